This design comes from an exercise in tuning for small area, a short achievable clock period and few clock cycles per item on the open sky130 flow, not from production work.
Where RTL was checked, it was by simulation tests only, not by an equivalence proof against the original.
The runs stand in the order in which they began. Some may have run side by side, so a run need not build on the results above it, and the first need not be the original design.
The series may have gaps, and a smaller design here may also do less where the tests do not look.
For runs 2, 3 and 12, only the layout was checked, not whether the RTL still works.

[flow/run.sh]
#!/bin/bash
# synth_recipe.tcl (not shown) runs the flow's synth.tcl, then flattens the netlist and writes it again
# the make line also repeats each setting of config.mk as NAME=value (left out here)
make -C /OpenROAD-flow-scripts/flow DESIGN_CONFIG=/design/flow/config.mk WORK_HOME=/design/flow/orfs CLKGATE_MAP_FILE= SYNTH_SCRIPT=/design/flow/synth_recipe.tcl finish
[flow/config.mk]
export PLATFORM = sky130hd
export DESIGN_NAME = sorter_top
export DESIGN_NICKNAME = sorter_top
export VERILOG_FILES = /design/flow/design.v
export SDC_FILE = /design/flow/constraint.sdc
export NUM_CORES = 4
export LEC_CHECK = 0
export CAP_MARGIN = 20
export CORE_MARGIN = 2
export CORE_UTILIZATION = 25
export PLACE_DENSITY = 0.35
export SLEW_MARGIN = 20
[flow/constraint.sdc]
create_clock -name core_clock -period 6.0 [get_ports {clk_i}]
set_input_delay 1.2000 -clock core_clock [delete_from_list [all_inputs] [get_ports {clk_i}]]
set_output_delay 1.2000 -clock core_clock [all_outputs]
set_load 0.01 [all_outputs]
[flow/design.v]
module sorter_top (
    input  logic                                        clk_i,
    input  logic                                        rst_i,
    input  logic                                        src_vld_i,
    input  logic [16-1:0]                   src_data_i,
    output logic                                        reorder_vld_o,
    output logic [8*16-1:0] reorder_ranks_o
);
    localparam int DW     = 16;
    localparam int TW     = 4;
    localparam int WIN    = 15;
    localparam int NSTORE = 15 - 1;
    localparam int OUTR   = 8;
    logic [DW-1:0]      val_q [NSTORE];
    logic [TW-1:0]      tag_q [NSTORE];
    logic [TW-1:0]      ptr_q;
    logic [DW-1:0]      x_q;
    logic [NSTORE-1:0]  lt_q;
    logic               pend_q;
    logic [DW-1:0]      mval [WIN];
    logic [TW-1:0]      mtag [WIN];
    logic [TW-1:0]      ptr_nxt;
    logic [NSTORE-1:0]  is_old;
    logic [NSTORE-1:0]  at_or_past;
    logic [NSTORE-1:0]  shift;
    always_ff @(posedge clk_i) begin
        x_q <= src_data_i;
        for (int i = 0; i < NSTORE; i++) begin
            lt_q[i] <= (src_data_i < val_q[i]);
        end
        if (rst_i) begin
            pend_q <= 1'b0;
        end else begin
            pend_q <= src_vld_i;
        end
    end
    always_comb begin
        for (int j = 0; j < WIN; j++) begin
            if (j > 0 && lt_q[(j > 0) ? j-1 : 0]) begin
                mval[j] = val_q[(j > 0) ? j-1 : 0];
                mtag[j] = tag_q[(j > 0) ? j-1 : 0];
            end else if (j == NSTORE || lt_q[(j < NSTORE) ? j : 0]) begin
                mval[j] = x_q;
                mtag[j] = ptr_q;
            end else begin
                mval[j] = val_q[(j < NSTORE) ? j : 0];
                mtag[j] = tag_q[(j < NSTORE) ? j : 0];
            end
        end
    end
    assign ptr_nxt = (ptr_q == TW'(WIN - 1)) ? '0 : ptr_q + 1'b1;
    always_comb begin
        for (int i = 0; i < NSTORE; i++) begin
            is_old[i] = (tag_q[i] == ptr_nxt);
        end
        for (int j = 0; j < NSTORE; j++) begin
            at_or_past[j] = is_old[j] | ((j > 0) ? at_or_past[(j > 0) ? j-1 : 0] : 1'b0);
            shift[j]      = at_or_past[j] & ~(is_old[j] & lt_q[j]);
        end
    end
    always_ff @(posedge clk_i) begin
        if (rst_i) begin
            for (int i = 0; i < NSTORE; i++) begin
                val_q[i] <= '0;
                tag_q[i] <= TW'(i + 1);
            end
            ptr_q <= '0;
        end else if (pend_q) begin
            for (int j = 0; j < NSTORE; j++) begin
                val_q[j] <= shift[j] ? mval[j+1] : mval[j];
                tag_q[j] <= shift[j] ? mtag[j+1] : mtag[j];
            end
            ptr_q <= ptr_nxt;
        end
    end
    assign reorder_vld_o = pend_q;
    always_comb begin
        for (int r = 0; r < OUTR; r++) begin
            reorder_ranks_o[r*DW +: DW] = mval[r];
        end
    end
endmodule
==> results.py, run 1 <==
metrics = {
    "status": {
        "status": "complete, no violations",
    },
    "critical_path": {
        "cp_data_arrival_time_ns": 3.38,
        "end_kind": "output port",
        "slowest_stage": "dfxtp_2",
        "path_max_fanout": 40,
        "cp_slowest_stage_delay_ns": 1.02,
        "critical_path_class": "flop to output port",
        "crit_chain": "buf_4 > mux2i_1 > nor2_1 > a21oi_1 > inv_1 > clkdlybuf4s50_1",
        "worst_setup_path_start_kind": "flop",
        "critPathRequiredTime_ns": 4.80,
    },
    "yosys": {
        "synth_seq_area_share": 0.244,
        "ys_ff_latch": 315,
        "synthDominantCellAreaShare": 0.244,
        "synth_edf_count": 0,
        "yosys_warnings": 5,
        "yosysUniqueCellTypes": 75,
        "async_reset_ff_frac": 0,
        "synthCells": 3426,
        "synth-main-ff-cell": "dfxtp_1",
        "synth_fp_nets": 3655,
        "synth_most_common_cell": "nor2_1",
        "syn_avg_cell_area_sq_um": 7.54,
        "synth_top_area_cell": "dfxtp_1",
        "syn_area_sq_mm": 0.0258,
        "synthTopCellsByCount": "nor2_1, mux2i_1, a21oi_1, inv_1, dfxtp_1",
        "synth_area_leaders": "dfxtp_1, mux2i_1, ha_1",
    },
    "final_layout": {
        "post-route-util": 0.293,
        "post_route_cells_drive_above_1_share": 0.0747,
        "nets": 3637,
        "area_delta_synth_final_pct": 16.0,
    },
    "clock_network": {
        "post_cts_resized": 0,
        "clk_latency_ns": 0.61,
        "cts-buffers-inserted": 45,
        "cts_max_path_buffers": 3,
        "h-tree-depth": 2,
        "postCtsSetupRepairBufs": 0,
        "clkSinkCount": 315,
        "cts_tree": "done",
        "clockRootBuffer": "clkbuf_16",
        "clk_pin_slew_ns": 0.06,
        "holdBufCountCts": 0,
    },
    "placed_design": {
        "hpwl_mm": 75.7,
        "place_congestion": 0.758,
        "numPortBuffers": 147,
    },
    "grt": {
        "grt_pass1_wl_mm": 159,
        "grt_usage": 0.196,
        "grt_pass1_vias": 23083,
        "overflow": 0,
        "antenna_found_initial": 2,
        "grt_max_degree": 132,
    },
    "floorplan": {
        "core_sq_mm": 0.102,
        "fp.dieH_microns": 325,
        "die_w_microns": 325,
        "start_util": 0.253,
        "ioPinCount": 148,
        "rows": 117,
        "die_area_sq_mm": 0.106,
    },
    "drt": {
        "drtIter0Drc": 1565,
        "drt.antenna.violating_nets": 0,
        "vias_per_cell": 4.89,
        "drcViolationCount": 0,
        "dr.pass1.iters": 6,
        "totalWireLength_mm": 106,
        "post_drt_wl_per_cell_microns": 22.0,
        "via_count": 23537,
    },
    "job": {
        "max-cap-violations": 0,
    },
    "worst_hold_path": {
        "hold_class": "flop to flop",
    },
    "timing": {
        "skew_ns": 0.0273,
        "final_hold_viol_count": 0,
        "setup_tns_ns": 0,
        "fin_crit_sh": 0.763,
        "min_period_ns": 4.58,
        "rsz0062_at_grt": "no",
        "worst_slew_margin_rel": 0.286,
        "finalSetupViolCount": 0,
        "tightest_slew_ns": 1.07,
        "fmax_mhz": 218,
        "maxSlewViolCount": 0,
    },
}
-- cell usage in the layout, fill, tap and decap left out, types with 9 or more instances in the layout --
master	count
inv_1	318
dfxtp_2	17
o311ai_0	19
o21ai_0	162
clkdlybuf4s50_1	142
a211oi_1	148
nor2_1	453
o21a_1	19
o221ai_1	17
a21oi_1	328
xor2_1	31
o21bai_1	10
buf_4	72
mux2i_1	346
nor3b_1	12
nand2b_1	52
o22ai_1	48
clkbuf_16	47
nand3_1	45
dfxtp_1	297
ha_1	210
nor3_1	61
o22a_1	17
a21o_1	73
a2bb2oi_1	9
clkbuf_8	10
nand3b_1	16
nor2b_1	47
clkbuf_1	13
nand2_1	172
and2_1	23
mux2_2	62
-- stage by stage --
stage	instances	worst slack, ns	hold WS (ns)	cell area (sq um)
floorplan	3426	3.20	0.460	25800
global placement	4729	1.71	0.495	28500
detailed placement	4729	1.66	0.486	28500
CTS	4810	1.40	0.501	30000
global route	4811	1.19	0.524	30000
finish	4812	1.42	0.503	30000
-- flip-flops by register name, summed over array words and instances, names as in the netlist --
signal and count:
pend_q 1, ptr_q 4, x_q 16, val_q 224, lt_q 14, tag_q 56
-- critical path, delay by kind of cell (launching register included) --
| kind | cells | cell delay (ns) |
|---|---|---|
| and+or+nand+nor | 1 | 0.05 |
| buffers and inverters | 3 | 1.21 |
| AOI/OAI and AO/OA | 1 | 0.27 |
| muxes | 1 | 0.22 |
| DFF | 1 | 1.02 |
-- metal layers --
| layer | global-route usage | wire, microns | share of wire |
|---|---|---|---|
| met2 | 0.291 | 44300 | 0.42 |
| met4 | 0.0491 | 2450 | 0.023 |
| met1 | 0.298 | 56300 | 0.53 |
| met5 | 0 | 0 | 0 |
| met3 | 0.0185 | 3080 | 0.029 |
-- final cells by class --
type / count / area, sq um
Inverter: 319 / 1200
Clock buffer: 70 / 1360
Antenna cell: 2 / 5.00
Sequential cell: 315 / 6330
Multi-Input combinational cell: 2506 / 17200
Clock inverter: 11 / 95.1
Tap cell: 1368 / 1710
Timing Repair Buffer: 221 / 2030
Fill cell: 11285 / 72200
-- cells by family (layout without fill, tap and decap cells) --
family / after synthesis / count (layout) / share of synthesized area
muxes: 412 / 412 / 0.163
other: 0 / 2 / 0
DFF: 315 / 315 / 0.244
adders and majority gates: 210 / 210 / 0.102
xor gates and xnor gates: 35 / 35 / 0.0119
AOI/OAI and AO/OA: 933 / 933 / 0.229
and+or+nand+nor: 916 / 916 / 0.158
buffers and inverters: 605 / 621 / 0.0921
-- path summary, 6_finish.rpt --
check,slack (ns),startpoint,depth (start not counted),end
worst min register to register,0.50,val_q[0][15],2,val_q[0][15]
worst max-delay path,1.42,lt_q[4],6,reorder_ranks_o[64]
worst min-delay path,0.50,val_q[0][15],2,val_q[0][15]
worst max register to register,1.77,ptr_q[3],9,tag_q[9][0]
Testbench counts, summed over its fixed seeds: cycles 6,400, items 3,200.
Power of run 1 is not shown: the default activity estimate is doubtful for this run.
==> run 2, diff against run 1 <==
==> flow/design.v (replaced) <==
module sorter_top (
    input  logic                                        clk_i,
    input  logic                                        rst_i,
    input  logic                                        src_vld_i,
    input  logic [16-1:0]                   src_data_i,
    output logic                                        reorder_vld_o,
    output logic [8*16-1:0] reorder_ranks_o
);
    localparam int DW   = 16;
    localparam int TW   = 4;
    localparam int WIN  = 15;
    localparam int OUTR = 8;
    logic [DW-1:0]      val_q [WIN];
    logic [TW-1:0]      tag_q [WIN];
    logic [TW-1:0]      ptr_q;
    logic               vld_q;
    logic [WIN-1:0]     lt;           
    logic [WIN-1:0]     is_old;       
    logic [WIN-1:0]     past_old;     
    logic [WIN-1:0]     s_up, s_hold, s_new, s_dn;
    logic               load;
    function automatic logic less_than(input logic [DW-1:0] a, input logic [DW-1:0] b);
        logic [DW-1:0] l;
        logic [DW-1:0] ng;
        for (int i = 0; i < DW; i++) begin
            l[i]  = ~a[i] & b[i];
            ng[i] = ~a[i] | b[i];
        end
        for (int s = 1; s < DW; s = s * 2) begin
            for (int i = 0; i + s < DW; i = i + 2 * s) begin
                l[i]  = l[i + s] | (ng[i + s] & l[i]);
                ng[i] = l[i + s] | (ng[i + s] & ng[i]);
            end
        end
        less_than = l[0];
    endfunction
    always_comb begin
        for (int i = 0; i < WIN; i++) begin
            lt[i]     = less_than(src_data_i, val_q[i]);
            is_old[i] = (tag_q[i] == ptr_q);
            past_old[i] = is_old[i] | ((i > 0) ? past_old[(i > 0) ? i-1 : 0] : 1'b0);
        end
    end
    assign load = src_vld_i & ~rst_i;
    always_comb begin
        for (int j = 0; j < WIN; j++) begin
            s_up[j]   = load & (j > 0) & ~past_old[(j > 0) ? j-1 : 0] & lt[(j > 0) ? j-1 : 0];
            s_dn[j]   = load & (j < WIN-1) & past_old[j] & ~lt[(j < WIN-1) ? j+1 : 0];
            if (j == 0) begin
                s_new[j] = load & (past_old[0] ? lt[1] : lt[0]);
            end else if (j == WIN-1) begin
                s_new[j] = load & ~lt[j-1 + (past_old[j-1] ? 1 : 0)];
            end else begin
                s_new[j] = load & (past_old[j] ? lt[j+1] : lt[j])
                                & ~(past_old[j-1] ? lt[j] : lt[j-1]);
            end
            s_hold[j] = ~rst_i & ~s_up[j] & ~s_dn[j] & ~s_new[j];
        end
    end
    always_ff @(posedge clk_i) begin
        for (int j = 0; j < WIN; j++) begin
            val_q[j] <= ({DW{s_up[j]}}   & val_q[(j > 0) ? j-1 : 0])
                      | ({DW{s_hold[j]}} & val_q[j])
                      | ({DW{s_new[j]}}  & src_data_i)
                      | ({DW{s_dn[j]}}   & val_q[(j < WIN-1) ? j+1 : 0]);
            tag_q[j] <= ({TW{s_up[j]}}   & tag_q[(j > 0) ? j-1 : 0])
                      | ({TW{s_hold[j]}} & tag_q[j])
                      | ({TW{s_new[j]}}  & ptr_q)
                      | ({TW{s_dn[j]}}   & tag_q[(j < WIN-1) ? j+1 : 0])
                      | ({TW{rst_i}}     & TW'(j));
        end
        if (rst_i) begin
            ptr_q <= '0;
            vld_q <= 1'b0;
        end else begin
            vld_q <= src_vld_i;
            if (src_vld_i) begin
                ptr_q <= (ptr_q == TW'(WIN - 1)) ? '0 : ptr_q + 1'b1;
            end
        end
    end
    assign reorder_vld_o = vld_q;
    always_comb begin
        for (int r = 0; r < OUTR; r++) begin
            reorder_ranks_o[r*DW +: DW] = val_q[r];
        end
    end
endmodule
==> results.py, run 2 <==
metrics = {
    "floorplan": {
        "ioPinCount": 148,
        "core_sq_mm": 0.0757,
        "die_area_sq_mm": 0.0784,
        "start_util": 0.252,
        "die_w_microns": 280,
        "rows": 101,
        "fp.dieH_microns": 280,
    },
    "critical_path": {
        "cp_slowest_stage_delay_ns": 0.92,
        "worst_setup_path_start_kind": "input port",
        "end_kind": "flop",
        "cp_data_arrival_time_ns": 5.47,
        "critPathRequiredTime_ns": 6.52,
        "path_max_fanout": 20,
        "slowest_stage": "clkdlybuf4s50_1",
        "crit_chain": "clkdlybuf4s50_1 > nor2b_1 > maj3_1 > maj3_1 > a311oi_1 > o31a_2 > nor2b_1 > a2111o_1 > o21ai_2 > a2111oi_4 > buf_4 > a221o_1",
        "critical_path_class": "input port to flop",
    },
    "clock_network": {
        "clkSinkCount": 305,
        "clk_pin_slew_ns": 0.06,
        "clk_latency_ns": 0.58,
        "h-tree-depth": 2,
        "cts_max_path_buffers": 3,
        "post_cts_resized": 0,
        "holdBufCountCts": 0,
        "cts-buffers-inserted": 42,
        "cts_tree": "done",
        "clockRootBuffer": "clkbuf_16",
        "postCtsSetupRepairBufs": 0,
    },
    "placed_design": {
        "place_congestion": 0.893,
        "numPortBuffers": 147,
        "placed_area_sq_mm": 0.0219,
        "hpwl_mm": 74.1,
    },
    "timing": {
        "final_hold_viol_count": 0,
        "finalSetupViolCount": 0,
        "tightest_slew_ns": 1.03,
        "rsz0062_at_grt": "no",
        "fin_crit_sh": 0.825,
        "fmax_mhz": 202,
        "skew_ns": 0.0174,
        "maxSlewViolCount": 0,
        "worst_slew_margin_rel": 0.311,
        "setup_tns_ns": 0,
        "min_period_ns": 4.95,
    },
    "final_layout": {
        "top_regs": "val_q (240), tag_q (60), ptr_q (4)",
        "final_cell_mix": "dfxtp_1, nand2_1, a221o_1",
        "multi_input_area_sq_mm": 0.0118,
        "final_common_cell": "dfxtp_1",
        "final_area_sq_mm": 0.0233,
        "largest_register_ffs": 240,
        "regMostFlops": "val_q",
        "fill_cells": 7918,
        "nets": 2330,
        "seq_area_sq_mm": 0.00611,
        "post_route_cells_drive_above_1_share": 0.122,
        "area_delta_synth_final_pct": 22.4,
    },
    "yosys": {
        "ys_ff_latch": 305,
        "synth_area_leaders": "dfxtp_1, a221o_1, a22o_1",
        "synth_most_common_cell": "dfxtp_1",
        "syn_area_sq_mm": 0.0190,
        "synthCells": 2203,
        "async_reset_ff_frac": 0,
        "synth-main-ff-cell": "dfxtp_1",
        "synth_edf_count": 0,
        "yosys_warnings": 3,
        "syn_avg_cell_area_sq_um": 8.64,
        "synth_fp_nets": 2222,
        "synth_top_area_cell": "dfxtp_1",
        "synthDominantCellAreaShare": 0.321,
        "synth_seq_area_share": 0.321,
        "synthTopCellsByCount": "dfxtp_1, nand2_1, a221o_1, clkbuf_1, a22o_1",
        "yosysUniqueCellTypes": 101,
    },
    "drt": {
        "totalWireLength_mm": 98.7,
        "drcViolationCount": 0,
        "dr.pass1.iters": 8,
        "via_count": 19957,
        "post_drt_wl_per_cell_microns": 29.7,
        "vias_per_cell": 6.01,
        "drtIter0Drc": 2657,
        "drt.antenna.violating_nets": 0,
    },
    "grt": {
        "grt_usage": 0.246,
        "overflow": 0,
        "grt_max_degree": 42,
        "grt_pass1_wl_mm": 143,
        "antenna_found_initial": 0,
        "grt_pass1_vias": 19222,
    },
    "worst_hold_path": {
        "hold_class": "flop to flop",
    },
    "status": {
        "status": "complete, no violations",
    },
    "job": {
        "max-cap-violations": 0,
    },
}
==> run 2: cell count changes after synthesis, sizes merged, moves of 133 or more <==
cell | previous run | this run
mux2i | 348 | 1
a221o | 4 | 219
ha | 210 | 0
a211oi | 150 | 17
nor2 | 456 | 80
inv | 319 | 80
a21oi | 331 | 59
==> run 2: cells by family after synthesis <==
logic type      share of synthesized area
compound gates                      0.372
xor+xnor                           0.0258
fa+ha+maj                          0.0458
buf+inv                            0.0678
flops                               0.321
mux                               0.00131
simple gates                        0.167
==> run 2: per-stage QoR <==
step,setup WS [ns],cells,util,hold slack [ns]
finish,1.05,3320,0.308,0.503
detailed placement,0.667,3245,0.289,0.477
floorplan,2.22,2203,-,0.455
global placement,0.676,3245,0.289,0.478
CTS,1.28,3319,0.308,0.493
global route,1.00,3319,0.308,0.517
==> run 2: area by class of cell <==
cell class | count | area share
clock buffer | 59 | 0.0535
inverter | 81 | 0.0130
antenna | 1 | 0.000107
timing repair buffer | 272 | 0.103
clock inverter | 15 | 0.00784
multi-input combinational | 1609 | 0.508
sequential | 305 | 0.262
tap | 978 | 0.0525
==> run 2: worst max-delay path: cells and delay by family <==
kind	cells	cell delay, ns
AOI/OAI and AO/OA	6	1.93
adders and majority gates	2	0.78
and+or+nand+nor	2	0.29
buffers and inverters	2	1.26
==> run 2: metal layers <==
layer / GRT usage / share of wire / vias to the layer above / routed length, microns
met5: 0 / 0 / - / 0
met4: 0.0668 / 0.024 / 0 / 2410
met3: 0.0353 / 0.064 / 129 / 6360
met2: 0.387 / 0.45 / 868 / 44100
met1: 0.350 / 0.46 / 10082 / 45800
li1: - / - / 8878 / -
==> run 2: worst paths after layout <==
path | start | to | slack, ns | cells after the start
min reg2reg | tag_q[14][0] | tag_q[14][0] | 0.50 | 2
min | tag_q[14][0] | tag_q[14][0] | 0.50 | 2
max | src_data_i[0] | val_q[7][12] | 1.05 | 12
max reg2reg | ptr_q[3] | val_q[13][3] | 1.87 | 11
Power of run 2 is not shown: the default activity estimate is doubtful for this run.
==> run 3, diff against run 2 <==
--- a/flow/config.mk
+++ b/flow/config.mk
@@ -5,8 +5,10 @@
 export SDC_FILE = /design/flow/constraint.sdc
 export NUM_CORES = 4
 export LEC_CHECK = 0
+export ABC_CLOCK_PERIOD_IN_PS = 2500
 export CAP_MARGIN = 20
 export CORE_MARGIN = 2
-export CORE_UTILIZATION = 25
-export PLACE_DENSITY = 0.35
+export CORE_UTILIZATION = 50
+export PLACE_DENSITY = 0.6
+export SETUP_SLACK_MARGIN = 3.4
 export SLEW_MARGIN = 20
==> results.py, run 3 <==
metrics = {
    "status": {
        "status": "complete, no violations",
    },
    "yosys": {
        "synthDominantCellAreaShare": 0.321,
        "async_reset_ff_frac": 0,
        "synth-main-ff-cell": "dfxtp_1",
        "yosysUniqueCellTypes": 101,
        "synthTopCellsByCount": "dfxtp_1, nand2_1, a221o_1, clkbuf_1, a22o_1",
        "synthCells": 2203,
        "yosys_warnings": 3,
        "synth_edf_count": 0,
        "synth_fp_nets": 2222,
        "ys_ff_latch": 305,
        "synth_most_common_cell": "dfxtp_1",
        "syn_area_sq_mm": 0.0190,
        "synth_top_area_cell": "dfxtp_1",
        "syn_avg_cell_area_sq_um": 8.64,
        "synth_seq_area_share": 0.321,
        "synth_area_leaders": "dfxtp_1, a221o_1, a22o_1",
    },
    "clock_network": {
        "clk_pin_slew_ns": 0.06,
        "clk_latency_ns": 0.58,
        "cts_max_path_buffers": 3,
        "clkSinkCount": 305,
        "h-tree-depth": 2,
        "holdBufCountCts": 0,
        "cts-buffers-inserted": 37,
        "cts_tree": "done",
        "clockRootBuffer": "clkbuf_16",
    },
    "critical_path": {
        "path_max_fanout": 10,
        "crit_chain": "buf_12 > buf_8 > nor2b_4 > o22ai_2 > a2bb2oi_2 > maj3_2 > a2111o_1 > a22oi_4 > buf_4 > buf_4 > nand2b_4 > buf_4 > o21bai_4 > a221o_1",
        "startpoint": "src_data_i[0]",
        "end_kind": "flop",
        "slowest_stage": "a2111o_1",
        "reg2reg_from": "ptr_q[1]",
        "critPathRequiredTime_ns": 6.45,
        "worst_setup_path_start_kind": "input port",
        "critical_path_class": "input port to flop",
        "cp_data_arrival_time_ns": 4.14,
        "crit_top_cell": "buf_4",
        "cp_slowest_stage_delay_ns": 0.46,
    },
    "timing": {
        "worst_slew_margin_rel": 0.195,
        "setup_tns_ns": 0,
        "min_period_ns": 3.69,
        "rsz0062_at_grt": "yes",
        "fmax_mhz": 271,
        "fin_crit_sh": 0.615,
        "tightest_slew_ns": 1.20,
        "maxSlewViolCount": 0,
        "skew_ns": 0.0173,
        "final_hold_viol_count": 0,
        "finalSetupViolCount": 0,
    },
    "drt": {
        "post_drt_wl_per_cell_microns": 34.0,
        "drt.antenna.violating_nets": 0,
        "dr.pass1.iters": 12,
        "via_count": 24119,
        "drtIter0Drc": 4677,
        "vias_per_cell": 7.78,
        "drcViolationCount": 0,
        "totalWireLength_mm": 105,
    },
    "final_layout": {
        "final_cell_mix": "a221o_1, buf_4, nand2_1",
        "post_route_cells_drive_above_1_share": 0.368,
        "largest_register_ffs": 240,
        "regMostFlops": "val_q",
        "area_delta_synth_final_pct": 46.5,
        "final_common_cell": "a221o_1",
        "nets": 2581,
        "top_regs": "val_q (240), tag_q (60), ptr_q (4)",
    },
    "worst_hold_path": {
        "hp-start": "tag_q[14][0]",
        "hold_class": "flop to flop",
    },
    "floorplan": {
        "die_w_microns": 199,
        "rows": 71,
        "fp.dieH_microns": 199,
        "ioPinCount": 148,
        "start_util": 0.507,
        "die_area_sq_mm": 0.0397,
        "core_sq_mm": 0.0376,
    },
    "placed_design": {
        "numPortBuffers": 147,
        "hpwl_mm": 59.1,
        "place_congestion": 0.976,
    },
    "grt": {
        "overflow": 0,
        "grt_pass1_vias": 21174,
        "grt_usage": 0.486,
        "grt_max_degree": 42,
        "antenna_found_initial": 3,
        "grt_pass1_wl_mm": 142,
    },
    "job": {
        "max-cap-violations": 0,
    },
}
## run 3: cell counts after synthesis
No cell type changed its count.
## run 3: area by class of cell
cell class,instances,area (sq um)
clock buffer,49,1050
inverter,81,409
multi-input combinational,1625,13800
tap,511,639
antenna,3,7.51
timing repair inverter,7,56.3
sequential,305,6380
fill,2646,9680
clock inverter,14,205
timing repair buffer,505,5340
## run 3: stage by stage
| stage | setup WS, ns | utilization | area, sq um | cells | hold slack [ns] |
|---|---|---|---|---|---|
| after floorplan | 2.36 | - | 19700 | 2203 | 0.455 |
| after global placement | 0.418 | 0.567 | 21300 | 2744 | 0.470 |
| after detailed placement | 0.612 | 0.568 | 21300 | 2745 | 0.481 |
| after CTS | 2.41 | 0.702 | 26400 | 3024 | 0.492 |
| after global routing | 2.27 | 0.742 | 27900 | 3097 | 0.515 |
| final | 2.31 | 0.742 | 27900 | 3100 | 0.498 |
## run 3: timing repair
| item | CTS | global route |
|---|---|---|
| pin swaps | 117 | 121 |
| gates resized for setup | 819 | 218 |
| setup buffers | 154 | 59 |
| cloned | 62 | 14 |
| endpoints found under the setup margin | 429 | 309 |
## run 3: cell families after synthesis
kind of cell	count (synthesis)	synth area share
compound gates	847	0.372
simple gates	618	0.167
flops	305	0.321
buf+inv	289	0.0678
fa+ha+maj	86	0.0458
xor+xnor	56	0.0258
mux	2	0.00131
## run 3: per-layer routing
metal,up-vias,wire length (microns),global-route usage,share of wire
met2,2561,41900,0.694,0.40
met3,676,18300,0.173,0.17
met1,11429,37300,0.640,0.35
met5,-,71,0.0128,0.00067
li1,9451,-,-,-
met4,2,7800,0.253,0.074
## run 3: final timing paths
check / to / slack, ns / cells past startpoint
setup / recovery: val_q[4][9] / 2.31 / 14
hold / removal: tag_q[14][0] / 0.50 / 2
setup reg to reg: tag_q[12][0] / 2.32 / 12
hold reg to reg: tag_q[14][0] / 0.50 / 2
## run 3: critical path: cells and delay by family
| family | cells | cell delay, ns |
|---|---|---|
| fa+ha+maj | 1 | 0.36 |
| simple gates | 2 | 0.34 |
| compound gates | 6 | 1.54 |
| buf+inv | 5 | 0.69 |
Power of run 3 is not shown: the default activity estimate is doubtful for this run.
==> run 4, diff against run 3 <==
--- a/flow/design.v
+++ b/flow/design.v
@@ -54,7 +54,9 @@
                 s_new[j] = load & (past_old[j] ? lt[j+1] : lt[j])
                                 & ~(past_old[j-1] ? lt[j] : lt[j-1]);
             end
-            s_hold[j] = ~rst_i & ~s_up[j] & ~s_dn[j] & ~s_new[j];
+            s_hold[j] = ~rst_i & (~load
+                                | (~past_old[j] & ~lt[j])
+                                | ((j > 0) & past_old[(j > 0) ? j-1 : 0] & lt[j]));
         end
     end
     always_ff @(posedge clk_i) begin
--- a/flow/config.mk
+++ b/flow/config.mk
@@ -5,10 +5,9 @@
 export SDC_FILE = /design/flow/constraint.sdc
 export NUM_CORES = 4
 export LEC_CHECK = 0
-export ABC_CLOCK_PERIOD_IN_PS = 2500
 export CAP_MARGIN = 20
 export CORE_MARGIN = 2
 export CORE_UTILIZATION = 50
 export PLACE_DENSITY = 0.6
-export SETUP_SLACK_MARGIN = 3.4
+export SETUP_SLACK_MARGIN = 2.0
 export SLEW_MARGIN = 20
==> results.py, run 4 <==
metrics = {
    "final_layout": {
        "final_cell_mix": "dfxtp_1, a221o_1, a22o_1",
        "top_regs": "val_q (240), tag_q (60), ptr_q (4)",
        "post_route_cells_drive_above_1_share": 0.143,
        "final_cell_count_no_fill": 2771,
        "diodes": 0,
        "nets": 2256,
        "largest_register_ffs": 240,
        "final_common_cell": "dfxtp_1",
        "area_delta_synth_final_pct": 20.2,
        "regMostFlops": "val_q",
    },
    "grt": {
        "grt_busiest_layer": "met2",
        "antenna_found_initial": 0,
        "grt_pass1_vias": 17892,
        "overflow": 0,
        "grt_util_met3": 0.0444,
        "grt_usage": 0.368,
        "grt_max_degree": 48,
        "grt_util_met1": 0.533,
        "grtUsageMet2": 0.559,
        "grt_pass1_wl_mm": 112,
    },
    "critical_path": {
        "path_max_fanout": 11,
        "cp_data_arrival_time_ns": 4.45,
        "worst_setup_path_start_kind": "input port",
        "cp_top_family": "compound AO/OA/AOI/OAI gates",
        "critPathBufInv": 4,
        "end_kind": "flop",
        "critical_path_class": "input port to flop",
        "crit_top_cell": "maj3_1",
        "critPathRequiredTime_ns": 6.44,
        "cp_slowest_stage_delay_ns": 0.47,
        "slowest_stage": "clkdlybuf4s50_1",
        "crit_chain": "clkdlybuf4s50_1 > buf_6 > inv_1 > maj3_1 > maj3_1 > o21ai_2 > a31oi_2 > o21bai_2 > mux2_2 > nor2b_4 > buf_4 > a221o_1",
    },
    "yosys": {
        "ys_ff_latch": 305,
        "synth_seq_area_share": 0.323,
        "synth-main-ff-cell": "dfxtp_1",
        "syn_area_sq_mm": 0.0189,
        "synth_edf_count": 0,
        "yosys_warnings": 3,
        "syn_avg_cell_area_sq_um": 8.91,
        "synth_area_leaders": "dfxtp_1, a221o_1, a22o_1",
        "async_reset_ff_frac": 0,
        "synth_most_common_cell": "dfxtp_1",
        "synth_fp_nets": 2142,
        "synthCells": 2123,
        "synthDominantCellAreaShare": 0.323,
        "yosysUniqueCellTypes": 99,
        "synth_top_area_cell": "dfxtp_1",
        "synthTopCellsByCount": "dfxtp_1, a221o_1, a22o_1, nand2_1, inv_1",
    },
    "placed_design": {
        "place_congestion": 0.913,
        "hpwl_mm": 53.7,
        "numPlacedInstances": 2659,
        "numPortBuffers": 147,
    },
    "worst_hold_path": {
        "hold_class": "flop to flop",
    },
    "drt": {
        "drcViolationCount": 0,
        "via_count": 19514,
        "post_drt_wl_per_cell_microns": 27.2,
        "drtIter0Drc": 2551,
        "drt.antenna.violating_nets": 0,
        "totalWireLength_mm": 75.4,
        "dr.pass1.iters": 8,
        "vias_per_cell": 7.04,
    },
    "floorplan": {
        "core_sq_mm": 0.0375,
        "start_util": 0.504,
        "die_area_sq_mm": 0.0394,
        "die_w_microns": 198,
        "fp.dieH_microns": 198,
        "ioPinCount": 148,
        "rows": 71,
    },
    "clock_network": {
        "cts-buffers-inserted": 37,
        "clkSinkCount": 305,
        "cts_tree": "done",
        "h-tree-depth": 2,
        "clk_pin_slew_ns": 0.06,
        "clk_latency_ns": 0.57,
        "cts_max_path_buffers": 3,
        "clockRootBuffer": "clkbuf_16",
    },
    "timing": {
        "finalSetupViolCount": 0,
        "fmax_mhz": 249,
        "min_period_ns": 4.01,
        "skew_ns": 0.0233,
        "rsz0062_at_grt": "yes",
        "maxSlewViolCount": 0,
        "fin_crit_sh": 0.669,
        "setup_tns_ns": 0,
        "worst_slew_margin_rel": 0.271,
        "tightest_slew_ns": 1.09,
        "final_hold_viol_count": 0,
    },
    "status": {
        "status": "complete, no violations",
    },
    "job": {
        "max-cap-violations": 0,
    },
}
run 4: changes by cell type after synthesis, sizes merged, moves of 22 or more:
cell	delta
a221o	-23
clkbuf	-36
nand2	-96
o21ai	-22
o221ai	+54
a22oi	+60
a22o	+30
a222oi	-49
run 4: what timing repair did:
action | 4_1_cts | 5_1_grt
pin swaps | 4 | 17
setup endpoints to repair | 300 | 300
resized for setup | 49 | 76
setup buffers | 19 | 21
gates cloned | 3 | 7
hold buffers | 0 | 0
run 4: worst paths after layout:
check	startpoint	to	cells after the start	slack (ns)
setup / recovery	src_data_i[1]	val_q[3][10]	12	1.99
hold / removal	val_q[14][2]	val_q[14][2]	2	0.46
setup reg to reg	ptr_q[2]	tag_q[10][3]	9	2.08
hold reg to reg	val_q[14][2]	val_q[14][2]	2	0.46
run 4: routing by layer:
layer | part of all wire | vias up
met5 | 0 | -
met4 | 0.037 | 0
met3 | 0.089 | 165
met2 | 0.44 | 1129
met1 | 0.44 | 9602
li1 | - | 8618
run 4: final cells by class:
cell class	instances	area (sq um)
Clock inverter	4	23.8
Timing Repair Buffer	255	2420
Sequential cell	305	6110
Timing Repair inverter	3	20.0
Tap cell	511	639
Multi-Input combinational cell	1532	11900
Fill cell	3343	14800
Clock buffer	58	1180
Inverter	103	418
run 4: per-stage QoR:
| stage | cell area, sq um | utilization | hold slack, ns | setup slack, ns |
|---|---|---|---|---|
| finish | 22700 | 0.606 | 0.458 | 1.99 |
| global route | 22700 | 0.606 | 0.476 | 1.91 |
| CTS | 22100 | 0.590 | 0.461 | 1.93 |
| detailed placement | 20600 | 0.550 | 0.453 | 0.893 |
| global placement | 20600 | 0.550 | 0.451 | 0.910 |
| floorplan | 18900 | - | 0.427 | 2.21 |
run 4: cell families after synthesis:
kind of cell | count (synthesis) | share of synthesized area
AOI/OAI and AO/OA | 846 | 0.371
xor gates and xnor gates | 60 | 0.0282
adders and majority gates | 105 | 0.0568
buffers and inverters | 290 | 0.0720
DFF | 305 | 0.323
muxes | 10 | 0.00628
and+or+nand+nor | 507 | 0.143
run 4: worst reg2reg max path, delay by kind of cell (launching register included):
family	cells	cell delay, ns
xor+xnor	1	0.27
simple gates	5	1.87
flops	1	0.65
compound gates	2	0.64
buf+inv	1	0.39
Testbench counts for the RTL of run 4, summed over its fixed seeds: cycles 6,400, items 3,200.
Power of run 4 is not shown: the default activity estimate is doubtful for this run.
==> run 5, diff against run 4 <==
--- a/flow/config.mk
+++ b/flow/config.mk
@@ -9,5 +9,5 @@
 export CORE_MARGIN = 2
 export CORE_UTILIZATION = 50
 export PLACE_DENSITY = 0.6
-export SETUP_SLACK_MARGIN = 2.0
+export SETUP_SLACK_MARGIN = 2.8
 export SLEW_MARGIN = 20
==> results.py, run 5 <==
metrics = {
    "floorplan": {
        "die_area_sq_mm": 0.0394,
        "die_w_microns": 198,
        "start_util": 0.504,
        "ioPinCount": 148,
        "fp.dieH_microns": 198,
        "core_sq_mm": 0.0375,
        "rows": 71,
    },
    "drt": {
        "dr.pass1.iters": 8,
        "met2_length_mm": 38.8,
        "vias_per_cell": 7.05,
        "dr_wl_met3_mm": 6.92,
        "routed.top_layer": "met4",
        "post_drt_wl_per_cell_microns": 28.6,
        "m1WireLength_mm": 31.4,
        "totalWireLength_mm": 83.5,
        "drtIter0Drc": 2301,
        "via_count": 20575,
        "drt.antenna.violating_nets": 0,
        "drcViolationCount": 0,
    },
    "final_layout": {
        "post_route_cells_drive_above_1_share": 0.268,
        "largest_register_ffs": 240,
        "regMostFlops": "val_q",
        "final_cell_mix": "dfxtp_1, a221o_1, a22o_1",
        "top_regs": "val_q (240), tag_q (60), ptr_q (4)",
        "area_delta_synth_final_pct": 35.3,
        "nets": 2402,
        "diodes": 0,
        "final_cell_count_no_fill": 2920,
        "final_common_cell": "dfxtp_1",
        "fill_cells": 2945,
    },
    "yosys": {
        "synth_most_common_cell": "dfxtp_1",
        "ys_ff_latch": 305,
        "yosys_warnings": 3,
        "syn_avg_cell_area_sq_um": 8.91,
        "yosysUniqueCellTypes": 99,
        "synth_top_area_cell": "dfxtp_1",
        "synth-main-ff-cell": "dfxtp_1",
        "synth_seq_area_share": 0.323,
        "syn_area_sq_mm": 0.0189,
        "synthDominantCellAreaShare": 0.323,
        "async_reset_ff_frac": 0,
        "synth_compound_area_frac": 0.371,
        "yosys-mux-area-fraction": 0.00629,
        "synthAdderAreaFrac": 0.0568,
        "synth_fp_nets": 2142,
        "synthTopCellsByCount": "dfxtp_1, a221o_1, a22o_1, nand2_1, inv_1",
        "synth_area_leaders": "dfxtp_1, a221o_1, a22o_1",
        "synth_comb_area_leader": "compound AO/OA/AOI/OAI gates",
        "synth_xor_area_frac": 0.0282,
        "synth-simple-area-share": 0.143,
        "synth_edf_count": 0,
        "synthCells": 2123,
    },
    "grt": {
        "overflow": 0,
        "grt_pass1_wl_mm": 119,
        "grt_max_degree": 58,
        "grt_pass1_vias": 19576,
        "antenna_found_initial": 0,
        "grt_usage": 0.397,
    },
    "timing": {
        "min_period_ns": 3.35,
        "maxSlewViolCount": 0,
        "final_hold_viol_count": 0,
        "fmax_mhz": 299,
        "worst_slew_margin_rel": 0.225,
        "fin_crit_sh": 0.558,
        "skew_ns": 0.0157,
        "finalSetupViolCount": 0,
        "setup_tns_ns": 0,
        "rsz0062_at_grt": "yes",
        "tightest_slew_ns": 1.16,
    },
    "clock_network": {
        "h-tree-depth": 2,
        "clk_latency_ns": 0.56,
        "clk_pin_slew_ns": 0.06,
        "clkSinkCount": 305,
        "clockRootBuffer": "clkbuf_16",
        "cts_max_path_buffers": 3,
        "cts-buffers-inserted": 37,
        "cts_tree": "done",
    },
    "critical_path": {
        "startpoint": "src_data_i[4]",
        "worst_setup_path_start_kind": "input port",
        "path_max_fanout": 10,
        "cp_data_arrival_time_ns": 3.79,
        "critical_path_class": "input port to flop",
        "reg2reg_from": "ptr_q[2]",
        "end_kind": "flop",
        "critPathRequiredTime_ns": 6.44,
    },
    "worst_hold_path": {
        "hold_class": "flop to flop",
        "hp-start": "val_q[14][0]",
    },
    "placed_design": {
        "numPortBuffers": 147,
        "numPlacedInstances": 2657,
        "place_congestion": 0.954,
        "hpwl_mm": 54.7,
    },
    "status": {
        "status": "complete, no violations",
    },
    "job": {
        "max-cap-violations": 0,
    },
}
run 5: worst paths after layout:
check                       to  slack [ns]  cells past startpoint
hold / removal    val_q[14][0]        0.46                      2
setup reg to reg  val_q[4][14]        2.78                     11
hold reg to reg   val_q[14][0]        0.46                      2
setup / recovery  val_q[3][13]        2.65                     11
run 5: final cells by class:
class | count | area (sq um) | share of cell area
clock buffers | 62 | 1170 | 0.0458
clock inverters | 3 | 18.8 | 0.000733
inverters | 103 | 467 | 0.0182
multi-input cells | 1552 | 13300 | 0.520
flip-flops and latches | 305 | 6120 | 0.239
well taps | 511 | 639 | 0.0250
repair buffers | 381 | 3850 | 0.150
repair inverters | 3 | 22.5 | 0.000880
run 5: cells by family after synthesis:
family	count (synthesis)
muxes	10
buffers and inverters	290
adders and majority gates	105
and+or+nand+nor	507
DFF	305
xor gates and xnor gates	60
AOI/OAI and AO/OA	846
run 5: timing repair:
action / CTS / global route
setup buffers: 92 / 57
endpoints found under the setup margin: 300 / 300
cloned: 31 / 18
pin swaps: 73 / 122
gates resized for setup: 310 / 164
hold buffers: 0 / 0
run 5: layer usage:
| layer | global-route usage | vias to the layer above |
|---|---|---|
| li1 | - | 8991 |
| met1 | 0.493 | 9992 |
| met2 | 0.655 | 1242 |
| met3 | 0.0649 | 350 |
| met4 | 0.226 | 0 |
| met5 | 0 | - |
run 5: critical path: stages:
cell,delay (ns)
buf_6,0.08
buf_12,0.11
clkinvlp_4,0.19
a222oi_1,0.52
a211oi_4,0.16
o311a_1,0.37
or2_4,0.28
buf_6,0.13
and3_4,0.18
a21o_4,0.25
a221o_1,0.30
run 5: stage by stage:
step	hold WS, ns	worst slack, ns	util	area [sq um]
3_5_place_dp	0.456	0.732	0.562	21100
4_1_cts	0.463	2.73	0.648	24300
2_1_floorplan	0.427	2.45	-	19800
6_report	0.464	2.65	0.683	25600
5_1_grt	0.493	2.62	0.683	25600
3_3_place_gp	0.455	0.772	0.562	21100
Power of run 5 is not shown: the default activity estimate is doubtful for this run.
==> run 6, diff against run 5 <==
--- a/flow/config.mk
+++ b/flow/config.mk
@@ -9,5 +9,6 @@
 export CORE_MARGIN = 2
 export CORE_UTILIZATION = 50
 export PLACE_DENSITY = 0.6
-export SETUP_SLACK_MARGIN = 2.8
+export SETUP_SLACK_MARGIN = 3.0
 export SLEW_MARGIN = 20
+export TNS_END_PERCENT = 0
==> results.py, run 6 <==
metrics = {
    "status": {
        "status": "complete, no violations",
    },
    "drt": {
        "via_count": 19853,
        "post_drt_wl_per_cell_microns": 27.5,
        "drtIter0Drc": 2189,
        "drt.antenna.violating_nets": 0,
        "totalWireLength_mm": 78.1,
        "dr.pass1.iters": 7,
        "vias_per_cell": 6.99,
        "drcViolationCount": 0,
    },
    "final_layout": {
        "final_cell_mix": "dfxtp_1, a221o_1, a22o_1",
        "top_regs": "val_q (240), tag_q (60), ptr_q (4)",
        "post-route-util": 0.641,
        "final_cell_count_no_fill": 2842,
        "area_delta_synth_final_pct": 27.0,
        "diodes": 0,
        "largest_register_ffs": 240,
        "post_route_cells_drive_above_1_share": 0.199,
        "regMostFlops": "val_q",
        "fill_cells": 3177,
        "final_common_cell": "dfxtp_1",
        "nets": 2322,
    },
    "clock_network": {
        "h-tree-depth": 2,
        "clockRootBuffer": "clkbuf_16",
        "cts_tree": "done",
        "clk_pin_slew_ns": 0.06,
        "clkSinkCount": 305,
        "cts-buffers-inserted": 37,
        "clk_latency_ns": 0.56,
        "cts_max_path_buffers": 3,
    },
    "placed_design": {
        "preCtsSetupSlack_ns": 0.943,
        "numPlacedInstances": 2653,
        "numPortBuffers": 147,
        "hpwl_mm": 53.6,
        "place_congestion": 0.954,
    },
    "timing": {
        "maxSlewViolCount": 0,
        "setup_tns_ns": 0,
        "tightest_slew_ns": 1.10,
        "final_hold_viol_count": 0,
        "fmax_mhz": 290,
        "fin_crit_sh": 0.574,
        "rsz0062_at_grt": "yes",
        "setup_ws_ns": 2.56,
        "min_period_ns": 3.44,
        "skew_ns": 0.0200,
        "worst_slew_margin_rel": 0.266,
        "finalSetupViolCount": 0,
    },
    "yosys": {
        "synthTopCellsByCount": "dfxtp_1, a221o_1, a22o_1, nand2_1, inv_1",
        "syn_area_sq_mm": 0.0189,
        "synthDominantCellAreaShare": 0.323,
        "synth_top_area_cell": "dfxtp_1",
        "synth_seq_area_share": 0.323,
        "synth_edf_count": 0,
        "synth_fp_nets": 2142,
        "yosysUniqueCellTypes": 99,
        "synth-main-ff-cell": "dfxtp_1",
        "yosys_warnings": 3,
        "synth_area_leaders": "dfxtp_1, a221o_1, a22o_1",
        "ys_ff_latch": 305,
        "syn_avg_cell_area_sq_um": 8.91,
        "async_reset_ff_frac": 0,
        "synthCells": 2123,
        "synth_most_common_cell": "dfxtp_1",
    },
    "critical_path": {
        "critPathRequiredTime_ns": 6.45,
        "path_max_fanout": 5,
        "critical_path_class": "input port to flop",
        "end_kind": "flop",
        "worst_setup_path_start_kind": "input port",
        "cp_data_arrival_time_ns": 3.89,
    },
    "grt": {
        "overflow": 0,
        "grt_pass1_wl_mm": 117,
        "grt_pass1_vias": 18964,
        "grt_usage": 0.390,
        "antenna_found_initial": 0,
        "grt_max_degree": 55,
    },
    "floorplan": {
        "ioPinCount": 148,
        "rows": 71,
        "start_util": 0.504,
        "die_w_microns": 198,
        "fp.dieH_microns": 198,
        "core_sq_mm": 0.0375,
        "die_area_sq_mm": 0.0394,
    },
    "job": {
        "max-cap-violations": 0,
    },
    "worst_hold_path": {
        "hold_class": "flop to flop",
    },
}
## run 6: cell counts after synthesis
No cell type changed its count.
## run 6: repair_timing
item,in CTS,in global routing
cloned,28,1
resized for setup,303,17
setup buffers,88,5
pin swaps,82,11
hold buffers,0,0
setup endpoints to repair,300,301
## run 6: kinds of logic after synthesis
family	synth area share
XOR/XNOR	0.0282
AO/OA/AOI/OAI	0.371
adder cells (fa/ha/maj)	0.0568
buffers and inverters	0.0720
multiplexers	0.00628
AND/OR/NAND/NOR	0.143
flip-flops	0.323
## run 6: final cells by class
| type | count | area (sq um) | area share |
|---|---|---|---|
| Timing Repair inverter | 3 | 22.5 | 0.000938 |
| Inverter | 103 | 428 | 0.0178 |
| Clock buffer | 56 | 1150 | 0.0479 |
| Timing Repair Buffer | 310 | 3020 | 0.126 |
| Clock inverter | 11 | 136 | 0.00568 |
| Tap cell | 511 | 639 | 0.0266 |
| Sequential cell | 305 | 6110 | 0.254 |
| Multi-Input combinational cell | 1543 | 12500 | 0.521 |
## run 6: final timing paths
kind,endpoint,startpoint,slack (ns),cells past startpoint
min,val_q[14][0],val_q[14][0],0.46,2
max,val_q[11][5],src_data_i[9],2.56,13
max reg2reg,tag_q[13][0],ptr_q[2],2.63,9
min reg2reg,val_q[14][0],val_q[14][0],0.46,2
## run 6: critical path, cell delays in order
cell and delay [ns]:
buf_6 0.07, buf_8 0.13, clkinvlp_4 0.18, buf_4 0.18, maj3_2 0.34, a211o_1 0.29
a2111o_1 0.44, nand2_4 0.13, mux2_4 0.19, a21oi_4 0.06, buf_6 0.18, buf_12 0.14
a221o_1 0.34
## run 6: stage by stage
| step | cell area, sq um | hold WS (ns) |
|---|---|---|
| final | 24000 | 0.464 |
| after global routing | 24000 | 0.477 |
| after CTS | 23900 | 0.467 |
| after detailed placement | 20600 | 0.451 |
| after global placement | 20600 | 0.449 |
| after floorplan | 19000 | 0.427 |
## run 6: routing by layer
layer  GRT usage  share of wire
met1       0.502           0.40
met2       0.634           0.47
met3      0.0537          0.079
met4       0.214          0.056
met5           0              0
Power of run 6 is not shown: the default activity estimate is doubtful for this run.
==> run 7, diff against run 6 <==
--- a/flow/config.mk
+++ b/flow/config.mk
@@ -9,6 +9,6 @@
 export CORE_MARGIN = 2
 export CORE_UTILIZATION = 50
 export PLACE_DENSITY = 0.6
-export SETUP_SLACK_MARGIN = 3.0
+export SETUP_SLACK_MARGIN = 3.5
 export SLEW_MARGIN = 20
 export TNS_END_PERCENT = 0
==> results.py, run 7 <==
metrics = {
    "timing": {
        "rsz0062_at_grt": "yes",
        "min_period_ns": 3.44,
        "fmax_mhz": 290,
        "skew_ns": 0.0200,
        "fin_crit_sh": 0.574,
        "setup_tns_ns": 0,
        "tightest_slew_ns": 1.10,
        "maxSlewViolCount": 0,
        "worst_slew_margin_rel": 0.266,
        "finalSetupViolCount": 0,
        "final_hold_viol_count": 0,
    },
    "yosys": {
        "synth_comb_area_leader": "compound AO/OA/AOI/OAI gates",
        "synth-main-ff-cell": "dfxtp_1",
        "yosysUniqueCellTypes": 99,
        "yosys-mux-area-fraction": 0.00629,
        "synth_most_common_cell": "dfxtp_1",
        "synthAdderAreaFrac": 0.0568,
        "synth_area_leaders": "dfxtp_1, a221o_1, a22o_1",
        "ys_ff_latch": 305,
        "synthCells": 2123,
        "synth-simple-area-share": 0.143,
        "synthDominantCellAreaShare": 0.323,
        "synth_top_area_cell": "dfxtp_1",
        "async_reset_ff_frac": 0,
        "synth_xor_area_frac": 0.0282,
        "synth_compound_area_frac": 0.371,
        "synth_seq_area_share": 0.323,
        "synth_fp_nets": 2142,
        "yosys_warnings": 3,
        "synthTopCellsByCount": "dfxtp_1, a221o_1, a22o_1, nand2_1, inv_1",
        "syn_avg_cell_area_sq_um": 8.91,
        "synth_edf_count": 0,
        "syn_area_sq_mm": 0.0189,
    },
    "job": {
        "max-cap-violations": 0,
    },
    "placed_design": {
        "numPortBuffers": 147,
        "hpwl_mm": 53.6,
        "place_congestion": 0.954,
    },
    "grt": {
        "grt_pass1_vias": 18964,
        "grt_max_degree": 55,
        "antenna_found_initial": 0,
        "overflow": 0,
        "grt_pass1_wl_mm": 117,
        "grt_usage": 0.390,
    },
    "critical_path": {
        "critical_path_class": "input port to flop",
        "rr_endpoint": "tag_q[13][0]",
        "cp_data_arrival_time_ns": 3.89,
        "critPathRequiredTime_ns": 6.45,
        "rr_worst_depth": 9,
        "worst_setup_path_start_kind": "input port",
        "end_kind": "flop",
        "reg2reg_from": "ptr_q[2]",
        "path_max_fanout": 5,
        "r2r_setup_slack_ns": 2.63,
    },
    "clock_network": {
        "clk_pin_slew_ns": 0.06,
        "clkSinkCount": 305,
        "h-tree-depth": 2,
        "clk_latency_ns": 0.56,
        "cts_max_path_buffers": 3,
        "cts-buffers-inserted": 37,
        "clockRootBuffer": "clkbuf_16",
        "cts_tree": "done",
        "holdBufCountCts": 0,
    },
    "final_layout": {
        "nets": 2322,
        "final_cell_mix": "dfxtp_1, a221o_1, a22o_1",
        "area_delta_synth_final_pct": 27.0,
        "top_regs": "val_q (240), tag_q (60), ptr_q (4)",
        "diodes": 0,
        "regMostFlops": "val_q",
        "final_common_cell": "dfxtp_1",
        "post_route_cells_drive_above_1_share": 0.199,
        "fill_cells": 3177,
        "largest_register_ffs": 240,
    },
    "worst_hold_path": {
        "hp-start": "val_q[14][0]",
        "hold_class": "flop to flop",
        "hold_depth": 2,
        "min_to": "val_q[14][0]",
    },
    "floorplan": {
        "core_sq_mm": 0.0375,
        "die_w_microns": 198,
        "fp.dieH_microns": 198,
        "die_area_sq_mm": 0.0394,
        "rows": 71,
        "ioPinCount": 148,
        "start_util": 0.504,
    },
    "drt": {
        "dr.pass1.iters": 7,
        "totalWireLength_mm": 78.1,
        "vias_per_cell": 6.99,
        "drcViolationCount": 0,
        "drtIter0Drc": 2189,
        "post_drt_wl_per_cell_microns": 27.5,
        "drt.antenna.violating_nets": 0,
        "via_count": 19853,
    },
    "status": {
        "status": "complete, no violations",
    },
}
==> run 7: cell counts in the layout (fill, tap and decap cells not counted) <==
No cell type changed its count.
==> run 7: layout make-up <==
| cell class | instances | area [sq um] | area share |
|---|---|---|---|
| Multi-Input combinational cell | 1543 | 12500 | 0.521 |
| Timing Repair Buffer | 310 | 3020 | 0.126 |
| Clock inverter | 11 | 136 | 0.00568 |
| Clock buffer | 56 | 1150 | 0.0479 |
| Tap cell | 511 | 639 | 0.0266 |
| Sequential cell | 305 | 6110 | 0.254 |
| Timing Repair inverter | 3 | 22.5 | 0.000938 |
| Inverter | 103 | 428 | 0.0178 |
==> run 7: cells by family after synthesis <==
kind of cell / Yosys count
flops: 305
buf+inv: 290
compound gates: 846
fa+ha+maj: 105
xor+xnor: 60
simple gates: 507
mux: 10
==> run 7: how the worst max path moves through the flow <==
stage                   startpoint      endpoint  slack, ns  cells after the start
floorplan            src_data_i[0]   tag_q[3][2]       2.45                     12
global placement    src_data_i[12]  tag_q[13][3]       1.03                     11
detailed placement   src_data_i[6]  val_q[10][1]       0.94                     10
CTS                  src_data_i[9]  tag_q[10][3]       2.66                     13
global route         src_data_i[5]  tag_q[12][3]       2.52                     13
finish               src_data_i[9]  val_q[11][5]       2.56                     13
==> run 7: worst max-delay path, cell delays in order <==
cell	delay, ns
buf_6	0.07
buf_8	0.13
clkinvlp_4	0.18
buf_4	0.18
maj3_2	0.34
a211o_1	0.29
a2111o_1	0.44
nand2_4	0.13
mux2_4	0.19
a21oi_4	0.06
buf_6	0.18
buf_12	0.14
a221o_1	0.34
==> run 7: what timing repair did <==
action	CTS	global route
setup buffers	88	5
setup endpoints to repair	431	431
cloned	28	1
resized for setup	303	17
pin swaps	82	11
==> run 7: stage by stage <==
stage | hold slack [ns] | instances | setup slack, ns | instance area (sq um) | util
after global routing | 0.477 | 2842 | 2.52 | 24000 | 0.641
final | 0.464 | 2842 | 2.56 | 24000 | 0.641
after global placement | 0.449 | 2653 | 1.03 | 20600 | 0.549
after floorplan | 0.427 | 2123 | 2.45 | 19000 | -
after CTS | 0.467 | 2836 | 2.66 | 23900 | 0.637
after detailed placement | 0.451 | 2653 | 0.943 | 20600 | 0.549
==> run 7: per-layer routing <==
metal	vias up	wire length, microns	global-route usage
li1	8786	-	-
met1	9725	30900	0.502
met2	1121	36600	0.634
met3	221	6190	0.0537
met4	0	4360	0.214
met5	-	0	0
Power of run 7 is not shown: the default activity estimate is doubtful for this run.
==> run 8, diff against run 7 <==
==> flow/flow/run.sh (new file) <==
#!/bin/bash
# Standard ORFS layout with two changes:
# - ports are buffered with plain buffers instead of the delay cell that
#   buffer_ports picks by default;
# - Yosys's ABC maps the logic for delay (map -D) instead of ORFS's speed script.
# Registers are untouched: ABC only maps the combinational logic.
set -e
here=$(pwd)
rm -rf "$here/orfs_scripts"
cp -r "$FLOW_HOME/scripts" "$here/orfs_scripts"
cp "$here/flow/abc_speed.script" "$here/orfs_scripts/abc_speed.script"
export SCRIPTS_DIR="$here/orfs_scripts"
export BUFFER_PORTS_ARGS="-buffer_cell sky130_fd_sc_hd__buf_1"
bash standard.sh > standard_run.log 2>&1
==> flow/flow/abc_speed.script (new file) <==
strash
dch
map -D 1200
buffer -p
upsize -D 1200
dnsize -D 1200
stime -p
==> flow/standard.sh (new file) <==
#!/bin/bash
# synth_recipe.tcl (not shown) runs the flow's synth.tcl, then flattens the netlist and writes it again
# the make line also repeats each setting of config.mk as NAME=value (left out here)
make -C /OpenROAD-flow-scripts/flow DESIGN_CONFIG=/design/flow/config.mk WORK_HOME=/design/flow/orfs CLKGATE_MAP_FILE= SYNTH_SCRIPT=/design/flow/synth_recipe.tcl "${@:-finish}"
--- a/flow/config.mk
+++ b/flow/config.mk
@@ -9,6 +9,6 @@
 export CORE_MARGIN = 2
 export CORE_UTILIZATION = 50
 export PLACE_DENSITY = 0.6
-export SETUP_SLACK_MARGIN = 3.5
+export SETUP_SLACK_MARGIN = 3.0
 export SLEW_MARGIN = 20
 export TNS_END_PERCENT = 0
removed: flow/run.sh
==> results.py, run 8 <==
metrics = {
    "critical_path": {
        "critical_path_class": "input port to flop",
        "slowest_stage": "clkinvlp_4",
        "cp_data_arrival_time_ns": 3.58,
        "cp_slowest_stage_delay_ns": 0.34,
        "worst_setup_path_start_kind": "input port",
        "path_max_fanout": 13,
        "end_kind": "flop",
        "reg2reg_from": "ptr_q[1]",
        "crit_chain": "buf_4 > clkinvlp_4 > nand2_1 > nand3_1 > nand4_1 > nand3_1 > a221oi_2 > buf_4 > nand2_1 > o211ai_1 > buf_4 > nand2_8 > o221ai_1",
        "critPathRequiredTime_ns": 6.48,
        "startpoint": "src_data_i[11]",
        "crit_top_cell": "buf_4",
    },
    "floorplan": {
        "die_area_sq_mm": 0.0416,
        "rows": 73,
        "start_util": 0.505,
        "core_sq_mm": 0.0395,
        "fp.dieH_microns": 204,
        "die_w_microns": 204,
        "ioPinCount": 148,
    },
    "yosys": {
        "syn_area_sq_mm": 0.0200,
        "synth_area_leaders": "dfxtp_1, nand3_1, nand4_1",
        "synth_seq_area_share": 0.306,
        "synth_most_common_cell": "nand3_1",
        "synthDominantCellAreaShare": 0.306,
        "synth-main-ff-cell": "dfxtp_1",
        "synthTopCellsByCount": "nand3_1, nand2_1, dfxtp_1, nand4_1, inv_1",
        "synthCells": 2899,
        "ys_ff_latch": 305,
        "synth_fp_nets": 2918,
        "syn_avg_cell_area_sq_um": 6.89,
        "async_reset_ff_frac": 0,
        "synth_edf_count": 0,
        "yosys_warnings": 3,
        "yosysUniqueCellTypes": 58,
        "synth_top_area_cell": "dfxtp_1",
    },
    "clock_network": {
        "cts_tree": "done",
        "cts_max_path_buffers": 3,
        "clockRootBuffer": "clkbuf_16",
        "cts-buffers-inserted": 39,
        "holdBufCountCts": 0,
        "clk_latency_ns": 0.57,
        "h-tree-depth": 2,
        "clkSinkCount": 305,
        "clk_pin_slew_ns": 0.06,
    },
    "grt": {
        "grt_pass1_wl_mm": 128,
        "grt_pass1_vias": 22783,
        "overflow": 0,
        "grt_usage": 0.388,
        "antenna_found_initial": 1,
        "grt_max_degree": 78,
    },
    "timing": {
        "rsz0062_at_grt": "yes",
        "setup_tns_ns": 0,
        "min_period_ns": 3.10,
        "fmax_mhz": 322,
        "worst_slew_margin_rel": 0.400,
        "fin_crit_sh": 0.517,
        "skew_ns": 0.0207,
        "tightest_slew_ns": 0.900,
        "finalSetupViolCount": 0,
        "final_hold_viol_count": 0,
        "maxSlewViolCount": 0,
    },
    "final_layout": {
        "final_cell_mix": "nand3_1, nand2_1, dfxtp_1",
        "regMostFlops": "val_q",
        "diodes": 0,
        "post_route_cells_drive_above_1_share": 0.180,
        "area_delta_synth_final_pct": 27.5,
        "final_common_cell": "nand3_1",
        "nets": 3114,
        "top_regs": "val_q (240), tag_q (60), ptr_q (4)",
        "fill_cells": 3473,
        "largest_register_ffs": 240,
    },
    "drt": {
        "vias_per_cell": 6.88,
        "drtIter0Drc": 3235,
        "drt.antenna.violating_nets": 0,
        "totalWireLength_mm": 90.2,
        "via_count": 25105,
        "drcViolationCount": 0,
        "post_drt_wl_per_cell_microns": 24.7,
        "dr.pass1.iters": 6,
    },
    "worst_hold_path": {
        "hold_class": "flop to flop",
        "hp-start": "val_q[11][7]",
    },
    "status": {
        "status": "complete, no violations",
    },
    "placed_design": {
        "numPortBuffers": 147,
        "place_congestion": 0.928,
        "hpwl_mm": 56.1,
    },
    "job": {
        "max-cap-violations": 0,
    },
}
-- run 8: cell count changes after synthesis, sizes merged, moves of 96 or more --
cell | before | now
a22oi | 87 | 183
nand2 | 140 | 380
nand4 | 15 | 270
clkbuf | 89 | 188
a221o | 196 | 0
a22o | 149 | 3
inv | 101 | 222
nand3 | 14 | 447
maj3 | 105 | 0
-- run 8: path summary, 6_finish.rpt --
check	end	slack (ns)	cells after the start
max	val_q[7][14]	2.90	13
min	val_q[10][7]	0.52	2
max reg2reg	val_q[14][9]	2.96	15
min reg2reg	val_q[10][7]	0.52	2
-- run 8: layer usage --
| metal | up-vias | global-route usage | share of wire |
|---|---|---|---|
| met4 | 2 | 0.249 | 0.083 |
| met3 | 449 | 0.0462 | 0.076 |
| met2 | 1491 | 0.671 | 0.48 |
| li1 | 11171 | - | - |
| met1 | 11992 | 0.455 | 0.36 |
| met5 | - | 0 | 0.00014 |
-- run 8: stage by stage --
step / setup slack, ns / hold WS [ns] / util / area (sq um) / std cells
3_5_place_dp: 1.10 / 0.506 / 0.526 / 20800 / 3386
6_report: 2.90 / 0.516 / 0.644 / 25500 / 3647
5_1_grt: 2.81 / 0.542 / 0.644 / 25500 / 3647
4_1_cts: 2.96 / 0.513 / 0.605 / 23900 / 3558
3_3_place_gp: 1.18 / 0.492 / 0.526 / 20800 / 3386
2_1_floorplan: 2.91 / 0.471 / - / 20100 / 2899
-- run 8: area by class of cell --
class / count / area [sq um] / share of cell area
clock buffer: 59 / 1160 / 0.0457
clock inverter: 9 / 70.1 / 0.00275
inverter: 228 / 928 / 0.0365
multi-input combinational: 2117 / 13400 / 0.526
sequential: 305 / 6120 / 0.240
tap: 525 / 657 / 0.0258
timing repair buffer: 398 / 3080 / 0.121
timing repair inverter: 6 / 42.5 / 0.00167
-- run 8: logic make-up (layout without fill, tap and decap cells) --
group | after synthesis | in the layout | share of synthesized area
buf+inv | 498 | 700 | 0.100
flops | 305 | 305 | 0.306
compound gates | 739 | 739 | 0.252
xor+xnor | 47 | 47 | 0.0206
simple gates | 1310 | 1331 | 0.322
-- run 8: what timing repair did --
action / 4_1_cts / 5_1_grt
setup buffers: 85 / 62
pin swaps: 40 / 51
setup endpoints to repair: 300 / 300
gates cloned: 19 / 27
resized for setup: 234 / 187
-- run 8: critical path, delay by kind of cell --
kind | cells | cell delay, ns
buffers and inverters | 4 | 0.89
and+or+nand+nor | 6 | 0.81
AOI/OAI and AO/OA | 3 | 0.67
Power of run 8 is not shown: the default activity estimate is doubtful for this run.
==> run 9, diff against run 8 <==
==> flow/flow/run.sh (replaced) <==
#!/bin/bash
# Standard ORFS layout; ports are buffered with plain buffers instead of the
# delay cell buffer_ports picks by default.
set -e
cp standard.sh standard_sh_copy.log
export BUFFER_PORTS_ARGS="-buffer_cell sky130_fd_sc_hd__buf_1"
bash standard.sh > standard_run.log 2>&1
removed: flow/flow/abc_speed.script
==> results.py, run 9 <==
metrics = {
    "timing": {
        "tightest_slew_ns": 1.07,
        "rsz0062_at_grt": "yes",
        "worst_slew_margin_rel": 0.286,
        "fin_crit_sh": 0.556,
        "final_hold_viol_count": 0,
        "fmax_mhz": 300,
        "maxSlewViolCount": 0,
        "skew_ns": 0.0234,
        "finalSetupViolCount": 0,
        "setup_tns_ns": 0,
        "min_period_ns": 3.34,
    },
    "clock_network": {
        "clockRootBuffer": "clkbuf_16",
        "h-tree-depth": 2,
        "clk_pin_slew_ns": 0.06,
        "cts-buffers-inserted": 37,
        "cts_tree": "done",
        "clk_latency_ns": 0.57,
        "clkSinkCount": 305,
        "holdBufCountCts": 0,
        "cts_max_path_buffers": 3,
    },
    "yosys": {
        "synth_xor_area_frac": 0.0282,
        "synth_area_leaders": "dfxtp_1, a221o_1, a22o_1",
        "synth_most_common_cell": "dfxtp_1",
        "synth_fp_nets": 2142,
        "syn_avg_cell_area_sq_um": 8.91,
        "synth_comb_area_leader": "compound AO/OA/AOI/OAI gates",
        "yosys-mux-area-fraction": 0.00629,
        "synth-main-ff-cell": "dfxtp_1",
        "yosysUniqueCellTypes": 99,
        "synth_seq_area_share": 0.323,
        "synth_top_area_cell": "dfxtp_1",
        "synthCells": 2123,
        "ys_ff_latch": 305,
        "synth-simple-area-share": 0.143,
        "synthAdderAreaFrac": 0.0568,
        "async_reset_ff_frac": 0,
        "synthTopCellsByCount": "dfxtp_1, a221o_1, a22o_1, nand2_1, inv_1",
        "synth_compound_area_frac": 0.371,
        "syn_area_sq_mm": 0.0189,
        "synth_edf_count": 0,
        "yosys_warnings": 3,
        "synthDominantCellAreaShare": 0.323,
    },
    "drt": {
        "drt.antenna.violating_nets": 0,
        "vias_per_cell": 7.02,
        "via_count": 20116,
        "dr.pass1.iters": 8,
        "post_drt_wl_per_cell_microns": 27.4,
        "totalWireLength_mm": 78.6,
        "drcViolationCount": 0,
        "drtIter0Drc": 2441,
    },
    "critical_path": {
        "cp_data_arrival_time_ns": 3.79,
        "cp_slowest_stage_delay_ns": 0.49,
        "cp_top_family": "compound AO/OA/AOI/OAI gates",
        "critPathBufInv": 6,
        "slowest_stage": "a2111o_1",
        "crit_chain": "buf_12 > inv_8 > buf_12 > buf_4 > buf_4 > o22ai_2 > nor4_2 > a211o_1 > a2111o_1 > nand2_4 > nor3_4 > buf_6 > a221o_1 > a221o_1",
        "cp.depth": 14,
        "end_kind": "flop",
        "worst_setup_path_start_kind": "input port",
        "critical_path_class": "input port to flop",
        "critPathRequiredTime_ns": 6.45,
        "path_max_fanout": 14,
        "rr_worst_depth": 11,
    },
    "final_layout": {
        "diodes": 0,
        "final_common_cell": "dfxtp_1",
        "top_regs": "val_q (240), tag_q (60), ptr_q (4)",
        "regMostFlops": "val_q",
        "fill_cells": 3277,
        "post_route_cells_drive_above_1_share": 0.206,
        "nets": 2348,
        "final_cell_mix": "dfxtp_1, a221o_1, a22o_1",
        "area_delta_synth_final_pct": 24.0,
        "largest_register_ffs": 240,
    },
    "floorplan": {
        "rows": 71,
        "fp.dieH_microns": 198,
        "die_w_microns": 198,
        "core_sq_mm": 0.0375,
        "die_area_sq_mm": 0.0394,
        "ioPinCount": 148,
        "start_util": 0.504,
    },
    "placed_design": {
        "numPortBuffers": 147,
        "place_congestion": 0.912,
        "hpwl_mm": 52.8,
    },
    "grt": {
        "grt_max_degree": 57,
        "antenna_found_initial": 0,
        "grt_usage": 0.393,
        "grt_pass1_wl_mm": 118,
        "overflow": 0,
        "grt_pass1_vias": 19207,
    },
    "worst_hold_path": {
        "hold_class": "flop to flop",
        "hold_depth": 2,
    },
    "status": {
        "status": "complete, no violations",
    },
    "job": {
        "max-cap-violations": 0,
    },
}
[run 9: cell types whose count changed in the layout (fill, tap and decap cells not counted), sizes merged, moves of 68 or more]
cell	delta
nand2b	+75
a221o	+196
nand3	-444
nor2b	+68
maj3	+105
inv	-112
nand2	-250
a22oi	-96
a22o	+146
nand4	-255
[run 9: layer usage]
layer  wire length [microns]  vias up  global-route usage  share of wire
met2                   36300     1160               0.635           0.46
met3                    6270      283              0.0583          0.080
met5                       0        -                   0              0
met4                    5780        0               0.260          0.074
met1                   30200     9793               0.489           0.38
li1                        -     8880                   -              -
[run 9: metrics by stage]
stage / std cells / setup slack, ns / instance area (sq um) / util / hold WS, ns
after floorplan: 2123 / 2.45 / 19000 / - / 0.427
after global placement: 2650 / 1.19 / 19700 / 0.524 / 0.452
after detailed placement: 2650 / 1.05 / 19700 / 0.524 / 0.455
after CTS: 2852 / 2.79 / 23200 / 0.619 / 0.462
after global routing: 2866 / 2.62 / 23400 / 0.625 / 0.493
final: 2866 / 2.66 / 23400 / 0.625 / 0.464
[run 9: path summary, 6_finish.rpt]
path / startpoint / endpoint / slack [ns]
setup / recovery: src_data_i[4] / tag_q[12][3] / 2.66
setup reg to reg: ptr_q[2] / val_q[12][9] / 2.72
hold reg to reg: val_q[14][0] / val_q[14][0] / 0.46
hold / removal: val_q[14][0] / val_q[14][0] / 0.46
[run 9: cell type report]
| cell class | instances | area [sq um] | share of cell area |
|---|---|---|---|
| tap | 511 | 639 | 0.0273 |
| timing repair inverter | 2 | 11.3 | 0.000480 |
| sequential | 305 | 6110 | 0.261 |
| clock inverter | 3 | 43.8 | 0.00187 |
| timing repair buffer | 328 | 2330 | 0.0994 |
| inverter | 103 | 447 | 0.0191 |
| clock buffer | 62 | 1160 | 0.0496 |
| multi-input combinational | 1552 | 12700 | 0.542 |
[run 9: cell families after synthesis]
| logic type | Yosys count |
|---|---|
| AND/OR/NAND/NOR | 507 |
| flip-flops | 305 |
| AO/OA/AOI/OAI | 846 |
| buffers and inverters | 290 |
| multiplexers | 10 |
| XOR/XNOR | 60 |
| adder cells (fa/ha/maj) | 105 |
[run 9: worst reg2reg max path, cell delays in order (launching register included)]
cell      delay (ns)
dfxtp_2         0.59
buf_4           0.33
xor2_1          0.29
nor4_4          0.10
nor4_4          0.35
and4_4          0.36
nand2b_2        0.16
mux2i_4         0.22
a21oi_4         0.09
buf_6           0.17
a22o_1          0.22
a221o_1         0.26
[run 9: what timing repair did]
action | in CTS | in global routing
gates cloned | 37 | 4
resized for setup | 297 | 29
endpoints found under the setup margin | 300 | 300
pin swaps | 101 | 17
setup buffers | 100 | 10
Power of run 9 is not shown: the default activity estimate is doubtful for this run.
==> run 10, diff against run 9 <==
--- a/flow/config.mk
+++ b/flow/config.mk
@@ -5,6 +5,7 @@
 export SDC_FILE = /design/flow/constraint.sdc
 export NUM_CORES = 4
 export LEC_CHECK = 0
+export ABC_AREA = 1
 export CAP_MARGIN = 20
 export CORE_MARGIN = 2
 export CORE_UTILIZATION = 50
==> results.py, run 10 <==
metrics = {
    "status": {
        "status": "complete, no violations",
    },
    "placed_design": {
        "hpwl_mm": 54.2,
        "place_congestion": 0.907,
        "numPortBuffers": 147,
    },
    "grt": {
        "grt_max_degree": 139,
        "antenna_found_initial": 0,
        "grt_pass1_vias": 22701,
        "grt_pass1_wl_mm": 122,
        "grt_busiest_layer": "met2",
        "grt_util_met1": 0.411,
        "grtUsageMet2": 0.617,
        "overflow": 0,
        "grt_usage": 0.347,
        "grt_util_met3": 0.0387,
    },
    "critical_path": {
        "critical_path_class": "input port to flop",
        "end_kind": "flop",
        "worst_setup_path_start_kind": "input port",
        "critPathRequiredTime_ns": 6.45,
        "cp_data_arrival_time_ns": 3.53,
        "rr_worst_depth": 15,
        "path_max_fanout": 8,
    },
    "timing": {
        "worst_slew_margin_rel": 0.381,
        "rsz0062_at_grt": "yes",
        "finalSetupViolCount": 0,
        "min_period_ns": 3.08,
        "fmax_mhz": 325,
        "setup_tns_ns": 0,
        "maxSlewViolCount": 0,
        "skew_ns": 0.0225,
        "tightest_slew_ns": 0.929,
        "final_hold_viol_count": 0,
        "fin_crit_sh": 0.513,
    },
    "clock_network": {
        "cts-buffers-inserted": 38,
        "cts_max_path_buffers": 3,
        "clkSinkCount": 305,
        "clockRootBuffer": "clkbuf_16",
        "clk_latency_ns": 0.57,
        "cts_tree": "done",
        "clk_pin_slew_ns": 0.05,
        "holdBufCountCts": 0,
        "h-tree-depth": 2,
    },
    "yosys": {
        "synthCells": 3370,
        "syn_avg_cell_area_sq_um": 6.12,
        "synth_edf_count": 0,
        "yosys_warnings": 3,
        "synth_most_common_cell": "nand2_1",
        "synth_seq_area_share": 0.296,
        "synthTopCellsByCount": "nand2_1, nand3_1, inv_1, dfxtp_1, o21ai_0",
        "synthDominantCellAreaShare": 0.296,
        "async_reset_ff_frac": 0,
        "synth_area_leaders": "dfxtp_1, nand2_1, nand3_1",
        "syn_area_sq_mm": 0.0206,
        "synth_top_area_cell": "dfxtp_1",
        "yosysUniqueCellTypes": 46,
        "ys_ff_latch": 305,
        "synth-main-ff-cell": "dfxtp_1",
        "synth_fp_nets": 3389,
    },
    "final_layout": {
        "area_delta_synth_final_pct": 18.9,
        "fill_cells": 3952,
        "final_common_cell": "nand2_1",
        "nets": 3493,
        "diodes": 0,
        "top_regs": "val_q (240), tag_q (60), ptr_q (4)",
        "multi_input_area_sq_mm": 0.0130,
        "post_route_cells_drive_above_1_share": 0.112,
        "seq_area_sq_mm": 0.00611,
        "final_cell_mix": "nand2_1, nand3_1, dfxtp_1",
        "largest_register_ffs": 240,
        "regMostFlops": "val_q",
    },
    "drt": {
        "vias_per_cell": 6.14,
        "via_count": 24746,
        "drcViolationCount": 0,
        "dr.pass1.iters": 6,
        "drt.antenna.violating_nets": 0,
        "drtIter0Drc": 2562,
        "post_drt_wl_per_cell_microns": 20.7,
        "totalWireLength_mm": 83.7,
    },
    "floorplan": {
        "rows": 74,
        "fp.dieH_microns": 207,
        "core_sq_mm": 0.0408,
        "die_area_sq_mm": 0.0429,
        "start_util": 0.505,
        "ioPinCount": 148,
        "die_w_microns": 207,
    },
    "job": {
        "max-cap-violations": 0,
    },
    "worst_hold_path": {
        "hold_class": "flop to flop",
        "hold_depth": 2,
    },
}
-- run 10: cell types whose count changed in the layout (fill, tap and decap cells not counted), moves of 72 or more --
cell and delta:
a22oi_1 -85, nand3b_1 +76, inv_1 +209, nor2_1 +83, a22o_1 -149, maj3_1 -72
a221o_1 -196, nand3_1 +542, nand2b_1 -72, nand2_1 +711, nand4_1 +132, o21ai_0 +172
-- run 10: what timing repair did --
item                                    CTS  global route
endpoints found under the setup margin  300           300
gates resized for setup                  94           245
cloned                                    8            26
pin swaps                                 9            41
endpoints found under the hold margin     0             0
setup buffers                            24            51
-- run 10: worst paths after layout --
path	startpoint	endpoint	slack, ns
max	src_data_i[4]	val_q[9][0]	2.92
min	val_q[9][1]	val_q[9][1]	0.47
max reg2reg	ptr_q[0]	val_q[9][0]	3.06
min reg2reg	val_q[9][1]	val_q[9][1]	0.47
-- run 10: cells by family after synthesis --
kind of cell | after synthesis | synth area share
buffers and inverters | 590 | 0.114
AOI/OAI and AO/OA | 541 | 0.153
xor gates and xnor gates | 41 | 0.0174
DFF | 305 | 0.296
and+or+nand+nor | 1893 | 0.419
-- run 10: final cells by class --
type | instances | share of cell area
Timing Repair inverter | 10 | 0.00316
Timing Repair Buffer | 296 | 0.0852
Multi-Input combinational cell | 2488 | 0.530
Clock buffer | 63 | 0.0475
Tap cell | 532 | 0.0271
Clock inverter | 4 | 0.000969
Inverter | 335 | 0.0572
Sequential cell | 305 | 0.249
-- run 10: critical path, cell delays in order --
cell and delay (ns):
clkbuf_2 0.12, clkinvlp_4 0.20, buf_8 0.20, clkbuf_4 0.18, nand3_1 0.09, o21ai_0 0.08, a21boi_1 0.16, nand2_2 0.12
a21oi_4 0.17, buf_4 0.15, buf_4 0.11, nor2_2 0.04, o21ai_4 0.22, clkinvlp_4 0.16, buf_4 0.18, nand2_1 0.06
nand3b_1 0.07
-- run 10: metal layers --
layer,up-vias,part of all wire
met1,11610,0.38
met4,0,0.055
met3,297,0.068
met5,-,0
li1,11670,-
met2,1169,0.50
-- run 10: per-stage QoR --
step / worst slack, ns / util / instances / hold WS (ns) / cell area (sq um)
after global routing: 2.86 / 0.601 / 4033 / 0.496 / 24500
after CTS: 2.84 / 0.565 / 3956 / 0.474 / 23100
after floorplan: 2.94 / - / 3370 / 0.443 / 20700
final: 2.92 / 0.601 / 4033 / 0.471 / 24500
after global placement: 1.39 / 0.522 / 3857 / 0.455 / 21300
after detailed placement: 1.27 / 0.522 / 3857 / 0.459 / 21300
Power of run 10 is not shown: the default activity estimate is doubtful for this run.
==> run 11, diff against run 10 <==
==> flow/flow/run.sh (replaced) <==
#!/bin/bash
# Standard ORFS layout with two changes:
# - ports are buffered with plain buffers instead of the delay cell that
#   buffer_ports picks by default;
# - before repair_design, the input port buffers are upsized, since each data
#   input fans out to every comparator.
set -e
here=$(pwd)
export BUFFER_PORTS_ARGS="-buffer_cell sky130_fd_sc_hd__buf_1"
export PRE_RESIZE_TCL="$here/flow/upsize_inputs.tcl"
bash standard.sh > standard_run.log 2>&1
==> flow/flow/upsize_inputs.tcl (new file) <==
# Input port buffers drive wide fanout (each data bit feeds every comparator);
# give them a strong cell before repair_design builds buffer trees.
foreach inst [get_cells input*] {
  replace_cell $inst sky130_fd_sc_hd__buf_16
}
==> results.py, run 11 <==
metrics = {
    "yosys": {
        "ys_ff_latch": 305,
        "yosys-mux-area-fraction": 0,
        "async_reset_ff_frac": 0,
        "syn_area_sq_mm": 0.0206,
        "synthCells": 3370,
        "synth-simple-area-share": 0.419,
        "synth_area_leaders": "dfxtp_1, nand2_1, nand3_1",
        "synth_compound_area_frac": 0.153,
        "synth_xor_area_frac": 0.0174,
        "synth_seq_area_share": 0.296,
        "synthTopCellsByCount": "nand2_1, nand3_1, inv_1, dfxtp_1, o21ai_0",
        "synth_fp_nets": 3389,
        "synthDominantCellAreaShare": 0.296,
        "yosys_warnings": 3,
        "synth_top_area_cell": "dfxtp_1",
        "synth_edf_count": 0,
        "synth_comb_area_leader": "simple AND/OR/NAND/NOR gates",
        "synth_most_common_cell": "nand2_1",
        "synthAdderAreaFrac": 0,
        "syn_avg_cell_area_sq_um": 6.12,
        "synth-main-ff-cell": "dfxtp_1",
        "yosysUniqueCellTypes": 46,
    },
    "drt": {
        "dr.pass1.iters": 6,
        "m1WireLength_mm": 30.9,
        "drt.antenna.violating_nets": 0,
        "post_drt_wl_per_cell_microns": 20.1,
        "drtIter0Drc": 2455,
        "vias_per_cell": 6.09,
        "totalWireLength_mm": 80.0,
        "via_count": 24273,
        "dr_wl_met3_mm": 4.78,
        "met2_length_mm": 40.6,
        "drcViolationCount": 0,
        "routed.top_layer": "met4",
    },
    "timing": {
        "finalSetupViolCount": 0,
        "final_hold_viol_count": 0,
        "tightest_slew_ns": 0.924,
        "worst_slew_margin_rel": 0.384,
        "fmax_mhz": 327,
        "maxSlewViolCount": 0,
        "fin_crit_sh": 0.510,
        "min_period_ns": 3.06,
        "setup_tns_ns": 0,
        "setup_ws_ns": 2.94,
        "skew_ns": 0.0118,
        "rsz0062_at_grt": "yes",
    },
    "critical_path": {
        "r2r_setup_slack_ns": 2.96,
        "worst_setup_path_start_kind": "input port",
        "path_max_fanout": 10,
        "critical_path_class": "input port to flop",
        "rr_worst_depth": 20,
        "critPathRequiredTime_ns": 6.44,
        "rr_endpoint": "val_q[12][6]",
        "reg2reg_from": "ptr_q[1]",
        "cp_data_arrival_time_ns": 3.50,
        "end_kind": "flop",
    },
    "worst_hold_path": {
        "hold_class": "flop to flop",
        "min_to": "val_q[9][1]",
        "hold_depth": 2,
        "hp-start": "val_q[9][1]",
    },
    "final_layout": {
        "final_cell_mix": "nand2_1, nand3_1, dfxtp_1",
        "post-route-util": 0.588,
        "regMostFlops": "val_q",
        "seq_area_sq_mm": 0.00611,
        "nets": 3445,
        "area_delta_synth_final_pct": 16.3,
        "final_common_cell": "nand2_1",
        "fill_cells": 4004,
        "multi_input_area_sq_mm": 0.0126,
        "largest_register_ffs": 240,
        "final_cell_count_no_fill": 3984,
        "post_route_cells_drive_above_1_share": 0.0889,
        "top_regs": "val_q (240), tag_q (60), ptr_q (4)",
        "diodes": 0,
    },
    "clock_network": {
        "cts-buffers-inserted": 38,
        "clkSinkCount": 305,
        "clockRootBuffer": "clkbuf_16",
        "h-tree-depth": 2,
        "cts_max_path_buffers": 3,
        "clk_pin_slew_ns": 0.05,
        "cts_tree": "done",
        "clk_latency_ns": 0.57,
    },
    "grt": {
        "grt_pass1_wl_mm": 123,
        "grt_usage": 0.347,
        "grt_pass1_vias": 22686,
        "grt_max_degree": 139,
        "antenna_found_initial": 0,
        "overflow": 0,
    },
    "floorplan": {
        "core_sq_mm": 0.0408,
        "fp.dieH_microns": 207,
        "die_area_sq_mm": 0.0429,
        "rows": 74,
        "die_w_microns": 207,
        "ioPinCount": 148,
        "start_util": 0.505,
    },
    "placed_design": {
        "preCtsSetupSlack_ns": 1.27,
        "numPortBuffers": 147,
        "numPlacedInstances": 3857,
        "hpwl_mm": 54.4,
        "place_congestion": 0.907,
    },
    "status": {
        "status": "complete, no violations",
    },
    "job": {
        "max-cap-violations": 0,
    },
}
## run 11: cell counts after synthesis
Identical to the previous run, type by type.
## run 11: worst max-delay path, stage by stage
cell	delay, ns
buf_16	0.08
clkinvlp_4	0.24
buf_12	0.22
clkbuf_16	0.15
nand3_1	0.08
o21ai_0	0.08
a21boi_0	0.17
nand2_1	0.17
a21oi_4	0.28
nor2_1	0.09
o21ai_2	0.26
clkinvlp_4	0.13
buf_4	0.20
nand2_1	0.07
nand3b_1	0.08
## run 11: kinds of logic (layout without fill, tap and decap cells)
group,Yosys count,after routing
AO/OA/AOI/OAI,541,541
AND/OR/NAND/NOR,1893,1901
buffers and inverters,590,664
XOR/XNOR,41,41
flip-flops,305,305
## run 11: how the worst max path moves through the flow
stage                         from            to  slack (ns)  cells past startpoint
finish               src_data_i[4]  val_q[9][13]        2.94                     15
global route              ptr_q[1]  val_q[12][1]        2.84                     20
CTS                 src_data_i[10]   val_q[6][3]        2.90                     14
detailed placement   src_data_i[6]  val_q[13][1]        1.27                     16
global placement     src_data_i[6]  val_q[13][5]        1.39                     16
floorplan           src_data_i[15]   val_q[7][4]        2.94                     14
## run 11: metal layers
| layer | global-route usage | vias to the layer above |
|---|---|---|
| met1 | 0.410 | 11439 |
| met2 | 0.620 | 1023 |
| met3 | 0.0394 | 255 |
| li1 | - | 11556 |
| met4 | 0.172 | 0 |
| met5 | 0 | - |
## run 11: per-stage QoR
| step | hold WS, ns | area (sq um) |
|---|---|---|
| after floorplan | 0.443 | 20700 |
| after global placement | 0.455 | 21300 |
| after detailed placement | 0.459 | 21700 |
| after CTS | 0.474 | 23400 |
| after global routing | 0.498 | 24000 |
| final | 0.473 | 24000 |
## run 11: layout make-up
| cell class | instances | area share |
|---|---|---|
| sequential | 305 | 0.254 |
| clock inverter | 4 | 0.000834 |
| timing repair inverter | 6 | 0.00193 |
| timing repair buffer | 257 | 0.0827 |
| multi-input combinational | 2483 | 0.526 |
| tap | 532 | 0.0277 |
| clock buffer | 62 | 0.0498 |
| inverter | 335 | 0.0563 |
## run 11: what timing repair did
item	4_1_cts	5_1_grt
resized for setup	64	96
gates cloned	6	12
hold buffers	0	0
setup endpoints to repair	300	300
pin swaps	11	13
setup buffers	16	27
Power of run 11 is not shown: the default activity estimate is doubtful for this run.
==> run 12, diff against run 11 <==
--- a/flow/design.v
+++ b/flow/design.v
@@ -16,7 +16,8 @@
     logic               vld_q;
     logic [WIN-1:0]     lt;           
     logic [WIN-1:0]     is_old;       
-    logic [WIN-1:0]     past_old;     
+    logic [WIN-1:0]     past_old_d;   
+    logic [WIN-1:0]     past_old;
     logic [WIN-1:0]     s_up, s_hold, s_new, s_dn;
     logic               load;
     function automatic logic less_than(input logic [DW-1:0] a, input logic [DW-1:0] b);
@@ -38,7 +39,7 @@
         for (int i = 0; i < WIN; i++) begin
             lt[i]     = less_than(src_data_i, val_q[i]);
             is_old[i] = (tag_q[i] == ptr_q);
-            past_old[i] = is_old[i] | ((i > 0) ? past_old[(i > 0) ? i-1 : 0] : 1'b0);
+            past_old_d[i] = is_old[i] | ((i > 0) ? past_old_d[(i > 0) ? i-1 : 0] : 1'b0);
         end
     end
     assign load = src_vld_i & ~rst_i;
@@ -72,6 +73,11 @@
                       | ({TW{rst_i}}     & TW'(j));
         end
         if (rst_i) begin
+            past_old <= '1;
+        end else begin
+            past_old <= past_old_d;
+        end
+        if (rst_i) begin
             ptr_q <= '0;
             vld_q <= 1'b0;
         end else begin
==> results.py, run 12 <==
metrics = {
    "worst_hold_path": {
        "hold_class": "flop to flop",
    },
    "critical_path": {
        "r2r_setup_slack_ns": 3.30,
        "cp_slowest_stage_delay_ns": 0.42,
        "slowest_stage": "nor2_4",
        "critical_path_class": "input port to flop",
        "path_max_fanout": 11,
        "cp_data_arrival_time_ns": 3.52,
        "end_kind": "flop",
        "crit_chain": "buf_16 > clkinvlp_4 > nand2_1 > o21ai_0 > nand3_1 > a21oi_1 > nand2_1 > nand2_1 > nand2_1 > nand3_1 > nand2_1 > nor2_4 > nand3_1 > nand3_1",
        "critPathRequiredTime_ns": 6.52,
        "crit_top_cell": "nand2_1",
        "worst_setup_path_start_kind": "input port",
    },
    "grt": {
        "grt_pass1_vias": 25276,
        "grt_max_degree": 186,
        "grt_usage": 0.370,
        "grt_pass1_wl_mm": 140,
        "overflow": 0,
        "antenna_found_initial": 0,
    },
    "clock_network": {
        "clockRootBuffer": "clkbuf_16",
        "clkSinkCount": 320,
        "cts-buffers-inserted": 40,
        "cts_max_path_buffers": 3,
        "clk_pin_slew_ns": 0.06,
        "clk_latency_ns": 0.58,
        "cts_tree": "done",
        "h-tree-depth": 2,
        "holdBufCountCts": 0,
    },
    "floorplan": {
        "fp.dieH_microns": 217,
        "die_area_sq_mm": 0.0469,
        "core_sq_mm": 0.0444,
        "rows": 77,
        "ioPinCount": 148,
        "die_w_microns": 217,
        "start_util": 0.509,
    },
    "yosys": {
        "synth_top_area_cell": "dfxtp_1",
        "yosys_warnings": 3,
        "synth_seq_area_share": 0.283,
        "synthTopCellsByCount": "nand3_1, nand2_1, inv_1, dfxtp_1, o21ai_0",
        "synthCells": 3765,
        "ys_ff_latch": 320,
        "synthDominantCellAreaShare": 0.283,
        "syn_avg_cell_area_sq_um": 6.00,
        "async_reset_ff_frac": 0,
        "synth_most_common_cell": "nand3_1",
        "synth_fp_nets": 3784,
        "yosysUniqueCellTypes": 41,
        "syn_area_sq_mm": 0.0226,
        "synth-main-ff-cell": "dfxtp_1",
        "synth_edf_count": 0,
        "synth_area_leaders": "dfxtp_1, nand3_1, nand2_1",
    },
    "final_layout": {
        "area_delta_synth_final_pct": 14.4,
        "post_route_cells_drive_above_1_share": 0.0866,
        "regMostFlops": "val_q",
        "fill_cells": 4382,
        "final_cell_mix": "nand3_1, nand2_1, inv_1",
        "nets": 3779,
        "top_regs": "val_q (240), tag_q (60), past_old (15)",
        "largest_register_ffs": 240,
        "final_common_cell": "nand3_1",
    },
    "timing": {
        "setup_tns_ns": 0,
        "maxSlewViolCount": 0,
        "finalSetupViolCount": 0,
        "skew_ns": 0.0160,
        "worst_slew_margin_rel": 0.384,
        "tightest_slew_ns": 0.924,
        "setup_ws_ns": 3.00,
        "min_period_ns": 3.00,
        "final_hold_viol_count": 0,
        "fmax_mhz": 333,
        "rsz0062_at_grt": "yes",
        "hold-worst-slack_ns": 0.501,
        "fin_crit_sh": 0.501,
    },
    "status": {
        "status": "complete, no violations",
    },
    "placed_design": {
        "numPortBuffers": 147,
        "hpwl_mm": 60.1,
        "preCtsSetupSlack_ns": 1.22,
        "place_congestion": 0.903,
    },
    "drt": {
        "totalWireLength_mm": 93.2,
        "via_count": 27174,
        "vias_per_cell": 6.20,
        "drcViolationCount": 0,
        "drtIter0Drc": 3116,
        "dr.pass1.iters": 6,
        "post_drt_wl_per_cell_microns": 21.3,
        "drt.antenna.violating_nets": 0,
    },
    "job": {
        "max-cap-violations": 0,
    },
}
-- run 12: final timing paths --
path,cells past startpoint,endpoint,start
worst max-delay path,14,val_q[12][12],src_data_i[0]
worst min-delay path,2,val_q[14][8],val_q[13][8]
worst max register to register,13,past_old[14],ptr_q[1]
worst min register to register,2,val_q[14][8],val_q[13][8]
-- run 12: layout make-up --
| type | instances | area [sq um] | share of cell area |
|---|---|---|---|
| Clock buffer | 62 | 1250 | 0.0486 |
| Timing Repair Buffer | 231 | 1720 | 0.0665 |
| Sequential cell | 320 | 6410 | 0.248 |
| Inverter | 445 | 1770 | 0.0686 |
| Antenna cell | 1 | 2.50 | 0.0000968 |
| Multi-Input combinational cell | 2717 | 13800 | 0.536 |
| Tap cell | 592 | 741 | 0.0287 |
| Clock inverter | 8 | 68.8 | 0.00266 |
| Timing Repair inverter | 5 | 37.5 | 0.00145 |
-- run 12: routing by layer --
layer	GRT usage	up-vias	wire (microns)
li1	-	12660	-
met1	0.438	12666	35100
met2	0.645	1469	44900
met3	0.0403	379	6930
met4	0.220	0	6220
met5	0	-	0
-- run 12: repair_timing --
| action | CTS | global route |
|---|---|---|
| resized for setup | 87 | 99 |
| endpoints found under the setup margin | 300 | 305 |
| setup buffers | 18 | 15 |
| cloned | 12 | 14 |
| pin swaps | 12 | 14 |
-- run 12: worst max-delay path: cells and delay by family --
| family | cells | cell delay, ns |
|---|---|---|
| AO/OA/AOI/OAI | 2 | 0.40 |
| buffers and inverters | 2 | 0.35 |
| AND/OR/NAND/NOR | 10 | 1.57 |
-- run 12: cells by family after synthesis --
logic type,after synthesis,share of synthesized area
XOR/XNOR,43,0.0167
AO/OA/AOI/OAI,446,0.108
flip-flops,320,0.283
AND/OR/NAND/NOR,2207,0.452
buffers and inverters,749,0.141
-- run 12: metrics by stage --
stage	util	cells	cell area, sq um
floorplan	-	3765	22600
global placement	0.514	4251	22800
detailed placement	0.523	4251	23200
CTS	0.566	4351	25200
global route	0.582	4380	25800
finish	0.582	4381	25800
Power of run 12 is not shown: the default activity estimate is doubtful for this run.
==> run 13, diff against run 12 <==
--- a/flow/design.v
+++ b/flow/design.v
@@ -16,8 +16,7 @@
     logic               vld_q;
     logic [WIN-1:0]     lt;           
     logic [WIN-1:0]     is_old;       
-    logic [WIN-1:0]     past_old_d;   
-    logic [WIN-1:0]     past_old;
+    logic [WIN-1:0]     past_old;     
     logic [WIN-1:0]     s_up, s_hold, s_new, s_dn;
     logic               load;
     function automatic logic less_than(input logic [DW-1:0] a, input logic [DW-1:0] b);
@@ -39,7 +38,7 @@
         for (int i = 0; i < WIN; i++) begin
             lt[i]     = less_than(src_data_i, val_q[i]);
             is_old[i] = (tag_q[i] == ptr_q);
-            past_old_d[i] = is_old[i] | ((i > 0) ? past_old_d[(i > 0) ? i-1 : 0] : 1'b0);
+            past_old[i] = is_old[i] | ((i > 0) ? past_old[(i > 0) ? i-1 : 0] : 1'b0);
         end
     end
     assign load = src_vld_i & ~rst_i;
@@ -73,11 +72,6 @@
                       | ({TW{rst_i}}     & TW'(j));
         end
         if (rst_i) begin
-            past_old <= '1;
-        end else begin
-            past_old <= past_old_d;
-        end
-        if (rst_i) begin
             ptr_q <= '0;
             vld_q <= 1'b0;
         end else begin
--- a/flow/config.mk
+++ b/flow/config.mk
@@ -10,6 +10,6 @@
 export CORE_MARGIN = 2
 export CORE_UTILIZATION = 50
 export PLACE_DENSITY = 0.6
-export SETUP_SLACK_MARGIN = 3.0
+export SETUP_SLACK_MARGIN = 3.6
 export SLEW_MARGIN = 20
 export TNS_END_PERCENT = 0
==> results.py, run 13 <==
metrics = {
    "final_layout": {
        "regMostFlops": "val_q",
        "top_regs": "val_q (240), tag_q (60), ptr_q (4)",
        "final_cell_mix": "nand2_1, nand3_1, dfxtp_1",
        "nets": 3584,
        "final_common_cell": "nand2_1",
        "diodes": 0,
        "largest_register_ffs": 240,
        "area_delta_synth_final_pct": 30.0,
        "post_route_cells_drive_above_1_share": 0.161,
    },
    "critical_path": {
        "cp_slowest_stage_delay_ns": 0.22,
        "crit_chain": "buf_16 > clkinvlp_4 > buf_12 > o21ai_0 > o21ai_0 > nand2_1 > inv_1 > o21ai_0 > nand2_1 > a21oi_2 > buf_4 > nand2_8 > o21ai_4 > buf_6 > nand3_1 > nand4_1",
        "crit_top_cell": "o21ai_0",
        "path_max_fanout": 22,
        "end_kind": "flop",
        "critPathRequiredTime_ns": 6.51,
        "slowest_stage": "o21ai_4",
        "cp_data_arrival_time_ns": 3.41,
        "critical_path_class": "input port to flop",
        "worst_setup_path_start_kind": "input port",
    },
    "drt": {
        "via_count": 25691,
        "drtIter0Drc": 2752,
        "totalWireLength_mm": 90.0,
        "vias_per_cell": 6.23,
        "drt.antenna.violating_nets": 0,
        "drcViolationCount": 0,
        "dr.pass1.iters": 6,
        "post_drt_wl_per_cell_microns": 21.8,
    },
    "clock_network": {
        "clk_latency_ns": 0.59,
        "clkSinkCount": 305,
        "clk_pin_slew_ns": 0.06,
        "cts-buffers-inserted": 39,
        "clockRootBuffer": "clkbuf_16",
        "h-tree-depth": 2,
        "cts_max_path_buffers": 3,
        "cts_tree": "done",
    },
    "yosys": {
        "synth_fp_nets": 3389,
        "synth_top_area_cell": "dfxtp_1",
        "ys_ff_latch": 305,
        "synth-main-ff-cell": "dfxtp_1",
        "synth_most_common_cell": "nand2_1",
        "yosysUniqueCellTypes": 46,
        "synthTopCellsByCount": "nand2_1, nand3_1, inv_1, dfxtp_1, o21ai_0",
        "synth_seq_area_share": 0.296,
        "synthCells": 3370,
        "synth_area_leaders": "dfxtp_1, nand2_1, nand3_1",
        "async_reset_ff_frac": 0,
        "yosys_warnings": 3,
        "synthDominantCellAreaShare": 0.296,
        "syn_area_sq_mm": 0.0206,
        "synth_edf_count": 0,
        "syn_avg_cell_area_sq_um": 6.12,
    },
    "timing": {
        "finalSetupViolCount": 0,
        "rsz0062_at_grt": "yes",
        "worst_slew_margin_rel": 0.355,
        "fin_crit_sh": 0.484,
        "min_period_ns": 2.90,
        "skew_ns": 0.0317,
        "tightest_slew_ns": 0.968,
        "setup_tns_ns": 0,
        "fmax_mhz": 345,
        "maxSlewViolCount": 0,
        "final_hold_viol_count": 0,
        "setup_ws_ns": 3.10,
    },
    "floorplan": {
        "die_w_microns": 207,
        "core_sq_mm": 0.0408,
        "die_area_sq_mm": 0.0429,
        "fp.dieH_microns": 207,
        "ioPinCount": 148,
        "start_util": 0.505,
        "rows": 74,
    },
    "grt": {
        "grt_max_degree": 109,
        "antenna_found_initial": 0,
        "grt_pass1_vias": 23276,
        "overflow": 0,
        "grt_usage": 0.373,
        "grt_pass1_wl_mm": 129,
    },
    "placed_design": {
        "hpwl_mm": 53.8,
        "place_congestion": 0.884,
        "preCtsSetupSlack_ns": 1.51,
        "numPortBuffers": 147,
    },
    "status": {
        "status": "complete, no violations",
    },
    "worst_hold_path": {
        "hold_class": "flop to flop",
    },
    "job": {
        "max-cap-violations": 0,
    },
}
[run 13: changes by cell type in the layout (fill, tap and decap cells not counted), sizes merged, moves of 39 or more]
cell,before,now
buf,231,358
nand3b,39,79
nand4,87,148
o2111ai,0,39
nand2,712,887
o22ai,31,86
inv,439,323
nand3,1148,587
[run 13: kinds of logic (layout without fill, tap and decap cells)]
family | count (synthesis) | count (layout) | synth area share
AO/OA/AOI/OAI | 541 | 543 | 0.153
XOR/XNOR | 41 | 41 | 0.0174
buffers and inverters | 590 | 787 | 0.114
flip-flops | 305 | 305 | 0.296
AND/OR/NAND/NOR | 1893 | 1913 | 0.419
[run 13: repair_timing]
action | CTS | global route
setup buffers | 79 | 61
pin swaps | 53 | 72
gates resized for setup | 282 | 200
hold buffers | 0 | 0
setup endpoints to repair | 362 | 391
gates cloned | 40 | 25
[run 13: critical path, delay by kind of cell]
family                 cells  cell delay (ns)
AO/OA/AOI/OAI              5             0.82
buffers and inverters      6             0.77
AND/OR/NAND/NOR            5             0.61
[run 13: stage by stage]
stage	hold WS [ns]	area (sq um)	std cells	utilization
floorplan	0.443	21000	3370	-
global placement	0.455	21300	3851	0.523
detailed placement	0.459	21800	3851	0.533
CTS	0.473	25200	4035	0.618
global route	0.500	26800	4121	0.657
finish	0.470	26800	4121	0.657
[run 13: routing by layer]
metal	vias to the layer above	GRT usage	wire [microns]
met5	-	0	0
met4	0	0.236	7270
met3	394	0.0432	6030
met2	1374	0.659	43700
met1	12033	0.428	33000
li1	11890	-	-
[run 13: layout make-up]
| cell class | instances | area [sq um] |
|---|---|---|
| Timing Repair Buffer | 376 | 3630 |
| Multi-Input combinational cell | 2497 | 13700 |
| Clock inverter | 5 | 40.0 |
| Clock buffer | 60 | 1140 |
| Tap cell | 532 | 666 |
| Fill cell | 3623 | 14000 |
| Timing Repair inverter | 11 | 96.3 |
| Inverter | 335 | 1460 |
| Sequential cell | 305 | 6120 |
[run 13: final timing paths]
| check | start | end | slack (ns) | cells past startpoint |
|---|---|---|---|---|
| hold reg to reg | val_q[9][0] | val_q[9][0] | 0.47 | 2 |
| hold / removal | val_q[9][0] | val_q[9][0] | 0.47 | 2 |
| setup reg to reg | ptr_q[0] | val_q[11][9] | 3.22 | 18 |
| setup / recovery | src_data_i[4] | val_q[6][11] | 3.10 | 16 |
Testbench counts for the RTL of run 13, summed over its fixed seeds: cycles 6,400, items 3,200.
Power of run 13 is not shown: the default activity estimate is doubtful for this run.
==> run 14, diff against run 13 <==
--- a/flow/config.mk
+++ b/flow/config.mk
@@ -9,7 +9,9 @@
 export CAP_MARGIN = 20
 export CORE_MARGIN = 2
 export CORE_UTILIZATION = 50
+export CTS_BUF_LIST = sky130_fd_sc_hd__clkbuf_8
+export CTS_CLUSTER_SIZE = 20
 export PLACE_DENSITY = 0.6
-export SETUP_SLACK_MARGIN = 3.6
+export SETUP_SLACK_MARGIN = 3.0
 export SLEW_MARGIN = 20
 export TNS_END_PERCENT = 0
==> results.py, run 14 <==
metrics = {
    "timing": {
        "maxSlewViolCount": 0,
        "setup_tns_ns": 0,
        "skew_ns": 0.0231,
        "worst_slew_margin_rel": 0.400,
        "final_hold_viol_count": 0,
        "min_period_ns": 2.98,
        "finalSetupViolCount": 0,
        "tightest_slew_ns": 0.901,
        "fmax_mhz": 336,
        "fin_crit_sh": 0.496,
        "rsz0062_at_grt": "yes",
    },
    "yosys": {
        "yosys-mux-area-fraction": 0,
        "synth_edf_count": 0,
        "async_reset_ff_frac": 0,
        "synthDominantCellAreaShare": 0.296,
        "syn_avg_cell_area_sq_um": 6.12,
        "synth-main-ff-cell": "dfxtp_1",
        "synth_top_area_cell": "dfxtp_1",
        "synth_xor_area_frac": 0.0174,
        "synthAdderAreaFrac": 0,
        "synth_area_leaders": "dfxtp_1, nand2_1, nand3_1",
        "synthTopCellsByCount": "nand2_1, nand3_1, inv_1, dfxtp_1, o21ai_0",
        "syn_area_sq_mm": 0.0206,
        "ys_ff_latch": 305,
        "synth-simple-area-share": 0.419,
        "yosysUniqueCellTypes": 46,
        "synth_comb_area_leader": "simple AND/OR/NAND/NOR gates",
        "synthCells": 3370,
        "synth_seq_area_share": 0.296,
        "synth_most_common_cell": "nand2_1",
        "yosys_warnings": 3,
        "synth_fp_nets": 3389,
        "synth_compound_area_frac": 0.153,
    },
    "drt": {
        "drtIter0Drc": 2282,
        "drt.antenna.violating_nets": 0,
        "totalWireLength_mm": 79.9,
        "dr.pass1.iters": 6,
        "via_count": 24391,
        "post_drt_wl_per_cell_microns": 19.8,
        "drcViolationCount": 0,
        "vias_per_cell": 6.04,
    },
    "final_layout": {
        "final_cell_mix": "nand2_1, nand3_1, inv_1",
        "diodes": 0,
        "fill_cells": 4029,
        "top_regs": "val_q (240), tag_q (60), ptr_q (4)",
        "post_route_cells_drive_above_1_share": 0.0978,
        "final_common_cell": "nand2_1",
        "nets": 3483,
        "area_delta_synth_final_pct": 16.6,
        "largest_register_ffs": 240,
        "regMostFlops": "val_q",
    },
    "placed_design": {
        "hpwl_mm": 54.4,
        "place_congestion": 0.907,
        "numPortBuffers": 147,
    },
    "clock_network": {
        "clkSinkCount": 305,
        "cts_tree": "done",
        "cts_max_path_buffers": 3,
        "clockRootBuffer": "clkbuf_8",
        "cts-buffers-inserted": 58,
        "clk_pin_slew_ns": 0.06,
        "h-tree-depth": 2,
        "clk_latency_ns": 0.67,
    },
    "critical_path": {
        "critical_path_class": "input port to flop",
        "critPathBufInv": 5,
        "end_kind": "flop",
        "crit_top_cell": "nand2_1",
        "slowest_stage": "nand3_1",
        "path_max_fanout": 15,
        "crit_chain": "buf_16 > clkinvlp_4 > buf_8 > o21ai_0 > o21ai_0 > nand2_1 > nand2_1 > o211ai_1 > nand3_1 > nand2_1 > nand2_1 > nor2_1 > buf_4 > nand2_8 > o21ai_0 > inv_1 > nand3_1",
        "cp_top_family": "simple AND/OR/NAND/NOR gates",
        "worst_setup_path_start_kind": "input port",
        "cp_data_arrival_time_ns": 3.57,
        "cp_slowest_stage_delay_ns": 0.24,
        "critPathRequiredTime_ns": 6.59,
    },
    "worst_hold_path": {
        "hold_class": "flop to flop",
    },
    "floorplan": {
        "rows": 74,
        "core_sq_mm": 0.0408,
        "die_area_sq_mm": 0.0429,
        "start_util": 0.505,
        "die_w_microns": 207,
        "ioPinCount": 148,
        "fp.dieH_microns": 207,
    },
    "job": {
        "max-cap-violations": 0,
    },
    "grt": {
        "grt_max_degree": 139,
        "overflow": 0,
        "grt_pass1_wl_mm": 123,
        "grt_pass1_vias": 22860,
        "antenna_found_initial": 0,
        "grt_usage": 0.346,
    },
    "status": {
        "status": "complete, no violations",
    },
}
[run 14: timing repair]
item                                    in CTS  in global routing
pin swaps                                    7                 20
gates cloned                                 4                 13
setup buffers                               13                 49
endpoints found under the setup margin     300                300
endpoints found under the hold margin        0                  0
hold buffers                                 0                  0
resized for setup                           49                113
[run 14: worst register-to-register path, stage by stage (launching register included)]
cell	delay [ns]
dfxtp_2	0.40
inv_2	0.22
nand2_1	0.09
nand2_1	0.07
nor2_1	0.05
nand2_2	0.14
nand3_4	0.14
nor2_8	0.14
nand4_4	0.12
nor2_4	0.19
nand4_4	0.15
buf_4	0.18
nor2_8	0.20
nand3_4	0.16
nand2_4	0.14
buf_4	0.13
nand2_4	0.12
nand3_1	0.11
nand3_1	0.09
[run 14: worst paths after layout]
kind,slack (ns),endpoint,depth (start not counted),startpoint
setup / recovery,3.02,val_q[13][11],17,src_data_i[4]
hold / removal,0.47,val_q[9][1],2,val_q[9][1]
setup reg to reg,3.04,val_q[13][11],18,ptr_q[0]
hold reg to reg,0.47,val_q[9][1],2,val_q[9][1]
[run 14: layout make-up]
| class | count | area (sq um) | area share |
|---|---|---|---|
| clock buffer | 69 | 950 | 0.0395 |
| clock inverter | 35 | 133 | 0.00551 |
| inverter | 335 | 1330 | 0.0554 |
| multi-input combinational | 2485 | 12700 | 0.528 |
| sequential | 305 | 6110 | 0.254 |
| tap | 532 | 666 | 0.0277 |
| timing repair buffer | 276 | 2150 | 0.0892 |
| timing repair inverter | 3 | 20.0 | 0.000832 |
[run 14: logic make-up after synthesis]
group	Yosys count
AO/OA/AOI/OAI	541
XOR/XNOR	41
buffers and inverters	590
flip-flops	305
AND/OR/NAND/NOR	1893
[run 14: through the flow]
stage	utilization	setup slack [ns]	hold slack [ns]	instances	cell area, sq um
3_5_place_dp	0.532	1.27	0.459	3857	21700
6_report	0.590	3.02	0.468	4040	24100
5_1_grt	0.590	2.86	0.499	4040	24100
3_3_place_gp	0.522	1.39	0.455	3857	21300
2_1_floorplan	-	2.94	0.443	3370	20700
4_1_cts	0.566	2.87	0.474	3978	23100
[run 14: metal layers]
layer,vias up,part of all wire,track usage
met5,-,0,0
met3,265,0.063,0.0444
met1,11385,0.38,0.406
met2,1095,0.50,0.620
li1,11646,-,-
met4,0,0.050,0.173
Power of run 14 is not shown: the default activity estimate is doubtful for this run.
==> run 15, diff against run 14 <==
==> flow/config.mk (replaced) <==
export PLATFORM = sky130hd
export DESIGN_NAME = sorter_top
export DESIGN_NICKNAME = sorter_top
export VERILOG_FILES = /design/flow/design.v
export SDC_FILE = /design/flow/constraint.sdc
export NUM_CORES = 4
export LEC_CHECK = 0
export ABC_AREA = 1
export CAP_MARGIN = 0
export CORE_MARGIN = 2
export CORE_UTILIZATION = 50
export PLACE_DENSITY = 0.6
export SETUP_SLACK_MARGIN = 3.0
export SLEW_MARGIN = 0
export TNS_END_PERCENT = 0
==> results.py, run 15 <==
metrics = {
    "yosys": {
        "ys_ff_latch": 305,
        "async_reset_ff_frac": 0,
        "synthCells": 3370,
        "synth_area_leaders": "dfxtp_1, nand2_1, nand3_1",
        "synth_edf_count": 0,
        "syn_area_sq_mm": 0.0206,
        "synth_fp_nets": 3389,
        "syn_avg_cell_area_sq_um": 6.12,
        "synth-main-ff-cell": "dfxtp_1",
        "yosys_warnings": 3,
        "synth_most_common_cell": "nand2_1",
        "synthDominantCellAreaShare": 0.296,
        "synth_top_area_cell": "dfxtp_1",
        "synthTopCellsByCount": "nand2_1, nand3_1, inv_1, dfxtp_1, o21ai_0",
        "synth_seq_area_share": 0.296,
        "yosysUniqueCellTypes": 46,
    },
    "floorplan": {
        "die_w_microns": 207,
        "rows": 74,
        "ioPinCount": 148,
        "core_sq_mm": 0.0408,
        "fp.dieH_microns": 207,
        "die_area_sq_mm": 0.0429,
        "start_util": 0.505,
    },
    "grt": {
        "grt_pass1_wl_mm": 123,
        "grt_max_degree": 139,
        "overflow": 0,
        "antenna_found_initial": 0,
        "grt_pass1_vias": 22686,
        "grt_usage": 0.347,
    },
    "critical_path": {
        "crit_chain": "buf_16 > clkinvlp_4 > buf_8 > clkbuf_4 > nand3_1 > o21ai_0 > a21boi_0 > nand2_1 > a21oi_4 > nor2_1 > o21ai_2 > clkinvlp_4 > buf_4 > nand2_1 > nand3b_1",
        "cp_slowest_stage_delay_ns": 0.27,
        "critical_path_class": "input port to flop",
        "worst_setup_path_start_kind": "input port",
        "slowest_stage": "a21oi_4",
        "cp_data_arrival_time_ns": 3.49,
        "critPathRequiredTime_ns": 6.44,
        "critPathBufInv": 6,
        "cp_top_family": "buffers and inverters",
        "path_max_fanout": 10,
        "end_kind": "flop",
    },
    "drt": {
        "post_drt_wl_per_cell_microns": 20.1,
        "drt.antenna.violating_nets": 0,
        "drcViolationCount": 0,
        "totalWireLength_mm": 80.2,
        "dr.pass1.iters": 6,
        "vias_per_cell": 6.08,
        "drtIter0Drc": 2416,
        "via_count": 24284,
    },
    "final_layout": {
        "fill_cells": 3981,
        "seq_area_sq_mm": 0.00611,
        "final_cell_mix": "nand2_1, nand3_1, dfxtp_1",
        "diodes": 0,
        "top_regs": "val_q (240), tag_q (60), ptr_q (4)",
        "post_route_cells_drive_above_1_share": 0.0936,
        "final_common_cell": "nand2_1",
        "nets": 3453,
        "regMostFlops": "val_q",
        "area_delta_synth_final_pct": 17.1,
        "largest_register_ffs": 240,
        "final_cell_count_no_fill": 3992,
        "multi_input_area_sq_mm": 0.0127,
    },
    "worst_hold_path": {
        "hold_class": "flop to flop",
    },
    "timing": {
        "setup_tns_ns": 0,
        "fmax_mhz": 328,
        "skew_ns": 0.0146,
        "finalSetupViolCount": 0,
        "worst_slew_margin_rel": 0.196,
        "final_hold_viol_count": 0,
        "min_period_ns": 3.05,
        "hold-worst-slack_ns": 0.469,
        "fin_crit_sh": 0.508,
        "maxSlewViolCount": 0,
        "rsz0062_at_grt": "yes",
        "tightest_slew_ns": 1.21,
    },
    "placed_design": {
        "place_congestion": 0.907,
        "hpwl_mm": 54.4,
        "numPortBuffers": 147,
        "numPlacedInstances": 3857,
    },
    "clock_network": {
        "clk_pin_slew_ns": 0.05,
        "holdBufCountCts": 0,
        "clockRootBuffer": "clkbuf_16",
        "cts_tree": "done",
        "clkSinkCount": 305,
        "clk_latency_ns": 0.57,
        "cts-buffers-inserted": 38,
        "cts_max_path_buffers": 3,
        "h-tree-depth": 2,
    },
    "status": {
        "status": "complete, no violations",
    },
    "job": {
        "max-cap-violations": 0,
    },
}
## run 15: logic make-up after synthesis
| kind of cell | synth area share |
|---|---|
| and+or+nand+nor | 0.419 |
| buffers and inverters | 0.114 |
| AOI/OAI and AO/OA | 0.153 |
| DFF | 0.296 |
| xor gates and xnor gates | 0.0174 |
## run 15: path summary, 6_finish.rpt
kind                                    start            to  slack [ns]  depth (start not counted)
worst max-delay path            src_data_i[4]  val_q[9][13]        2.95                         15
worst min-delay path              val_q[9][1]   val_q[9][1]        0.47                          2
worst max register to register       ptr_q[1]  val_q[14][7]        2.98                         19
worst min register to register    val_q[9][1]   val_q[9][1]        0.47                          2
## run 15: cell type report
type / count / area share
multi-input combinational: 2485 / 0.526
sequential: 305 / 0.253
timing repair buffer: 263 / 0.0850
inverter: 335 / 0.0560
clock buffer: 62 / 0.0494
tap: 532 / 0.0275
timing repair inverter: 6 / 0.00192
clock inverter: 4 / 0.000828
## run 15: stage by stage
stage / setup WS [ns] / util / area, sq um
floorplan: 2.94 / - / 20700
detailed placement: 1.27 / 0.532 / 21700
global placement: 1.39 / 0.522 / 21300
finish: 2.95 / 0.592 / 24200
CTS: 2.90 / 0.573 / 23400
global route: 2.84 / 0.592 / 24200
## run 15: timing repair
action / CTS / global route
setup buffers: 16 / 34
cloned: 6 / 13
setup endpoints to repair: 300 / 300
pin swaps: 11 / 15
endpoints found under the hold margin: 0 / 0
resized for setup: 64 / 112
## run 15: per-layer routing
metal,up-vias,GRT usage,share of wire
met1,11424,0.410,0.39
met4,0,0.172,0.046
met5,-,0,0
met2,1050,0.620,0.51
li1,11566,-,-
met3,244,0.0394,0.061
## run 15: worst min-delay path: cells and delay by family (launching register included)
family	cells	cell delay, ns
simple gates	2	0.11
flops	1	0.32
Power of run 15 is not shown: the default activity estimate is doubtful for this run.
==> run 16, diff against run 15 <==
==> flow/flow/run.sh (replaced) <==
#!/bin/bash
# Standard ORFS layout with two changes:
# - ports are buffered with plain buffers instead of the delay cell that
#   buffer_ports picks by default;
# - the resizer may swap cells across footprints (MATCH_CELL_FOOTPRINT=0);
# - before repair_design, the input port buffers are upsized, since each data
#   input fans out to every comparator.
set -e
here=$(pwd)
export BUFFER_PORTS_ARGS="-buffer_cell sky130_fd_sc_hd__buf_1"
export PRE_RESIZE_TCL="$here/flow/upsize_inputs.tcl"
bash standard.sh MATCH_CELL_FOOTPRINT=0 finish > standard_run.log 2>&1
--- a/flow/config.mk
+++ b/flow/config.mk
@@ -6,10 +6,10 @@
 export NUM_CORES = 4
 export LEC_CHECK = 0
 export ABC_AREA = 1
-export CAP_MARGIN = 0
+export CAP_MARGIN = 20
 export CORE_MARGIN = 2
 export CORE_UTILIZATION = 50
 export PLACE_DENSITY = 0.6
 export SETUP_SLACK_MARGIN = 3.0
-export SLEW_MARGIN = 0
+export SLEW_MARGIN = 20
 export TNS_END_PERCENT = 0
==> results.py, run 16 <==
metrics = {
    "final_layout": {
        "top_regs": "val_q (240), tag_q (60), ptr_q (4)",
        "diodes": 0,
        "fill_cells": 3929,
        "final_cell_mix": "nand2_1, nand3_1, dfxtp_1",
        "final_common_cell": "nand2_1",
        "area_delta_synth_final_pct": 18.6,
        "post_route_cells_drive_above_1_share": 0.102,
        "largest_register_ffs": 240,
        "nets": 3479,
        "regMostFlops": "val_q",
    },
    "yosys": {
        "synth_area_leaders": "dfxtp_1, nand2_1, nand3_1",
        "yosysUniqueCellTypes": 46,
        "syn_area_sq_mm": 0.0206,
        "syn_avg_cell_area_sq_um": 6.12,
        "synthDominantCellAreaShare": 0.296,
        "synth-main-ff-cell": "dfxtp_1",
        "synth_edf_count": 0,
        "synthTopCellsByCount": "nand2_1, nand3_1, inv_1, dfxtp_1, o21ai_0",
        "async_reset_ff_frac": 0,
        "synthCells": 3370,
        "synth_seq_area_share": 0.296,
        "synth_fp_nets": 3389,
        "ys_ff_latch": 305,
        "synth_top_area_cell": "dfxtp_1",
        "yosys_warnings": 3,
        "synth_most_common_cell": "nand2_1",
    },
    "floorplan": {
        "rows": 74,
        "ioPinCount": 148,
        "start_util": 0.505,
        "die_w_microns": 207,
        "core_sq_mm": 0.0408,
        "fp.dieH_microns": 207,
        "die_area_sq_mm": 0.0429,
    },
    "drt": {
        "drt.antenna.violating_nets": 0,
        "dr.pass1.iters": 6,
        "totalWireLength_mm": 79.8,
        "via_count": 24210,
        "vias_per_cell": 6.03,
        "post_drt_wl_per_cell_microns": 19.9,
        "drcViolationCount": 0,
        "drtIter0Drc": 2353,
    },
    "clock_network": {
        "h-tree-depth": 2,
        "clockRootBuffer": "clkbuf_16",
        "holdBufCountCts": 0,
        "cts-buffers-inserted": 38,
        "cts_max_path_buffers": 3,
        "cts_tree": "done",
        "clkSinkCount": 305,
        "clk_latency_ns": 0.57,
        "clk_pin_slew_ns": 0.06,
    },
    "critical_path": {
        "worst_setup_path_start_kind": "input port",
        "rr_worst_depth": 17,
        "end_kind": "flop",
        "crit_chain": "buf_16 > inv_1 > nor3_1 > nor2_1 > nand2_1 > nand2_1 > nand2_1 > nand2_1 > a21oi_1 > nand2_1 > and2_4 > nor3_4 > buf_4 > nand2_1 > nand3b_1",
        "critical_path_class": "input port to flop",
        "path_max_fanout": 18,
        "crit_top_cell": "nand2_1",
        "cp_data_arrival_time_ns": 3.46,
        "reg2reg_from": "ptr_q[1]",
        "r2r_setup_slack_ns": 3.07,
        "cp_slowest_stage_delay_ns": 0.32,
        "slowest_stage": "a21oi_1",
        "rr_endpoint": "tag_q[12][0]",
        "critPathRequiredTime_ns": 6.50,
    },
    "job": {
        "max-cap-violations": 0,
    },
    "grt": {
        "grt_pass1_vias": 22235,
        "overflow": 0,
        "grtUsageMet2": 0.609,
        "grt_max_degree": 109,
        "grt_busiest_layer": "met2",
        "grt_usage": 0.337,
        "grt_util_met1": 0.404,
        "grt_pass1_wl_mm": 120,
        "antenna_found_initial": 0,
        "grt_util_met3": 0.0408,
    },
    "timing": {
        "final_hold_viol_count": 0,
        "maxSlewViolCount": 0,
        "fin_crit_sh": 0.493,
        "finalSetupViolCount": 0,
        "tightest_slew_ns": 0.905,
        "fmax_mhz": 338,
        "rsz0062_at_grt": "yes",
        "worst_slew_margin_rel": 0.396,
        "min_period_ns": 2.96,
        "setup_tns_ns": 0,
        "skew_ns": 0.0210,
    },
    "worst_hold_path": {
        "hold_depth": 2,
        "hp-start": "val_q[8][1]",
        "min_to": "val_q[8][1]",
        "hold_class": "flop to flop",
    },
    "placed_design": {
        "hpwl_mm": 54.1,
        "place_congestion": 0.920,
        "numPortBuffers": 147,
    },
    "status": {
        "status": "complete, no violations",
    },
}
-- run 16: kinds of logic after synthesis --
logic type | Yosys count | synth area share
AOI/OAI and AO/OA | 541 | 0.153
and+or+nand+nor | 1893 | 0.419
DFF | 305 | 0.296
xor gates and xnor gates | 41 | 0.0174
buffers and inverters | 590 | 0.114
-- run 16: how the worst max path moves through the flow --
stage              startpoint             to  slack [ns]  cells past startpoint
2_1_floorplan   src_data_i[8]    tag_q[5][1]        2.95                     13
3_3_place_gp    src_data_i[1]    val_q[5][1]        1.55                     13
3_5_place_dp    src_data_i[6]    val_q[5][4]        1.48                     14
4_1_cts              ptr_q[1]  val_q[12][15]        2.82                     19
5_1_grt         src_data_i[4]    val_q[9][7]        2.88                     16
6_report       src_data_i[10]   val_q[7][11]        3.04                     15
-- run 16: area by class of cell --
class	instances	area, sq um	area share
well taps	532	666	0.0272
inverters	335	1350	0.0551
clock inverters	9	98.8	0.00404
flip-flops and latches	305	6110	0.250
repair inverters	5	35.0	0.00143
multi-input cells	2489	12800	0.525
clock buffers	55	1140	0.0464
repair buffers	286	2230	0.0912
-- run 16: critical path, delay by kind of cell --
kind                   cells  cell delay (ns)
AND/OR/NAND/NOR           11             1.37
buffers and inverters      3             0.56
AO/OA/AOI/OAI              1             0.32
-- run 16: through the flow --
stage	utilization	instances	cell area (sq um)	hold slack, ns	setup WS [ns]
final	0.599	4016	24500	0.474	3.04
after CTS	0.572	3942	23400	0.474	2.82
after floorplan	-	3370	20700	0.443	2.95
after detailed placement	0.532	3860	21700	0.457	1.48
after global routing	0.599	4016	24500	0.496	2.88
after global placement	0.522	3860	21300	0.457	1.55
-- run 16: metal layers --
| metal | vias to the layer above | part of all wire |
|---|---|---|
| met2 | 988 | 0.50 |
| met1 | 11337 | 0.39 |
| met4 | 0 | 0.055 |
| met5 | - | 0 |
| li1 | 11621 | - |
| met3 | 264 | 0.056 |
-- run 16: repair_timing --
action,in CTS,in global routing
endpoints found under the setup margin,300,300
cloned,3,18
setup buffers,15,56
resized for setup,59,127
pin swaps,5,30
Power of run 16 is not shown: the default activity estimate is doubtful for this run.
==> run 17, diff against run 16 <==
==> flow/flow/run.sh (replaced) <==
#!/bin/bash
# Standard ORFS layout with these changes:
# - Yosys's ABC maps the logic with flow/abc.script (Yosys's own default
#   mapping: &dch, &nf) instead of ORFS's scripts; registers are untouched,
#   ABC only maps the combinational logic;
# - ports are buffered with plain buffers instead of the delay cell that
#   buffer_ports picks by default;
# - the resizer may swap cells across footprints (MATCH_CELL_FOOTPRINT=0);
# - before repair_design, the input port buffers are upsized, since each data
#   input fans out to every comparator.
set -e
here=$(pwd)
rm -rf "$here/orfs_scripts"
cp -r "$FLOW_HOME/scripts" "$here/orfs_scripts"
cp "$here/flow/abc.script" "$here/orfs_scripts/abc_speed.script"
cp "$here/flow/abc.script" "$here/orfs_scripts/abc_area.script"
export SCRIPTS_DIR="$here/orfs_scripts"
export BUFFER_PORTS_ARGS="-buffer_cell sky130_fd_sc_hd__buf_1"
export PRE_RESIZE_TCL="$here/flow/upsize_inputs.tcl"
bash standard.sh MATCH_CELL_FOOTPRINT=0 finish > standard_run.log 2>&1
==> flow/flow/abc.script (new file) <==
strash
&get -n
&fraig -x
&put
scorr
dc2
strash
&get -n
&dch -f
&nf
&put
buffer -p
upsize
dnsize
stime -p
==> results.py, run 17 <==
metrics = {
    "status": {
        "status": "complete, no violations",
    },
    "critical_path": {
        "critical_path_class": "input port to flop",
        "path_max_fanout": 6,
        "end_kind": "flop",
        "slowest_stage": "o311ai_2",
        "r2r_setup_slack_ns": 2.64,
        "cp_data_arrival_time_ns": 3.93,
        "worst_setup_path_start_kind": "input port",
        "crit_chain": "buf_16 > clkinvlp_4 > buf_12 > buf_8 > o22ai_2 > o21a_1 > o21ai_2 > a21boi_2 > o311ai_2 > a31oi_2 > o311ai_4 > buf_6 > or2_4 > a31oi_4 > clkbuf_16 > a221o_1",
        "critPathRequiredTime_ns": 6.43,
        "cp_slowest_stage_delay_ns": 0.33,
    },
    "drt": {
        "drt.antenna.violating_nets": 0,
        "post_drt_wl_per_cell_microns": 25.3,
        "via_count": 18261,
        "vias_per_cell": 6.89,
        "totalWireLength_mm": 67.2,
        "dr.pass1.iters": 6,
        "drtIter0Drc": 1902,
        "drcViolationCount": 0,
    },
    "final_layout": {
        "top_regs": "val_q (240), tag_q (60), ptr_q (4)",
        "multi_input_area_sq_mm": 0.0111,
        "final_cell_mix": "dfxtp_1, a221o_1, a22o_1",
        "seq_area_sq_mm": 0.00612,
        "final_cell_count_no_fill": 2651,
        "largest_register_ffs": 240,
        "final_common_cell": "dfxtp_1",
        "diodes": 0,
        "area_delta_synth_final_pct": 26.0,
        "post_route_cells_drive_above_1_share": 0.186,
        "nets": 2188,
        "fill_cells": 2991,
        "regMostFlops": "val_q",
    },
    "timing": {
        "fin_crit_sh": 0.583,
        "rsz0062_at_grt": "yes",
        "hold-worst-slack_ns": 0.520,
        "maxSlewViolCount": 0,
        "worst_slew_margin_rel": 0.141,
        "skew_ns": 0.0160,
        "fmax_mhz": 286,
        "tightest_slew_ns": 1.29,
        "finalSetupViolCount": 0,
        "min_period_ns": 3.50,
        "setup_tns_ns": 0,
        "final_hold_viol_count": 0,
    },
    "clock_network": {
        "clkSinkCount": 305,
        "cts-buffers-inserted": 37,
        "clk_pin_slew_ns": 0.06,
        "cts_tree": "done",
        "h-tree-depth": 2,
        "clockRootBuffer": "clkbuf_16",
        "clk_latency_ns": 0.56,
        "cts_max_path_buffers": 3,
    },
    "yosys": {
        "yosys_warnings": 3,
        "synth_most_common_cell": "dfxtp_1",
        "synthTopCellsByCount": "dfxtp_1, a221o_1, clkbuf_1, nand2_1, a22o_1",
        "synth_fp_nets": 2030,
        "synth_top_area_cell": "dfxtp_1",
        "synthCells": 2011,
        "async_reset_ff_frac": 0,
        "synth_area_leaders": "dfxtp_1, a221o_1, a22o_1",
        "ys_ff_latch": 305,
        "synth_seq_area_share": 0.352,
        "syn_avg_cell_area_sq_um": 8.63,
        "synth-main-ff-cell": "dfxtp_1",
        "syn_area_sq_mm": 0.0174,
        "yosysUniqueCellTypes": 68,
        "synth_edf_count": 0,
        "synthDominantCellAreaShare": 0.352,
    },
    "floorplan": {
        "ioPinCount": 148,
        "fp.dieH_microns": 190,
        "die_w_microns": 190,
        "die_area_sq_mm": 0.0362,
        "start_util": 0.505,
        "core_sq_mm": 0.0344,
        "rows": 68,
    },
    "grt": {
        "grt_pass1_wl_mm": 101,
        "grt_max_degree": 48,
        "overflow": 0,
        "grt_usage": 0.354,
        "grt_pass1_vias": 17322,
        "antenna_found_initial": 1,
    },
    "placed_design": {
        "place_congestion": 0.891,
        "numPlacedInstances": 2489,
        "hpwl_mm": 44.2,
        "numPortBuffers": 147,
    },
    "job": {
        "max-cap-violations": 0,
    },
    "worst_hold_path": {
        "hold_class": "flop to flop",
    },
}
## run 17: changes by cell type after synthesis, moves of 122 or more
| cell | change |
|---|---|
| nand2_1 | -722 |
| a221o_1 | +238 |
| a22o_1 | +157 |
| nand3_1 | -561 |
| o21ai_0 | -122 |
| nand4_1 | -142 |
| inv_1 | -208 |
## run 17: cells by family after synthesis
kind of cell | Yosys count | synth area share
compound gates | 886 | 0.413
fa+ha+maj | 27 | 0.0156
mux | 3 | 0.00173
xor+xnor | 60 | 0.0303
buf+inv | 309 | 0.0685
flops | 305 | 0.352
simple gates | 421 | 0.119
## run 17: metal layers
| layer | track usage | up-vias | part of all wire |
|---|---|---|---|
| li1 | - | 8244 | - |
| met2 | 0.599 | 819 | 0.48 |
| met5 | 0 | - | 0.00019 |
| met1 | 0.444 | 8990 | 0.40 |
| met3 | 0.0434 | 206 | 0.058 |
| met4 | 0.182 | 2 | 0.059 |
## run 17: final timing paths
| check | startpoint | endpoint | depth (start not counted) |
|---|---|---|---|
| worst max-delay path | src_data_i[2] | val_q[7][15] | 16 |
| worst min-delay path | val_q[0][0] | val_q[0][0] | 2 |
| worst max register to register | ptr_q[0] | val_q[12][10] | 17 |
| worst min register to register | val_q[0][0] | val_q[0][0] | 2 |
## run 17: area by class of cell
type	count	share of cell area
inverter	105	0.0200
clock inverter	7	0.00223
multi-input combinational	1410	0.507
tap	455	0.0260
timing repair inverter	3	0.000801
sequential	305	0.280
clock buffer	59	0.0516
timing repair buffer	307	0.112
## run 17: per-stage QoR
stage	area [sq um]	utilization	setup WS, ns
after floorplan	17500	-	2.44
after global placement	18500	0.538	0.909
after detailed placement	18900	0.550	0.834
after CTS	21300	0.621	2.57
after global routing	21900	0.636	2.46
final	21900	0.636	2.50
## run 17: worst max-delay path, delay by kind of cell
kind	cells	cell delay, ns
AOI/OAI and AO/OA	9	1.69
buffers and inverters	6	0.86
and+or+nand+nor	1	0.18
## run 17: repair_timing
action | in CTS | in global routing
setup buffers | 39 | 25
hold endpoints to repair | 0 | 0
cloned | 23 | 9
pin swaps | 52 | 56
hold buffers | 0 | 0
setup endpoints to repair | 300 | 300
resized for setup | 166 | 57
Power of run 17 is not shown: the default activity estimate is doubtful for this run.
==> run 18, diff against run 17 <==
==> flow/flow/run.sh (replaced) <==
#!/bin/bash
# Standard ORFS layout with these changes:
# - ports are buffered with plain buffers instead of the delay cell that
#   buffer_ports picks by default;
# - the resizer may swap cells across footprints (MATCH_CELL_FOOTPRINT=0);
# - before repair_design, the input port buffers are upsized, since each data
#   input fans out to every comparator.
set -e
here=$(pwd)
export BUFFER_PORTS_ARGS="-buffer_cell sky130_fd_sc_hd__buf_1"
export PRE_RESIZE_TCL="$here/flow/upsize_inputs.tcl"
bash standard.sh MATCH_CELL_FOOTPRINT=0 finish > standard_run.log 2>&1
--- a/flow/config.mk
+++ b/flow/config.mk
@@ -12,4 +12,4 @@
 export PLACE_DENSITY = 0.6
 export SETUP_SLACK_MARGIN = 3.0
 export SLEW_MARGIN = 20
-export TNS_END_PERCENT = 0
+export TNS_END_PERCENT = 10
removed: flow/flow/abc.script
==> results.py, run 18 <==
metrics = {
    "status": {
        "status": "complete, no violations",
    },
    "final_layout": {
        "fill_cells": 3893,
        "nets": 3519,
        "seq_area_sq_mm": 0.00611,
        "regMostFlops": "val_q",
        "final_cell_mix": "nand2_1, nand3_1, inv_1, dfxtp_1, o21ai_0",
        "final_area_sq_mm": 0.0251,
        "diodes": 0,
        "area_delta_synth_final_pct": 21.5,
        "final_common_cell": "nand2_1",
        "post_route_cells_drive_above_1_share": 0.120,
        "top_regs": "val_q (240), tag_q (60), ptr_q (4)",
        "largest_register_ffs": 240,
        "multi_input_area_sq_mm": 0.0131,
    },
    "clock_network": {
        "cts_tree": "done",
        "clk_pin_slew_ns": 0.06,
        "cts-buffers-inserted": 39,
        "clkSinkCount": 305,
        "clockRootBuffer": "clkbuf_16",
        "h-tree-depth": 2,
        "cts_max_path_buffers": 3,
        "holdBufCountCts": 0,
        "clk_latency_ns": 0.57,
    },
    "job": {
        "max-cap-violations": 0,
    },
    "yosys": {
        "synthCells": 3370,
        "synthDominantCellAreaShare": 0.296,
        "synth_top_area_cell": "dfxtp_1",
        "synth_area_leaders": "dfxtp_1, nand2_1, nand3_1",
        "synth_most_common_cell": "nand2_1",
        "async_reset_ff_frac": 0,
        "synth_seq_area_share": 0.296,
        "synthTopCellsByCount": "nand2_1, nand3_1, inv_1, dfxtp_1, o21ai_0",
        "synth_edf_count": 0,
        "synth_fp_nets": 3389,
        "yosys_warnings": 3,
        "yosysUniqueCellTypes": 46,
        "synth-main-ff-cell": "dfxtp_1",
        "syn_area_sq_mm": 0.0206,
        "ys_ff_latch": 305,
        "syn_avg_cell_area_sq_um": 6.12,
    },
    "grt": {
        "grt_pass1_vias": 22875,
        "antenna_found_initial": 0,
        "grt_max_degree": 98,
        "grt_usage": 0.351,
        "grt_pass1_wl_mm": 124,
        "overflow": 0,
    },
    "timing": {
        "finalSetupViolCount": 0,
        "fmax_mhz": 332,
        "fin_crit_sh": 0.501,
        "min_period_ns": 3.01,
        "maxSlewViolCount": 0,
        "hold-worst-slack_ns": 0.479,
        "final_hold_viol_count": 0,
        "rsz0062_at_grt": "yes",
        "worst_slew_margin_rel": 0.487,
        "setup_tns_ns": 0,
        "skew_ns": 0.0281,
        "tightest_slew_ns": 0.770,
    },
    "drt": {
        "drt.antenna.violating_nets": 0,
        "post_drt_wl_per_cell_microns": 20.5,
        "vias_per_cell": 6.08,
        "totalWireLength_mm": 83.2,
        "via_count": 24655,
        "drtIter0Drc": 2216,
        "drcViolationCount": 0,
        "dr.pass1.iters": 6,
    },
    "critical_path": {
        "r2r_setup_slack_ns": 3.10,
        "worst_setup_path_start_kind": "input port",
        "end_kind": "flop",
        "critPathRequiredTime_ns": 6.51,
        "path_max_fanout": 21,
        "critical_path_class": "input port to flop",
        "cp_data_arrival_time_ns": 3.51,
    },
    "floorplan": {
        "die_w_microns": 207,
        "core_sq_mm": 0.0408,
        "die_area_sq_mm": 0.0429,
        "start_util": 0.505,
        "rows": 74,
        "ioPinCount": 148,
        "fp.dieH_microns": 207,
    },
    "worst_hold_path": {
        "hold_class": "flop to flop",
    },
    "placed_design": {
        "hpwl_mm": 53.9,
        "placed_area_sq_mm": 0.0217,
        "numPortBuffers": 147,
        "place_congestion": 0.885,
    },
}
## run 18: cell count changes after synthesis, sizes merged, moves of 52 or more
| cell | previous run | this run |
|---|---|---|
| nand2 | 158 | 883 |
| o21ai | 120 | 252 |
| a22o | 157 | 0 |
| nand3 | 12 | 576 |
| a222oi | 52 | 0 |
| buf | 16 | 124 |
| a221o | 238 | 0 |
| nand4 | 5 | 148 |
| nor2 | 85 | 188 |
| clkbuf | 188 | 131 |
| nand3b | 6 | 77 |
| inv | 102 | 325 |
## run 18: routing by layer
| metal | track usage | vias to the layer above | part of all wire |
|---|---|---|---|
| met4 | 0.199 | 0 | 0.070 |
| met3 | 0.0331 | 302 | 0.055 |
| li1 | - | 11740 | - |
| met1 | 0.412 | 11563 | 0.38 |
| met5 | 0 | - | 0 |
| met2 | 0.625 | 1050 | 0.49 |
## run 18: cells by family after synthesis
kind of cell	share of synthesized area
AOI/OAI and AO/OA	0.153
xor gates and xnor gates	0.0174
buffers and inverters	0.114
DFF	0.296
and+or+nand+nor	0.419
## run 18: critical path: stages
cell        delay (ns)
buf_16            0.10
buf_12            0.12
clkinvlp_4        0.11
buf_4             0.13
buf_4             0.13
o21ai_0           0.06
o21ai_0           0.09
nand2_1           0.07
o221ai_1          0.35
nand2_1           0.20
nand3_1           0.14
nand2_1           0.09
buf_12            0.17
nor2_1            0.12
buf_6             0.23
nand2_1           0.10
nand3_1           0.09
## run 18: cell type report
type / instances / area share
multi-input combinational: 2494 / 0.520
timing repair buffer: 319 / 0.105
inverter: 335 / 0.0538
timing repair inverter: 6 / 0.00175
sequential: 305 / 0.244
clock buffer: 56 / 0.0451
tap: 532 / 0.0265
clock inverter: 10 / 0.00339
## run 18: stage by stage
step	util	std cells	setup slack (ns)
after floorplan	-	3370	2.95
after global placement	0.522	3858	1.52
after detailed placement	0.532	3858	1.49
after CTS	0.585	3983	2.90
after global routing	0.614	4057	2.89
final	0.614	4057	2.99
## run 18: path summary, 6_finish.rpt
check | end | cells past startpoint | startpoint
setup / recovery | val_q[0][3] | 17 | src_data_i[4]
setup reg to reg | val_q[14][11] | 17 | ptr_q[1]
hold reg to reg | val_q[9][14] | 2 | val_q[9][14]
hold / removal | val_q[9][14] | 2 | val_q[9][14]
## run 18: what timing repair did
item / CTS / global route
resized for setup: 114 / 155
setup buffers: 46 / 50
pin swaps: 17 / 41
endpoints found under the setup margin: 300 / 300
gates cloned: 13 / 24
Power of run 18 is not shown: the default activity estimate is doubtful for this run.
==> run 19, diff against run 18 <==
--- a/flow/config.mk
+++ b/flow/config.mk
@@ -12,4 +12,4 @@
 export PLACE_DENSITY = 0.6
 export SETUP_SLACK_MARGIN = 3.0
 export SLEW_MARGIN = 20
-export TNS_END_PERCENT = 10
+export TNS_END_PERCENT = 3
==> results.py, run 19 <==
metrics = {
    "critical_path": {
        "cp_slowest_stage_delay_ns": 0.21,
        "cp_data_arrival_time_ns": 3.51,
        "crit_chain": "buf_16 > buf_12 > clkinvlp_4 > nand2_1 > o21ai_0 > a31oi_1 > nand2_1 > o211ai_1 > nand3_1 > nand2_1 > nand2_2 > clkinvlp_4 > buf_4 > buf_4 > nand4_1 > o21ai_0 > inv_1 > nand3_1",
        "critPathRequiredTime_ns": 6.50,
        "slowest_stage": "clkinvlp_4",
        "critPathBufInv": 7,
        "end_kind": "flop",
        "rr_worst_depth": 17,
        "cp.depth": 18,
        "worst_setup_path_start_kind": "input port",
        "r2r_setup_slack_ns": 3.09,
        "crit_top_cell": "nand2_1",
        "path_max_fanout": 27,
        "cp_top_family": "buffers and inverters",
        "critical_path_class": "input port to flop",
    },
    "timing": {
        "tightest_slew_ns": 0.779,
        "hold-worst-slack_ns": 0.471,
        "final_hold_viol_count": 0,
        "fin_crit_sh": 0.501,
        "finalSetupViolCount": 0,
        "maxSlewViolCount": 0,
        "min_period_ns": 3.01,
        "worst_slew_margin_rel": 0.478,
        "rsz0062_at_grt": "yes",
        "setup_tns_ns": 0,
        "fmax_mhz": 333,
        "skew_ns": 0.0277,
    },
    "yosys": {
        "ys_ff_latch": 305,
        "yosysUniqueCellTypes": 46,
        "synth_area_leaders": "dfxtp_1, nand2_1, nand3_1",
        "synth_top_area_cell": "dfxtp_1",
        "synthDominantCellAreaShare": 0.296,
        "synth_edf_count": 0,
        "yosys_warnings": 3,
        "synthCells": 3370,
        "synthTopCellsByCount": "nand2_1, nand3_1, inv_1, dfxtp_1, o21ai_0",
        "synth_seq_area_share": 0.296,
        "syn_avg_cell_area_sq_um": 6.12,
        "synth_most_common_cell": "nand2_1",
        "synth_fp_nets": 3389,
        "synth-main-ff-cell": "dfxtp_1",
        "async_reset_ff_frac": 0,
        "syn_area_sq_mm": 0.0206,
    },
    "final_layout": {
        "final_common_cell": "nand2_1",
        "seq_area_sq_mm": 0.00611,
        "top_regs": "val_q (240), tag_q (60), ptr_q (4)",
        "area_delta_synth_final_pct": 19.6,
        "post-route-util": 0.604,
        "fill_cells": 3873,
        "multi_input_area_sq_mm": 0.0130,
        "post_route_cells_drive_above_1_share": 0.104,
        "regMostFlops": "val_q",
        "nets": 3482,
        "largest_register_ffs": 240,
        "final_cell_mix": "nand2_1, nand3_1, inv_1, dfxtp_1, o21ai_0",
        "diodes": 0,
    },
    "drt": {
        "totalWireLength_mm": 80.4,
        "via_count": 24438,
        "drt.antenna.violating_nets": 0,
        "vias_per_cell": 6.07,
        "drcViolationCount": 0,
        "dr.pass1.iters": 6,
        "post_drt_wl_per_cell_microns": 20.0,
        "drtIter0Drc": 2215,
    },
    "floorplan": {
        "core_sq_mm": 0.0408,
        "fp.dieH_microns": 207,
        "ioPinCount": 148,
        "rows": 74,
        "start_util": 0.505,
        "die_w_microns": 207,
        "die_area_sq_mm": 0.0429,
    },
    "clock_network": {
        "clk_pin_slew_ns": 0.06,
        "h-tree-depth": 2,
        "cts-buffers-inserted": 39,
        "cts_tree": "done",
        "cts_max_path_buffers": 3,
        "clockRootBuffer": "clkbuf_16",
        "clkSinkCount": 305,
        "clk_latency_ns": 0.58,
    },
    "placed_design": {
        "hpwl_mm": 53.7,
        "place_congestion": 0.883,
        "numPortBuffers": 147,
    },
    "status": {
        "status": "complete, no violations",
    },
    "grt": {
        "grt_max_degree": 89,
        "grt_pass1_vias": 22638,
        "overflow": 0,
        "grt_pass1_wl_mm": 121,
        "antenna_found_initial": 0,
        "grt_usage": 0.343,
    },
    "worst_hold_path": {
        "hold_class": "flop to flop",
        "hold_depth": 2,
    },
    "job": {
        "max-cap-violations": 0,
    },
}
## run 19: logic make-up (layout without fill, tap and decap cells)
kind of cell,count (synthesis),count (layout),synth area share
buf+inv,590,694,0.114
simple gates,1893,1911,0.419
compound gates,541,542,0.153
flops,305,305,0.296
xor+xnor,41,41,0.0174
## run 19: cell type report
type / instances / area share
clock buffer: 54 / 0.0451
clock inverter: 17 / 0.00999
inverter: 335 / 0.0545
multi-input combinational: 2494 / 0.525
sequential: 305 / 0.248
tap: 532 / 0.0270
timing repair buffer: 282 / 0.0889
timing repair inverter: 6 / 0.00188
## run 19: final timing paths
path                                     from            to
worst max-delay path            src_data_i[0]  val_q[12][0]
worst min-delay path              val_q[9][1]   val_q[9][1]
worst max register to register       ptr_q[1]  tag_q[14][2]
worst min register to register    val_q[9][1]   val_q[9][1]
## run 19: worst reg2reg max path: stages, from the launching register on
cell and delay (ns):
dfxtp_4 0.40, buf_12 0.18, inv_6 0.11, nand2_1 0.07, nand2_1 0.06, nor2_1 0.05
nand2_1 0.11, nand3_4 0.14, nor2_8 0.16, nand4_4 0.12, nor2_4 0.18, nand4_4 0.16
nor2_8 0.22, nand3_4 0.20, nand2_8 0.20, nand3_4 0.18, nand3_1 0.12, nand3_1 0.10
## run 19: repair_timing
action                     CTS  global route
hold buffers                 0             0
hold endpoints to repair     0             0
resized for setup           82           113
gates cloned                 7            18
pin swaps                   13            23
setup buffers               29            48
setup endpoints to repair  300           300
## run 19: stage by stage
stage	instances	cell area, sq um	setup WS (ns)
after global placement	3852	21300	1.43
final	4025	24700	2.99
after floorplan	3370	20700	2.95
after global routing	4025	24700	2.85
after CTS	3959	23700	2.90
after detailed placement	3852	21700	1.39
## run 19: per-layer routing
layer | share of wire | wire length, microns | GRT usage
met3 | 0.058 | 4670 | 0.0352
met1 | 0.39 | 31000 | 0.408
met4 | 0.059 | 4730 | 0.175
met2 | 0.50 | 40000 | 0.610
met5 | 0 | 0 | 0
Power of run 19 is not shown: the default activity estimate is doubtful for this run.
==> run 20, diff against run 19 <==
==> flow/flow/run.sh (replaced) <==
#!/bin/bash
# Standard ORFS layout with these changes:
# - Yosys's ABC maps the logic with flow/abc.script (Yosys's own default
#   mapping: &dch, &nf) instead of ORFS's scripts; registers are untouched,
#   ABC only maps the combinational logic;
# - ports are buffered with plain buffers instead of the delay cell that
#   buffer_ports picks by default;
# - the resizer may swap cells across footprints (MATCH_CELL_FOOTPRINT=0);
# - before repair_design, the input port buffers are upsized, since each data
#   input fans out to every comparator.
set -e
here=$(pwd)
rm -rf "$here/orfs_scripts"
cp -r "$FLOW_HOME/scripts" "$here/orfs_scripts"
cp "$here/flow/abc.script" "$here/orfs_scripts/abc_speed.script"
cp "$here/flow/abc.script" "$here/orfs_scripts/abc_area.script"
export SCRIPTS_DIR="$here/orfs_scripts"
export BUFFER_PORTS_ARGS="-buffer_cell sky130_fd_sc_hd__buf_1"
export PRE_RESIZE_TCL="$here/flow/upsize_inputs.tcl"
bash standard.sh MATCH_CELL_FOOTPRINT=0 finish > standard_run.log 2>&1
==> flow/flow/abc.script (new file) <==
strash
&get -n
&fraig -x
&put
scorr
dc2
strash
&get -n
&dch -f
&nf
&put
buffer -p
upsize
dnsize
stime -p
--- a/flow/config.mk
+++ b/flow/config.mk
@@ -12,4 +12,4 @@
 export PLACE_DENSITY = 0.6
 export SETUP_SLACK_MARGIN = 3.0
 export SLEW_MARGIN = 20
-export TNS_END_PERCENT = 3
+export TNS_END_PERCENT = 10
==> results.py, run 20 <==
metrics = {
    "drt": {
        "vias_per_cell": 6.76,
        "totalWireLength_mm": 63.3,
        "post_drt_wl_per_cell_microns": 24.0,
        "drt.antenna.violating_nets": 0,
        "drcViolationCount": 0,
        "dr.pass1.iters": 6,
        "via_count": 17860,
        "drtIter0Drc": 1937,
    },
    "critical_path": {
        "critPathRequiredTime_ns": 6.44,
        "cp_top_family": "compound AO/OA/AOI/OAI gates",
        "reg2reg_from": "tag_q[1][2]",
        "rr_worst_depth": 15,
        "slowest_stage": "a221o_1",
        "rr_endpoint": "tag_q[13][2]",
        "r2r_setup_slack_ns": 2.58,
        "critPathBufInv": 6,
        "path_max_fanout": 20,
        "worst_setup_path_start_kind": "input port",
        "critical_path_class": "input port to flop",
        "cp_data_arrival_time_ns": 4.00,
        "end_kind": "flop",
        "cp_slowest_stage_delay_ns": 0.35,
        "crit_chain": "buf_16 > buf_12 > clkinvlp_4 > buf_4 > buf_4 > o22ai_1 > o21bai_1 > a21oi_1 > o21ai_1 > a221oi_2 > nor2_2 > and3_4 > buf_8 > a221o_1 > a221o_1",
    },
    "worst_hold_path": {
        "hp-start": "val_q[0][0]",
        "min_to": "val_q[0][0]",
        "hold_class": "flop to flop",
        "hold_depth": 2,
    },
    "floorplan": {
        "die_w_microns": 190,
        "fp.dieH_microns": 190,
        "ioPinCount": 148,
        "core_sq_mm": 0.0344,
        "die_area_sq_mm": 0.0362,
        "rows": 68,
        "start_util": 0.505,
    },
    "timing": {
        "setup_tns_ns": 0,
        "fmax_mhz": 281,
        "maxSlewViolCount": 0,
        "fin_crit_sh": 0.593,
        "worst_slew_margin_rel": 0.429,
        "min_period_ns": 3.56,
        "rsz0062_at_grt": "yes",
        "skew_ns": 0.0291,
        "setup_ws_ns": 2.44,
        "final_hold_viol_count": 0,
        "tightest_slew_ns": 0.848,
        "finalSetupViolCount": 0,
    },
    "yosys": {
        "synth_top_area_cell": "dfxtp_1",
        "yosys_warnings": 3,
        "synthCells": 2011,
        "synthDominantCellAreaShare": 0.352,
        "async_reset_ff_frac": 0,
        "synthTopCellsByCount": "dfxtp_1, a221o_1, clkbuf_1, nand2_1, a22o_1",
        "synth_fp_nets": 2030,
        "syn_avg_cell_area_sq_um": 8.63,
        "synth_area_leaders": "dfxtp_1, a221o_1, a22o_1",
        "synth_most_common_cell": "dfxtp_1",
        "syn_area_sq_mm": 0.0174,
        "yosysUniqueCellTypes": 68,
        "synth_seq_area_share": 0.352,
        "synth_edf_count": 0,
        "ys_ff_latch": 305,
        "synth-main-ff-cell": "dfxtp_1",
    },
    "clock_network": {
        "h-tree-depth": 2,
        "cts_tree": "done",
        "clkSinkCount": 305,
        "clockRootBuffer": "clkbuf_16",
        "clk_pin_slew_ns": 0.06,
        "cts_max_path_buffers": 3,
        "cts-buffers-inserted": 37,
        "holdBufCountCts": 0,
        "clk_latency_ns": 0.56,
    },
    "final_layout": {
        "fill_cells": 3026,
        "nets": 2182,
        "largest_register_ffs": 240,
        "final_cell_mix": "dfxtp_1, a221o_1, a22o_1",
        "regMostFlops": "val_q",
        "area_delta_synth_final_pct": 23.4,
        "top_regs": "val_q (240), tag_q (60), ptr_q (4)",
        "diodes": 0,
        "post_route_cells_drive_above_1_share": 0.176,
        "final_common_cell": "dfxtp_1",
    },
    "grt": {
        "overflow": 0,
        "antenna_found_initial": 0,
        "grt_usage": 0.339,
        "grt_max_degree": 46,
        "grt_pass1_wl_mm": 97.8,
        "grt_pass1_vias": 17110,
    },
    "placed_design": {
        "place_congestion": 0.877,
        "hpwl_mm": 43.9,
        "numPortBuffers": 147,
        "preCtsSetupSlack_ns": 1.03,
    },
    "job": {
        "max-cap-violations": 0,
    },
    "status": {
        "status": "complete, no violations",
    },
}
[run 20: changes by cell type after synthesis, sizes merged, moves of 52 or more]
cell    change
nand2     -725
nand3     -564
a221o     +238
inv       -223
a22o      +157
nand4     -143
o21ai     -132
buf       -108
nor2      -103
nand3b     -71
clkbuf     +57
a222oi     +52
[run 20: worst reg2reg max path: stages (launching register included)]
cell and delay, ns:
dfxtp_1 0.40, xor2_1 0.19, nor4_1 0.08, buf_4 0.17, nor4_4 0.38, nand4b_4 0.21
nor4_4 0.27, buf_4 0.18, nand4_4 0.10, a41oi_4 0.23, buf_4 0.17, buf_4 0.10
nor4_2 0.04, buf_4 0.22, a221o_1 0.30, a221o_1 0.25
[run 20: area by class of cell]
class,instances,area (sq um),area share
clock buffers,53,1050,0.0489
clock inverters,10,85.1,0.00397
inverters,105,438,0.0205
multi-input cells,1403,10800,0.505
flip-flops and latches,305,6120,0.286
well taps,455,569,0.0266
repair buffers,310,2340,0.109
repair inverters,1,7.51,0.000351
[run 20: kinds of logic (layout without fill, tap and decap cells)]
kind of cell | Yosys count | after routing | share of synthesized area
multiplexers | 3 | 3 | 0.00173
flip-flops | 305 | 305 | 0.352
AND/OR/NAND/NOR | 421 | 421 | 0.119
buffers and inverters | 309 | 479 | 0.0685
adder cells (fa/ha/maj) | 27 | 27 | 0.0156
AO/OA/AOI/OAI | 886 | 892 | 0.413
XOR/XNOR | 60 | 60 | 0.0303
[run 20: layer usage]
metal | wire [microns] | part of all wire | GRT usage | vias up
li1 | - | - | - | 8215
met1 | 26100 | 0.41 | 0.425 | 8773
met2 | 30800 | 0.49 | 0.583 | 724
met3 | 3680 | 0.058 | 0.0403 | 148
met4 | 2660 | 0.042 | 0.157 | 0
met5 | 0 | 0 | 0 | -
[run 20: how the worst max path moves through the flow]
stage | from | end | cells past startpoint
after floorplan | src_data_i[1] | tag_q[7][0] | 13
after global placement | src_data_i[1] | val_q[10][5] | 14
after detailed placement | src_data_i[6] | val_q[8][12] | 12
after CTS | src_data_i[4] | val_q[5][10] | 15
after global routing | src_data_i[4] | val_q[12][6] | 16
final | src_data_i[6] | tag_q[12][2] | 15
[run 20: repair_timing]
action / in CTS / in global routing
pin swaps: 48 / 21
gates resized for setup: 156 / 7
cloned: 11 / 1
endpoints found under the setup margin: 300 / 300
hold endpoints to repair: 0 / 0
setup buffers: 45 / 28
[run 20: per-stage QoR]
step | instance area [sq um] | hold WS (ns) | instances | util
2_1_floorplan | 17500 | 0.471 | 2011 | -
5_1_grt | 21400 | 0.553 | 2642 | 0.623
3_5_place_dp | 19000 | 0.501 | 2494 | 0.552
4_1_cts | 21200 | 0.514 | 2613 | 0.616
3_3_place_gp | 18500 | 0.488 | 2494 | 0.539
6_report | 21400 | 0.510 | 2642 | 0.623
Power of run 20 is not shown: the default activity estimate is doubtful for this run.
==> run 21, diff against run 20 <==
==> flow/flow/run.sh (replaced) <==
#!/bin/bash
# Standard ORFS layout with these changes:
# - ports are buffered with plain buffers instead of the delay cell that
#   buffer_ports picks by default;
# - the resizer may swap cells across footprints (MATCH_CELL_FOOTPRINT=0);
# - before repair_design, the input port buffers are upsized, since each data
#   input fans out to every comparator.
set -e
here=$(pwd)
export BUFFER_PORTS_ARGS="-buffer_cell sky130_fd_sc_hd__buf_1"
export PRE_RESIZE_TCL="$here/flow/upsize_inputs.tcl"
bash standard.sh MATCH_CELL_FOOTPRINT=0 finish > standard_run.log 2>&1
--- a/flow/config.mk
+++ b/flow/config.mk
@@ -9,7 +9,9 @@
 export CAP_MARGIN = 20
 export CORE_MARGIN = 2
 export CORE_UTILIZATION = 50
+export CTS_CLUSTER_DIAMETER = 100
+export CTS_CLUSTER_SIZE = 24
 export PLACE_DENSITY = 0.6
 export SETUP_SLACK_MARGIN = 3.0
 export SLEW_MARGIN = 20
-export TNS_END_PERCENT = 10
+export TNS_END_PERCENT = 0
removed: flow/flow/abc.script
==> results.py, run 21 <==
metrics = {
    "grt": {
        "antenna_found_initial": 1,
        "grt_pass1_wl_mm": 119,
        "overflow": 0,
        "grt_usage": 0.334,
        "grt_pass1_vias": 22012,
        "grt_max_degree": 109,
    },
    "floorplan": {
        "rows": 74,
        "start_util": 0.505,
        "core_sq_mm": 0.0408,
        "fp.dieH_microns": 207,
        "die_area_sq_mm": 0.0429,
        "ioPinCount": 148,
        "die_w_microns": 207,
    },
    "clock_network": {
        "clkSinkCount": 305,
        "clk_latency_ns": 0.54,
        "cts_max_path_buffers": 3,
        "cts_tree": "done",
        "cts-buffers-inserted": 17,
        "clk_pin_slew_ns": 0.11,
        "clockRootBuffer": "clkbuf_16",
        "h-tree-depth": 1,
        "holdBufCountCts": 0,
    },
    "timing": {
        "worst_slew_margin_rel": 0.407,
        "hold-worst-slack_ns": 0.482,
        "final_hold_viol_count": 0,
        "min_period_ns": 3.01,
        "fin_crit_sh": 0.501,
        "maxSlewViolCount": 0,
        "setup_ws_ns": 2.99,
        "setup_tns_ns": 0,
        "tightest_slew_ns": 0.888,
        "fmax_mhz": 333,
        "rsz0062_at_grt": "yes",
        "skew_ns": 0.0259,
        "finalSetupViolCount": 0,
    },
    "final_layout": {
        "top_regs": "val_q (240), tag_q (60), ptr_q (4)",
        "post_route_cells_drive_above_1_share": 0.0866,
        "post-route-util": 0.576,
        "diodes": 0,
        "largest_register_ffs": 240,
        "nets": 3443,
        "final_common_cell": "nand2_1",
        "regMostFlops": "val_q",
        "final_cell_mix": "nand2_1, nand3_1, dfxtp_1",
        "area_delta_synth_final_pct": 14.0,
    },
    "drt": {
        "post_drt_wl_per_cell_microns": 19.7,
        "via_count": 23807,
        "totalWireLength_mm": 78.0,
        "vias_per_cell": 6.01,
        "dr.pass1.iters": 7,
        "drt.antenna.violating_nets": 0,
        "drtIter0Drc": 2126,
        "drcViolationCount": 0,
    },
    "yosys": {
        "synthCells": 3370,
        "synth-main-ff-cell": "dfxtp_1",
        "synth_top_area_cell": "dfxtp_1",
        "synth_edf_count": 0,
        "synth_most_common_cell": "nand2_1",
        "synthTopCellsByCount": "nand2_1, nand3_1, inv_1, dfxtp_1, o21ai_0",
        "syn_area_sq_mm": 0.0206,
        "yosys_warnings": 3,
        "syn_avg_cell_area_sq_um": 6.12,
        "synth_seq_area_share": 0.296,
        "synth_area_leaders": "dfxtp_1, nand2_1, nand3_1",
        "synth_fp_nets": 3389,
        "yosysUniqueCellTypes": 46,
        "synthDominantCellAreaShare": 0.296,
        "ys_ff_latch": 305,
        "async_reset_ff_frac": 0,
    },
    "placed_design": {
        "hpwl_mm": 54.1,
        "preCtsSetupSlack_ns": 1.48,
        "numPortBuffers": 147,
        "place_congestion": 0.920,
    },
    "critical_path": {
        "end_kind": "flop",
        "critical_path_class": "input port to flop",
        "critPathRequiredTime_ns": 6.44,
        "path_max_fanout": 20,
        "r2r_setup_slack_ns": 3.08,
        "cp_data_arrival_time_ns": 3.44,
        "worst_setup_path_start_kind": "input port",
    },
    "worst_hold_path": {
        "hold_class": "flop to flop",
    },
    "status": {
        "status": "complete, no violations",
    },
    "job": {
        "max-cap-violations": 0,
    },
}
==> run 21: cell types whose count changed in the layout (fill, tap and decap cells not counted), moves of 44 or more <==
cell,before,now
nor2_1,81,175
a22o_1,157,0
inv_1,91,301
nand4_1,4,146
nand3_1,12,555
nor2b_1,44,0
nand3b_1,6,79
a221o_1,238,0
nand2_1,156,863
a222oi_1,52,0
a22oi_1,50,0
o21ai_0,103,238
==> run 21: repair_timing <==
action / in CTS / in global routing
setup buffers: 25 / 37
pin swaps: 10 / 20
setup endpoints to repair: 300 / 300
resized for setup: 77 / 78
gates cloned: 4 / 11
hold endpoints to repair: 0 / 0
==> run 21: metal layers <==
| metal | GRT usage | vias to the layer above | routed length (microns) |
|---|---|---|---|
| met5 | 0 | - | 12 |
| met4 | 0.138 | 2 | 3770 |
| met3 | 0.0276 | 220 | 4130 |
| met2 | 0.601 | 918 | 39100 |
| met1 | 0.408 | 11146 | 31100 |
| li1 | - | 11521 | - |
==> run 21: critical path: stages <==
cell and delay [ns]:
buf_16 0.11, buf_16 0.14, buf_4 0.18, o22ai_1 0.13, nand2_1 0.07, o221ai_1 0.24
o21ai_0 0.14, nand2_1 0.14, nand2_1 0.13, nand4_1 0.14, clkinvlp_4 0.40, a21oi_1 0.30
nand3_1 0.09
==> run 21: metrics by stage <==
stage,area (sq um),cells
after global routing,23500,3961
after CTS,22800,3913
after global placement,21300,3860
final,23500,3961
after detailed placement,21700,3860
after floorplan,20700,3370
==> run 21: layout make-up <==
type	count	area, sq um
fill	4046	17300
clock buffer	21	460
timing repair inverter	3	22.5
timing repair buffer	277	2160
clock inverter	3	53.8
sequential	305	6110
tap	532	666
inverter	335	1340
multi-input combinational	2485	12700
==> run 21: worst paths after layout <==
kind | startpoint | endpoint | cells past startpoint
hold reg to reg | val_q[8][1] | val_q[8][1] | 2
hold / removal | val_q[8][1] | val_q[8][1] | 2
setup / recovery | src_data_i[0] | val_q[1][13] | 13
setup reg to reg | ptr_q[3] | val_q[12][12] | 16
==> run 21: cell families (layout without fill, tap and decap cells) <==
kind of cell	count (synthesis)	in the layout	synth area share
simple gates	1893	1902	0.419
buf+inv	590	639	0.114
compound gates	541	542	0.153
flops	305	305	0.296
xor+xnor	41	41	0.0174
Power of run 21 is not shown: the default activity estimate is doubtful for this run.
==> run 22, diff against run 21 <==
--- a/flow/config.mk
+++ b/flow/config.mk
@@ -10,7 +10,7 @@
 export CORE_MARGIN = 2
 export CORE_UTILIZATION = 50
 export CTS_CLUSTER_DIAMETER = 100
-export CTS_CLUSTER_SIZE = 24
+export CTS_CLUSTER_SIZE = 20
 export PLACE_DENSITY = 0.6
 export SETUP_SLACK_MARGIN = 3.0
 export SLEW_MARGIN = 20
==> results.py, run 22 <==
metrics = {
    "clock_network": {
        "clkSinkCount": 305,
        "cts_max_path_buffers": 3,
        "cts_tree": "done",
        "clk_latency_ns": 0.55,
        "clk_pin_slew_ns": 0.09,
        "cts-buffers-inserted": 19,
        "h-tree-depth": 1,
        "clockRootBuffer": "clkbuf_16",
    },
    "grt": {
        "grt_usage": 0.334,
        "grt_busiest_layer": "met2",
        "grtUsageMet2": 0.606,
        "grt_pass1_vias": 22063,
        "antenna_found_initial": 0,
        "overflow": 0,
        "grt_pass1_wl_mm": 119,
        "grt_max_degree": 109,
        "grt_util_met1": 0.404,
        "grt_util_met3": 0.0299,
    },
    "final_layout": {
        "diodes": 0,
        "top_regs": "val_q (240), tag_q (60), ptr_q (4)",
        "regMostFlops": "val_q",
        "largest_register_ffs": 240,
        "final_common_cell": "nand2_1",
        "multi_input_area_sq_mm": 0.0129,
        "seq_area_sq_mm": 0.00611,
        "fill_cells": 4007,
        "final_cell_mix": "nand2_1, nand3_1, dfxtp_1",
        "area_delta_synth_final_pct": 15.7,
        "post_route_cells_drive_above_1_share": 0.0952,
        "nets": 3463,
    },
    "timing": {
        "maxSlewViolCount": 0,
        "worst_slew_margin_rel": 0.395,
        "skew_ns": 0.0154,
        "min_period_ns": 2.99,
        "finalSetupViolCount": 0,
        "final_hold_viol_count": 0,
        "rsz0062_at_grt": "yes",
        "setup_tns_ns": 0,
        "fin_crit_sh": 0.498,
        "fmax_mhz": 335,
        "tightest_slew_ns": 0.908,
    },
    "critical_path": {
        "end_kind": "flop",
        "cp_data_arrival_time_ns": 3.41,
        "critical_path_class": "input port to flop",
        "path_max_fanout": 20,
        "critPathRequiredTime_ns": 6.42,
        "worst_setup_path_start_kind": "input port",
    },
    "yosys": {
        "ys_ff_latch": 305,
        "yosys_warnings": 3,
        "synth_edf_count": 0,
        "synthDominantCellAreaShare": 0.296,
        "syn_area_sq_mm": 0.0206,
        "synth_most_common_cell": "nand2_1",
        "yosysUniqueCellTypes": 46,
        "synth_top_area_cell": "dfxtp_1",
        "synth-main-ff-cell": "dfxtp_1",
        "synth_seq_area_share": 0.296,
        "synthCells": 3370,
        "synth_area_leaders": "dfxtp_1, nand2_1, nand3_1",
        "synthTopCellsByCount": "nand2_1, nand3_1, inv_1, dfxtp_1, o21ai_0",
        "syn_avg_cell_area_sq_um": 6.12,
        "async_reset_ff_frac": 0,
        "synth_fp_nets": 3389,
    },
    "drt": {
        "drcViolationCount": 0,
        "drtIter0Drc": 2311,
        "totalWireLength_mm": 79.1,
        "dr.pass1.iters": 6,
        "post_drt_wl_per_cell_microns": 19.9,
        "via_count": 24114,
        "vias_per_cell": 6.06,
        "drt.antenna.violating_nets": 0,
    },
    "placed_design": {
        "place_congestion": 0.920,
        "numPortBuffers": 147,
        "hpwl_mm": 54.1,
    },
    "job": {
        "max-cap-violations": 0,
    },
    "floorplan": {
        "ioPinCount": 148,
        "start_util": 0.505,
        "fp.dieH_microns": 207,
        "die_w_microns": 207,
        "rows": 74,
        "core_sq_mm": 0.0408,
        "die_area_sq_mm": 0.0429,
    },
    "status": {
        "status": "complete, no violations",
    },
    "worst_hold_path": {
        "hold_class": "flop to flop",
    },
}
[run 22: path summary, 6_finish.rpt]
kind / from / endpoint / slack (ns) / depth (start not counted)
min: val_q[8][1] / val_q[8][1] / 0.48 / 2
max: src_data_i[8] / val_q[3][1] / 3.01 / 13
min reg2reg: val_q[8][1] / val_q[8][1] / 0.48 / 2
max reg2reg: ptr_q[1] / val_q[14][2] / 3.10 / 18
[run 22: kinds of logic (layout without fill, tap and decap cells)]
group                     after synthesis  after routing  share of synthesized area
buffers and inverters                 590            652                      0.114
and+or+nand+nor                      1893           1905                      0.419
xor gates and xnor gates               41             41                     0.0174
AOI/OAI and AO/OA                     541            542                      0.153
DFF                                   305            305                      0.296
[run 22: final cells by class]
type | instances | share of cell area
timing repair inverter | 5 | 0.00147
timing repair buffer | 290 | 0.0983
tap | 532 | 0.0279
inverter | 335 | 0.0567
clock buffer | 20 | 0.0201
multi-input combinational | 2488 | 0.539
clock inverter | 2 | 0.000734
sequential | 305 | 0.256
[run 22: metal layers]
layer  wire, microns  share of wire  vias to the layer above
met2           40100           0.51                      986
met3            4300          0.054                      210
met4            3680          0.046                        0
met5               0              0                        -
li1                -              -                    11568
met1           31100           0.39                    11350
[run 22: through the flow]
stage | worst slack (ns) | instances | util | hold WS, ns | area (sq um)
after floorplan | 2.95 | 3370 | - | 0.443 | 20700
after global placement | 1.55 | 3860 | 0.522 | 0.457 | 21300
after detailed placement | 1.48 | 3860 | 0.532 | 0.457 | 21700
after CTS | 2.87 | 3910 | 0.557 | 0.483 | 22700
after global routing | 2.88 | 3977 | 0.585 | 0.504 | 23900
final | 3.01 | 3977 | 0.585 | 0.480 | 23900
[run 22: critical path, cell delays in order]
cell and delay [ns]:
buf_16 0.08, buf_4 0.24, buf_4 0.28, o22ai_1 0.12
a31oi_1 0.24, o211a_1 0.31, nand3_4 0.16, o21ai_2 0.11
buf_6 0.18, nor2_1 0.07, buf_6 0.20, nand3_1 0.09
o2111ai_1 0.10
[run 22: what timing repair did]
item,4_1_cts,5_1_grt
hold buffers,0,0
pin swaps,9,35
gates cloned,4,16
setup endpoints to repair,300,300
setup buffers,24,51
resized for setup,71,125
Power of run 22 is not shown: the default activity estimate is doubtful for this run.
==> run 23, diff against run 22 <==
--- a/flow/design.v
+++ b/flow/design.v
@@ -6,10 +6,11 @@
     output logic                                        reorder_vld_o,
     output logic [8*16-1:0] reorder_ranks_o
 );
-    localparam int DW   = 16;
-    localparam int TW   = 4;
-    localparam int WIN  = 15;
-    localparam int OUTR = 8;
+    localparam int DW     = 16;
+    localparam int TW     = 4;
+    localparam int WIN    = 15;
+    localparam int NSTORE = 15 - 1;
+    localparam int OUTR   = 8;
     logic [DW-1:0]      val_q [WIN];
     logic [TW-1:0]      tag_q [WIN];
     logic [TW-1:0]      ptr_q;
@@ -18,7 +19,7 @@
     logic [WIN-1:0]     is_old;       
     logic [WIN-1:0]     past_old;     
     logic [WIN-1:0]     s_up, s_hold, s_new, s_dn;
-    logic               load;
+    logic               ins, del;
     function automatic logic less_than(input logic [DW-1:0] a, input logic [DW-1:0] b);
         logic [DW-1:0] l;
         logic [DW-1:0] ng;
@@ -36,27 +37,19 @@
     endfunction
     always_comb begin
         for (int i = 0; i < WIN; i++) begin
-            lt[i]     = less_than(src_data_i, val_q[i]);
-            is_old[i] = (tag_q[i] == ptr_q);
+            lt[i]       = (i < NSTORE) ? less_than(src_data_i, val_q[i]) : 1'b1;
+            is_old[i]   = (tag_q[i] == ptr_q);
             past_old[i] = is_old[i] | ((i > 0) ? past_old[(i > 0) ? i-1 : 0] : 1'b0);
         end
     end
-    assign load = src_vld_i & ~rst_i;
+    assign ins = src_vld_i & ~rst_i;
+    assign del = vld_q & ~rst_i;
     always_comb begin
         for (int j = 0; j < WIN; j++) begin
-            s_up[j]   = load & (j > 0) & ~past_old[(j > 0) ? j-1 : 0] & lt[(j > 0) ? j-1 : 0];
-            s_dn[j]   = load & (j < WIN-1) & past_old[j] & ~lt[(j < WIN-1) ? j+1 : 0];
-            if (j == 0) begin
-                s_new[j] = load & (past_old[0] ? lt[1] : lt[0]);
-            end else if (j == WIN-1) begin
-                s_new[j] = load & ~lt[j-1 + (past_old[j-1] ? 1 : 0)];
-            end else begin
-                s_new[j] = load & (past_old[j] ? lt[j+1] : lt[j])
-                                & ~(past_old[j-1] ? lt[j] : lt[j-1]);
-            end
-            s_hold[j] = ~rst_i & (~load
-                                | (~past_old[j] & ~lt[j])
-                                | ((j > 0) & past_old[(j > 0) ? j-1 : 0] & lt[j]));
+            s_up[j]   = ins & (j > 0) & lt[(j > 0) ? j-1 : 0];
+            s_new[j]  = ins & lt[j] & ~((j > 0) & lt[(j > 0) ? j-1 : 0]);
+            s_dn[j]   = del & (j < WIN-1) & past_old[j];
+            s_hold[j] = ~rst_i & ((ins & ~lt[j]) | (del & ~past_old[j]) | (~ins & ~del));
         end
     end
     always_ff @(posedge clk_i) begin
@@ -69,7 +62,7 @@
                       | ({TW{s_hold[j]}} & tag_q[j])
                       | ({TW{s_new[j]}}  & ptr_q)
                       | ({TW{s_dn[j]}}   & tag_q[(j < WIN-1) ? j+1 : 0])
-                      | ({TW{rst_i}}     & TW'(j));
+                      | ({TW{rst_i}}     & TW'(j + 1));
         end
         if (rst_i) begin
             ptr_q <= '0;
==> results.py, run 23 <==
metrics = {
    "status": {
        "status": "complete, no violations",
    },
    "yosys": {
        "synth_seq_area_share": 0.316,
        "synth_compound_area_frac": 0.200,
        "async_reset_ff_frac": 0,
        "synth_comb_area_leader": "simple AND/OR/NAND/NOR gates",
        "synth_edf_count": 0,
        "ys_ff_latch": 305,
        "synth_area_leaders": "dfxtp_1, nand2_1, inv_1",
        "synthDominantCellAreaShare": 0.316,
        "synth-simple-area-share": 0.357,
        "synthCells": 3143,
        "yosys-mux-area-fraction": 0,
        "synth_most_common_cell": "nand2_1",
        "syn_area_sq_mm": 0.0193,
        "syn_avg_cell_area_sq_um": 6.14,
        "yosys_warnings": 3,
        "synthAdderAreaFrac": 0,
        "synth-main-ff-cell": "dfxtp_1",
        "synth_top_area_cell": "dfxtp_1",
        "synth_xor_area_frac": 0.0172,
        "synth_fp_nets": 3162,
        "yosysUniqueCellTypes": 48,
        "synthTopCellsByCount": "nand2_1, dfxtp_1, inv_1, nor2_1, nand3_1",
    },
    "clock_network": {
        "clockRootBuffer": "clkbuf_16",
        "clk_pin_slew_ns": 0.09,
        "cts-buffers-inserted": 19,
        "cts_tree": "done",
        "h-tree-depth": 1,
        "clkSinkCount": 305,
        "holdBufCountCts": 0,
        "clk_latency_ns": 0.54,
        "cts_max_path_buffers": 3,
    },
    "critical_path": {
        "path_max_fanout": 20,
        "worst_setup_path_start_kind": "input port",
        "end_kind": "flop",
        "rr_worst_depth": 12,
        "critPathRequiredTime_ns": 6.48,
        "rr_endpoint": "val_q[13][1]",
        "critical_path_class": "input port to flop",
        "r2r_setup_slack_ns": 3.12,
        "reg2reg_from": "ptr_q[3]",
        "cp_data_arrival_time_ns": 3.54,
    },
    "drt": {
        "routed.top_layer": "met4",
        "via_count": 22260,
        "drcViolationCount": 0,
        "post_drt_wl_per_cell_microns": 19.0,
        "met2_length_mm": 30.5,
        "drtIter0Drc": 2086,
        "dr.pass1.iters": 6,
        "m1WireLength_mm": 32.7,
        "dr_wl_met3_mm": 6.11,
        "drt.antenna.violating_nets": 0,
        "vias_per_cell": 5.95,
        "totalWireLength_mm": 71.0,
    },
    "worst_hold_path": {
        "hp-start": "val_q[13][3]",
        "hold_class": "flop to flop",
        "min_to": "val_q[13][3]",
        "hold_depth": 2,
    },
    "final_layout": {
        "diodes": 0,
        "area_delta_synth_final_pct": 15.1,
        "final_area_sq_mm": 0.0222,
        "final_common_cell": "nand2_1",
        "top_regs": "val_q (240), tag_q (60), ptr_q (4)",
        "final_cell_mix": "nand2_1, dfxtp_1, inv_1",
        "largest_register_ffs": 240,
        "post_route_cells_drive_above_1_share": 0.0957,
        "nets": 3249,
        "regMostFlops": "val_q",
    },
    "placed_design": {
        "place_congestion": 0.913,
        "placed_area_sq_mm": 0.0204,
        "hpwl_mm": 49.5,
        "numPortBuffers": 147,
    },
    "grt": {
        "grt_pass1_wl_mm": 110,
        "antenna_found_initial": 0,
        "grt_pass1_vias": 20219,
        "grt_usage": 0.331,
        "grt_max_degree": 55,
        "overflow": 0,
    },
    "timing": {
        "skew_ns": 0.0201,
        "tightest_slew_ns": 0.833,
        "min_period_ns": 3.06,
        "fmax_mhz": 327,
        "maxSlewViolCount": 0,
        "fin_crit_sh": 0.510,
        "rsz0062_at_grt": "yes",
        "final_hold_viol_count": 0,
        "worst_slew_margin_rel": 0.444,
        "setup_tns_ns": 0,
        "finalSetupViolCount": 0,
    },
    "job": {
        "max-cap-violations": 0,
    },
    "floorplan": {
        "start_util": 0.510,
        "core_sq_mm": 0.0378,
        "fp.dieH_microns": 201,
        "ioPinCount": 148,
        "rows": 71,
        "die_w_microns": 201,
        "die_area_sq_mm": 0.0402,
    },
}
[run 23: cells by family after synthesis]
kind of cell / after synthesis
simple gates: 1653
compound gates: 638
xor+xnor: 38
buf+inv: 509
flops: 305
[run 23: worst max path at each step]
| stage | startpoint | endpoint | slack [ns] | depth (start not counted) |
|---|---|---|---|---|
| after floorplan | src_data_i[11] | val_q[12][10] | 3.01 | 13 |
| after global placement | src_data_i[4] | val_q[0][9] | 0.89 | 10 |
| after detailed placement | src_data_i[12] | val_q[9][10] | 1.33 | 15 |
| after CTS | src_data_i[1] | val_q[13][13] | 2.89 | 18 |
| after global routing | src_data_i[1] | val_q[13][1] | 2.87 | 17 |
| final | src_data_i[0] | val_q[3][0] | 2.94 | 15 |
[run 23: layer usage]
metal	up-vias	track usage
met5	-	0
met3	102	0.0287
met4	0	0.0807
met1	10575	0.490
met2	967	0.519
li1	10616	-
[run 23: metrics by stage]
stage | instances | util | hold slack [ns] | setup WS, ns
after floorplan | 3143 | - | 0.426 | 3.01
after global placement | 3643 | 0.526 | 0.438 | 0.885
after detailed placement | 3643 | 0.538 | 0.445 | 1.33
after CTS | 3703 | 0.568 | 0.459 | 2.89
after global routing | 3741 | 0.587 | 0.488 | 2.87
final | 3741 | 0.587 | 0.457 | 2.94
[run 23: critical path, stage by stage]
cell and delay (ns):
buf_16 0.08, buf_12 0.15, clkinvlp_4 0.24, nand2_1 0.14, nand2_1 0.08, o221ai_1 0.07
nand2_1 0.08, o21ai_1 0.24, o221ai_2 0.21, nand2_1 0.15, nand3_4 0.16, buf_4 0.20
o22ai_4 0.34, nand2_1 0.12, nand2_1 0.09
[run 23: cell type report]
| type | count | area, sq um |
|---|---|---|
| timing repair buffer | 253 | 1980 |
| inverter | 306 | 1260 |
| tap | 511 | 639 |
| clock buffer | 19 | 475 |
| clock inverter | 2 | 17.5 |
| timing repair inverter | 6 | 42.5 |
| multi-input combinational | 2339 | 11700 |
| sequential | 305 | 6110 |
| fill | 3827 | 15600 |
[run 23: what timing repair did]
action / CTS / global route
gates resized for setup: 84 / 107
endpoints found under the setup margin: 300 / 300
pin swaps: 12 / 22
cloned: 9 / 10
setup buffers: 30 / 28
Testbench counts for the RTL of run 23, summed over its fixed seeds: cycles 6,400, items 3,200.
Power of run 23 is not shown: the default activity estimate is doubtful for this run.
==> run 24, diff against run 23 <==
==> flow/flow/run.sh (replaced) <==
#!/bin/bash
# Standard ORFS layout with these changes:
# - Yosys's ABC maps the logic with flow/abc.script (Yosys's own default
#   mapping: &dch, &nf) instead of ORFS's scripts; registers are untouched,
#   ABC only maps the combinational logic;
# - ports are buffered with plain buffers instead of the delay cell that
#   buffer_ports picks by default;
# - the resizer may swap cells across footprints (MATCH_CELL_FOOTPRINT=0);
# - before repair_design, the input port buffers are upsized, since each data
#   input fans out to every comparator.
set -e
here=$(pwd)
rm -rf "$here/orfs_scripts"
cp -r "$FLOW_HOME/scripts" "$here/orfs_scripts"
cp "$here/flow/abc.script" "$here/orfs_scripts/abc_speed.script"
cp "$here/flow/abc.script" "$here/orfs_scripts/abc_area.script"
export SCRIPTS_DIR="$here/orfs_scripts"
export BUFFER_PORTS_ARGS="-buffer_cell sky130_fd_sc_hd__buf_1"
export PRE_RESIZE_TCL="$here/flow/upsize_inputs.tcl"
bash standard.sh MATCH_CELL_FOOTPRINT=0 finish > standard_run.log 2>&1
==> flow/flow/abc.script (new file) <==
strash
&get -n
&fraig -x
&put
scorr
dc2
strash
&get -n
&dch -f
&nf
&put
buffer -p
upsize
dnsize
stime -p
==> results.py, run 24 <==
metrics = {
    "status": {
        "status": "complete, no violations",
    },
    "yosys": {
        "synth_edf_count": 0,
        "synthTopCellsByCount": "nand2_1, dfxtp_1, a222oi_1, clkbuf_1, inv_1",
        "synth_top_area_cell": "dfxtp_1",
        "synth_most_common_cell": "nand2_1",
        "syn_area_sq_mm": 0.0166,
        "synth-main-ff-cell": "dfxtp_1",
        "yosys_warnings": 3,
        "synth_seq_area_share": 0.367,
        "async_reset_ff_frac": 0,
        "synthDominantCellAreaShare": 0.367,
        "yosysUniqueCellTypes": 72,
        "synthCells": 2046,
        "ys_ff_latch": 305,
        "synth_area_leaders": "dfxtp_1, a222oi_1, nand2_1",
        "synth_fp_nets": 2065,
        "syn_avg_cell_area_sq_um": 8.14,
    },
    "final_layout": {
        "final_cell_mix": "nand2_1, dfxtp_1, a222oi_1",
        "diodes": 0,
        "post_route_cells_drive_above_1_share": 0.128,
        "final_common_cell": "nand2_1",
        "seq_area_sq_mm": 0.00611,
        "area_delta_synth_final_pct": 18.2,
        "multi_input_area_sq_mm": 0.00983,
        "top_regs": "val_q (240), tag_q (60), ptr_q (4)",
        "final_cell_count_no_fill": 2595,
        "fill_cells": 2979,
        "nets": 2173,
        "largest_register_ffs": 240,
        "regMostFlops": "val_q",
    },
    "drt": {
        "dr.pass1.iters": 10,
        "vias_per_cell": 6.75,
        "drcViolationCount": 0,
        "via_count": 17504,
        "drtIter0Drc": 2482,
        "drt.antenna.violating_nets": 0,
        "post_drt_wl_per_cell_microns": 23.9,
        "totalWireLength_mm": 61.9,
    },
    "critical_path": {
        "critPathRequiredTime_ns": 6.42,
        "cp_data_arrival_time_ns": 3.90,
        "critical_path_class": "input port to flop",
        "path_max_fanout": 10,
        "worst_setup_path_start_kind": "input port",
        "rr_worst_depth": 11,
        "r2r_setup_slack_ns": 2.67,
        "end_kind": "flop",
        "startpoint": "src_data_i[4]",
        "reg2reg_from": "ptr_q[3]",
        "rr_endpoint": "tag_q[13][1]",
    },
    "grt": {
        "grt_pass1_wl_mm": 93.5,
        "grt_pass1_vias": 16214,
        "antenna_found_initial": 0,
        "grt_max_degree": 44,
        "overflow": 0,
        "grt_usage": 0.328,
    },
    "floorplan": {
        "ioPinCount": 148,
        "fp.dieH_microns": 186,
        "core_sq_mm": 0.0327,
        "rows": 66,
        "die_area_sq_mm": 0.0348,
        "die_w_microns": 186,
        "start_util": 0.509,
    },
    "clock_network": {
        "cts-buffers-inserted": 19,
        "clk_latency_ns": 0.53,
        "clkSinkCount": 305,
        "clk_pin_slew_ns": 0.09,
        "cts_tree": "done",
        "clockRootBuffer": "clkbuf_16",
        "h-tree-depth": 1,
        "cts_max_path_buffers": 3,
    },
    "placed_design": {
        "numPortBuffers": 147,
        "hpwl_mm": 42.5,
        "place_congestion": 0.903,
        "preCtsSetupSlack_ns": 1.15,
        "numPlacedInstances": 2504,
    },
    "timing": {
        "tightest_slew_ns": 1.17,
        "setup_tns_ns": 0,
        "rsz0062_at_grt": "yes",
        "skew_ns": 0.0232,
        "fin_crit_sh": 0.580,
        "maxSlewViolCount": 0,
        "final_hold_viol_count": 0,
        "min_period_ns": 3.48,
        "finalSetupViolCount": 0,
        "setup_ws_ns": 2.52,
        "worst_slew_margin_rel": 0.219,
        "fmax_mhz": 288,
    },
    "worst_hold_path": {
        "hold_class": "flop to flop",
        "min_to": "val_q[14][2]",
        "hp-start": "val_q[14][2]",
        "hold_depth": 2,
    },
    "job": {
        "max-cap-violations": 0,
    },
}
==> run 24: layer usage <==
| metal | vias up | wire length (microns) | global-route usage |
|---|---|---|---|
| li1 | 8021 | - | - |
| met4 | 0 | 3110 | 0.133 |
| met5 | - | 0 | 0 |
| met2 | 899 | 29900 | 0.564 |
| met3 | 195 | 4560 | 0.0329 |
| met1 | 8389 | 24400 | 0.423 |
==> run 24: layout make-up <==
class,instances,area share
timing repair buffer,282,0.114
clock buffer,19,0.0242
multi-input combinational,1438,0.499
clock inverter,1,0.000826
timing repair inverter,2,0.000763
tap,442,0.0281
inverter,106,0.0222
sequential,305,0.310
==> run 24: critical path: stages <==
cell and delay [ns]:
buf_16 0.11, buf_16 0.12, clkinvlp_4 0.11, buf_6 0.13
buf_6 0.09, o22ai_2 0.06, a21o_1 0.17, a211oi_2 0.29
a221oi_2 0.08, o41ai_2 0.37, a311oi_2 0.17, nor2_2 0.17
buf_6 0.14, o21ai_4 0.07, buf_4 0.18, a222oi_1 0.35
nand2_1 0.09
==> run 24: what timing repair did <==
| item | in CTS | in global routing |
|---|---|---|
| gates resized for setup | 107 | 62 |
| setup buffers | 24 | 27 |
| hold buffers | 0 | 0 |
| setup endpoints to repair | 300 | 300 |
| gates cloned | 8 | 12 |
| pin swaps | 19 | 37 |
==> run 24: per-stage QoR <==
step	hold WS (ns)	util	instance area [sq um]
6_report	0.444	0.602	19700
5_1_grt	0.469	0.602	19700
4_1_cts	0.444	0.584	19100
3_5_place_dp	0.433	0.550	18000
3_3_place_gp	0.425	0.537	17600
2_1_floorplan	0.416	-	16700
==> run 24: kinds of logic after synthesis <==
family,count (synthesis),synth area share
AND/OR/NAND/NOR,617,0.163
adder cells (fa/ha/maj),23,0.0138
AO/OA/AOI/OAI,733,0.353
buffers and inverters,307,0.0716
XOR/XNOR,61,0.0321
flip-flops,305,0.367
==> run 24: how the worst max path moves through the flow <==
stage | to | slack [ns] | depth (start not counted)
after floorplan | val_q[3][1] | 2.53 | 13
after global placement | val_q[11][10] | 1.11 | 12
after detailed placement | val_q[8][14] | 1.15 | 15
after CTS | val_q[3][15] | 2.55 | 14
after global routing | val_q[8][14] | 2.45 | 17
final | val_q[8][14] | 2.52 | 17
Power of run 24 is not shown: the default activity estimate is doubtful for this run.
==> run 25, diff against run 24 <==
==> flow/flow/run.sh (replaced) <==
#!/bin/bash
# Standard ORFS layout with these changes:
# - ports are buffered with plain buffers instead of the delay cell that
#   buffer_ports picks by default;
# - the resizer may swap cells across footprints (MATCH_CELL_FOOTPRINT=0);
# - before repair_design, the input port buffers are upsized, since each data
#   input fans out to every comparator.
set -e
here=$(pwd)
export BUFFER_PORTS_ARGS="-buffer_cell sky130_fd_sc_hd__buf_1"
export PRE_RESIZE_TCL="$here/flow/upsize_inputs.tcl"
bash standard.sh MATCH_CELL_FOOTPRINT=0 finish > standard_run.log 2>&1
--- a/flow/config.mk
+++ b/flow/config.mk
@@ -8,10 +8,10 @@
 export ABC_AREA = 1
 export CAP_MARGIN = 20
 export CORE_MARGIN = 2
-export CORE_UTILIZATION = 50
+export CORE_UTILIZATION = 60
 export CTS_CLUSTER_DIAMETER = 100
 export CTS_CLUSTER_SIZE = 20
-export PLACE_DENSITY = 0.6
+export PLACE_DENSITY = 0.7
 export SETUP_SLACK_MARGIN = 3.0
 export SLEW_MARGIN = 20
 export TNS_END_PERCENT = 0
removed: flow/flow/abc.script
==> results.py, run 25 <==
metrics = {
    "status": {
        "status": "complete, no violations",
    },
    "critical_path": {
        "worst_setup_path_start_kind": "input port",
        "critPathRequiredTime_ns": 6.48,
        "end_kind": "flop",
        "critical_path_class": "input port to flop",
        "cp_data_arrival_time_ns": 3.56,
        "path_max_fanout": 33,
    },
    "yosys": {
        "synthTopCellsByCount": "nand2_1, dfxtp_1, inv_1, nor2_1, nand3_1",
        "yosys_warnings": 3,
        "synth_top_area_cell": "dfxtp_1",
        "synth_area_leaders": "dfxtp_1, nand2_1, inv_1",
        "synth_most_common_cell": "nand2_1",
        "syn_avg_cell_area_sq_um": 6.14,
        "synthDominantCellAreaShare": 0.316,
        "synth-main-ff-cell": "dfxtp_1",
        "synthCells": 3143,
        "ys_ff_latch": 305,
        "synth_edf_count": 0,
        "async_reset_ff_frac": 0,
        "synth_seq_area_share": 0.316,
        "syn_area_sq_mm": 0.0193,
        "yosysUniqueCellTypes": 48,
        "synth_fp_nets": 3162,
    },
    "clock_network": {
        "holdBufCountCts": 0,
        "clockRootBuffer": "clkbuf_16",
        "clk_latency_ns": 0.55,
        "clkSinkCount": 305,
        "cts-buffers-inserted": 19,
        "h-tree-depth": 1,
        "clk_pin_slew_ns": 0.09,
        "cts_max_path_buffers": 3,
        "cts_tree": "done",
    },
    "final_layout": {
        "area_delta_synth_final_pct": 13.1,
        "post_route_cells_drive_above_1_share": 0.0880,
        "final_common_cell": "nand2_1",
        "final_area_sq_mm": 0.0218,
        "final_cell_mix": "nand2_1, dfxtp_1, inv_1",
        "regMostFlops": "val_q",
        "top_regs": "val_q (240), tag_q (60), ptr_q (4)",
        "nets": 3235,
        "largest_register_ffs": 240,
        "diodes": 0,
        "fill_cells": 2882,
    },
    "placed_design": {
        "numPortBuffers": 147,
        "placed_area_sq_mm": 0.0202,
        "preCtsSetupSlack_ns": 1.33,
        "place_congestion": 0.923,
        "hpwl_mm": 47.2,
    },
    "grt": {
        "grt_pass1_vias": 20215,
        "grt_pass1_wl_mm": 104,
        "grt_usage": 0.375,
        "grt_max_degree": 55,
        "overflow": 0,
        "antenna_found_initial": 0,
    },
    "drt": {
        "via_count": 22529,
        "dr.pass1.iters": 6,
        "totalWireLength_mm": 67.5,
        "drcViolationCount": 0,
        "vias_per_cell": 6.23,
        "post_drt_wl_per_cell_microns": 18.7,
        "drtIter0Drc": 3038,
        "drt.antenna.violating_nets": 0,
    },
    "timing": {
        "min_period_ns": 3.09,
        "worst_slew_margin_rel": 0.490,
        "final_hold_viol_count": 0,
        "finalSetupViolCount": 0,
        "setup_tns_ns": 0,
        "maxSlewViolCount": 0,
        "rsz0062_at_grt": "yes",
        "tightest_slew_ns": 0.759,
        "setup_ws_ns": 2.91,
        "fin_crit_sh": 0.514,
        "fmax_mhz": 324,
        "skew_ns": 0.0320,
    },
    "worst_hold_path": {
        "hold_class": "flop to flop",
    },
    "job": {
        "max-cap-violations": 0,
    },
    "floorplan": {
        "rows": 65,
        "core_sq_mm": 0.0316,
        "die_area_sq_mm": 0.0336,
        "fp.dieH_microns": 183,
        "start_util": 0.610,
        "ioPinCount": 148,
        "die_w_microns": 183,
    },
}
run 25: cell types whose count changed after synthesis, moves of 96 or more:
| cell | before | now |
|---|---|---|
| o22ai_1 | 49 | 151 |
| nor2_1 | 67 | 206 |
| o21ai_0 | 76 | 180 |
| nand3_1 | 12 | 182 |
| a222oi_1 | 180 | 0 |
| clkbuf_1 | 175 | 79 |
| inv_1 | 102 | 268 |
| nand2_1 | 396 | 1123 |
run 25: timing repair:
item / 4_1_cts / 5_1_grt
gates cloned: 6 / 10
endpoints found under the setup margin: 299 / 300
setup buffers: 22 / 20
resized for setup: 78 / 90
pin swaps: 5 / 14
run 25: per-layer routing:
layer  track usage  wire length, microns  vias to the layer above
li1              -                     -                    10583
met1         0.533                 28300                    10419
met2         0.591                 29400                     1397
met3        0.0393                  7960                      130
met4         0.131                  1790                        0
met5             0                     0                        -
run 25: cells by family (layout without fill, tap and decap cells):
family / after synthesis / count (layout) / share of synthesized area
simple gates: 1653 / 1655 / 0.357
compound gates: 638 / 643 / 0.200
buf+inv: 509 / 574 / 0.110
flops: 305 / 305 / 0.316
xor+xnor: 38 / 38 / 0.0172
run 25: worst paths after layout:
path | startpoint | to | slack, ns | depth (start not counted)
max | src_data_i[14] | val_q[13][3] | 2.91 | 18
max reg2reg | ptr_q[3] | val_q[11][10] | 3.00 | 13
min reg2reg | val_q[13][5] | val_q[13][5] | 0.46 | 2
min | val_q[13][5] | val_q[13][5] | 0.46 | 2
run 25: through the flow:
step            util  hold slack (ns)  std cells
5_1_grt        0.690            0.476       3617
2_1_floorplan      -            0.426       3143
4_1_cts        0.672            0.467       3587
3_5_place_dp   0.640            0.445       3539
3_3_place_gp   0.626            0.439       3539
6_report       0.690            0.462       3617
run 25: layout make-up:
cell class,instances,area [sq um],share of cell area
repair buffers,241,1850,0.0845
clock buffers,19,475,0.0218
well taps,402,503,0.0230
flip-flops and latches,305,6110,0.280
repair inverters,7,52.6,0.00241
clock inverters,1,16.3,0.000745
inverters,306,1280,0.0587
multi-input cells,2336,11600,0.529
run 25: worst max-delay path: stages:
cell and delay, ns:
buf_16 0.07, buf_6 0.23, clkinvlp_4 0.14, buf_4 0.16, o22ai_1 0.13, nand2_1 0.11, nand2_1 0.07, nand2_1 0.08
nand2_1 0.11, nand3_1 0.13, nand2_1 0.13, nand2_2 0.14, nor2_2 0.25, buf_6 0.22, inv_6 0.09, nor2_1 0.13
nor2_1 0.08, nand2_1 0.06
Power of run 25 is not shown: the default activity estimate is doubtful for this run.
==> run 26, diff against run 25 <==
==> flow/flow/upsize_inputs.tcl (replaced) <==
# Input port buffers drive wide fanout (each data bit feeds every comparator);
# give them a strong cell before repair_design builds buffer trees.
foreach inst [get_cells input*] {
  replace_cell $inst sky130_fd_sc_hd__buf_8
}
--- a/flow/config.mk
+++ b/flow/config.mk
@@ -8,10 +8,10 @@
 export ABC_AREA = 1
 export CAP_MARGIN = 20
 export CORE_MARGIN = 2
-export CORE_UTILIZATION = 60
+export CORE_UTILIZATION = 50
 export CTS_CLUSTER_DIAMETER = 100
 export CTS_CLUSTER_SIZE = 20
-export PLACE_DENSITY = 0.7
+export PLACE_DENSITY = 0.6
 export SETUP_SLACK_MARGIN = 3.0
 export SLEW_MARGIN = 20
 export TNS_END_PERCENT = 0
==> results.py, run 26 <==
metrics = {
    "final_layout": {
        "fill_cells": 3864,
        "top_regs": "val_q (240), tag_q (60), ptr_q (4)",
        "multi_input_area_sq_mm": 0.0117,
        "post_route_cells_drive_above_1_share": 0.106,
        "largest_register_ffs": 240,
        "nets": 3271,
        "diodes": 0,
        "area_delta_synth_final_pct": 15.8,
        "final_cell_mix": "nand2_1, dfxtp_1, inv_1",
        "regMostFlops": "val_q",
        "seq_area_sq_mm": 0.00611,
        "final_common_cell": "nand2_1",
    },
    "timing": {
        "rsz0062_at_grt": "yes",
        "finalSetupViolCount": 0,
        "fmax_mhz": 337,
        "worst_slew_margin_rel": 0.443,
        "skew_ns": 0.0194,
        "maxSlewViolCount": 0,
        "min_period_ns": 2.96,
        "hold-worst-slack_ns": 0.457,
        "setup_ws_ns": 3.04,
        "final_hold_viol_count": 0,
        "tightest_slew_ns": 0.836,
        "fin_crit_sh": 0.494,
        "setup_tns_ns": 0,
    },
    "grt": {
        "grt_usage": 0.329,
        "grt_pass1_wl_mm": 109,
        "grt_max_degree": 55,
        "grt_pass1_vias": 20240,
        "overflow": 0,
        "antenna_found_initial": 0,
    },
    "critical_path": {
        "critPathRequiredTime_ns": 6.45,
        "startpoint": "src_data_i[1]",
        "reg2reg_from": "ptr_q[0]",
        "critPathCapture": "tag_q[4][0]",
        "crit_chain": "buf_8 > buf_16 > clkinvlp_4 > buf_4 > nand2_1 > nand2_1 > o221ai_1 > nand2_1 > o21ai_2 > o221ai_2 > nand2_1 > nand3_4 > buf_4 > nor2_4 > buf_4 > nand2_1 > o211ai_1",
        "critical_path_class": "input port to flop",
        "end_kind": "flop",
        "rr_worst_depth": 14,
        "crit_top_cell": "nand2_1",
        "rr_endpoint": "val_q[5][11]",
        "path_max_fanout": 16,
        "cp_slowest_stage_delay_ns": 0.21,
        "r2r_setup_slack_ns": 3.11,
        "slowest_stage": "buf_4",
        "cp_data_arrival_time_ns": 3.41,
        "worst_setup_path_start_kind": "input port",
    },
    "drt": {
        "drtIter0Drc": 2247,
        "drcViolationCount": 0,
        "dr.pass1.iters": 5,
        "drt.antenna.violating_nets": 0,
        "post_drt_wl_per_cell_microns": 19.0,
        "totalWireLength_mm": 71.4,
        "via_count": 22322,
        "vias_per_cell": 5.93,
    },
    "yosys": {
        "async_reset_ff_frac": 0,
        "synth_compound_area_frac": 0.200,
        "syn_area_sq_mm": 0.0193,
        "synth_top_area_cell": "dfxtp_1",
        "yosys-mux-area-fraction": 0,
        "synth_xor_area_frac": 0.0172,
        "synth_most_common_cell": "nand2_1",
        "synth_seq_area_share": 0.316,
        "synth-simple-area-share": 0.357,
        "synthAdderAreaFrac": 0,
        "syn_avg_cell_area_sq_um": 6.14,
        "synthDominantCellAreaShare": 0.316,
        "synthTopCellsByCount": "nand2_1, dfxtp_1, inv_1, nor2_1, nand3_1",
        "synth_area_leaders": "dfxtp_1, nand2_1, inv_1",
        "yosys_warnings": 3,
        "synth_edf_count": 0,
        "synth-main-ff-cell": "dfxtp_1",
        "synth_comb_area_leader": "simple AND/OR/NAND/NOR gates",
        "synthCells": 3143,
        "yosysUniqueCellTypes": 48,
        "ys_ff_latch": 305,
        "synth_fp_nets": 3162,
    },
    "clock_network": {
        "cts_max_path_buffers": 3,
        "holdBufCountCts": 0,
        "cts_tree": "done",
        "clkSinkCount": 305,
        "h-tree-depth": 1,
        "clk_pin_slew_ns": 0.09,
        "clk_latency_ns": 0.53,
        "clockRootBuffer": "clkbuf_16",
        "cts-buffers-inserted": 19,
    },
    "placed_design": {
        "numPortBuffers": 147,
        "hpwl_mm": 49.4,
        "place_congestion": 0.913,
        "preCtsSetupSlack_ns": 1.35,
    },
    "floorplan": {
        "start_util": 0.510,
        "fp.dieH_microns": 201,
        "ioPinCount": 148,
        "core_sq_mm": 0.0378,
        "rows": 71,
        "die_area_sq_mm": 0.0402,
        "die_w_microns": 201,
    },
    "status": {
        "status": "complete, no violations",
    },
    "worst_hold_path": {
        "hold_class": "flop to flop",
    },
    "job": {
        "max-cap-violations": 0,
    },
}
==> run 26: worst min path at each step <==
stage | from | slack, ns | cells past startpoint | endpoint
2_1_floorplan | val_q[13][0] | 0.43 | 2 | val_q[13][0]
3_3_place_gp | val_q[13][5] | 0.44 | 2 | val_q[13][5]
3_5_place_dp | val_q[13][3] | 0.44 | 2 | val_q[13][3]
4_1_cts | val_q[13][3] | 0.46 | 2 | val_q[13][3]
5_1_grt | val_q[13][5] | 0.48 | 2 | val_q[13][5]
6_report | val_q[13][3] | 0.46 | 2 | val_q[13][3]
==> run 26: per-stage QoR <==
stage | utilization | cells | cell area [sq um]
6_report | 0.591 | 3763 | 22400
5_1_grt | 0.591 | 3763 | 22400
4_1_cts | 0.564 | 3708 | 21300
3_5_place_dp | 0.532 | 3643 | 20100
3_3_place_gp | 0.526 | 3643 | 19900
2_1_floorplan | - | 3143 | 19300
==> run 26: final cells by class <==
type,count,area share
Multi-Input combinational cell,2337,0.525
Sequential cell,305,0.273
Timing Repair Buffer,277,0.0914
Inverter,306,0.0570
Tap cell,511,0.0286
Clock buffer,20,0.0214
Timing Repair inverter,6,0.00202
Clock inverter,1,0.000728
==> run 26: cells by family (layout without fill, tap and decap cells) <==
logic type | Yosys count | after routing
AND/OR/NAND/NOR | 1653 | 1654
AO/OA/AOI/OAI | 638 | 645
buffers and inverters | 509 | 610
flip-flops | 305 | 305
XOR/XNOR | 38 | 38
==> run 26: what timing repair did <==
action,4_1_cts,5_1_grt
setup endpoints to repair,300,300
pin swaps,11,29
setup buffers,36,45
gates cloned,8,10
resized for setup,82,133
==> run 26: metal layers <==
layer	track usage	vias up	share of wire
li1	-	10653	-
met1	0.485	10581	0.46
met2	0.511	999	0.43
met3	0.0308	89	0.085
met4	0.0950	0	0.024
met5	0	-	0
==> run 26: worst max-delay path, delay by kind of cell <==
family | cells | cell delay (ns)
AO/OA/AOI/OAI | 4 | 0.54
buffers and inverters | 6 | 0.95
AND/OR/NAND/NOR | 7 | 0.69
Power of run 26 is not shown: the default activity estimate is doubtful for this run.
==> run 27, diff against run 26 <==
==> flow/flow/upsize_inputs.tcl (replaced) <==
# Input port buffers drive wide fanout (each data bit feeds every comparator);
# give them a strong cell before repair_design builds buffer trees.
foreach inst [get_cells input*] {
  replace_cell $inst sky130_fd_sc_hd__buf_4
}
==> results.py, run 27 <==
metrics = {
    "critical_path": {
        "r2r_setup_slack_ns": 3.11,
        "rr_endpoint": "val_q[5][7]",
        "crit_chain": "buf_4 > buf_12 > clkinvlp_4 > nand2_1 > a21oi_1 > o22ai_1 > o221ai_4 > nand2_1 > nand3_1 > buf_12 > nand2_1 > nor2_4 > buf_6 > a21oi_1 > nand2_1",
        "critPathBufInv": 5,
        "path_max_fanout": 23,
        "cp_slowest_stage_delay_ns": 0.31,
        "crit_top_cell": "nand2_1",
        "end_kind": "flop",
        "critical_path_class": "input port to flop",
        "cp_data_arrival_time_ns": 3.48,
        "worst_setup_path_start_kind": "input port",
        "critPathRequiredTime_ns": 6.48,
        "reg2reg_from": "ptr_q[1]",
        "slowest_stage": "o221ai_4",
        "cp_top_family": "buffers and inverters",
        "rr_worst_depth": 13,
    },
    "grt": {
        "grt_pass1_wl_mm": 109,
        "antenna_found_initial": 0,
        "grt_max_degree": 55,
        "grt_usage": 0.328,
        "grt_pass1_vias": 20193,
        "overflow": 0,
    },
    "floorplan": {
        "core_sq_mm": 0.0378,
        "die_area_sq_mm": 0.0402,
        "rows": 71,
        "start_util": 0.510,
        "ioPinCount": 148,
        "die_w_microns": 201,
        "fp.dieH_microns": 201,
    },
    "yosys": {
        "async_reset_ff_frac": 0,
        "synthDominantCellAreaShare": 0.316,
        "synth_area_leaders": "dfxtp_1, nand2_1, inv_1",
        "synthTopCellsByCount": "nand2_1, dfxtp_1, inv_1, nor2_1, nand3_1",
        "synth-main-ff-cell": "dfxtp_1",
        "synth_most_common_cell": "nand2_1",
        "synth_top_area_cell": "dfxtp_1",
        "synth_seq_area_share": 0.316,
        "synth_fp_nets": 3162,
        "yosysUniqueCellTypes": 48,
        "syn_area_sq_mm": 0.0193,
        "syn_avg_cell_area_sq_um": 6.14,
        "ys_ff_latch": 305,
        "synth_edf_count": 0,
        "synthCells": 3143,
        "yosys_warnings": 3,
    },
    "timing": {
        "final_hold_viol_count": 0,
        "fmax_mhz": 334,
        "min_period_ns": 3.00,
        "finalSetupViolCount": 0,
        "tightest_slew_ns": 0.801,
        "fin_crit_sh": 0.500,
        "setup_tns_ns": 0,
        "skew_ns": 0.0207,
        "worst_slew_margin_rel": 0.465,
        "maxSlewViolCount": 0,
        "rsz0062_at_grt": "yes",
        "setup_ws_ns": 3.00,
    },
    "drt": {
        "dr.pass1.iters": 6,
        "drt.antenna.violating_nets": 0,
        "post_drt_wl_per_cell_microns": 19.1,
        "totalWireLength_mm": 71.6,
        "drtIter0Drc": 2137,
        "vias_per_cell": 5.96,
        "drcViolationCount": 0,
        "via_count": 22380,
    },
    "final_layout": {
        "post_route_cells_drive_above_1_share": 0.101,
        "top_regs": "val_q (240), tag_q (60), ptr_q (4)",
        "post-route-util": 0.585,
        "area_delta_synth_final_pct": 14.7,
        "fill_cells": 3776,
        "largest_register_ffs": 240,
        "regMostFlops": "val_q",
        "final_common_cell": "nand2_1",
        "nets": 3265,
        "final_area_sq_mm": 0.0221,
        "final_cell_mix": "nand2_1, dfxtp_1, inv_1",
        "diodes": 0,
    },
    "clock_network": {
        "clkSinkCount": 305,
        "clk_latency_ns": 0.53,
        "cts_tree": "done",
        "h-tree-depth": 1,
        "clk_pin_slew_ns": 0.09,
        "cts-buffers-inserted": 19,
        "clockRootBuffer": "clkbuf_16",
        "cts_max_path_buffers": 3,
        "holdBufCountCts": 0,
    },
    "placed_design": {
        "place_congestion": 0.913,
        "hpwl_mm": 49.4,
        "numPortBuffers": 147,
        "preCtsSetupSlack_ns": 1.32,
        "placed_area_sq_mm": 0.0200,
    },
    "status": {
        "status": "complete, no violations",
    },
    "worst_hold_path": {
        "hp-start": "val_q[13][0]",
        "hold_depth": 2,
        "min_to": "val_q[13][0]",
        "hold_class": "flop to flop",
    },
    "job": {
        "max-cap-violations": 0,
    },
}
run 27: cell count changes in the layout (fill, tap and decap cells not counted), sizes merged:
cell      change
buf           -8
clkbuf        -1
clkinv        -1
clkinvlp      +1
inv           +2
o22ai         +1
run 27: logic make-up after synthesis:
kind of cell / share of synthesized area
buf+inv: 0.110
xor+xnor: 0.0172
simple gates: 0.357
compound gates: 0.200
flops: 0.316
run 27: final cells by class:
type / instances / area (sq um) / share of cell area
flip-flops and latches: 305 / 6110 / 0.276
well taps: 511 / 639 / 0.0289
multi-input cells: 2338 / 11800 / 0.532
repair buffers: 268 / 1800 / 0.0814
clock inverters: 1 / 16.3 / 0.000734
clock buffers: 20 / 479 / 0.0216
inverters: 306 / 1270 / 0.0573
repair inverters: 8 / 61.3 / 0.00277
run 27: worst max-delay path by stage:
stage | from | endpoint | cells past startpoint
final | src_data_i[0] | val_q[7][9] | 15
after global routing | src_data_i[1] | val_q[13][14] | 17
after CTS | rst_i | val_q[3][9] | 9
after detailed placement | src_data_i[0] | tag_q[4][0] | 15
after global placement | src_data_i[4] | val_q[0][9] | 10
after floorplan | src_data_i[11] | val_q[12][10] | 13
run 27: stage by stage:
step           hold WS (ns)  std cells
2_1_floorplan         0.426       3143
3_3_place_gp          0.438       3643
3_5_place_dp          0.442       3643
4_1_cts               0.461       3697
5_1_grt               0.479       3757
6_report              0.462       3757
run 27: layer usage:
| metal | part of all wire | track usage |
|---|---|---|
| met1 | 0.46 | 0.479 |
| met2 | 0.43 | 0.510 |
| met3 | 0.088 | 0.0359 |
| met4 | 0.023 | 0.0902 |
| met5 | 0 | 0 |
run 27: tightest hold or removal path, stage by stage, from the launching register on:
cell and delay [ns]:
dfxtp_1 0.32, nand2_1 0.06, nand2_1 0.04
run 27: what timing repair did:
item                                    4_1_cts  5_1_grt
gates resized for setup                      82      129
endpoints found under the setup margin      300      300
pin swaps                                    10       25
setup buffers                                25       47
gates cloned                                  8       13
hold endpoints to repair                      0        0
Power of run 27 is not shown: the default activity estimate is doubtful for this run.

[what the ideal ports hide]
The results above use ideal ports. As a check the final layouts listed here were re-extracted and re-timed, cells and wires unchanged.
Step 1 sets driving cells, clkbuf_16 on the clock port and buf_2 on the other inputs (assumed; they add their load-dependent delay and slew).
Step 2 times the ports against the registers' clock, not the clock port: input delays grow and output delays shrink by t, the midpoint of the rising clock arrivals with the driver on.
a / b / c = no drivers / after step 1 / after step 2; a / b = the first two.
run	t, ns	setup WS [ns]	hold slack, ns
run 1	0.657	1.420 / 1.356 / 1.634	0.503 / 0.503 / 0.503
run 2	0.639	1.051 / 1.084 / 0.445	0.503 / 0.503 / 0.503
run 3	0.631	2.309 / 2.298 / 1.666	0.498 / 0.498 / 0.498
run 4	0.615	1.988 / 2.019 / 1.404	0.458 / 0.458 / 0.458
run 5	0.617	2.650 / 2.642 / 2.025	0.464 / 0.464 / 0.464
run 6	0.611	2.556 / 2.570 / 1.959	0.464 / 0.464 / 0.464
run 7	0.611	2.556 / 2.570 / 1.959	0.464 / 0.464 / 0.464
run 8	0.625	2.896 / 2.933 / 2.308	0.516 / 0.516 / 0.516
run 9	0.615	2.663 / 2.513 / 1.898	0.464 / 0.464 / 0.464
run 10	0.623	2.922 / 2.956 / 2.333	0.471 / 0.471 / 0.471
run 11	0.621	2.943 / 2.914 / 2.293	0.473 / 0.473 / 0.473
run 12	0.631	2.997 / 2.981 / 2.350	0.501 / 0.501 / 0.501
run 13	0.635	3.098 / 3.075 / 2.441	0.470 / 0.470 / 0.470
run 14	0.712	3.023 / 2.991 / 2.279	0.468 / 0.468 / 0.468
run 15	0.623	2.949 / 2.922 / 2.299	0.469 / 0.469 / 0.469
run 16	0.623	3.039 / 3.014 / 2.391	0.474 / 0.474 / 0.474
run 17	0.603	2.504 / 2.474 / 1.871	0.520 / 0.520 / 0.520
run 18	0.619	2.992 / 2.967 / 2.348	0.479 / 0.479 / 0.479
run 19	0.629	2.994 / 2.961 / 2.332	0.471 / 0.471 / 0.471
run 20	0.601	2.444 / 2.440 / 1.839	0.510 / 0.510 / 0.510
run 21	0.591	2.995 / 2.990 / 2.399	0.482 / 0.482 / 0.482
run 22	0.601	3.015 / 2.991 / 2.390	0.480 / 0.480 / 0.480
run 23	0.591	2.939 / 2.904 / 2.314	0.457 / 0.457 / 0.457
run 24	0.569	2.523 / 2.517 / 1.948	0.444 / 0.444 / 0.444
run 25	0.588	2.913 / 2.886 / 2.298	0.462 / 0.462 / 0.462
run 26	0.581	3.036 / 3.034 / 2.453	0.457 / 0.457 / 0.457
run 27	0.587	3.003 / 3.039 / 2.452	0.462 / 0.462 / 0.462
After both steps every run listed still meets setup and hold. The setup slack of run 9, which loses most, moves by -0.150 ns with the drivers and by -0.765 ns with both steps.
